From an optimization exercise on the open Yosys and OpenROAD flow, aimed at small area, a short achievable clock period and few clock cycles; shortcuts taken in it are not production practice. The RTL was checked by simulation tests, not by an equivalence proof against the original design. The runs stand in the order in which they began. Some may have run side by side, so a run need not build on the results above it, and the first need not be the original design. Some runs may be left out. An edit can pass the tests and still lose a function that they never use.

**flow/design.v**
```verilog
`timescale 1ns / 1ps
`default_nettype none
package pei_pkg;
	localparam int unsigned VEC_W   = 32;
	localparam int unsigned OP_W    = 2;
	localparam int unsigned AXIS_W  = 2;
	localparam int unsigned NUM_AX  = 3;
	localparam int unsigned PROD_W  = 64;
	localparam int unsigned FRAC_W  = 16;
	localparam int unsigned CFG_W   = 32;
	localparam int unsigned CFGA_W  = 2;
	localparam int unsigned S_DATA_W = 96;
	localparam int unsigned M_DATA_W = 192;
	localparam int unsigned USER_W  = 2;
	localparam logic [OP_W-1:0] OP_ADD_FORCE = 2'd0;
	localparam logic [OP_W-1:0] OP_STEP      = 2'd1;
	localparam logic [OP_W-1:0] OP_LOAD_POS  = 2'd2;
	localparam logic [OP_W-1:0] OP_LOAD_VEL  = 2'd3;
	localparam logic [CFGA_W-1:0] CFG_TIME_STEP = 2'd0;
	localparam logic [CFGA_W-1:0] CFG_DAMPING   = 2'd1;
	localparam logic [CFGA_W-1:0] CFG_INV_MASS  = 2'd2;
	localparam logic [CFGA_W-1:0] CFG_LIFETIME  = 2'd3;
	localparam logic [1:0] PH_ACCEL = 2'd0;   
	localparam logic [1:0] PH_KICK  = 2'd1;   
	localparam logic [1:0] PH_DAMP  = 2'd2;   
	localparam logic [1:0] PH_DRIFT = 2'd3;   
	localparam logic [15:0] RST_TIME_STEP = 16'd1092;
	localparam logic [16:0] RST_DAMPING   = 17'd65536;
	localparam logic [31:0] RST_INV_MASS  = 32'd65536;
	localparam logic [30:0] RST_LIFETIME  = 31'd6553600;
	typedef struct packed {
		logic              apply_op;   
		logic              issue;      
		logic [1:0]        phase;
		logic [AXIS_W-1:0] axis;
		logic              finish;     
		logic              load_out;   
	} pei_cmd_t;
	typedef struct packed {
		logic alive;
	} pei_sts_t;
endpackage
`default_nettype wire
`timescale 1ns / 1ps
`default_nettype none
import pei_pkg::*;
module pei_ctrl (
	input  wire logic            clk,
	input  wire logic            arst_n,
	input  wire logic            s_tvalid,
	output logic                 s_tready,
	input  wire logic [OP_W-1:0] s_op,
	input  wire logic            m_tready,
	output logic                 m_tvalid,
	input  pei_pkg::pei_sts_t        sts,
	output pei_pkg::pei_cmd_t        cmd
);
	localparam logic [1:0] ST_IDLE   = 2'd0;
	localparam logic [1:0] ST_STEP   = 2'd1;
	localparam logic [1:0] ST_FINISH = 2'd2;
	localparam logic [1:0] ST_DONE   = 2'd3;
	localparam logic [4:0] LAST_CNT = 5'd17;
	logic [1:0] state_q, state_nx;
	logic [4:0] cnt_q;
	logic       out_valid_q;
	logic       accept;
	assign s_tready = (state_q == ST_IDLE);
	assign accept   = s_tvalid && s_tready;
	assign m_tvalid = out_valid_q;
	always_comb begin
		cmd          = '0;
		state_nx     = state_q;
		cmd.phase    = cnt_q[3:2];
		cmd.axis     = cnt_q[1:0];
		case (state_q)
			ST_IDLE: begin
				if (accept) begin
					cmd.apply_op = 1'b1;
					if (s_op == OP_STEP && sts.alive)
						state_nx = ST_STEP;
					else
						state_nx = ST_DONE;
				end
			end
			ST_STEP: begin
				cmd.issue = !cnt_q[4] && (cnt_q[1:0] != 2'd3);
				if (cnt_q == LAST_CNT)
					state_nx = ST_FINISH;
			end
			ST_FINISH: begin
				cmd.finish = 1'b1;
				state_nx   = ST_DONE;
			end
			ST_DONE: begin
				if (!out_valid_q || m_tready) begin
					cmd.load_out = 1'b1;
					state_nx     = ST_IDLE;
				end
			end
			default: state_nx = ST_IDLE;
		endcase
	end
	always_ff @(posedge clk or negedge arst_n) begin
		if (!arst_n) begin
			state_q     <= ST_IDLE;
			cnt_q       <= '0;
			out_valid_q <= 1'b0;
		end else begin
			state_q <= state_nx;
			if (state_q == ST_STEP)
				cnt_q <= cnt_q + 5'd1;
			else
				cnt_q <= '0;
			if (cmd.load_out)
				out_valid_q <= 1'b1;
			else if (m_tready)
				out_valid_q <= 1'b0;
		end
	end
endmodule
`default_nettype wire
`timescale 1ns / 1ps
`default_nettype none
import pei_pkg::*;
module pei_dp (
	input  wire logic                clk,
	input  wire logic                arst_n,
	input  wire logic                cfg_we,
	input  wire logic [CFGA_W-1:0]   cfg_addr,
	input  wire logic [CFG_W-1:0]    cfg_wdata,
	input  wire logic [OP_W-1:0]     s_op,
	input  wire logic [S_DATA_W-1:0] s_tdata,
	input  pei_pkg::pei_cmd_t            cmd,
	output pei_pkg::pei_sts_t            sts,
	output logic [M_DATA_W-1:0]      m_tdata,
	output logic [USER_W-1:0]        m_tuser
);
	function automatic logic signed [31:0] sat_add32(input logic signed [31:0] a,
		input logic signed [31:0] b);
		logic signed [32:0] s;
		s = {a[31], a} + {b[31], b};
		if (s[32] != s[31])
			sat_add32 = s[32] ? 32'sh80000000 : 32'sh7fffffff;
		else
			sat_add32 = s[31:0];
	endfunction
	function automatic logic signed [31:0] qround(input logic [PROD_W-1:0] prod,
		input logic neg);
		logic [PROD_W-1:0] r;
		logic              big;
		r   = (prod + 64'd32768) >> FRAC_W;
		big = |r[47:31];
		if (neg)
			qround = big ? 32'sh80000000 : -$signed(r[31:0]);
		else
			qround = big ? 32'sh7fffffff : $signed(r[31:0]);
	endfunction
	logic [15:0] dt_q;
	logic [16:0] damp_q;
	logic [31:0] imass_q;
	logic [30:0] life_cfg_q;
	logic signed [31:0] pos_q [NUM_AX];
	logic signed [31:0] vel_q [NUM_AX];
	logic signed [31:0] frc_q [NUM_AX];
	logic signed [31:0] vec   [NUM_AX];
	logic signed [31:0] life_q;
	logic               alive_q;
	logic               v_s1, v_s2, v_s3;
	logic [1:0]         ph_s1, ph_s2, ph_s3;
	logic [AXIS_W-1:0]  ax_s1, ax_s2, ax_s3;
	logic [31:0]        mag_s1, mb_s1;
	logic               neg_s1, neg_s2;
	logic signed [31:0] add_s1, add_s2, add_s3;
	logic [PROD_W-1:0]  prod_s2;
	logic signed [31:0] q_s3;
	logic signed [31:0] op_a, op_add;
	logic [31:0]        op_b;
	logic signed [31:0] wb_sum;
	logic signed [32:0] life_diff;
	logic signed [31:0] life_nx;
	assign vec[0] = s_tdata[31:0];
	assign vec[1] = s_tdata[63:32];
	assign vec[2] = s_tdata[95:64];
	assign sts.alive = alive_q;
	always_ff @(posedge clk or negedge arst_n) begin
		if (!arst_n) begin
			dt_q       <= RST_TIME_STEP;
			damp_q     <= RST_DAMPING;
			imass_q    <= RST_INV_MASS;
			life_cfg_q <= RST_LIFETIME;
		end else if (cfg_we) begin
			case (cfg_addr)
				CFG_TIME_STEP: dt_q       <= cfg_wdata[15:0];
				CFG_DAMPING:   damp_q     <= cfg_wdata[16:0];
				CFG_INV_MASS:  imass_q    <= cfg_wdata;
				CFG_LIFETIME:  life_cfg_q <= cfg_wdata[30:0];
				default: ;
			endcase
		end
	end
	always_comb begin
		op_a   = frc_q[cmd.axis];
		op_b   = imass_q;
		op_add = vel_q[cmd.axis];
		case (cmd.phase)
			PH_ACCEL: begin
				op_a = frc_q[cmd.axis];
				op_b = imass_q;
			end
			PH_KICK: begin
				op_a = frc_q[cmd.axis];
				op_b = {16'd0, dt_q};
			end
			PH_DAMP: begin
				op_a = vel_q[cmd.axis];
				op_b = {15'd0, damp_q};
			end
			PH_DRIFT: begin
				op_a   = vel_q[cmd.axis];
				op_b   = {16'd0, dt_q};
				op_add = pos_q[cmd.axis];
			end
			default: ;
		endcase
	end
	always_ff @(posedge clk or negedge arst_n) begin
		if (!arst_n) begin
			v_s1 <= 1'b0;
			v_s2 <= 1'b0;
			v_s3 <= 1'b0;
		end else begin
			v_s1 <= cmd.issue;
			v_s2 <= v_s1;
			v_s3 <= v_s2;
		end
	end
	always_ff @(posedge clk) begin
		ph_s1   <= cmd.phase;
		ax_s1   <= cmd.axis;
		neg_s1  <= op_a[31];
		mag_s1  <= op_a[31] ? 32'(-op_a) : op_a;
		mb_s1   <= op_b;
		add_s1  <= op_add;
		ph_s2   <= ph_s1;
		ax_s2   <= ax_s1;
		neg_s2  <= neg_s1;
		prod_s2 <= {32'd0, mag_s1} * {32'd0, mb_s1};
		add_s2  <= add_s1;
		ph_s3   <= ph_s2;
		ax_s3   <= ax_s2;
		q_s3    <= qround(prod_s2, neg_s2);
		add_s3  <= add_s2;
	end
	assign wb_sum    = sat_add32(add_s3, q_s3);
	assign life_diff = {life_q[31], life_q} - $signed({17'd0, dt_q});
	assign life_nx   = (life_diff[32] != life_diff[31]) ? 32'sh80000000 : life_diff[31:0];
	always_ff @(posedge clk or negedge arst_n) begin
		if (!arst_n) begin
			for (int i = 0; i < NUM_AX; i++) begin
				pos_q[i] <= '0;
				vel_q[i] <= '0;
				frc_q[i] <= '0;
			end
			life_q  <= '0;
			alive_q <= 1'b0;
		end else begin
			if (cmd.apply_op) begin
				case (s_op)
					OP_ADD_FORCE: begin
						for (int i = 0; i < NUM_AX; i++)
							frc_q[i] <= sat_add32(frc_q[i], vec[i]);
					end
					OP_LOAD_POS: begin
						for (int i = 0; i < NUM_AX; i++) begin
							pos_q[i] <= vec[i];
							frc_q[i] <= '0;
						end
						life_q  <= {1'b0, life_cfg_q};
						alive_q <= 1'b1;
					end
					OP_LOAD_VEL: begin
						for (int i = 0; i < NUM_AX; i++)
							vel_q[i] <= vec[i];
					end
					default: ;
				endcase
			end
			if (v_s3) begin
				case (ph_s3)
					PH_ACCEL: frc_q[ax_s3] <= q_s3;
					PH_KICK:  vel_q[ax_s3] <= wb_sum;
					PH_DAMP:  vel_q[ax_s3] <= q_s3;
					PH_DRIFT: pos_q[ax_s3] <= wb_sum;
					default: ;
				endcase
			end
			if (cmd.finish) begin
				for (int i = 0; i < NUM_AX; i++)
					frc_q[i] <= '0;
				life_q  <= life_nx;
				alive_q <= (life_nx > 0);
			end
		end
	end
	always_ff @(posedge clk) begin
		if (cmd.load_out) begin
			m_tdata <= {vel_q[2], vel_q[1], vel_q[0], pos_q[2], pos_q[1], pos_q[0]};
			m_tuser <= {(pos_q[1][31] || (pos_q[1] == 0)), alive_q};
		end
	end
endmodule
`default_nettype wire
`timescale 1ns / 1ps
`default_nettype none
import pei_pkg::*;
module particle_euler_integrator (
	input  wire logic                clk,
	input  wire logic                arst_n,
	input  wire logic                cfg_we,
	input  wire logic [CFGA_W-1:0]   cfg_addr,    
	input  wire logic [CFG_W-1:0]    cfg_wdata,
	input  wire logic                s_tvalid,
	output logic                     s_tready,
	input  wire logic [S_DATA_W-1:0] s_tdata,     
	input  wire logic [USER_W-1:0]   s_tuser,     
	output logic                     m_tvalid,
	input  wire logic                m_tready,
	output logic [M_DATA_W-1:0]      m_tdata,     
	output logic [USER_W-1:0]        m_tuser      
);
	pei_pkg::pei_cmd_t cmd;
	pei_pkg::pei_sts_t sts;
	pei_ctrl u_ctrl (
		.clk      (clk),
		.arst_n   (arst_n),
		.s_tvalid (s_tvalid),
		.s_tready (s_tready),
		.s_op     (s_tuser),
		.m_tready (m_tready),
		.m_tvalid (m_tvalid),
		.sts      (sts),
		.cmd      (cmd)
	);
	pei_dp u_dp (
		.clk       (clk),
		.arst_n    (arst_n),
		.cfg_we    (cfg_we),
		.cfg_addr  (cfg_addr),
		.cfg_wdata (cfg_wdata),
		.s_op      (s_tuser),
		.s_tdata   (s_tdata),
		.cmd       (cmd),
		.sts       (sts),
		.m_tdata   (m_tdata),
		.m_tuser   (m_tuser)
	);
endmodule
`default_nettype wire
```
**flow/run.sh**
```bash
#!/bin/bash
# synth_recipe.tcl (not shown) runs the flow's synth.tcl, then flattens the netlist and writes it again
# the make line also repeats each setting of config.mk as NAME=value (left out here)
make -C /OpenROAD-flow-scripts/flow DESIGN_CONFIG=/design/flow/config.mk WORK_HOME=/design/flow/orfs CLKGATE_MAP_FILE= SYNTH_SCRIPT=/design/flow/synth_recipe.tcl finish
```
**flow/config.mk**
```make
export PLATFORM = sky130hd
export DESIGN_NAME = particle_euler_integrator
export DESIGN_NICKNAME = particle_euler_integrator
export VERILOG_FILES = /design/flow/design.v
export SDC_FILE = /design/flow/constraint.sdc
export NUM_CORES = 4
export LEC_CHECK = 0
export CAP_MARGIN = 20
export CORE_MARGIN = 2
export CORE_UTILIZATION = 40
export SLEW_MARGIN = 20
```
**flow/constraint.sdc**
```tcl
create_clock -name core_clock -period 10.0 [get_ports {clk}]
set_input_delay 2.0000 -clock core_clock [delete_from_list [all_inputs] [get_ports {clk}]]
set_output_delay 2.0000 -clock core_clock [all_outputs]
set_load 0.01 [all_outputs]
```
==> results of run 1 <==
-- sequential cells by signal (all words and copies together), names as in the netlist, 49 cells and up --
register	flops
u_dp.m_tdata	192
u_dp.frc_q	96
u_dp.pos_q	96
u_dp.vel_q	96
u_dp.prod_s2	49
-- worst max-delay path: cells and delay by family, from the launching register on --
kind | cells | cell delay [ps]
xor gates and xnor gates | 1 | 140
DFF | 1 | 1040
adders and majority gates | 9 | 4190
AOI/OAI and AO/OA | 4 | 1510
buffers and inverters | 5 | 580
and+or+nand+nor | 3 | 920
-- layout by cell type (no fill, tap or decap), types with 118 or more instances in the layout --
cell and count:
nand2_1 1132, inv_1 929, fa_1 900, and2_1 628, dfrtp_1 419, ha_1 418
o21ai_0 401, a21oi_1 374, clkdlybuf4s50_1 330, nor2_1 294, dfxtp_1 241, edfxtp_1 194
xnor2_1 159, mux2i_1 148, buf_4 142, a21o_1 118
-- through the flow --
step	setup WS, ps	area, um2	cells
6_report	1430	87300	10900
5_1_grt	1120	87300	10900
4_1_cts	1360	87300	10900
3_5_place_dp	1270	84000	10700
3_3_place_gp	1510	84000	10700
2_1_floorplan	2900	78100	8204
-- final timing paths --
path | endpoint | depth (start not counted) | start | slack, ps
max in group asynchronous | u_dp.vel_q[1][8] | 2 | arst_n | 7240
min in group asynchronous | u_dp.vel_q[1][17] | 1 | arst_n | 1280
hold reg to reg | u_dp.add_s3[27] | 0 | u_dp.add_s2[27] | 320
setup reg to reg | u_dp.prod_s2[56] | 22 | u_dp.mag_s1[13] | 1430
setup / recovery | u_dp.prod_s2[56] | 22 | u_dp.mag_s1[13] | 1430
hold / removal | u_dp.add_s3[27] | 0 | u_dp.add_s2[27] | 320
-- final cells by class --
type / count / area (um2) / share of cell area
Clock buffer: 125 / 2590 / 0.0297
Timing Repair Buffer: 478 / 4460 / 0.0511
Tap cell: 2542 / 3180 / 0.0364
Sequential cell: 877 / 21700 / 0.248
Clock inverter: 59 / 653 / 0.00748
Antenna cell: 8 / 20.0 / 0.000229
Inverter: 932 / 3500 / 0.0401
Multi-Input combinational cell: 5909 / 51200 / 0.587
-- routing by layer --
| layer | vias to the layer above | wire [um] | part of all wire |
|---|---|---|---|
| met5 | - | 50 | 0.00018 |
| met4 | 8 | 12500 | 0.046 |
| met3 | 635 | 22900 | 0.085 |
| met2 | 2882 | 122000 | 0.45 |
| met1 | 32000 | 114000 | 0.42 |
| li1 | 27500 | - | - |
-- cell families after synthesis --
| logic type | after synthesis | synth area share |
|---|---|---|
| compound gates | 1557 | 0.130 |
| mux | 264 | 0.0406 |
| xor+xnor | 255 | 0.0287 |
| buf+inv | 1418 | 0.0694 |
| simple gates | 2502 | 0.154 |
| flops | 877 | 0.277 |
| fa+ha+maj | 1331 | 0.299 |
==> summary.md, run 1 <==
| Metric | Value |
|---|---|
| Status | timing/DRC/antenna clean |
| DR vias/cell | 5.76 |
| Row count | 162 |
| Slew margin rel. | 0.187 |
| Die height | 446 um |
| WS Path Type | flip-flop to flip-flop |
| Worst Setup End Kind | flip-flop |
| DRC | 0 |
| Clock Skew | 55.5 ps |
| Full die area | 199000 um2 |
| CP cell instances | buf_4 -> and2_1 -> fa_1 -> inv_1 -> fa_1 -> inv_1 -> fa_1 -> fa_1 -> fa_1 -> fa_1 -> fa_1 -> inv_1 -> fa_1 -> inv_1 -> ha_1 -> nand4_1 -> or4_1 -> o21ai_0 -> a21oi_1 -> o221ai_1 -> o21ai_0 -> xnor2_1 |
| Core area | 195000 um2 |
| CTS root buf | clkbuf_16 |
| Mapped Nets | 9663 |
| Setup TNS | 0 ps |
| Starting density of the core | 0.401 |
| GRT busiest layer | met2 |
| Min Tclk post-route | 8570 ps |
| Commonest cells in the synthesized netlist | nand2_1 (1134), inv_1 (930), fa_1 (900) |
| Syn Area/Cell | 9.52 um2 |
| Post-Synthesis Cells | 8204 |
| First-pass GRT wire length | 411000 um |
| Die W | 446 um |
| Max clock buf depth | 3 |
| DR WL/cell | 24.8 um |
| Layout cell share with drive strength beyond 1 | 0.0629 |
| Worst-skew pair later-pin latency | 770 ps |
| CP arrival | 9180 ps |
| Final worst path period share | 0.857 |
| Drt initial violations | 5989 |
| Post-CTS Setup Inserts | 0 |
| Startpoint types | flip-flop |
| Netlist Area Pre-Place | 78100 um2 |
| Cell taking the most area after synthesis | fa_1 |
| Fmax | 117 MHz |
| Most numerous cell in the Yosys netlist | nand2_1 |
| Overflow after GRT | 0 |
| Clock sinks | 877 |
| Max-Cap Viols | 0 |
| Met2 Use GR | 0.424 |
| Total I/O pin count | 333 |
| Required time of the worst setup path | 10610 ps |
| Final Util | 0.449 |
| Hold Violations, Final | 0 |
| Fin. max-slew vios | 0 |
| Post-synthesis async set-or-reset flop share | 0.488 |
| Register area share after synthesis | 0.277 |
| Yosys warns | 6 |
| Post-CTS Resized | 0 |
| Number of synthesized flops with an enable pin | 194 |
| Reg clk slew, reported paths | 60 ps |
| Post-DP HPWL | 203000 um |
| Post-synthesis register bit count | 877 |
| Met1 Usage GRT | 0.373 |
| Num CTS Buffers | 97 |
| Vias | 63.0k |
| Worst Path Max Fanout | 22 |
| GR Util met3 | 0.0502 |
| Routability Congestion | 0.963 |
| Max incr delay on CP | 1040 ps |
| CTS tree | built |
| Number of buffers added on ports | 332 |
| Nets | 9754 |
| Drt total wl | 271000 um |
| Area Growth Syn to Fin | 11.8% |
| Final-report setup violation count | 0 |
| Overall Global Routing Usage | 0.272 |
| Pin count of the biggest net entering global routing | 149 |
| Number of global-route vias before repair | 64.2k |
| RSZ-0062 raised after global routing | false |
| Slowest CP cell | dfxtp_1 |
| Main synth FF type | dfrtp_1 |
| Largest cells by area after synthesis | fa_1 (23%), dfrtp_1 (13%), edfxtp_1 (7.5%) |
| Yosys top cell area share | 0.231 |
| Drt first pass iters | 6 |
| Worst hold margin | 323 ps |
| Fill cells | 18.5k |
| Slew @ Worst Pin | 1210 ps |
| CTS Hold Bufs | 0 |
| Initial antenna violation count | 17 |
| Cell repeated most along the worst path | fa_1 |
| Tightest Hold Check Type | flip-flop to flip-flop |
| H-tree depth | 3 |
| Netlist cell types | 107 |
| Final ANT Viol Nets | 0 |
Testbench counts, summed over its fixed seeds: cycles 42,071.
Power of run 1 is not shown: default switching activity piles up to over one toggle a cycle in this logic, so the estimate is an artifact.
==> run 2: changes to the inputs <==
==> flow/design.v (replaced) <==
`timescale 1ns / 1ps
`default_nettype none
package pei_pkg;
	localparam int unsigned VEC_W    = 32;
	localparam int unsigned OP_W     = 2;
	localparam int unsigned NUM_AX   = 3;
	localparam int unsigned CFG_W    = 32;
	localparam int unsigned CFGA_W   = 2;
	localparam int unsigned S_DATA_W = 96;
	localparam int unsigned M_DATA_W = 192;
	localparam int unsigned USER_W   = 2;
	localparam int unsigned MAC_W    = 50;    
	localparam logic [OP_W-1:0] OP_ADD_FORCE = 2'd0;
	localparam logic [OP_W-1:0] OP_STEP      = 2'd1;
	localparam logic [OP_W-1:0] OP_LOAD_POS  = 2'd2;
	localparam logic [OP_W-1:0] OP_LOAD_VEL  = 2'd3;
	localparam logic [CFGA_W-1:0] CFG_TIME_STEP = 2'd0;
	localparam logic [CFGA_W-1:0] CFG_DAMPING   = 2'd1;
	localparam logic [CFGA_W-1:0] CFG_INV_MASS  = 2'd2;
	localparam logic [CFGA_W-1:0] CFG_LIFETIME  = 2'd3;
	localparam int unsigned PH_HI    = 0;   
	localparam int unsigned PH_LO    = 1;   
	localparam int unsigned PH_KICK  = 2;   
	localparam int unsigned PH_DAMP  = 3;   
	localparam int unsigned PH_DRIFT = 4;   
	localparam int unsigned NUM_PH   = 5;
	localparam logic [15:0] RST_TIME_STEP = 16'd1092;
	localparam logic [16:0] RST_DAMPING   = 17'd65536;
	localparam logic [31:0] RST_INV_MASS  = 32'd65536;
	localparam logic [30:0] RST_LIFETIME  = 31'd6553600;
endpackage
`default_nettype wire
`timescale 1ns / 1ps
`default_nettype none
import pei_pkg::*;
module pei_ctrl (
	input  wire logic            clk,
	input  wire logic            arst_n,
	input  wire logic            s_tvalid,
	output logic                 s_tready,
	input  wire logic [OP_W-1:0] s_op,
	input  wire logic            m_tready,
	output logic                 m_tvalid,
	input  wire logic            alive,
	output logic                 accept,     
	output logic                 step_go,    
	output logic                 fdirty,     
	output logic [NUM_PH-1:0]    ph,         
	output logic [NUM_PH-1:0]    ph_nx,      
	output logic                 busy,       
	output logic                 adv         
);
	logic              busy_q, busy_nx;
	logic              fdirty_q, fdirty_nx;
	logic [1:0]        cnt_q, cnt_nx;        
	logic              dfr_q;                
	logic [NUM_PH-1:0] ph_q;
	logic              is_f, is_step, passive, xfer, free, stall, ok_idle, ok_busy;
	logic              res_now, done;
	assign is_f    = (s_op == OP_ADD_FORCE);
	assign is_step = (s_op == OP_STEP);
	assign passive = is_f || (is_step && !alive);
	assign xfer  = (cnt_q != 2'd0) && m_tready;
	assign free  = (cnt_q == 2'd0) || ((cnt_q == 2'd1) && m_tready);
	assign stall = busy_q && !ph_q[PH_LO] && !free;
	assign adv   = busy_q && !stall;
	always_comb begin
		if (passive)
			ok_idle = (cnt_q != 2'd3) || m_tready;
		else if (is_step && fdirty_q)
			ok_idle = 1'b1;
		else
			ok_idle = free;
	end
	assign ok_busy  = is_f && adv && (ph_q[PH_DAMP] || ph_q[PH_DRIFT]);
	assign s_tready = busy_q ? ok_busy : ok_idle;
	assign accept   = s_tvalid && s_tready;
	assign step_go  = accept && !busy_q && is_step && alive;
	assign res_now  = accept && !busy_q && !(is_step && alive);
	assign done     = adv && ph_q[PH_DRIFT];
	assign m_tvalid = (cnt_q != 2'd0);
	assign fdirty   = fdirty_q;
	assign ph       = ph_q;
	assign busy     = busy_q;
	always_comb begin
		cnt_nx = cnt_q - {1'b0, xfer};
		if (res_now)
			cnt_nx = cnt_nx + 2'd1;
		if (done)
			cnt_nx = cnt_nx + 2'd1 + {1'b0, dfr_q} + {1'b0, accept};
	end
	always_comb begin
		fdirty_nx = fdirty_q;
		if (accept && is_f)
			fdirty_nx = 1'b1;
		if (step_go || (accept && (s_op == OP_LOAD_POS)))
			fdirty_nx = 1'b0;
	end
	always_comb begin
		busy_nx = busy_q;
		ph_nx   = ph_q;
		if (!busy_q) begin
			if (step_go) begin
				busy_nx = 1'b1;
				ph_nx   = '0;
				if (ph_q[PH_HI])
					ph_nx[PH_LO] = 1'b1;
				else
					ph_nx[PH_DRIFT] = 1'b1;
			end
		end else if (adv) begin
			ph_nx           = '0;
			ph_nx[PH_KICK]  = ph_q[PH_LO];
			ph_nx[PH_DAMP]  = ph_q[PH_KICK];
			ph_nx[PH_DRIFT] = ph_q[PH_DAMP];
			if (ph_q[PH_DRIFT])
				busy_nx = 1'b0;
		end
		if (!busy_nx) begin
			ph_nx = '0;
			if (fdirty_nx)
				ph_nx[PH_HI] = 1'b1;
			else
				ph_nx[PH_DAMP] = 1'b1;
		end
	end
	always_ff @(posedge clk or negedge arst_n) begin
		if (!arst_n) begin
			busy_q   <= 1'b0;
			fdirty_q <= 1'b0;
			cnt_q    <= 2'd0;
			dfr_q    <= 1'b0;
			ph_q     <= NUM_PH'(1) << PH_DAMP;
		end else begin
			busy_q   <= busy_nx;
			fdirty_q <= fdirty_nx;
			ph_q     <= ph_nx;
			cnt_q    <= cnt_nx;
			if (done)
				dfr_q <= 1'b0;
			else if (busy_q && ph_q[PH_DAMP] && accept)
				dfr_q <= 1'b1;
		end
	end
endmodule
`default_nettype wire
module pei_mac (
	input  wire logic [31:0] a,    
	input  wire logic [8:0] one,   
	input  wire logic [8:0] two,   
	input  wire logic [8:0] neg,   
	input  wire logic [49:0] z,     
	output logic      [49:0] s      
);
	logic [33:0] ax;
	assign ax = {a[31], a[31], a};
	logic [33:0] pp0;
	assign pp0 = ((one[0] ? ax : 34'd0) | (two[0] ? {ax[32:0], 1'b0} : 34'd0)) ^ {34{neg[0]}};
	logic [33:0] pp1;
	assign pp1 = ((one[1] ? ax : 34'd0) | (two[1] ? {ax[32:0], 1'b0} : 34'd0)) ^ {34{neg[1]}};
	logic [33:0] pp2;
	assign pp2 = ((one[2] ? ax : 34'd0) | (two[2] ? {ax[32:0], 1'b0} : 34'd0)) ^ {34{neg[2]}};
	logic [33:0] pp3;
	assign pp3 = ((one[3] ? ax : 34'd0) | (two[3] ? {ax[32:0], 1'b0} : 34'd0)) ^ {34{neg[3]}};
	logic [33:0] pp4;
	assign pp4 = ((one[4] ? ax : 34'd0) | (two[4] ? {ax[32:0], 1'b0} : 34'd0)) ^ {34{neg[4]}};
	logic [33:0] pp5;
	assign pp5 = ((one[5] ? ax : 34'd0) | (two[5] ? {ax[32:0], 1'b0} : 34'd0)) ^ {34{neg[5]}};
	logic [33:0] pp6;
	assign pp6 = ((one[6] ? ax : 34'd0) | (two[6] ? {ax[32:0], 1'b0} : 34'd0)) ^ {34{neg[6]}};
	logic [33:0] pp7;
	assign pp7 = ((one[7] ? ax : 34'd0) | (two[7] ? {ax[32:0], 1'b0} : 34'd0)) ^ {34{neg[7]}};
	logic [33:0] pp8;
	assign pp8 = ((one[8] ? ax : 34'd0) | (two[8] ? {ax[32:0], 1'b0} : 34'd0)) ^ {34{neg[8]}};
	logic t1, t2, t3, t4, t5, t6, t7, t8, t9, t10, t11, t12, t13, t14, t15, t16, t17, t18, t19, t20, t21, t22, t23, t24, t25, t26, t27, t28, t29, t30, t31, t32, t33, t34, t35, t36, t37, t38, t39, t40, t41, t42, t43, t44, t45, t46, t47, t48, t49, t50, t51, t52, t53, t54, t55, t56, t57, t58, t59, t60, t61, t62, t63, t64, t65, t66, t67, t68, t69, t70, t71, t72, t73, t74, t75, t76, t77, t78, t79, t80, t81, t82, t83, t84, t85, t86, t87, t88, t89, t90, t91, t92, t93, t94, t95, t96, t97, t98, t99, t100, t101, t102, t103, t104, t105, t106, t107, t108, t109, t110, t111, t112, t113, t114, t115, t116, t117, t118, t119, t120, t121, t122, t123, t124, t125, t126, t127, t128, t129, t130, t131, t132, t133, t134, t135, t136, t137, t138, t139, t140, t141, t142, t143, t144, t145, t146, t147, t148, t149, t150, t151, t152, t153, t154, t155, t156, t157, t158, t159, t160, t161, t162, t163, t164, t165, t166, t167, t168, t169, t170, t171, t172, t173, t174, t175, t176, t177, t178, t179, t180, t181, t182, t183, t184, t185, t186, t187, t188, t189, t190, t191, t192, t193, t194, t195, t196, t197, t198, t199, t200, t201, t202, t203, t204, t205, t206, t207, t208, t209, t210, t211, t212, t213, t214, t215, t216, t217, t218, t219, t220, t221, t222, t223, t224, t225, t226, t227, t228, t229, t230, t231, t232, t233, t234, t235, t236, t237, t238, t239, t240, t241, t242, t243, t244, t245, t246, t247, t248, t249, t250, t251, t252, t253, t254, t255, t256, t257, t258, t259, t260, t261, t262, t263, t264, t265, t266, t267, t268, t269, t270, t271, t272, t273, t274, t275, t276, t277, t278, t279, t280, t281, t282, t283, t284, t285, t286, t287, t288, t289, t290, t291, t292, t293, t294, t295, t296, t297, t298, t299, t300, t301, t302, t303, t304, t305, t306, t307, t308, t309, t310, t311, t312, t313, t314, t315, t316, t317, t318, t319, t320, t321, t322, t323, t324, t325, t326, t327, t328, t329, t330, t331, t332, t333, t334, t335, t336, t337, t338, t339, t340, t341, t342, t343, t344, t345, t346, t347, t348, t349, t350, t351, t352, t353, t354, t355, t356, t357, t358, t359, t360, t361, t362, t363, t364, t365, t366, t367, t368, t369, t370, t371, t372, t373, t374, t375, t376, t377, t378, t379, t380, t381, t382, t383, t384, t385, t386, t387, t388, t389, t390, t391, t392, t393, t394, t395, t396, t397, t398, t399, t400, t401, t402, t403, t404, t405, t406, t407, t408, t409, t410, t411, t412, t413, t414, t415, t416, t417, t418, t419, t420, t421, t422, t423, t424, t425, t426, t427, t428, t429, t430, t431, t432, t433, t434, t435, t436, t437, t438, t439, t440, t441, t442, t443, t444, t445, t446, t447, t448, t449, t450, t451, t452, t453, t454, t455, t456, t457, t458, t459, t460, t461, t462, t463, t464, t465, t466, t467, t468, t469, t470, t471, t472, t473, t474, t475, t476, t477, t478, t479, t480, t481, t482, t483, t484, t485, t486, t487, t488, t489, t490, t491, t492, t493, t494, t495, t496, t497, t498, t499, t500, t501, t502, t503, t504, t505, t506, t507, t508, t509, t510, t511, t512, t513, t514, t515, t516, t517, t518, t519, t520, t521, t522, t523, t524, t525, t526, t527, t528, t529, t530, t531, t532, t533, t534, t535, t536, t537, t538, t539, t540, t541, t542, t543, t544, t545, t546, t547, t548, t549, t550, t551, t552, t553, t554, t555, t556, t557, t558, t559, t560, t561, t562, t563, t564, t565, t566, t567, t568, t569, t570, t571, t572, t573, t574, t575, t576, t577, t578, t579, t580, t581, t582, t583, t584, t585, t586, t587, t588, t589, t590, t591, t592, t593, t594;
	assign t1 = pp0[14] ^ pp1[12];
	assign t2 = pp0[14] & pp1[12];
	assign t3 = pp0[15] ^ pp1[13];
	assign t4 = pp0[15] & pp1[13];
	assign t5 = pp0[16] ^ pp1[14] ^ pp2[12];
	assign t6 = (pp0[16] & pp1[14]) | (pp0[16] & pp2[12]) | (pp1[14] & pp2[12]);
	assign t7 = pp0[17] ^ pp1[15] ^ pp2[13];
	assign t8 = (pp0[17] & pp1[15]) | (pp0[17] & pp2[13]) | (pp1[15] & pp2[13]);
	assign t9 = pp0[18] ^ pp1[16] ^ pp2[14];
	assign t10 = (pp0[18] & pp1[16]) | (pp0[18] & pp2[14]) | (pp1[16] & pp2[14]);
	assign t11 = pp0[19] ^ pp1[17] ^ pp2[15];
	assign t12 = (pp0[19] & pp1[17]) | (pp0[19] & pp2[15]) | (pp1[17] & pp2[15]);
	assign t13 = pp0[20] ^ pp1[18] ^ pp2[16];
	assign t14 = (pp0[20] & pp1[18]) | (pp0[20] & pp2[16]) | (pp1[18] & pp2[16]);
	assign t15 = pp0[21] ^ pp1[19] ^ pp2[17];
	assign t16 = (pp0[21] & pp1[19]) | (pp0[21] & pp2[17]) | (pp1[19] & pp2[17]);
	assign t17 = pp0[22] ^ pp1[20] ^ pp2[18];
	assign t18 = (pp0[22] & pp1[20]) | (pp0[22] & pp2[18]) | (pp1[20] & pp2[18]);
	assign t19 = pp0[23] ^ pp1[21] ^ pp2[19];
	assign t20 = (pp0[23] & pp1[21]) | (pp0[23] & pp2[19]) | (pp1[21] & pp2[19]);
	assign t21 = pp0[24] ^ pp1[22] ^ pp2[20];
	assign t22 = (pp0[24] & pp1[22]) | (pp0[24] & pp2[20]) | (pp1[22] & pp2[20]);
	assign t23 = pp0[25] ^ pp1[23] ^ pp2[21];
	assign t24 = (pp0[25] & pp1[23]) | (pp0[25] & pp2[21]) | (pp1[23] & pp2[21]);
	assign t25 = pp0[26] ^ pp1[24] ^ pp2[22];
	assign t26 = (pp0[26] & pp1[24]) | (pp0[26] & pp2[22]) | (pp1[24] & pp2[22]);
	assign t27 = pp0[27] ^ pp1[25] ^ pp2[23];
	assign t28 = (pp0[27] & pp1[25]) | (pp0[27] & pp2[23]) | (pp1[25] & pp2[23]);
	assign t29 = pp0[28] ^ pp1[26] ^ pp2[24];
	assign t30 = (pp0[28] & pp1[26]) | (pp0[28] & pp2[24]) | (pp1[26] & pp2[24]);
	assign t31 = pp0[29] ^ pp1[27] ^ pp2[25];
	assign t32 = (pp0[29] & pp1[27]) | (pp0[29] & pp2[25]) | (pp1[27] & pp2[25]);
	assign t33 = pp0[30] ^ pp1[28] ^ pp2[26];
	assign t34 = (pp0[30] & pp1[28]) | (pp0[30] & pp2[26]) | (pp1[28] & pp2[26]);
	assign t35 = pp0[31] ^ pp1[29] ^ pp2[27];
	assign t36 = (pp0[31] & pp1[29]) | (pp0[31] & pp2[27]) | (pp1[29] & pp2[27]);
	assign t37 = pp0[32] ^ pp1[30] ^ pp2[28];
	assign t38 = (pp0[32] & pp1[30]) | (pp0[32] & pp2[28]) | (pp1[30] & pp2[28]);
	assign t39 = ~pp0[33] ^ pp1[31] ^ pp2[29];
	assign t40 = (~pp0[33] & pp1[31]) | (~pp0[33] & pp2[29]) | (pp1[31] & pp2[29]);
	assign t41 = pp3[27] ^ pp4[25];
	assign t42 = pp3[27] & pp4[25];
	assign t43 = pp1[32] ^ pp2[30] ^ pp3[28];
	assign t44 = (pp1[32] & pp2[30]) | (pp1[32] & pp3[28]) | (pp2[30] & pp3[28]);
	assign t45 = pp4[26] ^ pp5[24];
	assign t46 = pp4[26] & pp5[24];
	assign t47 = ~pp1[33] ^ pp2[31] ^ pp3[29];
	assign t48 = (~pp1[33] & pp2[31]) | (~pp1[33] & pp3[29]) | (pp2[31] & pp3[29]);
	assign t49 = pp2[32] ^ pp3[30];
	assign t50 = pp2[32] & pp3[30];
	assign t51 = pp0[8] ^ pp1[6];
	assign t52 = pp0[8] & pp1[6];
	assign t53 = pp0[9] ^ pp1[7];
	assign t54 = pp0[9] & pp1[7];
	assign t55 = pp0[10] ^ pp1[8] ^ pp2[6];
	assign t56 = (pp0[10] & pp1[8]) | (pp0[10] & pp2[6]) | (pp1[8] & pp2[6]);
	assign t57 = pp3[4] ^ pp4[2];
	assign t58 = pp3[4] & pp4[2];
	assign t59 = pp0[11] ^ pp1[9] ^ pp2[7];
	assign t60 = (pp0[11] & pp1[9]) | (pp0[11] & pp2[7]) | (pp1[9] & pp2[7]);
	assign t61 = pp3[5] ^ pp4[3];
	assign t62 = pp3[5] & pp4[3];
	assign t63 = pp0[12] ^ pp1[10] ^ pp2[8];
	assign t64 = (pp0[12] & pp1[10]) | (pp0[12] & pp2[8]) | (pp1[10] & pp2[8]);
	assign t65 = pp3[6] ^ pp4[4] ^ pp5[2];
	assign t66 = (pp3[6] & pp4[4]) | (pp3[6] & pp5[2]) | (pp4[4] & pp5[2]);
	assign t67 = pp6[0] ^ neg[6];
	assign t68 = pp6[0] & neg[6];
	assign t69 = pp0[13] ^ pp1[11] ^ pp2[9];
	assign t70 = (pp0[13] & pp1[11]) | (pp0[13] & pp2[9]) | (pp1[11] & pp2[9]);
	assign t71 = pp3[7] ^ pp4[5] ^ pp5[3];
	assign t72 = (pp3[7] & pp4[5]) | (pp3[7] & pp5[3]) | (pp4[5] & pp5[3]);
	assign t73 = pp6[1] ^ z[13];
	assign t74 = pp6[1] & z[13];
	assign t75 = pp2[10] ^ pp3[8] ^ pp4[6];
	assign t76 = (pp2[10] & pp3[8]) | (pp2[10] & pp4[6]) | (pp3[8] & pp4[6]);
	assign t77 = pp5[4] ^ pp6[2] ^ pp7[0];
	assign t78 = (pp5[4] & pp6[2]) | (pp5[4] & pp7[0]) | (pp6[2] & pp7[0]);
	assign t79 = neg[7] ^ z[14] ^ t1;
	assign t80 = (neg[7] & z[14]) | (neg[7] & t1) | (z[14] & t1);
	assign t81 = pp2[11] ^ pp3[9] ^ pp4[7];
	assign t82 = (pp2[11] & pp3[9]) | (pp2[11] & pp4[7]) | (pp3[9] & pp4[7]);
	assign t83 = pp5[5] ^ pp6[3] ^ pp7[1];
	assign t84 = (pp5[5] & pp6[3]) | (pp5[5] & pp7[1]) | (pp6[3] & pp7[1]);
	assign t85 = z[15] ^ t3 ^ t2;
	assign t86 = (z[15] & t3) | (z[15] & t2) | (t3 & t2);
	assign t87 = pp3[10] ^ pp4[8] ^ pp5[6];
	assign t88 = (pp3[10] & pp4[8]) | (pp3[10] & pp5[6]) | (pp4[8] & pp5[6]);
	assign t89 = pp6[4] ^ pp7[2] ^ pp8[0];
	assign t90 = (pp6[4] & pp7[2]) | (pp6[4] & pp8[0]) | (pp7[2] & pp8[0]);
	assign t91 = z[16] ^ t5 ^ t4;
	assign t92 = (z[16] & t5) | (z[16] & t4) | (t5 & t4);
	assign t93 = pp3[11] ^ pp4[9] ^ pp5[7];
	assign t94 = (pp3[11] & pp4[9]) | (pp3[11] & pp5[7]) | (pp4[9] & pp5[7]);
	assign t95 = pp6[5] ^ pp7[3] ^ pp8[1];
	assign t96 = (pp6[5] & pp7[3]) | (pp6[5] & pp8[1]) | (pp7[3] & pp8[1]);
	assign t97 = z[17] ^ t7 ^ t6;
	assign t98 = (z[17] & t7) | (z[17] & t6) | (t7 & t6);
	assign t99 = pp3[12] ^ pp4[10] ^ pp5[8];
	assign t100 = (pp3[12] & pp4[10]) | (pp3[12] & pp5[8]) | (pp4[10] & pp5[8]);
	assign t101 = pp6[6] ^ pp7[4] ^ pp8[2];
	assign t102 = (pp6[6] & pp7[4]) | (pp6[6] & pp8[2]) | (pp7[4] & pp8[2]);
	assign t103 = z[18] ^ t9 ^ t8;
	assign t104 = (z[18] & t9) | (z[18] & t8) | (t9 & t8);
	assign t105 = pp3[13] ^ pp4[11] ^ pp5[9];
	assign t106 = (pp3[13] & pp4[11]) | (pp3[13] & pp5[9]) | (pp4[11] & pp5[9]);
	assign t107 = pp6[7] ^ pp7[5] ^ pp8[3];
	assign t108 = (pp6[7] & pp7[5]) | (pp6[7] & pp8[3]) | (pp7[5] & pp8[3]);
	assign t109 = z[19] ^ t11 ^ t10;
	assign t110 = (z[19] & t11) | (z[19] & t10) | (t11 & t10);
	assign t111 = pp3[14] ^ pp4[12] ^ pp5[10];
	assign t112 = (pp3[14] & pp4[12]) | (pp3[14] & pp5[10]) | (pp4[12] & pp5[10]);
	assign t113 = pp6[8] ^ pp7[6] ^ pp8[4];
	assign t114 = (pp6[8] & pp7[6]) | (pp6[8] & pp8[4]) | (pp7[6] & pp8[4]);
	assign t115 = z[20] ^ t13 ^ t12;
	assign t116 = (z[20] & t13) | (z[20] & t12) | (t13 & t12);
	assign t117 = pp3[15] ^ pp4[13] ^ pp5[11];
	assign t118 = (pp3[15] & pp4[13]) | (pp3[15] & pp5[11]) | (pp4[13] & pp5[11]);
	assign t119 = pp6[9] ^ pp7[7] ^ pp8[5];
	assign t120 = (pp6[9] & pp7[7]) | (pp6[9] & pp8[5]) | (pp7[7] & pp8[5]);
	assign t121 = z[21] ^ t15 ^ t14;
	assign t122 = (z[21] & t15) | (z[21] & t14) | (t15 & t14);
	assign t123 = pp3[16] ^ pp4[14] ^ pp5[12];
	assign t124 = (pp3[16] & pp4[14]) | (pp3[16] & pp5[12]) | (pp4[14] & pp5[12]);
	assign t125 = pp6[10] ^ pp7[8] ^ pp8[6];
	assign t126 = (pp6[10] & pp7[8]) | (pp6[10] & pp8[6]) | (pp7[8] & pp8[6]);
	assign t127 = z[22] ^ t17 ^ t16;
	assign t128 = (z[22] & t17) | (z[22] & t16) | (t17 & t16);
	assign t129 = pp3[17] ^ pp4[15] ^ pp5[13];
	assign t130 = (pp3[17] & pp4[15]) | (pp3[17] & pp5[13]) | (pp4[15] & pp5[13]);
	assign t131 = pp6[11] ^ pp7[9] ^ pp8[7];
	assign t132 = (pp6[11] & pp7[9]) | (pp6[11] & pp8[7]) | (pp7[9] & pp8[7]);
	assign t133 = z[23] ^ t19 ^ t18;
	assign t134 = (z[23] & t19) | (z[23] & t18) | (t19 & t18);
	assign t135 = pp3[18] ^ pp4[16] ^ pp5[14];
	assign t136 = (pp3[18] & pp4[16]) | (pp3[18] & pp5[14]) | (pp4[16] & pp5[14]);
	assign t137 = pp6[12] ^ pp7[10] ^ pp8[8];
	assign t138 = (pp6[12] & pp7[10]) | (pp6[12] & pp8[8]) | (pp7[10] & pp8[8]);
	assign t139 = z[24] ^ t21 ^ t20;
	assign t140 = (z[24] & t21) | (z[24] & t20) | (t21 & t20);
	assign t141 = pp3[19] ^ pp4[17] ^ pp5[15];
	assign t142 = (pp3[19] & pp4[17]) | (pp3[19] & pp5[15]) | (pp4[17] & pp5[15]);
	assign t143 = pp6[13] ^ pp7[11] ^ pp8[9];
	assign t144 = (pp6[13] & pp7[11]) | (pp6[13] & pp8[9]) | (pp7[11] & pp8[9]);
	assign t145 = z[25] ^ t23 ^ t22;
	assign t146 = (z[25] & t23) | (z[25] & t22) | (t23 & t22);
	assign t147 = pp3[20] ^ pp4[18] ^ pp5[16];
	assign t148 = (pp3[20] & pp4[18]) | (pp3[20] & pp5[16]) | (pp4[18] & pp5[16]);
	assign t149 = pp6[14] ^ pp7[12] ^ pp8[10];
	assign t150 = (pp6[14] & pp7[12]) | (pp6[14] & pp8[10]) | (pp7[12] & pp8[10]);
	assign t151 = z[26] ^ t25 ^ t24;
	assign t152 = (z[26] & t25) | (z[26] & t24) | (t25 & t24);
	assign t153 = pp3[21] ^ pp4[19] ^ pp5[17];
	assign t154 = (pp3[21] & pp4[19]) | (pp3[21] & pp5[17]) | (pp4[19] & pp5[17]);
	assign t155 = pp6[15] ^ pp7[13] ^ pp8[11];
	assign t156 = (pp6[15] & pp7[13]) | (pp6[15] & pp8[11]) | (pp7[13] & pp8[11]);
	assign t157 = z[27] ^ t27 ^ t26;
	assign t158 = (z[27] & t27) | (z[27] & t26) | (t27 & t26);
	assign t159 = pp3[22] ^ pp4[20] ^ pp5[18];
	assign t160 = (pp3[22] & pp4[20]) | (pp3[22] & pp5[18]) | (pp4[20] & pp5[18]);
	assign t161 = pp6[16] ^ pp7[14] ^ pp8[12];
	assign t162 = (pp6[16] & pp7[14]) | (pp6[16] & pp8[12]) | (pp7[14] & pp8[12]);
	assign t163 = z[28] ^ t29 ^ t28;
	assign t164 = (z[28] & t29) | (z[28] & t28) | (t29 & t28);
	assign t165 = pp3[23] ^ pp4[21] ^ pp5[19];
	assign t166 = (pp3[23] & pp4[21]) | (pp3[23] & pp5[19]) | (pp4[21] & pp5[19]);
	assign t167 = pp6[17] ^ pp7[15] ^ pp8[13];
	assign t168 = (pp6[17] & pp7[15]) | (pp6[17] & pp8[13]) | (pp7[15] & pp8[13]);
	assign t169 = z[29] ^ t31 ^ t30;
	assign t170 = (z[29] & t31) | (z[29] & t30) | (t31 & t30);
	assign t171 = pp3[24] ^ pp4[22] ^ pp5[20];
	assign t172 = (pp3[24] & pp4[22]) | (pp3[24] & pp5[20]) | (pp4[22] & pp5[20]);
	assign t173 = pp6[18] ^ pp7[16] ^ pp8[14];
	assign t174 = (pp6[18] & pp7[16]) | (pp6[18] & pp8[14]) | (pp7[16] & pp8[14]);
	assign t175 = z[30] ^ t33 ^ t32;
	assign t176 = (z[30] & t33) | (z[30] & t32) | (t33 & t32);
	assign t177 = pp3[25] ^ pp4[23] ^ pp5[21];
	assign t178 = (pp3[25] & pp4[23]) | (pp3[25] & pp5[21]) | (pp4[23] & pp5[21]);
	assign t179 = pp6[19] ^ pp7[17] ^ pp8[15];
	assign t180 = (pp6[19] & pp7[17]) | (pp6[19] & pp8[15]) | (pp7[17] & pp8[15]);
	assign t181 = z[31] ^ t35 ^ t34;
	assign t182 = (z[31] & t35) | (z[31] & t34) | (t35 & t34);
	assign t183 = pp3[26] ^ pp4[24] ^ pp5[22];
	assign t184 = (pp3[26] & pp4[24]) | (pp3[26] & pp5[22]) | (pp4[24] & pp5[22]);
	assign t185 = pp6[20] ^ pp7[18] ^ pp8[16];
	assign t186 = (pp6[20] & pp7[18]) | (pp6[20] & pp8[16]) | (pp7[18] & pp8[16]);
	assign t187 = z[32] ^ t37 ^ t36;
	assign t188 = (z[32] & t37) | (z[32] & t36) | (t37 & t36);
	assign t189 = pp5[23] ^ pp6[21] ^ pp7[19];
	assign t190 = (pp5[23] & pp6[21]) | (pp5[23] & pp7[19]) | (pp6[21] & pp7[19]);
	assign t191 = pp8[17] ^ 1'b1 ^ z[33];
	assign t192 = (pp8[17] & 1'b1) | (pp8[17] & z[33]) | (1'b1 & z[33]);
	assign t193 = t39 ^ t41 ^ t38;
	assign t194 = (t39 & t41) | (t39 & t38) | (t41 & t38);
	assign t195 = pp6[22] ^ pp7[20] ^ pp8[18];
	assign t196 = (pp6[22] & pp7[20]) | (pp6[22] & pp8[18]) | (pp7[20] & pp8[18]);
	assign t197 = 1'b1 ^ z[34] ^ t43;
	assign t198 = (1'b1 & z[34]) | (1'b1 & t43) | (z[34] & t43);
	assign t199 = t45 ^ t40 ^ t42;
	assign t200 = (t45 & t40) | (t45 & t42) | (t40 & t42);
	assign t201 = pp4[27] ^ pp5[25] ^ pp6[23];
	assign t202 = (pp4[27] & pp5[25]) | (pp4[27] & pp6[23]) | (pp5[25] & pp6[23]);
	assign t203 = pp7[21] ^ pp8[19] ^ z[35];
	assign t204 = (pp7[21] & pp8[19]) | (pp7[21] & z[35]) | (pp8[19] & z[35]);
	assign t205 = t47 ^ t44 ^ t46;
	assign t206 = (t47 & t44) | (t47 & t46) | (t44 & t46);
	assign t207 = pp4[28] ^ pp5[26] ^ pp6[24];
	assign t208 = (pp4[28] & pp5[26]) | (pp4[28] & pp6[24]) | (pp5[26] & pp6[24]);
	assign t209 = pp7[22] ^ pp8[20] ^ 1'b1;
	assign t210 = (pp7[22] & pp8[20]) | (pp7[22] & 1'b1) | (pp8[20] & 1'b1);
	assign t211 = z[36] ^ t49 ^ t48;
	assign t212 = (z[36] & t49) | (z[36] & t48) | (t49 & t48);
	assign t213 = ~pp2[33] ^ pp3[31] ^ pp4[29];
	assign t214 = (~pp2[33] & pp3[31]) | (~pp2[33] & pp4[29]) | (pp3[31] & pp4[29]);
	assign t215 = pp5[27] ^ pp6[25] ^ pp7[23];
	assign t216 = (pp5[27] & pp6[25]) | (pp5[27] & pp7[23]) | (pp6[25] & pp7[23]);
	assign t217 = pp8[21] ^ z[37] ^ t50;
	assign t218 = (pp8[21] & z[37]) | (pp8[21] & t50) | (z[37] & t50);
	assign t219 = pp3[32] ^ pp4[30] ^ pp5[28];
	assign t220 = (pp3[32] & pp4[30]) | (pp3[32] & pp5[28]) | (pp4[30] & pp5[28]);
	assign t221 = pp6[26] ^ pp7[24] ^ pp8[22];
	assign t222 = (pp6[26] & pp7[24]) | (pp6[26] & pp8[22]) | (pp7[24] & pp8[22]);
	assign t223 = 1'b1 ^ z[38];
	assign t224 = 1'b1 & z[38];
	assign t225 = ~pp3[33] ^ pp4[31] ^ pp5[29];
	assign t226 = (~pp3[33] & pp4[31]) | (~pp3[33] & pp5[29]) | (pp4[31] & pp5[29]);
	assign t227 = pp6[27] ^ pp7[25] ^ pp8[23];
	assign t228 = (pp6[27] & pp7[25]) | (pp6[27] & pp8[23]) | (pp7[25] & pp8[23]);
	assign t229 = pp4[32] ^ pp5[30] ^ pp6[28];
	assign t230 = (pp4[32] & pp5[30]) | (pp4[32] & pp6[28]) | (pp5[30] & pp6[28]);
	assign t231 = pp7[26] ^ pp8[24];
	assign t232 = pp7[26] & pp8[24];
	assign t233 = ~pp4[33] ^ pp5[31] ^ pp6[29];
	assign t234 = (~pp4[33] & pp5[31]) | (~pp4[33] & pp6[29]) | (pp5[31] & pp6[29]);
	assign t235 = pp5[32] ^ pp6[30];
	assign t236 = pp5[32] & pp6[30];
	assign t237 = pp0[4] ^ pp1[2];
	assign t238 = pp0[4] & pp1[2];
	assign t239 = pp0[5] ^ pp1[3];
	assign t240 = pp0[5] & pp1[3];
	assign t241 = pp0[6] ^ pp1[4] ^ pp2[2];
	assign t242 = (pp0[6] & pp1[4]) | (pp0[6] & pp2[2]) | (pp1[4] & pp2[2]);
	assign t243 = pp3[0] ^ neg[3];
	assign t244 = pp3[0] & neg[3];
	assign t245 = pp0[7] ^ pp1[5] ^ pp2[3];
	assign t246 = (pp0[7] & pp1[5]) | (pp0[7] & pp2[3]) | (pp1[5] & pp2[3]);
	assign t247 = pp3[1] ^ z[7];
	assign t248 = pp3[1] & z[7];
	assign t249 = pp2[4] ^ pp3[2] ^ pp4[0];
	assign t250 = (pp2[4] & pp3[2]) | (pp2[4] & pp4[0]) | (pp3[2] & pp4[0]);
	assign t251 = neg[4] ^ z[8] ^ t51;
	assign t252 = (neg[4] & z[8]) | (neg[4] & t51) | (z[8] & t51);
	assign t253 = pp2[5] ^ pp3[3] ^ pp4[1];
	assign t254 = (pp2[5] & pp3[3]) | (pp2[5] & pp4[1]) | (pp3[3] & pp4[1]);
	assign t255 = z[9] ^ t53 ^ t52;
	assign t256 = (z[9] & t53) | (z[9] & t52) | (t53 & t52);
	assign t257 = pp5[0] ^ neg[5] ^ z[10];
	assign t258 = (pp5[0] & neg[5]) | (pp5[0] & z[10]) | (neg[5] & z[10]);
	assign t259 = t55 ^ t57 ^ t54;
	assign t260 = (t55 & t57) | (t55 & t54) | (t57 & t54);
	assign t261 = pp5[1] ^ z[11] ^ t59;
	assign t262 = (pp5[1] & z[11]) | (pp5[1] & t59) | (z[11] & t59);
	assign t263 = t61 ^ t56 ^ t58;
	assign t264 = (t61 & t56) | (t61 & t58) | (t56 & t58);
	assign t265 = z[12] ^ t63 ^ t65;
	assign t266 = (z[12] & t63) | (z[12] & t65) | (t63 & t65);
	assign t267 = t67 ^ t60 ^ t62;
	assign t268 = (t67 & t60) | (t67 & t62) | (t60 & t62);
	assign t269 = t69 ^ t71 ^ t73;
	assign t270 = (t69 & t71) | (t69 & t73) | (t71 & t73);
	assign t271 = t64 ^ t66 ^ t68;
	assign t272 = (t64 & t66) | (t64 & t68) | (t66 & t68);
	assign t273 = t75 ^ t77 ^ t79;
	assign t274 = (t75 & t77) | (t75 & t79) | (t77 & t79);
	assign t275 = t70 ^ t72 ^ t74;
	assign t276 = (t70 & t72) | (t70 & t74) | (t72 & t74);
	assign t277 = t81 ^ t83 ^ t85;
	assign t278 = (t81 & t83) | (t81 & t85) | (t83 & t85);
	assign t279 = t76 ^ t78 ^ t80;
	assign t280 = (t76 & t78) | (t76 & t80) | (t78 & t80);
	assign t281 = t87 ^ t89 ^ t91;
	assign t282 = (t87 & t89) | (t87 & t91) | (t89 & t91);
	assign t283 = t82 ^ t84 ^ t86;
	assign t284 = (t82 & t84) | (t82 & t86) | (t84 & t86);
	assign t285 = t93 ^ t95 ^ t97;
	assign t286 = (t93 & t95) | (t93 & t97) | (t95 & t97);
	assign t287 = t88 ^ t90 ^ t92;
	assign t288 = (t88 & t90) | (t88 & t92) | (t90 & t92);
	assign t289 = t99 ^ t101 ^ t103;
	assign t290 = (t99 & t101) | (t99 & t103) | (t101 & t103);
	assign t291 = t94 ^ t96 ^ t98;
	assign t292 = (t94 & t96) | (t94 & t98) | (t96 & t98);
	assign t293 = t105 ^ t107 ^ t109;
	assign t294 = (t105 & t107) | (t105 & t109) | (t107 & t109);
	assign t295 = t100 ^ t102 ^ t104;
	assign t296 = (t100 & t102) | (t100 & t104) | (t102 & t104);
	assign t297 = t111 ^ t113 ^ t115;
	assign t298 = (t111 & t113) | (t111 & t115) | (t113 & t115);
	assign t299 = t106 ^ t108 ^ t110;
	assign t300 = (t106 & t108) | (t106 & t110) | (t108 & t110);
	assign t301 = t117 ^ t119 ^ t121;
	assign t302 = (t117 & t119) | (t117 & t121) | (t119 & t121);
	assign t303 = t112 ^ t114 ^ t116;
	assign t304 = (t112 & t114) | (t112 & t116) | (t114 & t116);
	assign t305 = t123 ^ t125 ^ t127;
	assign t306 = (t123 & t125) | (t123 & t127) | (t125 & t127);
	assign t307 = t118 ^ t120 ^ t122;
	assign t308 = (t118 & t120) | (t118 & t122) | (t120 & t122);
	assign t309 = t129 ^ t131 ^ t133;
	assign t310 = (t129 & t131) | (t129 & t133) | (t131 & t133);
	assign t311 = t124 ^ t126 ^ t128;
	assign t312 = (t124 & t126) | (t124 & t128) | (t126 & t128);
	assign t313 = t135 ^ t137 ^ t139;
	assign t314 = (t135 & t137) | (t135 & t139) | (t137 & t139);
	assign t315 = t130 ^ t132 ^ t134;
	assign t316 = (t130 & t132) | (t130 & t134) | (t132 & t134);
	assign t317 = t141 ^ t143 ^ t145;
	assign t318 = (t141 & t143) | (t141 & t145) | (t143 & t145);
	assign t319 = t136 ^ t138 ^ t140;
	assign t320 = (t136 & t138) | (t136 & t140) | (t138 & t140);
	assign t321 = t147 ^ t149 ^ t151;
	assign t322 = (t147 & t149) | (t147 & t151) | (t149 & t151);
	assign t323 = t142 ^ t144 ^ t146;
	assign t324 = (t142 & t144) | (t142 & t146) | (t144 & t146);
	assign t325 = t153 ^ t155 ^ t157;
	assign t326 = (t153 & t155) | (t153 & t157) | (t155 & t157);
	assign t327 = t148 ^ t150 ^ t152;
	assign t328 = (t148 & t150) | (t148 & t152) | (t150 & t152);
	assign t329 = t159 ^ t161 ^ t163;
	assign t330 = (t159 & t161) | (t159 & t163) | (t161 & t163);
	assign t331 = t154 ^ t156 ^ t158;
	assign t332 = (t154 & t156) | (t154 & t158) | (t156 & t158);
	assign t333 = t165 ^ t167 ^ t169;
	assign t334 = (t165 & t167) | (t165 & t169) | (t167 & t169);
	assign t335 = t160 ^ t162 ^ t164;
	assign t336 = (t160 & t162) | (t160 & t164) | (t162 & t164);
	assign t337 = t171 ^ t173 ^ t175;
	assign t338 = (t171 & t173) | (t171 & t175) | (t173 & t175);
	assign t339 = t166 ^ t168 ^ t170;
	assign t340 = (t166 & t168) | (t166 & t170) | (t168 & t170);
	assign t341 = t177 ^ t179 ^ t181;
	assign t342 = (t177 & t179) | (t177 & t181) | (t179 & t181);
	assign t343 = t172 ^ t174 ^ t176;
	assign t344 = (t172 & t174) | (t172 & t176) | (t174 & t176);
	assign t345 = t183 ^ t185 ^ t187;
	assign t346 = (t183 & t185) | (t183 & t187) | (t185 & t187);
	assign t347 = t178 ^ t180 ^ t182;
	assign t348 = (t178 & t180) | (t178 & t182) | (t180 & t182);
	assign t349 = t189 ^ t191 ^ t193;
	assign t350 = (t189 & t191) | (t189 & t193) | (t191 & t193);
	assign t351 = t184 ^ t186 ^ t188;
	assign t352 = (t184 & t186) | (t184 & t188) | (t186 & t188);
	assign t353 = t195 ^ t197 ^ t199;
	assign t354 = (t195 & t197) | (t195 & t199) | (t197 & t199);
	assign t355 = t190 ^ t192 ^ t194;
	assign t356 = (t190 & t192) | (t190 & t194) | (t192 & t194);
	assign t357 = t201 ^ t203 ^ t205;
	assign t358 = (t201 & t203) | (t201 & t205) | (t203 & t205);
	assign t359 = t196 ^ t198 ^ t200;
	assign t360 = (t196 & t198) | (t196 & t200) | (t198 & t200);
	assign t361 = t207 ^ t209 ^ t211;
	assign t362 = (t207 & t209) | (t207 & t211) | (t209 & t211);
	assign t363 = t202 ^ t204 ^ t206;
	assign t364 = (t202 & t204) | (t202 & t206) | (t204 & t206);
	assign t365 = t213 ^ t215 ^ t217;
	assign t366 = (t213 & t215) | (t213 & t217) | (t215 & t217);
	assign t367 = t208 ^ t210 ^ t212;
	assign t368 = (t208 & t210) | (t208 & t212) | (t210 & t212);
	assign t369 = t219 ^ t221 ^ t223;
	assign t370 = (t219 & t221) | (t219 & t223) | (t221 & t223);
	assign t371 = t214 ^ t216 ^ t218;
	assign t372 = (t214 & t216) | (t214 & t218) | (t216 & t218);
	assign t373 = z[39] ^ t225 ^ t227;
	assign t374 = (z[39] & t225) | (z[39] & t227) | (t225 & t227);
	assign t375 = t220 ^ t222 ^ t224;
	assign t376 = (t220 & t222) | (t220 & t224) | (t222 & t224);
	assign t377 = 1'b1 ^ z[40] ^ t229;
	assign t378 = (1'b1 & z[40]) | (1'b1 & t229) | (z[40] & t229);
	assign t379 = t231 ^ t226 ^ t228;
	assign t380 = (t231 & t226) | (t231 & t228) | (t226 & t228);
	assign t381 = pp7[27] ^ pp8[25] ^ z[41];
	assign t382 = (pp7[27] & pp8[25]) | (pp7[27] & z[41]) | (pp8[25] & z[41]);
	assign t383 = t233 ^ t230 ^ t232;
	assign t384 = (t233 & t230) | (t233 & t232) | (t230 & t232);
	assign t385 = pp7[28] ^ pp8[26] ^ 1'b1;
	assign t386 = (pp7[28] & pp8[26]) | (pp7[28] & 1'b1) | (pp8[26] & 1'b1);
	assign t387 = z[42] ^ t235 ^ t234;
	assign t388 = (z[42] & t235) | (z[42] & t234) | (t235 & t234);
	assign t389 = ~pp5[33] ^ pp6[31] ^ pp7[29];
	assign t390 = (~pp5[33] & pp6[31]) | (~pp5[33] & pp7[29]) | (pp6[31] & pp7[29]);
	assign t391 = pp8[27] ^ z[43] ^ t236;
	assign t392 = (pp8[27] & z[43]) | (pp8[27] & t236) | (z[43] & t236);
	assign t393 = pp6[32] ^ pp7[30] ^ pp8[28];
	assign t394 = (pp6[32] & pp7[30]) | (pp6[32] & pp8[28]) | (pp7[30] & pp8[28]);
	assign t395 = 1'b1 ^ z[44];
	assign t396 = 1'b1 & z[44];
	assign t397 = ~pp6[33] ^ pp7[31] ^ pp8[29];
	assign t398 = (~pp6[33] & pp7[31]) | (~pp6[33] & pp8[29]) | (pp7[31] & pp8[29]);
	assign t399 = pp7[32] ^ pp8[30];
	assign t400 = pp7[32] & pp8[30];
	assign t401 = pp0[2] ^ pp1[0];
	assign t402 = pp0[2] & pp1[0];
	assign t403 = pp0[3] ^ pp1[1];
	assign t404 = pp0[3] & pp1[1];
	assign t405 = pp2[0] ^ neg[2] ^ z[4];
	assign t406 = (pp2[0] & neg[2]) | (pp2[0] & z[4]) | (neg[2] & z[4]);
	assign t407 = pp2[1] ^ z[5] ^ t239;
	assign t408 = (pp2[1] & z[5]) | (pp2[1] & t239) | (z[5] & t239);
	assign t409 = z[6] ^ t241 ^ t243;
	assign t410 = (z[6] & t241) | (z[6] & t243) | (t241 & t243);
	assign t411 = t245 ^ t247 ^ t242;
	assign t412 = (t245 & t247) | (t245 & t242) | (t247 & t242);
	assign t413 = t249 ^ t251 ^ t246;
	assign t414 = (t249 & t251) | (t249 & t246) | (t251 & t246);
	assign t415 = t253 ^ t255 ^ t250;
	assign t416 = (t253 & t255) | (t253 & t250) | (t255 & t250);
	assign t417 = t257 ^ t259 ^ t254;
	assign t418 = (t257 & t259) | (t257 & t254) | (t259 & t254);
	assign t419 = t261 ^ t263 ^ t258;
	assign t420 = (t261 & t263) | (t261 & t258) | (t263 & t258);
	assign t421 = t265 ^ t267 ^ t262;
	assign t422 = (t265 & t267) | (t265 & t262) | (t267 & t262);
	assign t423 = t269 ^ t271 ^ t266;
	assign t424 = (t269 & t271) | (t269 & t266) | (t271 & t266);
	assign t425 = t273 ^ t275 ^ t270;
	assign t426 = (t273 & t275) | (t273 & t270) | (t275 & t270);
	assign t427 = t277 ^ t279 ^ t274;
	assign t428 = (t277 & t279) | (t277 & t274) | (t279 & t274);
	assign t429 = t281 ^ t283 ^ t278;
	assign t430 = (t281 & t283) | (t281 & t278) | (t283 & t278);
	assign t431 = t285 ^ t287 ^ t282;
	assign t432 = (t285 & t287) | (t285 & t282) | (t287 & t282);
	assign t433 = t289 ^ t291 ^ t286;
	assign t434 = (t289 & t291) | (t289 & t286) | (t291 & t286);
	assign t435 = t293 ^ t295 ^ t290;
	assign t436 = (t293 & t295) | (t293 & t290) | (t295 & t290);
	assign t437 = t297 ^ t299 ^ t294;
	assign t438 = (t297 & t299) | (t297 & t294) | (t299 & t294);
	assign t439 = t301 ^ t303 ^ t298;
	assign t440 = (t301 & t303) | (t301 & t298) | (t303 & t298);
	assign t441 = t305 ^ t307 ^ t302;
	assign t442 = (t305 & t307) | (t305 & t302) | (t307 & t302);
	assign t443 = t309 ^ t311 ^ t306;
	assign t444 = (t309 & t311) | (t309 & t306) | (t311 & t306);
	assign t445 = t313 ^ t315 ^ t310;
	assign t446 = (t313 & t315) | (t313 & t310) | (t315 & t310);
	assign t447 = t317 ^ t319 ^ t314;
	assign t448 = (t317 & t319) | (t317 & t314) | (t319 & t314);
	assign t449 = t321 ^ t323 ^ t318;
	assign t450 = (t321 & t323) | (t321 & t318) | (t323 & t318);
	assign t451 = t325 ^ t327 ^ t322;
	assign t452 = (t325 & t327) | (t325 & t322) | (t327 & t322);
	assign t453 = t329 ^ t331 ^ t326;
	assign t454 = (t329 & t331) | (t329 & t326) | (t331 & t326);
	assign t455 = t333 ^ t335 ^ t330;
	assign t456 = (t333 & t335) | (t333 & t330) | (t335 & t330);
	assign t457 = t337 ^ t339 ^ t334;
	assign t458 = (t337 & t339) | (t337 & t334) | (t339 & t334);
	assign t459 = t341 ^ t343 ^ t338;
	assign t460 = (t341 & t343) | (t341 & t338) | (t343 & t338);
	assign t461 = t345 ^ t347 ^ t342;
	assign t462 = (t345 & t347) | (t345 & t342) | (t347 & t342);
	assign t463 = t349 ^ t351 ^ t346;
	assign t464 = (t349 & t351) | (t349 & t346) | (t351 & t346);
	assign t465 = t353 ^ t355 ^ t350;
	assign t466 = (t353 & t355) | (t353 & t350) | (t355 & t350);
	assign t467 = t357 ^ t359 ^ t354;
	assign t468 = (t357 & t359) | (t357 & t354) | (t359 & t354);
	assign t469 = t361 ^ t363 ^ t358;
	assign t470 = (t361 & t363) | (t361 & t358) | (t363 & t358);
	assign t471 = t365 ^ t367 ^ t362;
	assign t472 = (t365 & t367) | (t365 & t362) | (t367 & t362);
	assign t473 = t369 ^ t371 ^ t366;
	assign t474 = (t369 & t371) | (t369 & t366) | (t371 & t366);
	assign t475 = t373 ^ t375 ^ t370;
	assign t476 = (t373 & t375) | (t373 & t370) | (t375 & t370);
	assign t477 = t377 ^ t379 ^ t374;
	assign t478 = (t377 & t379) | (t377 & t374) | (t379 & t374);
	assign t479 = t381 ^ t383 ^ t378;
	assign t480 = (t381 & t383) | (t381 & t378) | (t383 & t378);
	assign t481 = t385 ^ t387 ^ t382;
	assign t482 = (t385 & t387) | (t385 & t382) | (t387 & t382);
	assign t483 = t389 ^ t391 ^ t386;
	assign t484 = (t389 & t391) | (t389 & t386) | (t391 & t386);
	assign t485 = t393 ^ t395 ^ t390;
	assign t486 = (t393 & t395) | (t393 & t390) | (t395 & t390);
	assign t487 = z[45] ^ t397 ^ t394;
	assign t488 = (z[45] & t397) | (z[45] & t394) | (t397 & t394);
	assign t489 = 1'b1 ^ z[46] ^ t399;
	assign t490 = (1'b1 & z[46]) | (1'b1 & t399) | (z[46] & t399);
	assign t491 = ~pp7[33] ^ pp8[31] ^ z[47];
	assign t492 = (~pp7[33] & pp8[31]) | (~pp7[33] & z[47]) | (pp8[31] & z[47]);
	assign t493 = pp8[32] ^ 1'b1;
	assign t494 = pp8[32] & 1'b1;
	assign t495 = pp0[0] ^ neg[0];
	assign t496 = pp0[0] & neg[0];
	assign t497 = pp0[1] ^ z[1];
	assign t498 = pp0[1] & z[1];
	assign t499 = neg[1] ^ z[2] ^ t401;
	assign t500 = (neg[1] & z[2]) | (neg[1] & t401) | (z[2] & t401);
	assign t501 = z[3] ^ t403 ^ t402;
	assign t502 = (z[3] & t403) | (z[3] & t402) | (t403 & t402);
	assign t503 = t237 ^ t405 ^ t404;
	assign t504 = (t237 & t405) | (t237 & t404) | (t405 & t404);
	assign t505 = t238 ^ t407 ^ t406;
	assign t506 = (t238 & t407) | (t238 & t406) | (t407 & t406);
	assign t507 = t240 ^ t409 ^ t408;
	assign t508 = (t240 & t409) | (t240 & t408) | (t409 & t408);
	assign t509 = t244 ^ t411 ^ t410;
	assign t510 = (t244 & t411) | (t244 & t410) | (t411 & t410);
	assign t511 = t248 ^ t413 ^ t412;
	assign t512 = (t248 & t413) | (t248 & t412) | (t413 & t412);
	assign t513 = t252 ^ t415 ^ t414;
	assign t514 = (t252 & t415) | (t252 & t414) | (t415 & t414);
	assign t515 = t256 ^ t417 ^ t416;
	assign t516 = (t256 & t417) | (t256 & t416) | (t417 & t416);
	assign t517 = t260 ^ t419 ^ t418;
	assign t518 = (t260 & t419) | (t260 & t418) | (t419 & t418);
	assign t519 = t264 ^ t421 ^ t420;
	assign t520 = (t264 & t421) | (t264 & t420) | (t421 & t420);
	assign t521 = t268 ^ t423 ^ t422;
	assign t522 = (t268 & t423) | (t268 & t422) | (t423 & t422);
	assign t523 = t272 ^ t425 ^ t424;
	assign t524 = (t272 & t425) | (t272 & t424) | (t425 & t424);
	assign t525 = t276 ^ t427 ^ t426;
	assign t526 = (t276 & t427) | (t276 & t426) | (t427 & t426);
	assign t527 = t280 ^ t429 ^ t428;
	assign t528 = (t280 & t429) | (t280 & t428) | (t429 & t428);
	assign t529 = t284 ^ t431 ^ t430;
	assign t530 = (t284 & t431) | (t284 & t430) | (t431 & t430);
	assign t531 = t288 ^ t433 ^ t432;
	assign t532 = (t288 & t433) | (t288 & t432) | (t433 & t432);
	assign t533 = t292 ^ t435 ^ t434;
	assign t534 = (t292 & t435) | (t292 & t434) | (t435 & t434);
	assign t535 = t296 ^ t437 ^ t436;
	assign t536 = (t296 & t437) | (t296 & t436) | (t437 & t436);
	assign t537 = t300 ^ t439 ^ t438;
	assign t538 = (t300 & t439) | (t300 & t438) | (t439 & t438);
	assign t539 = t304 ^ t441 ^ t440;
	assign t540 = (t304 & t441) | (t304 & t440) | (t441 & t440);
	assign t541 = t308 ^ t443 ^ t442;
	assign t542 = (t308 & t443) | (t308 & t442) | (t443 & t442);
	assign t543 = t312 ^ t445 ^ t444;
	assign t544 = (t312 & t445) | (t312 & t444) | (t445 & t444);
	assign t545 = t316 ^ t447 ^ t446;
	assign t546 = (t316 & t447) | (t316 & t446) | (t447 & t446);
	assign t547 = t320 ^ t449 ^ t448;
	assign t548 = (t320 & t449) | (t320 & t448) | (t449 & t448);
	assign t549 = t324 ^ t451 ^ t450;
	assign t550 = (t324 & t451) | (t324 & t450) | (t451 & t450);
	assign t551 = t328 ^ t453 ^ t452;
	assign t552 = (t328 & t453) | (t328 & t452) | (t453 & t452);
	assign t553 = t332 ^ t455 ^ t454;
	assign t554 = (t332 & t455) | (t332 & t454) | (t455 & t454);
	assign t555 = t336 ^ t457 ^ t456;
	assign t556 = (t336 & t457) | (t336 & t456) | (t457 & t456);
	assign t557 = t340 ^ t459 ^ t458;
	assign t558 = (t340 & t459) | (t340 & t458) | (t459 & t458);
	assign t559 = t344 ^ t461 ^ t460;
	assign t560 = (t344 & t461) | (t344 & t460) | (t461 & t460);
	assign t561 = t348 ^ t463 ^ t462;
	assign t562 = (t348 & t463) | (t348 & t462) | (t463 & t462);
	assign t563 = t352 ^ t465 ^ t464;
	assign t564 = (t352 & t465) | (t352 & t464) | (t465 & t464);
	assign t565 = t356 ^ t467 ^ t466;
	assign t566 = (t356 & t467) | (t356 & t466) | (t467 & t466);
	assign t567 = t360 ^ t469 ^ t468;
	assign t568 = (t360 & t469) | (t360 & t468) | (t469 & t468);
	assign t569 = t364 ^ t471 ^ t470;
	assign t570 = (t364 & t471) | (t364 & t470) | (t471 & t470);
	assign t571 = t368 ^ t473 ^ t472;
	assign t572 = (t368 & t473) | (t368 & t472) | (t473 & t472);
	assign t573 = t372 ^ t475 ^ t474;
	assign t574 = (t372 & t475) | (t372 & t474) | (t475 & t474);
	assign t575 = t376 ^ t477 ^ t476;
	assign t576 = (t376 & t477) | (t376 & t476) | (t477 & t476);
	assign t577 = t380 ^ t479 ^ t478;
	assign t578 = (t380 & t479) | (t380 & t478) | (t479 & t478);
	assign t579 = t384 ^ t481 ^ t480;
	assign t580 = (t384 & t481) | (t384 & t480) | (t481 & t480);
	assign t581 = t388 ^ t483 ^ t482;
	assign t582 = (t388 & t483) | (t388 & t482) | (t483 & t482);
	assign t583 = t392 ^ t485 ^ t484;
	assign t584 = (t392 & t485) | (t392 & t484) | (t485 & t484);
	assign t585 = t396 ^ t487 ^ t486;
	assign t586 = (t396 & t487) | (t396 & t486) | (t487 & t486);
	assign t587 = t398 ^ t489 ^ t488;
	assign t588 = (t398 & t489) | (t398 & t488) | (t489 & t488);
	assign t589 = t400 ^ t491 ^ t490;
	assign t590 = (t400 & t491) | (t400 & t490) | (t491 & t490);
	assign t591 = z[48] ^ t493 ^ t492;
	assign t592 = (z[48] & t493) | (z[48] & t492) | (t493 & t492);
	assign t593 = ~pp8[33] ^ z[49] ^ t494;
	assign t594 = (~pp8[33] & z[49]) | (~pp8[33] & t494) | (z[49] & t494);
	logic [49:0] r0, r1;
	assign r0 = {t593, t591, t589, t587, t585, t583, t581, t579, t577, t575, t573, t571, t569, t567, t565, t563, t561, t559, t557, t555, t553, t551, t549, t547, t545, t543, t541, t539, t537, t535, t533, t531, t529, t527, t525, t523, t521, t519, t517, t515, t513, t511, t509, t507, t505, t503, t501, t499, t497, z[0]};
	assign r1 = {t592, t590, t588, t586, t584, t582, t580, t578, t576, t574, t572, t570, t568, t566, t564, t562, t560, t558, t556, t554, t552, t550, t548, t546, t544, t542, t540, t538, t536, t534, t532, t530, t528, t526, t524, t522, t520, t518, t516, t514, t512, t510, t508, t506, t504, t502, t500, t498, t496, t495};
	assign s = r0 + r1;
endmodule
`timescale 1ns / 1ps
`default_nettype none
import pei_pkg::*;
module particle_euler_integrator (
	input  wire logic                clk,
	input  wire logic                arst_n,
	input  wire logic                cfg_we,
	input  wire logic [CFGA_W-1:0]   cfg_addr,    
	input  wire logic [CFG_W-1:0]    cfg_wdata,
	input  wire logic                s_tvalid,
	output logic                     s_tready,
	input  wire logic [S_DATA_W-1:0] s_tdata,     
	input  wire logic [USER_W-1:0]   s_tuser,     
	output logic                     m_tvalid,
	input  wire logic                m_tready,
	output logic [M_DATA_W-1:0]      m_tdata,     
	output logic [USER_W-1:0]        m_tuser      
);
	function automatic logic signed [31:0] sat_add32(input logic signed [31:0] a,
		input logic signed [31:0] b);
		logic signed [32:0] s;
		s = {a[31], a} + {b[31], b};
		if (s[32] != s[31])
			sat_add32 = s[32] ? 32'sh80000000 : 32'sh7fffffff;
		else
			sat_add32 = s[31:0];
	endfunction
	function automatic logic [26:0] booth_enc(input logic [16:0] b);
		logic [19:0] bx;
		logic [8:0]  one, two, neg;
		bx = {2'b00, b, 1'b0};
		for (int j = 0; j < 9; j++) begin
			one[j] = bx[2*j] ^ bx[2*j+1];
			two[j] = (bx[2*j+2] & ~bx[2*j+1] & ~bx[2*j]) | (~bx[2*j+2] & bx[2*j+1] & bx[2*j]);
			neg[j] = bx[2*j+2];
		end
		booth_enc = {neg, two, one};
	endfunction
	logic              accept, step_go, fdirty, busy, adv;
	logic [NUM_PH-1:0] ph, ph_nx;
	logic [15:0] dt_q, dt_nx;
	logic [16:0] damp_q, damp_nx;
	logic [31:0] imass_q, imass_nx;
	logic [30:0] life_cfg_q;
	logic [16:0] b_nx;
	logic [26:0] enc_q;
	logic signed [31:0] pos_q [NUM_AX];
	logic signed [31:0] vel_q [NUM_AX];
	logic signed [31:0] frc_q [NUM_AX];
	logic signed [31:0] mul_q [NUM_AX];    
	logic               hi_top_q [NUM_AX];  
	logic               hi_ovf_q [NUM_AX];  
	logic               hi_neg_q [NUM_AX];
	logic signed [31:0] pos_nx [NUM_AX];
	logic signed [31:0] vel_nx [NUM_AX];
	logic signed [31:0] frc_nx [NUM_AX];
	logic signed [31:0] vec   [NUM_AX];
	logic signed [31:0] y     [NUM_AX];    
	logic        [31:0] hi    [NUM_AX];    
	logic signed [31:0] life_q;
	logic               alive_q;
	logic signed [32:0] life_diff;
	logic signed [31:0] life_nx;
	logic op_force, op_lpos, op_lvel, take_y, fdirty_nx;
	pei_ctrl u_ctrl (
		.clk      (clk),
		.arst_n   (arst_n),
		.s_tvalid (s_tvalid),
		.s_tready (s_tready),
		.s_op     (s_tuser),
		.m_tready (m_tready),
		.m_tvalid (m_tvalid),
		.alive    (alive_q),
		.accept   (accept),
		.step_go  (step_go),
		.fdirty   (fdirty),
		.ph       (ph),
		.ph_nx    (ph_nx),
		.busy     (busy),
		.adv      (adv)
	);
	assign op_force = accept && (s_tuser == OP_ADD_FORCE);
	assign op_lpos  = accept && (s_tuser == OP_LOAD_POS);
	assign op_lvel  = accept && (s_tuser == OP_LOAD_VEL);
	assign vec[0] = s_tdata[31:0];
	assign vec[1] = s_tdata[63:32];
	assign vec[2] = s_tdata[95:64];
	always_comb begin
		dt_nx    = dt_q;
		damp_nx  = damp_q;
		imass_nx = imass_q;
		if (cfg_we) begin
			case (cfg_addr)
				CFG_TIME_STEP: dt_nx    = cfg_wdata[15:0];
				CFG_DAMPING:   damp_nx  = cfg_wdata[16:0];
				CFG_INV_MASS:  imass_nx = cfg_wdata;
				default: ;
			endcase
		end
	end
	always_ff @(posedge clk or negedge arst_n) begin
		if (!arst_n) begin
			dt_q       <= RST_TIME_STEP;
			damp_q     <= RST_DAMPING;
			imass_q    <= RST_INV_MASS;
			life_cfg_q <= RST_LIFETIME;
		end else begin
			dt_q    <= dt_nx;
			damp_q  <= damp_nx;
			imass_q <= imass_nx;
			if (cfg_we && (cfg_addr == CFG_LIFETIME))
				life_cfg_q <= cfg_wdata[30:0];
		end
	end
	always_comb begin
		b_nx = '0;
		if (ph_nx[PH_HI])    b_nx = b_nx | {1'b0, imass_nx[31:16]};
		if (ph_nx[PH_LO])    b_nx = b_nx | {1'b0, imass_nx[15:0]};
		if (ph_nx[PH_KICK])  b_nx = b_nx | {1'b0, dt_nx};
		if (ph_nx[PH_DAMP])  b_nx = b_nx | damp_nx;
		if (ph_nx[PH_DRIFT]) b_nx = b_nx | {1'b0, dt_nx};
	end
	always_ff @(posedge clk)
		enc_q <= booth_enc(b_nx);
	for (genvar i = 0; i < NUM_AX; i++) begin : g_lane
		logic [15:0]      rnd;
		logic [32:0]      hcl;
		logic [MAC_W-1:0] z, s;
		assign rnd = mul_q[i][31] ? 16'h7fff : 16'h8000;
		assign hcl = hi_ovf_q[i] ? {hi_neg_q[i], {32{!hi_neg_q[i]}}} : {hi_top_q[i], frc_q[i]};
		always_comb begin
			z = '0;
			if (ph[PH_DAMP])
				z = z | {34'd0, rnd};
			if (ph[PH_LO])
				z = z | {hcl[32], hcl, rnd};
			if (ph[PH_KICK])
				z = z | {{2{vel_q[i][31]}}, vel_q[i], rnd};
			if (ph[PH_DRIFT])
				z = z | {{2{pos_q[i][31]}}, pos_q[i], rnd};
		end
		pei_mac u_mac (
			.a   (mul_q[i]),
			.one (enc_q[8:0]),
			.two (enc_q[17:9]),
			.neg (enc_q[26:18]),
			.z   (z),
			.s   (s)
		);
		assign y[i] = ((s[49:47] != 3'b000) && (s[49:47] != 3'b111))
			? (s[49] ? 32'sh80000000 : 32'sh7fffffff) : s[47:16];
		assign hi[i] = s[31:0];
		always_ff @(posedge clk) begin
			hi_top_q[i] <= s[32];
			hi_ovf_q[i] <= (s[49:32] != 18'd0) && (s[49:32] != {18{1'b1}});
			hi_neg_q[i] <= s[49];
		end
	end
	assign life_diff = {life_q[31], life_q} - $signed({17'd0, dt_q});
	assign life_nx   = (life_diff[32] != life_diff[31]) ? 32'sh80000000 : life_diff[31:0];
	assign take_y = (step_go && ph[PH_DAMP]) || (adv && (ph[PH_LO] || ph[PH_KICK] || ph[PH_DAMP]));
	always_comb begin
		fdirty_nx = fdirty;
		if (op_force)
			fdirty_nx = 1'b1;
		if (step_go || op_lpos)
			fdirty_nx = 1'b0;
		for (int i = 0; i < NUM_AX; i++) begin
			frc_nx[i] = frc_q[i];
			if (op_force)
				frc_nx[i] = sat_add32(frc_q[i], vec[i]);
			else if (op_lpos || (busy && ph[PH_LO]))
				frc_nx[i] = '0;
			else if (step_go && ph[PH_HI])
				frc_nx[i] = hi[i];    
			vel_nx[i] = vel_q[i];
			if (op_lvel)
				vel_nx[i] = vec[i];
			else if ((step_go && ph[PH_DAMP]) || (adv && (ph[PH_KICK] || ph[PH_DAMP])))
				vel_nx[i] = y[i];
			pos_nx[i] = pos_q[i];
			if (op_lpos)
				pos_nx[i] = vec[i];
			else if (adv && ph[PH_DRIFT])
				pos_nx[i] = y[i];
		end
	end
	always_ff @(posedge clk or negedge arst_n) begin
		if (!arst_n) begin
			for (int i = 0; i < NUM_AX; i++) begin
				pos_q[i] <= '0;
				vel_q[i] <= '0;
				frc_q[i] <= '0;
			end
			life_q  <= '0;
			alive_q <= 1'b0;
		end else begin
			for (int i = 0; i < NUM_AX; i++) begin
				frc_q[i] <= frc_nx[i];
				vel_q[i] <= vel_nx[i];
				pos_q[i] <= pos_nx[i];
			end
			if (op_lpos) begin
				life_q  <= {1'b0, life_cfg_q};
				alive_q <= 1'b1;
			end else if (adv && ph[PH_DRIFT]) begin
				life_q  <= life_nx;
				alive_q <= (life_nx > 0);
			end
		end
	end
	always_ff @(posedge clk) begin
		for (int i = 0; i < NUM_AX; i++) begin
			if (take_y)
				mul_q[i] <= y[i];
			else if (!(busy && !(adv && ph[PH_DRIFT])) && !step_go)
				mul_q[i] <= fdirty_nx ? frc_nx[i] : vel_nx[i];
		end
	end
	assign m_tdata = {vel_q[2], vel_q[1], vel_q[0], pos_q[2], pos_q[1], pos_q[0]};
	assign m_tuser = {(pos_q[1][31] || (pos_q[1] == 0)), alive_q};
endmodule
`default_nettype wire
--- a/flow/config.mk
+++ b/flow/config.mk
@@ -7,5 +7,8 @@
 export LEC_CHECK = 0
 export CAP_MARGIN = 20
 export CORE_MARGIN = 2
-export CORE_UTILIZATION = 40
+export CORE_UTILIZATION = 35
+export PLACE_DENSITY = 0.45
+export SETUP_SLACK_MARGIN = 2.5
 export SLEW_MARGIN = 20
+export TNS_END_PERCENT = 0
==> run 2 against run 1 <==
Net effect:
- cell count increased by 9.9%
- critical path type unchanged
- worst hold slack improved by 160 ps
- maximum frequency increased by 14%
- utilization decreased by 2.8 points
- highest routed layer unchanged
- critical endpoint is now mul_q[0][29]
- largest cell class unchanged
- wire length increased by 51%
- synthesized cell count increased by 7.0%
- clock-buffer cell count decreased by 36
==> summary.md, run 2 <==
| Metric | Value |
|---|---|
| Status | timing/DRC/antenna clean |
| Main combinational cell family by area after synthesis | adder cells |
| CTS root buf | clkbuf_16 |
| Vias | 75.3k |
| Number of synthesized flops with an enable pin | 96 |
| Post-synthesis compound-gate area fraction | 0.250 |
| Hold_sp | life_cfg_q[0] |
| CTS Hold Bufs | 0 |
| Die W | 473 um |
| Number of buffers added on ports | 332 |
| Starting density of the core | 0.351 |
| Initial antenna violation count | 38 |
| First-pass GRT wire length | 571000 um |
| Reg clk slew, reported paths | 60 ps |
| CTS tree | built |
| Routability Congestion | 0.973 |
| Fmax | 133 MHz |
| Nets | 10.3k |
| Netlist Area Pre-Place | 77000 um2 |
| Reg2reg start | u_ctrl.ph_q[2] |
| Fin. max-slew vios | 0 |
| Largest cells by area after synthesis | fa_1 (21%), dfrtp_1 (14%), a22oi_1 (9.7%) |
| Post-DP HPWL | 296000 um |
| Slew margin rel. | 0.212 |
| Commonest cells after routing, fill and taps aside | a22oi_1 (974), inv_1 (969), fa_1 (784) |
| Max clock buf depth | 3 |
| Post-synthesis async set-or-reset flop share | 0.765 |
| Most numerous cell in the Yosys netlist | a22oi_1 |
| Pin count of the biggest net entering global routing | 123 |
| Post-synthesis register bit count | 558 |
| Row count | 172 |
| Max-Cap Viols | 0 |
| Num CTS Buffers | 68 |
| Startpoint types | flip-flop |
| H-tree depth | 3 |
| Register area share after synthesis | 0.185 |
| Drt first pass iters | 6 |
| Number of global-route vias before repair | 74.2k |
| Clock sinks | 558 |
| Syn Area/Cell | 8.77 um2 |
| Area Growth Syn to Fin | 19.7% |
| Slew @ Worst Pin | 1180 ps |
| Worst Path Max Fanout | 16 |
| Netlist cell types | 118 |
| Core area | 219000 um2 |
| Full die area | 224000 um2 |
| Drt initial violations | 10.1k |
| Total I/O pin count | 333 |
| XOR/XNOR share of the synthesized area | 0.119 |
| Setup TNS | 0 ps |
| Yosys top cell area share | 0.205 |
| Drt total wl | 411000 um |
| Worst Setup End Kind | flip-flop |
| Post-synthesis simple-gate area fraction | 0.0809 |
| Commonest cells in the synthesized netlist | a22oi_1 (996), inv_1 (972), fa_1 (789) |
| Post-Synthesis Cells | 8777 |
| RSZ-0062 raised after global routing | true |
| Overall Global Routing Usage | 0.353 |
| Yosys warns | 28 |
| CP arrival | 7930 ps |
| Tightest Hold Check Type | flip-flop to flip-flop |
| Mapped Nets | 10.0k |
| DR WL/cell | 34.2 um |
| Layout cell share with drive strength beyond 1 | 0.138 |
| Die height | 473 um |
| Min Tclk post-route | 7520 ps |
| Commonest non-fill, non-tap cell in the layout | a22oi_1 |
| DR vias/cell | 6.27 |
| DRC | 0 |
| Post-synthesis adder-cell area fraction | 0.261 |
| Worst-skew pair later-pin latency | 710 ps |
| Main synth FF type | dfrtp_1 |
| Final worst path period share | 0.752 |
| Final-report setup violation count | 0 |
| Required time of the worst setup path | 10410 ps |
| Post-synthesis mux area share | 0.0167 |
| Cell taking the most area after synthesis | fa_1 |
| Worst hold margin | 479 ps |
| Overflow after GRT | 0 |
| Final ANT Viol Nets | 0 |
| Clock Skew | 40.4 ps |
| Hold Violations, Final | 0 |
| WS Path Type | flip-flop to flip-flop |
| Worst setup path start | u_ctrl.ph_q[2] |
| Final Util | 0.420 |
==> run 2: cell types whose count changed in the layout (fill, tap and decap cells not counted), moves of 119 or more <==
cell,change
xnor2_1,+378
and2_1,-577
ha_1,-131
nand2_1,-696
xor2_1,+389
dfxtp_1,-232
buf_4,+358
mux2i_1,-119
a22oi_1,+910
buf_12,+123
==> run 2: final timing paths <==
path                                end  slack, ps  cells past startpoint
max in group asynchronous    imass_q[7]       6770                      3
hold reg to reg               life_q[0]        480                      2
setup reg to reg           mul_q[0][29]       2480                     23
setup / recovery           mul_q[0][29]       2480                     23
hold / removal                life_q[0]        480                      2
min in group asynchronous  pos_q[2][31]       1300                      1
==> run 2: logic make-up (layout without fill, tap and decap cells) <==
group                    after synthesis  count (layout)
XOR/XNOR                            1041            1041
buffers and inverters               1762            2114
multiplexers                         117             118
other                                  0               6
AO/OA/AOI/OAI                       2817            2817
AND/OR/NAND/NOR                     1349            1350
adder cells (fa/ha/maj)             1133            1133
flip-flops                           558             558
==> run 2: what timing repair did <==
| item | 4_1_cts | 5_1_grt |
|---|---|---|
| setup buffers | 149 | 129 |
| setup endpoints to repair | 297 | 252 |
| pin swaps | 10 | 60 |
| cloned | 4 | 8 |
| gates resized for setup | 107 | 266 |
==> run 2: final cells by class <==
type	count	area, um2
diodes	6	15.0
clock buffers	89	1930
clock inverters	36	477
fillers	21800	127000
inverters	980	3710
multi-input cells	6459	57600
flip-flops and latches	558	14400
well taps	2871	3590
repair buffers	1009	10500
==> run 2: worst max-delay path: stages, from the launching register on <==
cell	delay (ps)
dfrtp_4	630
buf_16	240
a22oi_2	610
o21ai_1	190
buf_4	190
fa_1	460
fa_1	460
fa_1	550
inv_1	60
fa_1	510
inv_1	60
ha_1	370
buf_6	180
nand4_1	200
or4_4	600
a21oi_4	240
nor3_2	110
o21ai_4	190
xor2_4	250
nor2_4	100
mux2_8	400
a311oi_4	320
a21oi_1	110
o2bb2ai_1	160
==> run 2: routing by layer <==
metal	vias up	GRT usage	routed length, um
li1	31100	-	-
met4	36	0.105	14500
met1	38800	0.503	176000
met5	-	0	348
met2	4676	0.494	166000
met3	720	0.128	53800
==> run 2: per-stage QoR <==
stage                     worst slack [ps]  cells  area [um2]
after floorplan                       2600   8777       77000
final                                 2480  12000       92200
after detailed placement              1230  11600       84600
after CTS                             2400  11900       89500
after global placement                1170  11600       84500
after global routing                  2330  12000       92200
Testbench counts for the RTL of run 2, summed over its fixed seeds: cycles 6,297.
Power of run 2 is left out for the same reason.
==> run 3: changes to the inputs <==
--- a/flow/config.mk
+++ b/flow/config.mk
@@ -6,9 +6,10 @@
 export NUM_CORES = 4
 export LEC_CHECK = 0
 export CAP_MARGIN = 20
+export CELL_PAD_IN_SITES_DETAIL_PLACEMENT = 1
 export CORE_MARGIN = 2
-export CORE_UTILIZATION = 35
-export PLACE_DENSITY = 0.45
+export CORE_UTILIZATION = 40
+export PLACE_DENSITY = 0.55
 export SETUP_SLACK_MARGIN = 2.5
 export SLEW_MARGIN = 20
 export TNS_END_PERCENT = 0
==> run 3 against run 2 <==
Net effect:
- synthesized cell count stayed put
- global-route usage is 1.8 points higher
- area after synthesis stayed put
- non-clock buffer count fell by 193
- die area decreased by 12%
- critical endpoint is now mul_q[0][28]
- utilization increased by 4.6 points
==> summary.md, run 3 <==
| Metric | Value |
|---|---|
| Vias | 75.9k |
| CTS root buf | clkbuf_16 |
| Layout cell share with drive strength beyond 1 | 0.113 |
| Drt initial violations | 9616 |
| Clock sinks | 558 |
| Clock Skew | 64.0 ps |
| Register area share after synthesis | 0.185 |
| Die W | 443 um |
| Netlist Area Pre-Place | 77000 um2 |
| Full die area | 196000 um2 |
| Fin. max-slew vios | 0 |
| Required time of the worst setup path | 10550 ps |
| Post-synthesis register bit count | 558 |
| Max-Cap Viols | 0 |
| WS Path Type | flip-flop to flip-flop |
| Core area | 192000 um2 |
| CTS tree | built |
| Die height | 443 um |
| Max incr delay on CP | 930 ps |
| Final-report setup violation count | 0 |
| Netlist cell types | 118 |
| Largest cells by area after synthesis | fa_1 (21%), dfrtp_1 (14%), a22oi_1 (9.7%) |
| Worst Path Max Fanout | 16 |
| Tightest Hold Check Type | flip-flop to flip-flop |
| Cell area after placement | 82700 um2 |
| CTS Hold Bufs | 0 |
| Total I/O pin count | 333 |
| Worst hold margin | 496 ps |
| Most numerous cell in the Yosys netlist | a22oi_1 |
| Overflow after GRT | 0 |
| Row count | 161 |
| Status | timing/DRC/antenna clean |
| Final worst path period share | 0.777 |
| H-tree depth | 3 |
| Worst path top cell family by delay | adder cells |
| Hold Violations, Final | 0 |
| Fill cells | 21.8k |
| CP cell instances | buf_4 -> buf_4 -> buf_12 -> xnor2_1 -> ha_1 -> inv_1 -> fa_1 -> inv_1 -> fa_1 -> inv_1 -> fa_1 -> inv_1 -> fa_1 -> ha_1 -> a21oi_1 -> o21ai_0 -> a221o_1 -> a31oi_1 -> o21ai_0 -> xor2_1 -> nand2_1 -> a21oi_1 -> a2111oi_0 -> o22ai_1 |
| Worst-skew pair later-pin latency | 750 ps |
| Yosys warns | 28 |
| Design area | 89500 um2 |
| DR vias/cell | 6.61 |
| CP arrival | 8320 ps |
| Drt total wl | 384000 um |
| Reg clk slew, reported paths | 60 ps |
| Worst Setup End Kind | flip-flop |
| Final ANT Viol Nets | 0 |
| DRC | 0 |
| Finished Layout Cells | 11.5k |
| Fmax | 129 MHz |
| Number of buffers added on ports | 332 |
| RSZ-0062 raised after global routing | true |
| Slowest CP cell | xor2_1 |
| Num CTS Buffers | 69 |
| Slew @ Worst Pin | 1150 ps |
| Placed cell count | 11.1k |
| Commonest cells in the synthesized netlist | a22oi_1 (996), inv_1 (972), fa_1 (789) |
| Yosys top cell area share | 0.205 |
| Post-synthesis async set-or-reset flop share | 0.765 |
| Routability Congestion | 0.983 |
| Nets | 10.2k |
| Syn Area/Cell | 8.77 um2 |
| Starting density of the core | 0.401 |
| DR WL/cell | 33.4 um |
| Number of synthesized flops with an enable pin | 96 |
| Setup TNS | 0 ps |
| Buf/Inv on CP | 7 |
| Overall Global Routing Usage | 0.371 |
| Min Tclk post-route | 7770 ps |
| Cell taking the most area after synthesis | fa_1 |
| Drt first pass iters | 8 |
| Mapped Nets | 10.0k |
| Post-DP HPWL | 268000 um |
| Main synth FF type | dfrtp_1 |
| Commonest cells after routing, fill and taps aside | a22oi_1 (980), inv_1 (971), fa_1 (786) |
| Post-Synthesis Cells | 8777 |
| Area Growth Syn to Fin | 16.3% |
| Pin count of the biggest net entering global routing | 170 |
| Initial antenna violation count | 20 |
| Commonest non-fill, non-tap cell in the layout | a22oi_1 |
| First-pass GRT wire length | 543000 um |
| Slew margin rel. | 0.226 |
| Startpoint types | flip-flop |
| Number of global-route vias before repair | 78.6k |
| Max clock buf depth | 3 |
## run 3: cell counts after synthesis
No cell type changed its count.
## run 3: routing by layer
layer	share of wire	vias to the layer above	GRT usage	wire length, um
li1	-	30700	-	-
met1	0.37	38800	0.467	143000
met2	0.44	5083	0.568	167000
met3	0.12	1326	0.107	46600
met4	0.070	12	0.215	26800
met5	0.00020	-	0	76
## run 3: final cells by class
cell class | instances | area [um2] | share of cell area
multi-input combinational | 6462 | 57200 | 0.639
sequential | 558 | 14400 | 0.161
timing repair buffer | 816 | 8630 | 0.0964
inverter | 980 | 3700 | 0.0413
tap | 2526 | 3160 | 0.0353
clock buffer | 89 | 1920 | 0.0214
clock inverter | 39 | 537 | 0.00600
antenna | 8 | 20.0 | 0.000224
## run 3: stage by stage
step,utilization,setup WS [ps]
2_1_floorplan,-,2600
3_3_place_gp,0.431,1250
3_5_place_dp,0.431,1080
4_1_cts,0.452,2290
5_1_grt,0.466,2250
6_report,0.466,2230
## run 3: logic make-up (layout without fill, tap and decap cells)
group / after synthesis / after routing / synth area share
simple gates: 1349 / 1352 / 0.0809
xor+xnor: 1041 / 1041 / 0.119
flops: 558 / 558 / 0.185
fa+ha+maj: 1133 / 1133 / 0.261
buf+inv: 1762 / 1924 / 0.0870
mux: 117 / 118 / 0.0167
compound gates: 2817 / 2818 / 0.250
other cells: 0 / 8 / 0
## run 3: worst reg2reg max path, cell delays in order (launching register included)
cell and delay [ps]:
dfxtp_4 450, buf_4 210, buf_4 180, buf_12 190
xnor2_1 130, ha_1 280, inv_1 60, fa_1 500
inv_1 60, fa_1 530, inv_1 50, fa_1 480
inv_1 50, fa_1 520, ha_1 430, a21oi_1 260
o21ai_0 170, a221o_1 470, a31oi_1 490, o21ai_0 240
xor2_1 940, nand2_1 170, a21oi_1 240, a2111oi_0 140
o22ai_1 330
## run 3: final timing paths
| kind | from | end | slack [ps] | cells past startpoint |
|---|---|---|---|---|
| setup / recovery | enc_q[18] | mul_q[0][28] | 2230 | 24 |
| hold / removal | life_cfg_q[0] | life_q[0] | 500 | 2 |
| setup reg to reg | enc_q[18] | mul_q[0][28] | 2230 | 24 |
| hold reg to reg | life_cfg_q[0] | life_q[0] | 500 | 2 |
| max in group asynchronous | arst_n | vel_q[0][3] | 7070 | 3 |
| min in group asynchronous | arst_n | vel_q[1][5] | 1250 | 1 |
## run 3: what timing repair did
| item | in CTS | in global routing |
|---|---|---|
| endpoints found under the setup margin | 296 | 289 |
| pin swaps | 3 | 45 |
| gates resized for setup | 99 | 227 |
| setup buffers | 116 | 137 |
| cloned | 0 | 10 |
| hold endpoints to repair | 0 | 0 |
Power of run 3 is left out for the same reason.
==> run 4: changes to the inputs <==
--- a/flow/design.v
+++ b/flow/design.v
@@ -150,7 +150,8 @@
 	input  wire logic [8:0] two,   
 	input  wire logic [8:0] neg,   
 	input  wire logic [49:0] z,     
-	output logic      [49:0] s      
+	output logic      [49:0] r0,    
+	output logic      [49:0] r1
 );
 	logic [33:0] ax;
 	assign ax = {a[31], a[31], a};
@@ -767,10 +768,8 @@
 	assign t592 = (z[48] & t493) | (z[48] & t492) | (t493 & t492);
 	assign t593 = ~pp8[33] ^ z[49] ^ t494;
 	assign t594 = (~pp8[33] & z[49]) | (~pp8[33] & t494) | (z[49] & t494);
-	logic [49:0] r0, r1;
 	assign r0 = {t593, t591, t589, t587, t585, t583, t581, t579, t577, t575, t573, t571, t569, t567, t565, t563, t561, t559, t557, t555, t553, t551, t549, t547, t545, t543, t541, t539, t537, t535, t533, t531, t529, t527, t525, t523, t521, t519, t517, t515, t513, t511, t509, t507, t505, t503, t501, t499, t497, z[0]};
 	assign r1 = {t592, t590, t588, t586, t584, t582, t580, t578, t576, t574, t572, t570, t568, t566, t564, t562, t560, t558, t556, t554, t552, t550, t548, t546, t544, t542, t540, t538, t536, t534, t532, t530, t528, t526, t524, t522, t520, t518, t516, t514, t512, t510, t508, t506, t504, t502, t500, t498, t496, t495};
-	assign s = r0 + r1;
 endmodule
 `timescale 1ns / 1ps
 `default_nettype none
@@ -899,7 +898,10 @@
 	for (genvar i = 0; i < NUM_AX; i++) begin : g_lane
 		logic [15:0]      rnd;
 		logic [32:0]      hcl;
-		logic [MAC_W-1:0] z, s;
+		logic [MAC_W-1:0] z, s, r0, r1;
+		logic [47:0]      low;       
+		logic [2:0]       top0, top1;
+		logic             ovf0, ovf1, ovf;
 		assign rnd = mul_q[i][31] ? 16'h7fff : 16'h8000;
 		assign hcl = hi_ovf_q[i] ? {hi_neg_q[i], {32{!hi_neg_q[i]}}} : {hi_top_q[i], frc_q[i]};
 		always_comb begin
@@ -919,10 +921,17 @@
 			.two (enc_q[17:9]),
 			.neg (enc_q[26:18]),
 			.z   (z),
-			.s   (s)
+			.r0  (r0),
+			.r1  (r1)
 		);
-		assign y[i] = ((s[49:47] != 3'b000) && (s[49:47] != 3'b111))
-			? (s[49] ? 32'sh80000000 : 32'sh7fffffff) : s[47:16];
+		assign low  = {1'b0, r0[46:0]} + {1'b0, r1[46:0]};
+		assign top0 = r0[49:47] + r1[49:47];
+		assign top1 = top0 + 3'd1;
+		assign ovf0 = (top0 != 3'b000) && (top0 != 3'b111);
+		assign ovf1 = (top1 != 3'b000) && (top1 != 3'b111);
+		assign ovf  = low[47] ? ovf1 : ovf0;
+		assign s    = {(low[47] ? top1 : top0), low[46:0]};
+		assign y[i] = ovf ? (s[49] ? 32'sh80000000 : 32'sh7fffffff) : s[47:16];
 		assign hi[i] = s[31:0];
 		always_ff @(posedge clk) begin
 			hi_top_q[i] <= s[32];
@@ -943,10 +952,12 @@
 			frc_nx[i] = frc_q[i];
 			if (op_force)
 				frc_nx[i] = sat_add32(frc_q[i], vec[i]);
-			else if (op_lpos || (busy && ph[PH_LO]))
+			else if (op_lpos || (adv && ph[PH_KICK]))
 				frc_nx[i] = '0;
 			else if (step_go && ph[PH_HI])
 				frc_nx[i] = hi[i];    
+			else if (busy && ph[PH_LO])
+				frc_nx[i] = y[i];     
 			vel_nx[i] = vel_q[i];
 			if (op_lvel)
 				vel_nx[i] = vec[i];
@@ -987,7 +998,11 @@
 		for (int i = 0; i < NUM_AX; i++) begin
 			if (take_y)
 				mul_q[i] <= y[i];
-			else if (!(busy && !(adv && ph[PH_DRIFT])) && !step_go)
+			else if ((step_go && ph[PH_HI]) || (busy && !adv && ph[PH_KICK]))
+				mul_q[i] <= frc_q[i];
+			else if (busy && !adv)
+				mul_q[i] <= vel_q[i];
+			else
 				mul_q[i] <= fdirty_nx ? frc_nx[i] : vel_nx[i];
 		end
 	end
--- a/flow/config.mk
+++ b/flow/config.mk
@@ -6,10 +6,9 @@
 export NUM_CORES = 4
 export LEC_CHECK = 0
 export CAP_MARGIN = 20
-export CELL_PAD_IN_SITES_DETAIL_PLACEMENT = 1
 export CORE_MARGIN = 2
-export CORE_UTILIZATION = 40
-export PLACE_DENSITY = 0.55
-export SETUP_SLACK_MARGIN = 2.5
+export CORE_UTILIZATION = 35
+export PLACE_DENSITY = 0.45
+export SETUP_SLACK_MARGIN = 3.5
 export SLEW_MARGIN = 20
 export TNS_END_PERCENT = 0
==> run 4 against run 3 <==
Net effect:
- global-route usage grew 0.56 points
- synthesized cell count rose by 6.8%
- worst hold slack about the same
- critical path depth did not move
- non-clock buffer count rose by 93
- area after synthesis rose by 2.9%
- via count is 6.4% higher
- register-to-register slack better by 450 ps
- clock-buffer cell count increased by 9
- wire length rose by 16%
- cell count increased by 9.8%
- first-iteration DRC count is 18% higher
- critical endpoint is now mul_q[2][21]
==> summary.md, run 4 <==
| Metric | Value |
|---|---|
| Status | timing/DRC/antenna clean |
| Layout cell share with drive strength beyond 1 | 0.140 |
| Fmax | 137 MHz |
| Worst-skew pair later-pin latency | 740 ps |
| Starting density of the core | 0.352 |
| Number of synthesized flops with an enable pin | 0 |
| Num CTS Buffers | 70 |
| DR vias/cell | 6.41 |
| Post-Synthesis Cells | 9378 |
| Routability Congestion | 1.04 |
| H-tree depth | 3 |
| Final ANT Viol Nets | 0 |
| Overall Global Routing Usage | 0.377 |
| Tightest Hold Check Type | flip-flop to flip-flop |
| Most numerous cell in the Yosys netlist | inv_1 |
| Post-DP HPWL | 318000 um |
| Drt total wl | 446000 um |
| Netlist Area Pre-Place | 79300 um2 |
| Final-report setup violation count | 0 |
| Yosys top cell area share | 0.200 |
| Worst Path Max Fanout | 38 |
| Total I/O pin count | 333 |
| Worst Setup End Kind | flip-flop |
| Number of global-route vias before repair | 78.1k |
| Setup TNS | 0 ps |
| Die height | 480 um |
| Mapped Nets | 10.7k |
| Cell taking the most area after synthesis | fa_1 |
| CTS root buf | clkbuf_16 |
| Commonest cells in the synthesized netlist | inv_1 (1041), a22oi_1 (991), fa_1 (790) |
| First-pass GRT wire length | 620000 um |
| DR WL/cell | 35.3 um |
| CP arrival | 7900 ps |
| Row count | 174 |
| Reg clk slew, reported paths | 70 ps |
| Post-synthesis register bit count | 558 |
| Number of buffers added on ports | 332 |
| Initial antenna violation count | 46 |
| Main synth FF type | dfrtp_1 |
| Die W | 480 um |
| Nets | 10.8k |
| CTS Hold Bufs | 0 |
| Final worst path period share | 0.732 |
| Clock sinks | 558 |
| Startpoint types | flip-flop |
| Netlist cell types | 113 |
| Pin count of the biggest net entering global routing | 131 |
| Slew margin rel. | 0.144 |
| Drt initial violations | 11.3k |
| Register area share after synthesis | 0.168 |
| Slew @ Worst Pin | 1270 ps |
| Final Util | 0.421 |
| Required time of the worst setup path | 10590 ps |
| Core area | 225000 um2 |
| Yosys warns | 28 |
| Largest cells by area after synthesis | fa_1 (20%), dfrtp_1 (13%), a22oi_1 (9.4%) |
| Post-synthesis async set-or-reset flop share | 0.765 |
| Commonest non-fill, non-tap cell in the layout | inv_1 |
| Drt first pass iters | 8 |
| Max-Cap Viols | 0 |
| WS Path Type | flip-flop to flip-flop |
| DRC | 0 |
| Overflow after GRT | 0 |
| Vias | 80.8k |
| Area Growth Syn to Fin | 19.4% |
| Min Tclk post-route | 7320 ps |
| Full die area | 230000 um2 |
| Max clock buf depth | 3 |
| Syn Area/Cell | 8.45 um2 |
| Hold Violations, Final | 0 |
| Clock Skew | 72.7 ps |
| Fin. max-slew vios | 0 |
| CTS tree | built |
| Commonest cells after routing, fill and taps aside | inv_1 (1039), a22oi_1 (967), fa_1 (770) |
| RSZ-0062 raised after global routing | true |
run 4: cell types whose count changed after synthesis, sizes merged, moves of 36 or more:
cell,change
buf,+36
inv,+65
o21ai,+108
nand3,+66
a22o,+52
nand2,+67
and3,+44
xor2,-156
edfxtp,-96
dfxtp,+96
xnor2,+163
run 4: area by class of cell:
| cell class | instances | area (um2) |
|---|---|---|
| fillers | 22500 | 130000 |
| repair inverters | 1 | 8.76 |
| flip-flops and latches | 558 | 13500 |
| repair buffers | 909 | 9240 |
| clock inverters | 31 | 400 |
| well taps | 2992 | 3740 |
| inverters | 1045 | 3960 |
| multi-input cells | 6953 | 61700 |
| diodes | 19 | 47.5 |
| clock buffers | 98 | 1970 |
run 4: repair_timing:
item / 4_1_cts / 5_1_grt
pin swaps: 97 / 78
setup endpoints to repair: 399 / 397
setup buffers: 152 / 60
cloned: 18 / 1
gates resized for setup: 496 / 162
run 4: path summary, 6_finish.rpt:
kind / startpoint / end / slack [ps] / cells past startpoint
worst max-delay path: u_ctrl.ph_q[4] / mul_q[2][21] / 2680 / 24
worst min-delay path: damp_q[7] / damp_q[7] / 500 / 1
worst max register to register: u_ctrl.ph_q[4] / mul_q[2][21] / 2680 / 24
worst min register to register: damp_q[7] / damp_q[7] / 500 / 1
max in group asynchronous: arst_n / pos_q[1][6] / 6520 / 3
min in group asynchronous: arst_n / imass_q[18] / 1290 / 1
run 4: through the flow:
step	std cells	worst slack (ps)	instance area, um2	hold slack [ps]
6_report	12600	2680	94600	496
4_1_cts	12500	2940	93200	497
3_3_place_gp	12200	776	86500	477
3_5_place_dp	12200	1290	86600	483
5_1_grt	12600	2660	94600	511
2_1_floorplan	9378	3470	79700	450
run 4: cell families after synthesis:
family / Yosys count / share of synthesized area
buf+inv: 1874 / 0.0900
xor+xnor: 1048 / 0.116
mux: 103 / 0.0148
flops: 558 / 0.168
compound gates: 3052 / 0.263
fa+ha+maj: 1142 / 0.255
simple gates: 1601 / 0.0937
run 4: critical path, cell delays in order (launching register included):
cell and delay [ps]:
dfrtp_4 630, buf_6 310, a22oi_1 390, o21ai_1 350, fa_1 580, inv_1 60
fa_1 540, inv_1 50, fa_1 480, inv_1 50, fa_1 510, inv_1 70
ha_4 270, a21o_1 210, o21bai_1 190, nand3_1 100, nand4_1 260, nor2_4 290
a21bo_4 300, mux2_4 410, o21ai_1 600, o211ai_1 160, o21a_1 160, nand2_1 70
a31oi_1 90
run 4: routing by layer:
metal,vias to the layer above,GRT usage,routed length (um)
met2,5602,0.495,171000
met1,41200,0.537,188000
met3,900,0.153,65200
li1,33000,-,-
met4,28,0.154,20300
met5,-,0.00145,333
Testbench counts for the RTL of run 4, summed over its fixed seeds: cycles 6,297.
Power of run 4 is left out for the same reason.
==> run 5: changes to the inputs <==
==> flow/design.v: back to that of run 2 <==
==> run 5 against run 4 <==
Net effect:
- final area decreased by 0.75%
- largest cell class unchanged
- clock-buffer cell count increased by 8
- wire length is 7.8% lower
- non-clock buffer count rose by 124
- critical endpoint is now mul_q[2][0]
==> summary.md, run 5 <==
| Metric | Value |
|---|---|
| Status | timing/DRC/antenna clean |
| Nets | 10.4k |
| Reg2Reg Depth | 19 |
| Slew @ Worst Pin | 1290 ps |
| Register area | 14400 um2 |
| Routability Congestion | 0.988 |
| Required time of the worst setup path | 10400 ps |
| Worst setup path end | mul_q[2][0] |
| Internal reg-to-reg setup slack | 2640 ps |
| Yosys warns | 28 |
| Cell taking the most area after synthesis | fa_1 |
| Setup TNS | 0 ps |
| Commonest cells in the synthesized netlist | a22oi_1 (996), inv_1 (972), fa_1 (789) |
| WS Path Type | flip-flop to flip-flop |
| Register area share after synthesis | 0.185 |
| Reg2reg start | u_ctrl.ph_q[4] |
| Mapped Nets | 10.0k |
| Slew margin rel. | 0.131 |
| Final ANT Viol Nets | 0 |
| DR WL/cell | 34.1 um |
| Overall Global Routing Usage | 0.358 |
| Max clock buf depth | 3 |
| Post-DP HPWL | 289000 um |
| Max incr delay on CP | 760 ps |
| Core area | 219000 um2 |
| Crit. path cell count | 19 |
| Die height | 473 um |
| Full die area | 224000 um2 |
| Drt first pass iters | 7 |
| Netlist Area Pre-Place | 77000 um2 |
| DR vias/cell | 6.27 |
| Post-synthesis register bit count | 558 |
| Slowest CP cell | a221oi_1 |
| Layout cell share with drive strength beyond 1 | 0.155 |
| Worst Path Max Fanout | 20 |
| First-pass GRT wire length | 577000 um |
| Min Tclk post-route | 7360 ps |
| Final worst path period share | 0.736 |
| Overflow after GRT | 0 |
| Most numerous cell in the Yosys netlist | a22oi_1 |
| CP cell instances | buf_8 -> buf_16 -> a221oi_1 -> fa_1 -> inv_1 -> fa_1 -> fa_1 -> ha_1 -> a21oi_1 -> o21ai_1 -> nor2b_1 -> a2111o_1 -> a21o_1 -> or4_4 -> o211ai_4 -> a211oi_2 -> and2_4 -> o21ai_0 -> a21oi_1 |
| Number of synthesized flops with an enable pin | 96 |
| Num CTS Buffers | 71 |
| Commonest non-fill, non-tap cell in the layout | inv_1 |
| Startpoint types | flip-flop |
| CTS tree | built |
| Worst setup path start | u_ctrl.ph_q[4] |
| CTS Hold Bufs | 0 |
| Final-report setup violation count | 0 |
| H-tree depth | 3 |
| Clock sinks | 558 |
| Netlist cell types | 118 |
| RSZ-0062 raised after global routing | true |
| Starting density of the core | 0.351 |
| Syn Area/Cell | 8.77 um2 |
| Largest cells by area after synthesis | fa_1 (21%), dfrtp_1 (14%), a22oi_1 (9.7%) |
| Post-synthesis async set-or-reset flop share | 0.765 |
| Yosys top cell area share | 0.205 |
| Max-Cap Viols | 0 |
| Post-Synthesis Cells | 8777 |
| Drt total wl | 411000 um |
| CP arrival | 7750 ps |
| Reg clk slew, reported paths | 60 ps |
| Pin count of the biggest net entering global routing | 141 |
| Reg-to-Reg End | mul_q[2][0] |
| Multi-input logic area | 58900 um2 |
| Area Growth Syn to Fin | 21.9% |
| Fin. max-slew vios | 0 |
| Hold Violations, Final | 0 |
| Fmax | 136 MHz |
| Drt initial violations | 10.9k |
| Fill cells | 21.6k |
| Worst-skew pair later-pin latency | 720 ps |
| Buf/Inv on CP | 3 |
| Initial antenna violation count | 57 |
| PnR worst setup slack | 2640 ps |
| Worst Setup End Kind | flip-flop |
| Cell repeated most along the worst path | fa_1 |
| Row count | 172 |
| Worst path top cell family by delay | compound AO/OA/AOI/OAI gates |
| Clock Skew | 65.4 ps |
| Dpl ws | 1240 ps |
| Commonest cells after routing, fill and taps aside | inv_1 (968), a22oi_1 (954), fa_1 (763) |
| Die W | 473 um |
| Total I/O pin count | 333 |
| Number of buffers added on ports | 332 |
| Vias | 75.7k |
| Tightest Hold Check Type | flip-flop to flip-flop |
| CTS root buf | clkbuf_16 |
| Main synth FF type | dfrtp_1 |
| Number of global-route vias before repair | 74.3k |
| Worst hold margin | 482 ps |
| DRC | 0 |
==> run 5: metal layers <==
| layer | GRT usage | share of wire |
|---|---|---|
| met1 | 0.513 | 0.43 |
| met2 | 0.499 | 0.40 |
| met3 | 0.116 | 0.13 |
| met4 | 0.125 | 0.041 |
| met5 | 0.0102 | 0.00097 |
==> run 5: how the worst min path moves through the flow <==
stage	end	slack, ps	start	cells after the start
after floorplan	life_q[29]	440	life_cfg_q[29]	2
after global placement	life_q[0]	470	life_cfg_q[0]	2
after detailed placement	life_q[0]	480	life_cfg_q[0]	2
after CTS	life_q[0]	480	life_cfg_q[0]	2
after global routing	life_q[29]	500	life_cfg_q[29]	2
final	life_q[29]	480	life_cfg_q[29]	2
==> run 5: final cells by class <==
| class | count | share of cell area |
|---|---|---|
| Antenna cell | 25 | 0.000666 |
| Clock buffer | 106 | 0.0215 |
| Clock inverter | 26 | 0.00325 |
| Inverter | 980 | 0.0395 |
| Multi-Input combinational cell | 6466 | 0.627 |
| Sequential cell | 558 | 0.153 |
| Tap cell | 2871 | 0.0383 |
| Timing Repair Buffer | 1033 | 0.116 |
==> run 5: timing repair <==
action	CTS	global route
cloned	21	5
setup buffers	303	61
setup endpoints to repair	369	344
pin swaps	91	98
resized for setup	366	179
==> run 5: metrics by stage <==
stage,area [um2],std cells,utilization
4_1_cts,92200,12000,0.421
6_report,93900,12100,0.428
3_5_place_dp,84200,11500,0.384
5_1_grt,93900,12100,0.428
3_3_place_gp,84200,11500,0.384
2_1_floorplan,77800,8777,-
==> run 5: worst register-to-register path, cell delays in order, from the launching register on <==
cell,delay (ps)
dfrtp_4,650
buf_8,250
buf_16,180
a221oi_1,770
fa_1,540
inv_1,90
fa_1,440
fa_1,470
ha_1,440
a21oi_1,300
o21ai_1,160
nor2b_1,160
a2111o_1,410
a21o_1,190
or4_4,430
o211ai_4,290
a211oi_2,130
and2_4,230
o21ai_0,600
a21oi_1,300
==> run 5: logic make-up (layout without fill, tap and decap cells) <==
group / count (synthesis) / in the layout / share of synthesized area
AOI/OAI and AO/OA: 2817 / 2819 / 0.250
buffers and inverters: 1762 / 2145 / 0.0870
and+or+nand+nor: 1349 / 1350 / 0.0809
adders and majority gates: 1133 / 1133 / 0.261
xor gates and xnor gates: 1041 / 1041 / 0.119
DFF: 558 / 558 / 0.185
muxes: 117 / 123 / 0.0167
other: 0 / 25 / 0
Testbench counts for the RTL of run 5, summed over its fixed seeds: cycles 6,297.
Power of run 5 is left out for the same reason.
==> run 6: changes to the inputs <==
--- a/flow/config.mk
+++ b/flow/config.mk
@@ -7,8 +7,8 @@
 export LEC_CHECK = 0
 export CAP_MARGIN = 20
 export CORE_MARGIN = 2
-export CORE_UTILIZATION = 35
-export PLACE_DENSITY = 0.45
-export SETUP_SLACK_MARGIN = 3.5
+export CORE_UTILIZATION = 38
+export PLACE_DENSITY = 0.5
+export SETUP_SLACK_MARGIN = 3.0
 export SLEW_MARGIN = 20
 export TNS_END_PERCENT = 0
==> run 6 against run 5 <==
Net effect:
- global-route usage up 2.2 points
- worst hold slack worse by 0.53 ps
- area after synthesis unchanged
- cell count down 2.5%
- first-iteration DRC count down 8.0%
- clock-buffer cell count down 10
- die area down 7.8%
==> summary.md, run 6 <==
| Metric | Value |
|---|---|
| CP arrival | 7900 ps |
| Hold Violations, Final | 0 |
| Drt first pass iters | 8 |
| Layout cell share with drive strength beyond 1 | 0.136 |
| Slew @ Worst Pin | 1220 ps |
| Nets | 10.3k |
| Full die area | 206000 um2 |
| Buf/Inv on CP | 4 |
| CTS tree | built |
| Post-Synthesis Cells | 8777 |
| H-tree depth | 3 |
| Vias | 75.6k |
| Reg clk slew, reported paths | 60 ps |
| Final-report setup violation count | 0 |
| Status | timing/DRC/antenna clean |
| Clock Skew | 59.9 ps |
| Yosys top cell area share | 0.205 |
| Drt total wl | 400000 um |
| Commonest cells in the synthesized netlist | a22oi_1 (996), inv_1 (972), fa_1 (789) |
| Slowest CP cell | dfrtp_4 |
| Yosys warns | 28 |
| Worst setup path start | u_ctrl.ph_q[4] |
| Min Tclk post-route | 7330 ps |
| Core area | 202000 um2 |
| Initial antenna violation count | 34 |
| Max clock buf depth | 3 |
| Setup TNS | 0 ps |
| Max incr delay on CP | 630 ps |
| Largest cells by area after synthesis | fa_1 (21%), dfrtp_1 (14%), a22oi_1 (9.7%) |
| Number of synthesized flops with an enable pin | 96 |
| Max-Cap Viols | 0 |
| Required time of the worst setup path | 10570 ps |
| CTS root buf | clkbuf_16 |
| Post-synthesis register bit count | 558 |
| Cell repeated most along the worst path | fa_1 |
| Drt initial violations | 10.0k |
| Post-DP HPWL | 276000 um |
| Overall Global Routing Usage | 0.380 |
| Pin count of the biggest net entering global routing | 122 |
| Commonest non-fill, non-tap cell in the layout | inv_1 |
| Netlist cell types | 118 |
| Hold_sp | life_cfg_q[29] |
| Commonest cells after routing, fill and taps aside | inv_1 (970), a22oi_1 (968), fa_1 (769) |
| Main synth FF type | dfrtp_1 |
| Slew margin rel. | 0.181 |
| CP cell instances | nor2_2 -> nand2_2 -> nand2_4 -> clkinvlp_4 -> buf_4 -> fa_1 -> inv_1 -> fa_1 -> inv_1 -> fa_1 -> ha_1 -> o21ai_0 -> or2_1 -> nor3_1 -> a221oi_1 -> o211ai_1 -> nand3_1 -> and2_1 -> o21ai_0 -> xor2_1 -> nand4_1 -> nor4b_1 -> a22oi_1 |
| Num CTS Buffers | 69 |
| WS Path Type | flip-flop to flip-flop |
| Fin. max-slew vios | 0 |
| Final worst path period share | 0.733 |
| Row count | 165 |
| Final ANT Viol Nets | 0 |
| Area Growth Syn to Fin | 20.0% |
| Register area share after synthesis | 0.185 |
| Mapped Nets | 10.0k |
| Syn Area/Cell | 8.77 um2 |
| RSZ-0062 raised after global routing | true |
| Netlist Area Pre-Place | 77000 um2 |
| Routability Congestion | 0.979 |
| Worst Setup End Kind | flip-flop |
| Clock sinks | 558 |
| Number of buffers added on ports | 332 |
| Startpoint types | flip-flop |
| Die height | 454 um |
| Fmax | 136 MHz |
| Post-synthesis async set-or-reset flop share | 0.765 |
| Worst-skew pair later-pin latency | 740 ps |
| First-pass GRT wire length | 566000 um |
| Tightest Hold Check Type | flip-flop to flip-flop |
| Cell taking the most area after synthesis | fa_1 |
| Worst Path Max Fanout | 10 |
| Die W | 454 um |
| Overflow after GRT | 0 |
| DR vias/cell | 6.43 |
| Number of global-route vias before repair | 75.1k |
| Starting density of the core | 0.381 |
| Worst path top cell family by delay | simple AND/OR/NAND/NOR gates |
| DR WL/cell | 34.0 um |
| Most numerous cell in the Yosys netlist | a22oi_1 |
| Total I/O pin count | 333 |
| DRC | 0 |
| Reg2reg start | u_ctrl.ph_q[4] |
==> run 6: cell counts after synthesis <==
No cell type changed its count.
==> run 6: stage by stage <==
stage                     area, um2  std cells  hold WS [ps]  setup WS [ps]   util
after floorplan               77100       8777           443           2990      -
after global placement        83200      11300           471            859  0.412
after detailed placement      83300      11300           469           1280  0.412
after CTS                     91000      11700           483           2810  0.451
after global routing          92400      11700           494           2520  0.458
final                         92500      11800           481           2670  0.458
==> run 6: worst paths after layout <==
path / depth (start not counted) / slack, ps / to
min: 2 / 480 / life_q[29]
max: 23 / 2670 / hi_ovf_q[1]
min in group asynchronous: 1 / 1330 / life_q[14]
max reg2reg: 23 / 2670 / hi_ovf_q[1]
min reg2reg: 2 / 480 / life_q[29]
max in group asynchronous: 2 / 7160 / pos_q[2][6]
==> run 6: metal layers <==
metal  part of all wire  GRT usage  wire (um)  up-vias
met2               0.43      0.565     172000     5193
met4              0.057      0.184      22600       24
met1               0.39      0.499     155000    38300
met5            0.00060    0.00350        239        -
li1                   -          -          -    31000
met3               0.13      0.117      50200     1056
==> run 6: kinds of logic after synthesis <==
family,count (synthesis),synth area share
muxes,117,0.0167
and+or+nand+nor,1349,0.0809
AOI/OAI and AO/OA,2817,0.250
adders and majority gates,1133,0.261
DFF,558,0.185
xor gates and xnor gates,1041,0.119
buffers and inverters,1762,0.0870
==> run 6: layout make-up <==
cell class,count,area [um2]
diodes,24,60.1
clock buffers,96,1920
clock inverters,32,427
fillers,19700,109000
inverters,980,3700
multi-input cells,6460,58100
flip-flops and latches,558,14400
well taps,2672,3340
repair buffers,947,10500
==> run 6: worst reg2reg max path: stages (launching register included) <==
cell and delay (ps):
dfrtp_4 630, nor2_2 300, nand2_2 270, nand2_4 330, clkinvlp_4 220, buf_4 200
fa_1 490, inv_1 50, fa_1 500, inv_1 50, fa_1 470, ha_1 350
o21ai_0 130, or2_1 280, nor3_1 290, a221oi_1 180, o211ai_1 400, nand3_1 350
and2_1 330, o21ai_0 220, xor2_1 460, nand4_1 220, nor4b_1 330, a22oi_1 140
==> run 6: timing repair <==
item / 4_1_cts / 5_1_grt
hold endpoints to repair: 0 / 0
hold buffers: 0 / 0
resized for setup: 358 / 133
pin swaps: 80 / 89
cloned: 14 / 4
setup buffers: 270 / 60
setup endpoints to repair: 324 / 294
Power of run 6 is left out for the same reason.
==> run 7: changes to the inputs <==
--- a/flow/design.v
+++ b/flow/design.v
@@ -822,9 +822,7 @@
 	logic signed [31:0] vel_q [NUM_AX];
 	logic signed [31:0] frc_q [NUM_AX];
 	logic signed [31:0] mul_q [NUM_AX];    
-	logic               hi_top_q [NUM_AX];  
-	logic               hi_ovf_q [NUM_AX];  
-	logic               hi_neg_q [NUM_AX];
+	logic        [17:0] hi_top_q [NUM_AX];  
 	logic signed [31:0] pos_nx [NUM_AX];
 	logic signed [31:0] vel_nx [NUM_AX];
 	logic signed [31:0] frc_nx [NUM_AX];
@@ -901,7 +899,8 @@
 		logic [32:0]      hcl;
 		logic [MAC_W-1:0] z, s;
 		assign rnd = mul_q[i][31] ? 16'h7fff : 16'h8000;
-		assign hcl = hi_ovf_q[i] ? {hi_neg_q[i], {32{!hi_neg_q[i]}}} : {hi_top_q[i], frc_q[i]};
+		assign hcl = ((hi_top_q[i] != 18'd0) && (hi_top_q[i] != {18{1'b1}}))
+			? {hi_top_q[i][17], {32{!hi_top_q[i][17]}}} : {hi_top_q[i][0], frc_q[i]};
 		always_comb begin
 			z = '0;
 			if (ph[PH_DAMP])
@@ -924,11 +923,8 @@
 		assign y[i] = ((s[49:47] != 3'b000) && (s[49:47] != 3'b111))
 			? (s[49] ? 32'sh80000000 : 32'sh7fffffff) : s[47:16];
 		assign hi[i] = s[31:0];
-		always_ff @(posedge clk) begin
-			hi_top_q[i] <= s[32];
-			hi_ovf_q[i] <= (s[49:32] != 18'd0) && (s[49:32] != {18{1'b1}});
-			hi_neg_q[i] <= s[49];
-		end
+		always_ff @(posedge clk)
+			hi_top_q[i] <= s[49:32];
 	end
 	assign life_diff = {life_q[31], life_q} - $signed({17'd0, dt_q});
 	assign life_nx   = (life_diff[32] != life_diff[31]) ? 32'sh80000000 : life_diff[31:0];
==> run 7 against run 6 <==
Net effect:
- still clean on timing, DRC and antenna
- clock-buffer cell count grew 7
- global-route usage shrank 2.4 points
- clock skew shrank 16 ps
- sequential cell count grew 45
- critical endpoint is now mul_q[2][25]
==> summary.md, run 7 <==
| Metric | Value |
|---|---|
| Status | timing/DRC/antenna clean |
| Area Growth Syn to Fin | 15.3% |
| CTS Hold Bufs | 0 |
| Tightest Hold Check Type | flip-flop to flip-flop |
| DR vias/cell | 6.42 |
| PnR worst setup slack | 2140 ps |
| Max incr delay on CP | 1000 ps |
| Netlist cell types | 109 |
| Yosys warns | 24 |
| Min Tclk post-route | 7860 ps |
| Drt first pass iters | 7 |
| Commonest non-fill, non-tap cell in the layout | a22oi_1 |
| Number of synthesized flops with an enable pin | 96 |
| Finished Layout Cells | 11.5k |
| Required time of the worst setup path | 10440 ps |
| Final-report setup violation count | 0 |
| Dpl ws | 855 ps |
| Number of buffers added on ports | 332 |
| Netlist Area Pre-Place | 78100 um2 |
| Total I/O pin count | 333 |
| First-pass GRT wire length | 544000 um |
| Commonest cells in the synthesized netlist | a22oi_1 (978), inv_1 (843), fa_1 (796) |
| Max clock buf depth | 3 |
| Number of global-route vias before repair | 72.0k |
| Fin. max-slew vios | 0 |
| Overflow after GRT | 0 |
| Reg2reg start | hi_top_q[2][2] |
| Main synth FF type | dfrtp_1 |
| Slew @ Worst Pin | 1260 ps |
| Layout cell share with drive strength beyond 1 | 0.117 |
| Core area | 205000 um2 |
| CTS tree | built |
| Cell repeated most along the worst path | fa_2 |
| Routability Congestion | 0.981 |
| Largest cells by area after synthesis | fa_1 (20%), dfrtp_1 (13%), a22oi_1 (9.4%) |
| H-tree depth | 3 |
| Hold Violations, Final | 0 |
| Clock sinks | 603 |
| Drt total wl | 380000 um |
| Reg-to-Reg End | mul_q[2][25] |
| Reg2Reg Depth | 22 |
| Worst setup path end | mul_q[2][25] |
| WS Path Type | flip-flop to flip-flop |
| Register area share after synthesis | 0.194 |
| Setup TNS | 0 ps |
| Row count | 166 |
| Final ANT Viol Nets | 0 |
| Die height | 457 um |
| DR WL/cell | 33.0 um |
| Most numerous cell in the Yosys netlist | a22oi_1 |
| Slew margin rel. | 0.151 |
| Overall Global Routing Usage | 0.356 |
| Drt initial violations | 9988 |
| Worst Setup End Kind | flip-flop |
| Post-synthesis async set-or-reset flop share | 0.708 |
| Worst Path Max Fanout | 6 |
| Vias | 73.9k |
| Worst setup path start | hi_top_q[2][2] |
| Design area | 90100 um2 |
| Num CTS Buffers | 73 |
| Clock Skew | 43.9 ps |
| Nets | 10.0k |
| Post-Synthesis Cells | 8700 |
| DRC | 0 |
| RSZ-0062 raised after global routing | true |
| Reg clk slew, reported paths | 70 ps |
| Full die area | 209000 um2 |
| Final worst path period share | 0.786 |
| Die W | 457 um |
| Slowest CP cell | a222oi_1 |
| CP arrival | 8310 ps |
| Initial antenna violation count | 50 |
| Post-synthesis register bit count | 603 |
| Max-Cap Viols | 0 |
| Commonest cells after routing, fill and taps aside | a22oi_1 (978), inv_1 (838), fa_1 (788) |
| Startpoint types | flip-flop |
| Yosys top cell area share | 0.204 |
| Mapped Nets | 9972 |
| Internal reg-to-reg setup slack | 2140 ps |
| Cell taking the most area after synthesis | fa_1 |
| Pin count of the biggest net entering global routing | 131 |
| Cell area after placement | 84600 um2 |
| CTS root buf | clkbuf_16 |
| Placed cell count | 11.2k |
| Fmax | 127 MHz |
| CP cell instances | nor4_2 -> nand4_1 -> nor3_2 -> a31oi_4 -> buf_12 -> or2_2 -> a222oi_1 -> fa_1 -> fa_2 -> inv_1 -> fa_2 -> fa_2 -> ha_4 -> a21oi_2 -> o21ai_1 -> a21o_1 -> a21oi_2 -> o21ai_4 -> buf_4 -> xnor2_1 -> o2111ai_1 -> o221a_2 |
| Worst-skew pair later-pin latency | 710 ps |
| Starting density of the core | 0.382 |
| Syn Area/Cell | 8.98 um2 |
| Post-DP HPWL | 283000 um |
run 7: how the worst min path moves through the flow:
stage / startpoint / to / slack (ps) / cells after the start
4_1_cts: life_q[6] / life_q[6] / 480 / 2
3_3_place_gp: damp_q[6] / damp_q[6] / 460 / 2
6_report: life_q[6] / life_q[6] / 480 / 2
3_5_place_dp: life_q[6] / life_q[6] / 470 / 2
2_1_floorplan: life_q[2] / life_q[2] / 440 / 2
5_1_grt: life_q[6] / life_q[6] / 500 / 2
run 7: logic make-up (layout without fill, tap and decap cells):
group / after synthesis / after routing / share of synthesized area
mux: 109 / 109 / 0.0148
simple gates: 1308 / 1308 / 0.0792
fa+ha+maj: 1135 / 1135 / 0.258
flops: 603 / 603 / 0.194
xor+xnor: 1034 / 1034 / 0.116
other cells: 0 / 16 / 0
compound gates: 2881 / 2881 / 0.258
buf+inv: 1630 / 1738 / 0.0799
run 7: final cells by class:
class                   count  area, um2
fillers                 19900     114000
multi-input cells        6467      58500
flip-flops and latches    603      15300
repair buffers            754       7320
well taps                2688       3360
inverters                 851       3210
clock buffers             103       2050
clock inverters            30        375
diodes                     16       40.0
run 7: stage by stage:
step	hold slack (ps)	util
after detailed placement	467	0.413
final	476	0.440
after CTS	482	0.437
after global placement	462	0.413
after floorplan	443	-
after global routing	496	0.440
run 7: metal layers:
metal | part of all wire | GRT usage | up-vias
li1 | - | - | 30800
met1 | 0.44 | 0.527 | 37700
met2 | 0.39 | 0.472 | 4778
met3 | 0.14 | 0.131 | 609
met4 | 0.031 | 0.107 | 46
met5 | 0.00081 | 0 | -
run 7: timing repair:
item,in CTS,in global routing
endpoints found under the setup margin,387,369
setup buffers,98,21
pin swaps,122,63
gates cloned,5,1
gates resized for setup,286,57
run 7: worst max-delay path, delay by kind of cell (launching register included):
kind            cells  cell delay, ps
compound gates      9            2650
xor+xnor            1             820
fa+ha+maj           5            2450
buf+inv             3             400
flops               1             340
simple gates        4             960
Testbench counts for the RTL of run 7, summed over its fixed seeds: cycles 6,297.
Power of run 7 is left out for the same reason.
==> run 8: changes to the inputs <==
--- a/flow/design.v
+++ b/flow/design.v
@@ -822,7 +822,9 @@
 	logic signed [31:0] vel_q [NUM_AX];
 	logic signed [31:0] frc_q [NUM_AX];
 	logic signed [31:0] mul_q [NUM_AX];    
-	logic        [17:0] hi_top_q [NUM_AX];  
+	logic               hi_top_q [NUM_AX];  
+	logic               hi_ovf_q [NUM_AX];  
+	logic               hi_neg_q [NUM_AX];
 	logic signed [31:0] pos_nx [NUM_AX];
 	logic signed [31:0] vel_nx [NUM_AX];
 	logic signed [31:0] frc_nx [NUM_AX];
@@ -899,8 +901,7 @@
 		logic [32:0]      hcl;
 		logic [MAC_W-1:0] z, s;
 		assign rnd = mul_q[i][31] ? 16'h7fff : 16'h8000;
-		assign hcl = ((hi_top_q[i] != 18'd0) && (hi_top_q[i] != {18{1'b1}}))
-			? {hi_top_q[i][17], {32{!hi_top_q[i][17]}}} : {hi_top_q[i][0], frc_q[i]};
+		assign hcl = hi_ovf_q[i] ? {hi_neg_q[i], {32{!hi_neg_q[i]}}} : {hi_top_q[i], frc_q[i]};
 		always_comb begin
 			z = '0;
 			if (ph[PH_DAMP])
@@ -923,8 +924,11 @@
 		assign y[i] = ((s[49:47] != 3'b000) && (s[49:47] != 3'b111))
 			? (s[49] ? 32'sh80000000 : 32'sh7fffffff) : s[47:16];
 		assign hi[i] = s[31:0];
-		always_ff @(posedge clk)
-			hi_top_q[i] <= s[49:32];
+		always_ff @(posedge clk) begin
+			hi_top_q[i] <= s[32];
+			hi_ovf_q[i] <= (s[49:32] != 18'd0) && (s[49:32] != {18{1'b1}});
+			hi_neg_q[i] <= s[49];
+		end
 	end
 	assign life_diff = {life_q[31], life_q} - $signed({17'd0, dt_q});
 	assign life_nx   = (life_diff[32] != life_diff[31]) ? 32'sh80000000 : life_diff[31:0];
--- a/flow/config.mk
+++ b/flow/config.mk
@@ -7,8 +7,8 @@
 export LEC_CHECK = 0
 export CAP_MARGIN = 20
 export CORE_MARGIN = 2
-export CORE_UTILIZATION = 38
-export PLACE_DENSITY = 0.5
+export CORE_UTILIZATION = 40
+export PLACE_DENSITY = 0.55
 export SETUP_SLACK_MARGIN = 3.0
 export SLEW_MARGIN = 20
 export TNS_END_PERCENT = 0
==> run 8 against run 7 <==
Net effect:
- cell count grew 0.75%
- global-route usage rose by 1.9 points
- area after synthesis down 1.4%
- clock-buffer cell count is 14 lower
- clock skew increased by 25 ps
- maximum frequency rose by 7.3%
- register-to-register slack gained 530 ps
- die area is 6.3% lower
- sequential cell count down 45
- synthesized cell count rose by 0.89%
- final area increased by 1.5%
==> summary.md, run 8 <==
| Metric | Value |
|---|---|
| Status | timing/DRC/antenna clean |
| Worst Setup End Kind | flip-flop |
| H-tree depth | 3 |
| Num CTS Buffers | 67 |
| Post-synthesis register bit count | 558 |
| DR vias/cell | 6.48 |
| CTS Hold Bufs | 0 |
| Largest cells by area after synthesis | fa_1 (21%), dfrtp_1 (14%), a22oi_1 (9.7%) |
| Worst-skew pair later-pin latency | 740 ps |
| Overall Global Routing Usage | 0.374 |
| Netlist Area Pre-Place | 77000 um2 |
| Cell repeated most along the worst path | fa_1 |
| Setup TNS | 0 ps |
| Fin. max-slew vios | 0 |
| Final ANT Viol Nets | 0 |
| WS Path Type | flip-flop to flip-flop |
| CP arrival | 7760 ps |
| Clock Skew | 68.5 ps |
| Overflow after GRT | 0 |
| Vias | 75.2k |
| First-pass GRT wire length | 541000 um |
| Die W | 443 um |
| Main synth FF type | dfrtp_1 |
| Clock sinks | 558 |
| CTS root buf | clkbuf_16 |
| Area Growth Syn to Fin | 18.8% |
| Final-report setup violation count | 0 |
| Commonest cells in the synthesized netlist | a22oi_1 (996), inv_1 (972), fa_1 (789) |
| Slew @ Worst Pin | 1200 ps |
| Initial antenna violation count | 15 |
| Commonest cells after routing, fill and taps aside | inv_1 (971), a22oi_1 (965), fa_1 (771) |
| Register area share after synthesis | 0.185 |
| Full die area | 196000 um2 |
| Startpoint types | flip-flop |
| Drt initial violations | 10.6k |
| Worst Path Max Fanout | 65 |
| Pin count of the biggest net entering global routing | 125 |
| Syn Area/Cell | 8.77 um2 |
| Layout cell share with drive strength beyond 1 | 0.134 |
| Max clock buf depth | 3 |
| Slew margin rel. | 0.191 |
| Cell taking the most area after synthesis | fa_1 |
| CTS tree | built |
| Slowest CP cell | fa_1 |
| Max-Cap Viols | 0 |
| Commonest non-fill, non-tap cell in the layout | inv_1 |
| DR WL/cell | 32.4 um |
| Post-DP HPWL | 264000 um |
| Yosys warns | 28 |
| CP cell instances | buf_12 -> a22oi_1 -> o21ai_0 -> fa_1 -> inv_1 -> fa_1 -> fa_1 -> inv_1 -> fa_1 -> ha_2 -> a21o_1 -> o21bai_1 -> a2111o_1 -> a21o_1 -> or4_1 -> o211ai_4 -> o211ai_1 -> a21o_4 -> buf_4 -> a21oi_2 -> o21ai_1 -> a21o_1 |
| Netlist cell types | 118 |
| Tightest Hold Check Type | flip-flop to flip-flop |
| Number of buffers added on ports | 332 |
| Fmax | 136 MHz |
| Post-Synthesis Cells | 8777 |
| Core area | 192000 um2 |
| Mapped Nets | 10.0k |
| RSZ-0062 raised after global routing | true |
| Starting density of the core | 0.401 |
| Row count | 161 |
| Number of global-route vias before repair | 74.8k |
| Post-synthesis async set-or-reset flop share | 0.765 |
| Drt first pass iters | 7 |
| Number of synthesized flops with an enable pin | 96 |
| Min Tclk post-route | 7330 ps |
| Reg clk slew, reported paths | 60 ps |
| Max incr delay on CP | 520 ps |
| Required time of the worst setup path | 10430 ps |
| DRC | 0 |
| Hold Violations, Final | 0 |
| Total I/O pin count | 333 |
| Yosys top cell area share | 0.205 |
| Die height | 443 um |
| Most numerous cell in the Yosys netlist | a22oi_1 |
| Worst path top cell family by delay | compound AO/OA/AOI/OAI gates |
| Drt total wl | 376000 um |
| Buf/Inv on CP | 4 |
| Routability Congestion | 0.980 |
| Final worst path period share | 0.733 |
| Nets | 10.3k |
run 8: cell types whose count changed in the layout (fill, tap and decap cells not counted), moves of 32 or more:
cell | before | now
inv_1 | 838 | 971
nor2_1 | 280 | 394
buf_4 | 344 | 438
buf_12 | 48 | 120
a221oi_1 | 23 | 75
o21ai_0 | 412 | 459
a222oi_1 | 46 | 1
dfxtp_1 | 50 | 9
or2_2 | 51 | 12
o21a_1 | 78 | 44
mux2_2 | 54 | 86
run 8: metal layers:
layer,global-route usage,share of wire,up-vias
li1,-,-,31000
met1,0.503,0.39,37800
met2,0.548,0.42,5327
met3,0.117,0.13,1053
met4,0.173,0.055,14
met5,0.00244,0.00047,-
run 8: per-stage QoR:
| stage | instances | util | area (um2) | hold slack, ps | setup WS, ps |
|---|---|---|---|---|---|
| after global placement | 11100 | 0.433 | 83100 | 473 | 846 |
| after floorplan | 8777 | - | 77100 | 443 | 2990 |
| final | 11600 | 0.477 | 91500 | 488 | 2670 |
| after detailed placement | 11100 | 0.433 | 83100 | 476 | 747 |
| after CTS | 11500 | 0.470 | 90100 | 490 | 2800 |
| after global routing | 11600 | 0.476 | 91500 | 510 | 2530 |
run 8: timing repair:
item | 4_1_cts | 5_1_grt
pin swaps | 34 | 72
resized for setup | 282 | 158
setup endpoints to repair | 338 | 285
setup buffers | 286 | 43
cloned | 6 | 4
run 8: worst paths after layout:
check                          startpoint        endpoint  slack [ps]  cells past startpoint
setup / recovery           u_ctrl.ph_q[4]    mul_q[2][20]        2670                     22
hold / removal              life_cfg_q[0]       life_q[0]         490                      2
setup reg to reg           u_ctrl.ph_q[4]    mul_q[2][20]        2670                     22
hold reg to reg             life_cfg_q[0]       life_q[0]         490                      2
max in group asynchronous          arst_n  u_ctrl.ph_q[2]        6890                      3
min in group asynchronous          arst_n      life_q[27]        1270                      1
run 8: cell type report:
type,instances,area (um2)
multi-input combinational,6461,58000
clock buffer,89,1860
clock inverter,35,453
fill,18400,100000
inverter,980,3690
sequential,558,14400
antenna,7,17.5
timing repair buffer,942,9910
tap,2526,3160
run 8: worst min-delay path: stages, from the launching register on:
cell and delay (ps):
dfrtp_1 330, nand2_1 50, o221ai_1 60
run 8: cell families (layout without fill, tap and decap cells):
logic type | count (synthesis) | count (layout) | synth area share
DFF | 558 | 558 | 0.185
buffers and inverters | 1762 | 2046 | 0.0870
AOI/OAI and AO/OA | 2817 | 2818 | 0.250
muxes | 117 | 119 | 0.0167
adders and majority gates | 1133 | 1133 | 0.261
other | 0 | 7 | 0
xor gates and xnor gates | 1041 | 1041 | 0.119
and+or+nand+nor | 1349 | 1350 | 0.0809
Testbench counts for the RTL of run 8, summed over its fixed seeds: cycles 6,297.
Power of run 8 is left out for the same reason.

separate check: timing with driven ports:
How much do the figures lean on ideal ports? The routed layouts below were timed once more, with nothing changed but the port constraints. Step 1 assumes that a clkbuf_16 drives the clock port and a buf_2 every other input. Step 2 adds t to the input delays and takes it off the output delays; t is the mean of the earliest and latest rising clock arrival at the registers after step 1. Input paths then give back, and output paths get back, about the clock's delay inside the block. a / b / c = ideal ports / drivers / drivers and shift; a / b = the first two.
run | t, ns | slack for setup (ns) | worst slew at a driven data input, ns
run 1 | 0.822 | 1.432 / 1.432 / 1.432 | 0.20
run 2 | 0.784 | 2.476 / 2.476 / 2.455 | 0.16
run 3 | 0.817 | 2.234 / 2.234 / 1.882 | 0.08
run 4 | 0.791 | 2.683 / 2.683 / 2.524 | 0.10
run 5 | 0.774 | 2.642 / 2.642 / 2.489 | 0.26
run 6 | 0.796 | 2.669 / 2.669 / 2.087 | 0.29
run 7 | 0.778 | 2.136 / 2.136 / 2.136 | 0.17
run 8 | 0.794 | 2.669 / 2.669 / 2.363 | 0.09
After both steps every run listed still meets setup and hold. The setup slack of run 6, which loses most, moves by 0.000 ns with the drivers and by -0.582 ns with both steps.
